This design comes from an exercise in tuning for small area, a short achievable clock period and few clock cycles on the open sky130 flow, not from production work.
Only simulation tests tie the RTL to the original design; equivalence was not proved.
Order is by start time. A run may have started before the one above it ended, and the first run may already hold edits.
Some runs may be left out. An edit can pass the tests and still lose a function that they never use.

### design/flow/design.v
module tpu_top #(
    parameter int N      = 4,
    parameter int DATA_W = 8,
    parameter int ACC_W  = 32
) (
    input  logic                    clk,
    input  logic                    rst,
    input  logic                    start,
    input  logic [N*DATA_W-1:0]     act_data,
    input  logic [N*DATA_W-1:0]     weight_data,
    output logic                    done,
    output logic                    output_valid,
    output logic [N*N*ACC_W-1:0]    result
);
    localparam int CNT_W  = $clog2(3 * N);
    localparam int PROD_W = 2 * DATA_W;
    localparam logic [2:0] IDLE    = 3'd0;
    localparam logic [2:0] LOAD_W  = 3'd1;
    localparam logic [2:0] LOAD_A  = 3'd2;
    localparam logic [2:0] COMPUTE = 3'd3;
    localparam logic [2:0] DONE    = 3'd4;
    logic [2:0]                 state_q, state_d;
    logic [CNT_W-1:0]           cnt_q, cnt_d;
    logic                       done_q, done_d;
    logic                       valid_q, valid_d;
    logic [N*N*DATA_W-1:0]      w_q, abuf_q, a_q;
    logic [N*N*ACC_W-1:0]       p_q, res_q;
    logic [N*N*DATA_W-1:0]      a_in;
    logic [N*N*ACC_W-1:0]       p_in;
    wire in_load_w  = (state_q == LOAD_W);
    wire in_load_a  = (state_q == LOAD_A);
    wire in_compute = (state_q == COMPUTE);
    always_comb begin
        for (int k = 0; k < N; k++) begin
            a_in[(k*N)*DATA_W +: DATA_W] = '0;
            for (int i = 0; i < N; i++) begin
                if (cnt_q == (i + k)) begin
                    a_in[(k*N)*DATA_W +: DATA_W] = abuf_q[(i*N+k)*DATA_W +: DATA_W];
                end
            end
            for (int j = 1; j < N; j++) begin
                a_in[(k*N+j)*DATA_W +: DATA_W] = a_q[(k*N+j-1)*DATA_W +: DATA_W];
            end
        end
        for (int j = 0; j < N; j++) begin
            p_in[j*ACC_W +: ACC_W] = '0;
            for (int k = 1; k < N; k++) begin
                p_in[(k*N+j)*ACC_W +: ACC_W] = p_q[((k-1)*N+j)*ACC_W +: ACC_W];
            end
        end
    end
    always_comb begin
        state_d = state_q;
        cnt_d   = cnt_q;
        done_d  = 1'b0;
        valid_d = valid_q;
        case (state_q)
            IDLE: begin
                if (start) begin
                    state_d = LOAD_W;
                    cnt_d   = '0;
                end
            end
            LOAD_W: begin
                if (cnt_q == (N - 1)) begin
                    cnt_d   = '0;
                    state_d = LOAD_A;
                end else begin
                    cnt_d = cnt_q + 1'b1;
                end
            end
            LOAD_A: begin
                if (cnt_q == (N - 1)) begin
                    cnt_d   = '0;
                    state_d = COMPUTE;
                end else begin
                    cnt_d = cnt_q + 1'b1;
                end
            end
            COMPUTE: begin
                if (cnt_q == (3 * N - 2)) begin
                    cnt_d   = '0;
                    state_d = DONE;
                    done_d  = 1'b1;
                    valid_d = 1'b1;
                end else begin
                    cnt_d = cnt_q + 1'b1;
                end
            end
            DONE: begin
                if (start) begin
                    state_d = LOAD_W;
                    cnt_d   = '0;
                    valid_d = 1'b0;
                end
            end
            default: state_d = IDLE;
        endcase
    end
    always_ff @(posedge clk) begin
        if (rst) begin
            state_q <= IDLE;
            cnt_q   <= '0;
            done_q  <= 1'b0;
            valid_q <= 1'b0;
        end else begin
            state_q <= state_d;
            cnt_q   <= cnt_d;
            done_q  <= done_d;
            valid_q <= valid_d;
        end
    end
    genvar r, c;
    generate
        for (r = 0; r < N; r = r + 1) begin : g_row
            for (c = 0; c < N; c = c + 1) begin : g_col
                localparam int E = r * N + c;
                wire signed [DATA_W-1:0] a_el = a_in[E*DATA_W +: DATA_W];
                wire signed [DATA_W-1:0] w_el = w_q[E*DATA_W +: DATA_W];
                wire signed [PROD_W-1:0] prod = a_el * w_el;
                wire        [ACC_W-1:0]  mac  = p_in[E*ACC_W +: ACC_W]
                                              + {{(ACC_W-PROD_W){prod[PROD_W-1]}}, prod};
                wire        [ACC_W-1:0]  bot  = p_q[((N-1)*N+c)*ACC_W +: ACC_W];
                wire        [ACC_W-1:0]  post = bot;
                always_ff @(posedge clk) begin
                    if (rst) begin
                        w_q[E*DATA_W +: DATA_W] <= '0;
                    end else if (in_load_w && cnt_q == r) begin
                        w_q[E*DATA_W +: DATA_W] <= weight_data[c*DATA_W +: DATA_W];
                    end
                end
                always_ff @(posedge clk) begin
                    if (rst) begin
                        abuf_q[E*DATA_W +: DATA_W] <= '0;
                    end else if (in_load_a && cnt_q == r) begin
                        abuf_q[E*DATA_W +: DATA_W] <= act_data[c*DATA_W +: DATA_W];
                    end
                end
                always_ff @(posedge clk) begin
                    if (rst || !in_compute) begin
                        a_q[E*DATA_W +: DATA_W] <= '0;
                        p_q[E*ACC_W +: ACC_W]   <= '0;
                    end else begin
                        a_q[E*DATA_W +: DATA_W] <= a_in[E*DATA_W +: DATA_W];
                        p_q[E*ACC_W +: ACC_W]   <= mac;
                    end
                end
                always_ff @(posedge clk) begin
                    if (rst) begin
                        res_q[E*ACC_W +: ACC_W] <= '0;
                    end else if (in_compute && cnt_q == (r + c + N)) begin
                        res_q[E*ACC_W +: ACC_W] <= post;
                    end
                end
            end
        end
    endgenerate
    assign result       = res_q;
    assign done         = done_q;
    assign output_valid = valid_q;
endmodule
### design/flow/run.sh
#!/bin/bash
# synth_recipe.tcl (not shown) runs the flow's synth.tcl, then flattens the netlist and writes it again
# the make line also repeats each setting of config.mk as NAME=value (left out here)
make -C /OpenROAD-flow-scripts/flow DESIGN_CONFIG=/design/flow/config.mk WORK_HOME=/design/flow/orfs CLKGATE_MAP_FILE= SYNTH_SCRIPT=/design/flow/synth_recipe.tcl finish
### design/flow/config.mk
export PLATFORM = sky130hd
export DESIGN_NAME = tpu_top
export DESIGN_NICKNAME = tpu_top
export VERILOG_FILES = /design/flow/design.v
export SDC_FILE = /design/flow/constraint.sdc
export NUM_CORES = 4
export LEC_CHECK = 0
export CAP_MARGIN = 20
export CORE_MARGIN = 2
export CORE_UTILIZATION = 40
export SLEW_MARGIN = 20
### design/flow/constraint.sdc
create_clock -name core_clock -period 10.0 [get_ports {clk}]
set_input_delay 2.0000 -clock core_clock [delete_from_list [all_inputs] [get_ports {clk}]]
set_output_delay 2.0000 -clock core_clock [all_outputs]
set_load 0.01 [all_outputs]
==> notes.md, run 1 <==
status finished clean; CTS tree done; Final Cycle Share 91.62%; HP Class flip-flop to flip-flop; die area 226300 um^2; first-pass GRT wire length 381100 um; R2R depth 33; worst hold stages 2; ys flop type dfxtp_1; initial antenna violation count 12; DR vias 67857; Post-synth ARST share 0%; H-tree depth 4; Final TNS setup 0 ns; PortBufs 580; share of layout cells above drive strength 1 3.252%; Synth Area per Inst 8.709 um^2; dpl hpwl 187600 um; Seq/Total Area, Yosys 28.36%; GP Congestion 0.8573; commonest non-fill, non-tap cell in the layout nand2_1; post-layout min period 9.162 ns; Syn. warnings 1; Final Max Tran Viols 0; GR Util All Layers 21.15%; Layout area overhead 15.45%; largest stage delay on the critical path 0.69 ns; most frequent cells in the layout nand2_1, inv_1, dfxtp_1, a21oi_1, fa_1; Wirelength per Cell 17.64 um; largest net degree at the start of global routing 161; CTS clk-pin slew, worst paths 0.06 ns; Max clock buf depth 3; vias in the first global route 67978; Ports 581; final core occ 46.37%; Setup Buffers After CTS 0; total CTS buffers 145; Initial Utilization 40.16%; Critical Path Start Type flip-flop; max-capacitance violation count 0; Site Rows 173; CP Max Fanout 25; Post-Syn Area 89020 um^2; Resized cells post-CTS 0; Worst EP arrival 9.86 ns; number of setup violations in the final report 0; Nets 12355; total grt overflow 0; die height 475.8 um; kind of critical path flip-flop to flip-flop; total wire length 241900 um; Final ANT Viol Nets 0; measured slew at the worst slew-check pin 1.125 ns; 1st-iter DRT viols 4164; Vias/cell 4.948; top cell type's share of synthesized area 28.36%; RSZ-0062 raised after global routing no; Req. time, crit path 10.69 ns; Hold-fix buffers, CTS 0; Slew headroom 25.02%; Setup crit end kind flip-flop; dominant cells by area after synthesis dfxtp_1, fa_1, ha_1, nand2_1, a21oi_1; Worst Skew 0.04239 ns; number of iterations in the first detailed-routing pass 8; DIE WIDTH 475.8 um; syn nets 11964; clock root buffer clkbuf_16; core area 221700 um^2; Reg2Reg Setup Slack 0.84 ns; clk sinks 1261; Distinct cells, synth 70; Post-Syn Instances 10222; fmax 109.1 MHz; CP max stage cell a21oi_1; drt drc 0; Yosys reg bits 1261; final hold viol count 0; Post-synth EDFFs 0; area leader, netlist dfxtp_1; clk latency of the worst-skew pair 0.82 ns
[final timing paths]
check                   from    endpoint
setup / recovery    cnt_q[2]    p_q[414]
hold / removal    res_q[246]  res_q[246]
setup reg to reg    cnt_q[2]    p_q[414]
hold reg to reg   res_q[246]  res_q[246]
[worst max-delay path: cells and delay by family, from the launching register on]
| kind | cells | cell delay [ns] |
|---|---|---|
| buffers and inverters | 6 | 0.73 |
| and+or+nand+nor | 7 | 1.93 |
| adders and majority gates | 6 | 2.69 |
| AOI/OAI and AO/OA | 12 | 2.96 |
| DFF | 1 | 0.43 |
| xor gates and xnor gates | 2 | 0.28 |
[cell type report]
class / instances / area, um^2
multi-input combinational: 7269 / 57560
antenna: 8 / 20.02
tap: 2975 / 3722
sequential: 1261 / 25240
fill: 21360 / 118900
clock inverter: 61 / 897.1
timing repair buffer: 630 / 6211
inverter: 1306 / 4902
clock buffer: 204 / 4210
[synth_stat cells, types with 19 or more instances]
| library cell | instances |
|---|---|
| a21oi_1 | 1022 |
| inv_1 | 1306 |
| and2_1 | 687 |
| clkbuf_1 | 361 |
| nor3_1 | 93 |
| a21o_1 | 99 |
| o21ai_0 | 145 |
| nor2b_1 | 88 |
| dfxtp_1 | 1261 |
| a211oi_1 | 22 |
| xnor2_1 | 286 |
| o41ai_1 | 22 |
| or3_1 | 24 |
| fa_1 | 972 |
| nand2b_1 | 132 |
| ha_1 | 703 |
| o21a_1 | 20 |
| nand3_1 | 46 |
| xor2_1 | 123 |
| buf_1 | 25 |
| nor2_1 | 419 |
| a31oi_1 | 23 |
| nand2_1 | 2008 |
| and3_1 | 19 |
| o21ai_1 | 21 |
| o21bai_1 | 61 |
[metal layers]
layer	part of all wire [%]	wire (um)	vias to the layer above	GRT usage, %
met4	2.1	5009	0	5.179
met1	47	114000	33056	29.43
met3	5.1	12360	277	2.663
met2	46	110500	1531	34.78
li1	-	-	32993	-
met5	0	0	-	0
[flip-flops by register name, summed over array words and instances (netlist names)]
signal / cells
w_q: 128
state_q: 3
g_row.g_col.a_el: 96
abuf_q: 128
p_q: 388
res_q: 512
done_q: 1
cnt_q: 4
valid_q: 1
[cell families after synthesis]
logic type | count (synthesis) | share of synthesized area (%)
and+or+nand+nor | 3586 | 18.28
buffers and inverters | 1692 | 7.135
adders and majority gates | 1675 | 31.74
AOI/OAI and AO/OA | 1590 | 10.36
DFF | 1261 | 28.36
xor gates and xnor gates | 410 | 4.042
muxes | 8 | 0.09136
[per-stage QoR]
step	hold slack (ns)	instance area, um^2	std cells	worst slack, ns
after detailed placement	0.4443	97620	13441	0.9206
after CTS	0.4526	102700	13706	0.8987
after global routing	0.4650	102800	13712	0.1084
after floorplan	0.4332	89020	10222	1.834
final	0.4512	102800	13714	0.8376
after global placement	0.4381	97620	13441	1.070
Testbench counts, summed over its fixed seeds: cycles 6,400.
Power of run 1 is not shown: the default activity estimate is doubtful for this run.
==> inputs of run 2 (changes only) <==
==> design/flow/design.v (replaced) <==
module tpu_top (
    input  logic           clk,
    input  logic           rst,
    input  logic           start,
    input  logic [31:0]    act_data,
    input  logic [31:0]    weight_data,
    output logic           done,
    output logic           output_valid,
    output logic [511:0]   result
);
    localparam int RW = 18;   
    logic        busy_q, valid_q, done_q;
    logic [3:0]  cnt_q;
    logic [127:0] b_q;        
    logic [31:0]  a_q;        
    logic [4*4*RW-1:0] res_q;   
    wire accept = start && !busy_q;
    wire load_b = busy_q && (cnt_q < 4'd4);
    wire shift_c = busy_q && (cnt_q >= 4'd5) && (cnt_q <= 4'd8);
    wire last   = busy_q && (cnt_q == 4'd8);
    always_ff @(posedge clk) begin
        if (rst) begin
            busy_q  <= 1'b0;
            valid_q <= 1'b0;
            done_q  <= 1'b0;
            cnt_q   <= '0;
        end else begin
            done_q <= last;
            if (accept) begin
                busy_q  <= 1'b1;
                valid_q <= 1'b0;
                cnt_q   <= '0;
            end else if (busy_q) begin
                cnt_q <= cnt_q + 1'b1;
                if (last) begin
                    busy_q  <= 1'b0;
                    valid_q <= 1'b1;
                end
            end
        end
    end
    always_ff @(posedge clk) begin
        a_q <= act_data;
        if (load_b) b_q <= {weight_data, b_q[127:32]};
    end
    logic [4*RW-1:0] row_c;
    genvar gj, gk;
    generate
        for (gj = 0; gj < 4; gj++) begin : g_col
            wire signed [15:0] prod [4];
            for (gk = 0; gk < 4; gk++) begin : g_k
                wire signed [7:0] a_el = a_q[gk*8 +: 8];
                wire signed [7:0] b_el = b_q[gk*32 + gj*8 +: 8];
                assign prod[gk] = a_el * b_el;
            end
            wire signed [RW-1:0] s = prod[0] + prod[1] + prod[2] + prod[3];
            assign row_c[gj*RW +: RW] = s;
        end
    endgenerate
    always_ff @(posedge clk) begin
        if (shift_c) res_q <= {row_c, res_q[4*4*RW-1:4*RW]};
    end
    always_comb begin
        for (int e = 0; e < 16; e++)
            result[e*32 +: 32] = {{(32-RW){res_q[e*RW+RW-1]}}, res_q[e*RW +: RW]};
    end
    assign done         = done_q;
    assign output_valid = valid_q;
endmodule
==> run 2 against run 1 <==
  * Still clean
  * First-iteration DRC count decreased by 55%
  * Critical path depth shrank 13
  * Global-route usage down 1.7 points
  * Clock-buffer cell count shrank 134
  * Clock skew fell by 0.012 ns
  * Final cell count shrank 44%
  * Via count decreased by 48%
  * Sequential share of layout area fell by 4.9 points
  * Wire length fell by 42%
  * Critical endpoint is now res_q[250]
==> notes.md, run 2 <==
vias in the first global route 39766 (was 67978); Final ANT Viol Nets 0 (unchanged); total grt overflow 0 (unchanged); top cell type's share of synthesized area 43.08% (was 28.36%); Max clock buf depth 3 (unchanged); most frequent cells in the layout inv_1, fa_1, clkdlybuf4s50_1, and2_1, edfxtp_1 (was nand2_1, inv_1, dfxtp_1, a21oi_1, fa_1); DR vias 35521 (was 67857); number of iterations in the first detailed-routing pass 6 (was 8); total CTS buffers 59 (was 145); max-capacitance violation count 0 (unchanged); Final Cycle Share 78.50% (was 91.62%); Distinct cells, synth 53 (was 70); Final Max Tran Viols 0 (unchanged); RSZ-0062 raised after global routing no (unchanged); total wire length 140600 um (was 241900 um); Nets 7363 (was 12355); drt drc 0 (unchanged); Layout area overhead 14.34% (was 15.45%); CP Max Fanout 18 (was 25); Hold-fix buffers, CTS 0 (unchanged); share of layout cells above drive strength 1 2.606% (was 3.252%); fmax 127.4 MHz (was 109.1 MHz); PortBufs 580 (unchanged); Post-Syn Instances 5286 (was 10222); measured slew at the worst slew-check pin 1.203 ns (was 1.125 ns); Final TNS setup 0 ns (unchanged); Wirelength per Cell 18.46 um (was 17.64 um); Initial Utilization 40.13% (was 40.16%); number of setup violations in the final report 0 (unchanged); Post-Syn Area 59110 um^2 (was 89020 um^2); commonest non-fill, non-tap cell in the layout inv_1 (was nand2_1); Seq/Total Area, Yosys 22.45% (was 28.36%); clk latency of the worst-skew pair 0.70 ns (was 0.82 ns); die height 388.4 um (was 475.8 um); area leader, netlist fa_1 (was dfxtp_1); core area 147300 um^2 (was 221700 um^2); CTS tree done (unchanged); final hold viol count 0 (unchanged); worst reg2reg startpoint a_q[23] (was cnt_q[2]); dominant cells by area after synthesis fa_1, edfxtp_1, inv_1, ha_1, and2_1 (was dfxtp_1, fa_1, ha_1, nand2_1, a21oi_1); Synth Area per Inst 11.18 um^2 (was 8.709 um^2); Resized cells post-CTS 0 (unchanged); ys flop type edfxtp_1 (was dfxtp_1); Slew headroom 19.66% (was 25.02%); R2R depth 20 (was 33); clk sinks 455 (was 1261); worst hold stages 0 (was 2); Site Rows 141 (was 173); Reg2Reg Setup Slack 2.15 ns (was 0.84 ns); Req. time, crit path 10.44 ns (was 10.69 ns); die area 150900 um^2 (was 226300 um^2); Worst Skew 0.03070 ns (was 0.04239 ns); Setup crit end kind flip-flop (unchanged); 1st-iter DRT viols 1864 (was 4164); Post-synth EDFFs 416 (was 0); Synth top cells by count inv_1, fa_1, and2_1 (was nand2_1, inv_1, dfxtp_1); Critical Path Start Type flip-flop (unchanged); most frequent cell after synthesis inv_1 (was nand2_1); R2R Path End res_q[250] (was p_q[414]); first-pass GRT wire length 227200 um (was 381100 um); H-tree depth 2 (was 4); Worst Setup SP a_q[23] (was cnt_q[2]); GR Util All Layers 19.47% (was 21.15%); initial antenna violation count 10 (was 12); Syn. warnings 1 (unchanged); Fillers 13647 (was 21360); Setup Buffers After CTS 0 (unchanged); dpl hpwl 113300 um (was 187600 um); GP Congestion 0.8489 (was 0.8573); status finished clean (unchanged); max reg flops 288 (was 512); Reg with most FFs res_q (unchanged); Regs by FF count res_q: 288 flops, b_q: 128 flops, a_q: 32 flops (was res_q: 512 flops, p_q: 388 flops); Yosys reg bits 455 (was 1261); Ports 581 (unchanged); min-delay src res_q[231] (was res_q[246]); Hold Path Sink res_q[159] (was res_q[246]); HP Class flip-flop to flip-flop (unchanged); Vias/cell 4.666 (was 4.948); CTS clk-pin slew, worst paths 0.06 ns (about the same); clock root buffer clkbuf_16 (unchanged); kind of critical path flip-flop to flip-flop (unchanged); largest net degree at the start of global routing 145 (was 161); Worst EP arrival 8.29 ns (was 9.86 ns); syn nets 7017 (was 11964); Post-synth ARST share 0% (unchanged); DIE WIDTH 388.4 um (was 475.8 um); post-layout min period 7.850 ns (was 9.162 ns)
-- run 2: stage by stage --
stage | setup WS [ns] | utilization, % | instances | hold slack, ns | cell area, um^2
floorplan | 2.130 | - | 5286 | 0.4244 | 59110
global placement | 2.294 | 44.51 | 7501 | 0.4288 | 65560
detailed placement | 2.168 | 44.51 | 7501 | 0.4305 | 65560
CTS | 2.153 | 45.87 | 7610 | 0.4364 | 67580
global route | 1.889 | 45.87 | 7610 | 0.4489 | 67580
finish | 2.150 | 45.88 | 7613 | 0.4325 | 67580
-- run 2: cells by family after synthesis --
family | after synthesis | share of synthesized area, %
compound gates | 134 | 1.475
xor+xnor | 123 | 1.823
fa+ha+maj | 1664 | 51.38
buf+inv | 1804 | 12.88
flops | 455 | 22.45
mux | 3 | 0.05503
simple gates | 1103 | 9.936
-- run 2: critical path, cell delays in order (launching register included) --
cell and delay [ns]:
dfxtp_1 0.91, buf_4 0.35, nand2_1 0.19, fa_1 0.64
inv_1 0.14, fa_1 0.54, fa_1 0.46, fa_1 0.59
fa_1 0.44, fa_1 0.46, fa_1 0.50, inv_1 0.05
fa_1 0.47, inv_1 0.05, ha_1 0.35, a21o_1 0.20
a21o_1 0.20, or3_4 0.36, a211oi_4 0.26, nor3_1 0.09
or3b_1 0.34
-- run 2: layout make-up --
cell class / count / area [um^2] / share of cell area, %
antenna: 3 / 7.507 / 0.01111
timing repair buffer: 619 / 6111 / 9.042
clock inverter: 39 / 486.7 / 0.7202
sequential: 455 / 13280 / 19.64
clock buffer: 70 / 1528 / 2.260
tap: 1930 / 2415 / 3.573
multi-input combinational: 3027 / 38240 / 56.59
inverter: 1470 / 5518 / 8.164
-- run 2: metal layers --
layer / share of wire [%] / GRT usage [%] / up-vias
met2: 51 / 33.52 / 954
met1: 41 / 25.58 / 18495
li1: - / - / 15888
met4: 3.0 / 5.660 / 0
met5: 0 / 0 / -
met3: 5.6 / 2.763 / 184
-- run 2: how the worst max path moves through the flow --
stage | depth (start not counted) | slack (ns) | end
after floorplan | 6 | 2.13 | res_q[0]
after global placement | 21 | 2.29 | res_q[286]
after detailed placement | 20 | 2.17 | res_q[250]
after CTS | 21 | 2.15 | res_q[286]
after global routing | 21 | 1.89 | res_q[286]
final | 20 | 2.15 | res_q[250]
Testbench counts for the RTL of run 2, summed over its fixed seeds: cycles 3,200.
Power of run 2 is not shown: default switching activity piles up to over one toggle a cycle in this logic, so the estimate is an artifact.
## Run 3: large edit since run 2, in outline
design/flow/design.v: 69 -> 3648 lines; modules unchanged: 0
  tpu_top: edited, 69 -> 3648 lines, shown in part
==> module tpu_top, changes in run 3, first 52 of 3640 lines <==
@@ -11,13 +11,14 @@
     localparam int RW = 18;   
     logic        busy_q, valid_q, done_q;
     logic [3:0]  cnt_q;
-    logic [127:0] b_q;        
-    logic [31:0]  a_q;        
-    logic [4*4*RW-1:0] res_q;   
-    wire accept = start && !busy_q;
-    wire load_b = busy_q && (cnt_q < 4'd4);
-    wire shift_c = busy_q && (cnt_q >= 4'd5) && (cnt_q <= 4'd8);
-    wire last   = busy_q && (cnt_q == 4'd8);
+    logic [127:0] b_q;           
+    logic [15:0]  bo, bt, bn;    
+    logic [4*4*RW-1:0] res_q;    
+    logic [4*RW-1:0]   row_c;
+    wire accept  = start && !busy_q;
+    wire load_b  = busy_q && (cnt_q < 4'd4);
+    wire shift_c = busy_q && (cnt_q >= 4'd6) && (cnt_q <= 4'd9);
+    wire last    = busy_q && (cnt_q == 4'd9);
     always_ff @(posedge clk) begin
         if (rst) begin
             busy_q  <= 1'b0;
@@ -39,24 +40,3602 @@
             end
         end
     end
+    logic [15:0] bo_d, bt_d, bn_d;
+    always_comb begin
+        for (int k = 0; k < 4; k++) begin
+            for (int r = 0; r < 4; r++) begin
+                logic x2, x1, x0;
+                x2 = act_data[k*8 + 2*r + 1];
+                x1 = act_data[k*8 + 2*r];
+                x0 = (r == 0) ? 1'b0 : act_data[k*8 + 2*r - 1];
+                bo_d[k*4+r] = x1 ^ x0;
+                bt_d[k*4+r] = (x2 & ~x1 & ~x0) | (~x2 & x1 & x0);
+                bn_d[k*4+r] = x2;
+            end
+        end
+    end
     always_ff @(posedge clk) begin
-        a_q <= act_data;
+        bo <= bo_d;
+        bt <= bt_d;
+        bn <= bn_d;
         if (load_b) b_q <= {weight_data, b_q[127:32]};
     end
-    logic [4*RW-1:0] row_c;
-    genvar gj, gk;
-    generate
-        for (gj = 0; gj < 4; gj++) begin : g_col
-            wire signed [15:0] prod [4];
removed: design/flow/run.sh
==> design/flow/flow/run.sh (new file) <==
#!/bin/bash
# The standard layout, with timing repair asked to aim below the 10 ns clock period
# (repair_timing -setup_margin), so that the layout's achieved period is as short as it can be.
set -euo pipefail
bash standard.sh SETUP_SLACK_MARGIN=7 finish > make_finish.log 2>&1
==> design/flow/standard.sh (new file) <==
#!/bin/bash
# synth_recipe.tcl (not shown) runs the flow's synth.tcl, then flattens the netlist and writes it again
# the make line also repeats each setting of config.mk as NAME=value (left out here)
make -C /OpenROAD-flow-scripts/flow DESIGN_CONFIG=/design/flow/config.mk WORK_HOME=/design/flow/orfs CLKGATE_MAP_FILE= SYNTH_SCRIPT=/design/flow/synth_recipe.tcl "${@:-finish}"
==> run 3 against run 2 <==
  * Design area fell by 10%
  * Via count fell by 4.9%
  * Still clean
  * Sequential share of layout area rose by 9.4 points
  * Non-clock buffer count rose by 526
  * Final cell count fell by 18%
  * Flip-flop and latch count rose by 208
  * Clock-buffer cell count rose by 44
==> notes.md, run 3 <==
status finished clean (unchanged); Synth Area per Inst 11.64 um^2 (was 11.18 um^2); Reg2Reg Setup Slack 6.35 ns (was 2.15 ns); Setup crit end kind flip-flop (unchanged); Nets 5395 (was 7363); CTS clk-pin slew, worst paths 0.06 ns (about the same); RSZ-0062 raised after global routing yes (was no); Worst Skew 0.06147 ns (was 0.03070 ns); Final TNS setup 0 ns (unchanged); Vias/cell 5.413 (was 4.666); dpl hpwl 86060 um (was 113300 um); clk sinks 663 (was 455); Post-synth ARST share 0% (unchanged); initial antenna violation count 5 (was 10); core area 114200 um^2 (was 147300 um^2); Seq/Total Area, Yosys 37.95% (was 22.45%); Final Cycle Share 36.51% (was 78.50%); clk latency of the worst-skew pair 0.72 ns (was 0.70 ns); 1st-iter DRT viols 3671 (was 1864); total grt overflow 0 (unchanged); Final Max Tran Viols 0 (unchanged); post-layout min period 3.651 ns (was 7.850 ns); CTS tree done (unchanged); top cell type's share of synthesized area 27.19% (was 43.08%); routing usage on met3 9.552% (was 2.763%); syn nets 4678 (was 7017); Initial Utilization 40.24% (was 40.13%); GRT met2 Usage 38.42% (was 33.52%); Synth top cells by count inv_1, fa_1, xnor2_1 (was inv_1, fa_1, and2_1); Ports 581 (unchanged); drt drc 0 (unchanged); Reg with most FFs res_q (unchanged); number of setup violations in the final report 0 (unchanged); largest net degree at the start of global routing 159 (was 145); Wirelength per Cell 24.96 um (was 18.46 um); dominant cells by area after synthesis edfxtp_1, fa_1, dfxtp_1, xnor2_1, a22oi_1 (was fa_1, edfxtp_1, inv_1, ha_1, and2_1); measured slew at the worst slew-check pin 0.8581 ns (was 1.203 ns); GRT busiest layer met2 (unchanged); commonest non-fill, non-tap cell in the layout inv_1 (unchanged); most frequent cells in the layout inv_1, xnor2_1, edfxtp_1, fa_1, buf_6 (was inv_1, fa_1, clkdlybuf4s50_1, and2_1, edfxtp_1); total wire length 155800 um (was 140600 um); GR Util All Layers 25.46% (was 19.47%); GP Congestion 0.8403 (was 0.8489); final hold viol count 0 (unchanged); number of iterations in the first detailed-routing pass 8 (was 6); share of layout cells above drive strength 1 35.10% (was 2.606%); Final ANT Viol Nets 0 (unchanged); HP Class flip-flop to flip-flop (unchanged); die area 117600 um^2 (was 150900 um^2); area leader, netlist edfxtp_1 (was fa_1); PortBufs 580 (unchanged); first-pass GRT wire length 220800 um (was 227200 um); ys flop type edfxtp_1 (unchanged); Post-Syn Instances 3947 (was 5286); Syn. warnings 1 (unchanged); Site Rows 124 (was 141); GRT met1 Usage 31.68% (was 25.58%); kind of critical path flip-flop to flip-flop (unchanged); Max clock buf depth 3 (unchanged); H-tree depth 3 (was 2); Hold-fix buffers, CTS 0 (unchanged); clock root buffer clkbuf_16 (unchanged); Worst EP arrival 4.28 ns (was 8.29 ns); die height 342.9 um (was 388.4 um); vias in the first global route 34441 (was 39766); Layout area overhead 31.88% (was 14.34%); fmax 273.9 MHz (was 127.4 MHz); CP Max Fanout 7 (was 18); most frequent cell after synthesis inv_1 (unchanged); Req. time, crit path 10.63 ns (was 10.44 ns); Slew headroom 42.80% (was 19.66%); DR vias 33793 (was 35521); Critical Path Start Type flip-flop (unchanged); DIE WIDTH 342.9 um (was 388.4 um); max reg flops 288 (unchanged); max-capacitance violation count 0 (unchanged); Yosys reg bits 663 (was 455); Post-synth EDFFs 416 (unchanged); Post-Syn Area 45950 um^2 (was 59110 um^2); total CTS buffers 80 (was 59); Regs by FF count res_q: 288 flops, pq: 192 flops, b_q: 128 flops (was res_q: 288 flops, b_q: 128 flops, a_q: 32 flops); Distinct cells, synth 58 (was 53)
run 3: cell types whose count changed after synthesis, sizes merged, moves of 224 or more:
cell,delta
xnor2,+377
ha,-224
fa,-776
inv,-926
a22oi,+450
and2,-563
nand2,-268
run 3: worst max-delay path: stages, from the launching register on:
cell	delay, ns
dfxtp_4	0.43
buf_12	0.18
buf_6	0.12
a22oi_2	0.20
xor2_1	0.26
fa_2	0.50
fa_2	0.54
inv_2	0.04
fa_2	0.43
fa_2	0.36
fa_2	0.52
run 3: logic make-up (layout without fill, tap and decap cells):
kind of cell,Yosys count,count (layout),synth area share (%)
AO/OA/AOI/OAI,712,712,10.88
buffers and inverters,1057,1839,10.68
adder cells (fa/ha/maj),664,664,26.18
AND/OR/NAND/NOR,209,210,2.072
flip-flops,663,663,37.95
other,0,1,0
XOR/XNOR,640,640,12.20
multiplexers,2,2,0.04357
run 3: cell type report:
cell class	instances	area [um^2]
diodes	1	2.502
flip-flops and latches	663	17590
multi-input cells	2228	24960
fillers	9649	53590
clock buffers	114	2332
clock inverters	34	374.1
inverters	544	2116
repair inverters	2	17.52
well taps	1512	1892
repair buffers	1145	11320
run 3: worst paths after layout:
kind / startpoint / end / cells after the start
setup / recovery: bo[1] / pq[124] / 10
hold / removal: res_q[95] / res_q[23] / 0
setup reg to reg: bo[1] / pq[124] / 10
hold reg to reg: res_q[95] / res_q[23] / 0
run 3: repair_timing:
| action | 4_1_cts | 5_1_grt |
|---|---|---|
| pin swaps | 207 | 157 |
| gates cloned | 39 | 9 |
| resized for setup | 2575 | 460 |
| hold endpoints to repair | 0 | 0 |
| endpoints found under the setup margin | 704 | 746 |
| setup buffers | 368 | 111 |
run 3: per-stage QoR:
stage / utilization [%] / cells / cell area, um^2 / worst slack [ns] / hold WS [ns]
5_1_grt: 53.07 / 6243 / 60600 / 6.327 / 0.4453
2_1_floorplan: - / 3947 / 45980 / 4.106 / 0.4244
3_5_place_dp: 44.84 / 5567 / 51210 / 5.314 / 0.4328
6_report: 53.07 / 6243 / 60600 / 6.349 / 0.4385
3_3_place_gp: 44.84 / 5567 / 51210 / 5.346 / 0.4281
4_1_cts: 51.24 / 6122 / 58510 / 6.454 / 0.4327
run 3: metal layers:
layer	wire length [um]	share of wire, %
met1	56310	36
met2	68770	44
met3	21310	14
met4	9436	6.1
met5	26	0.017
Testbench counts for the RTL of run 3, summed over its fixed seeds: cycles 3,520.
Power of run 3 is not shown: the default activity estimate is doubtful for this run.
==> inputs of run 4 (changes only) <==
--- a/design/flow/design.v
+++ b/design/flow/design.v
@@ -8,10 +8,10 @@
     output logic           output_valid,
     output logic [511:0]   result
 );
-    localparam int RW = 18;   
+    localparam int RW = 20;   
     logic        busy_q, valid_q, done_q;
     logic [3:0]  cnt_q;
-    logic [127:0] b_q;           
+    wire [127:0] b_q = {res_q[272 +: 32], res_q[240 +: 32], res_q[192 +: 32], res_q[160 +: 32]};
     logic [15:0]  bo, bt, bn;    
     logic [4*4*RW-1:0] res_q;    
     logic [4*RW-1:0]   row_c;
@@ -58,7 +58,6 @@
         bo <= bo_d;
         bt <= bt_d;
         bn <= bn_d;
-        if (load_b) b_q <= {weight_data, b_q[127:32]};
     end
     wire pp1;
     wire pp2;
@@ -1844,7 +1843,7 @@
     wire c1782;
     wire s1783;
     wire c1784;
-    logic [191:0] pq;    
+    logic [247:0] pq;    
     assign pp1 = (bo[0] & b_q[0]) ^ bn[0];
     assign pp2 = ((bo[0] & b_q[1]) | (bt[0] & b_q[0])) ^ bn[0];
     assign pp3 = ((bo[0] & b_q[2]) | (bt[0] & b_q[1])) ^ bn[0];
@@ -2217,81 +2216,81 @@
     assign c370 = (pp36 & pp72) | (pp36 & pp108) | (pp72 & pp108);
     assign s371 = pp144 ^ c316;
     assign c372 = pp144 & c316;
-    assign s373 = pp37 ^ pp73;
-    assign c374 = pp37 & pp73;
-    assign s375 = pp74 ^ pp110 ^ c318;
-    assign c376 = (pp74 & pp110) | (pp74 & c318) | (pp110 & c318);
-    assign s377 = c320 ^ s321 ^ s251;
-    assign c378 = (c320 & s321) | (c320 & s251) | (s321 & s251);
-    assign s379 = c322 ^ c324 ^ s325;
-    assign c380 = (c322 & c324) | (c322 & s325) | (c324 & s325);
-    assign s381 = c326 ^ c328 ^ s329;
-    assign c382 = (c326 & c328) | (c326 & s329) | (c328 & s329);
-    assign s383 = c330 ^ s333 ^ c332;
-    assign c384 = (c330 & s333) | (c330 & c332) | (s333 & c332);
-    assign s385 = c334 ^ c336 ^ s337;
-    assign c386 = (c334 & c336) | (c334 & s337) | (c336 & s337);
-    assign s387 = c338 ^ s341 ^ c340;
-    assign c388 = (c338 & s341) | (c338 & c340) | (s341 & c340);
-    assign s389 = c342 ^ s345 ^ c344;
-    assign c390 = (c342 & s345) | (c342 & c344) | (s345 & c344);
-    assign s391 = c346 ^ s349 ^ c348;
-    assign c392 = (c346 & s349) | (c346 & c348) | (s349 & c348);
-    assign s393 = s353 ^ c350 ^ c352;
-    assign c394 = (s353 & c350) | (s353 & c352) | (c350 & c352);
-    assign s395 = c354 ^ s357 ^ c356;
-    assign c396 = (c354 & s357) | (c354 & c356) | (s357 & c356);
-    assign s397 = s361 ^ c358 ^ c360;
-    assign c398 = (s361 & c358) | (s361 & c360) | (c358 & c360);
-    assign s399 = s365 ^ c362 ^ s367;
-    assign c400 = (s365 & c362) | (s365 & s367) | (c362 & s367);
-    assign s401 = s369 ^ s371 ^ c366;
-    assign c402 = (s369 & s371) | (s369 & c366) | (s371 & c366);
-    assign s403 = pq[30] ^ pq[31];
-    assign c404 = pq[30] & pq[31];
-    assign s405 = pq[33] ^ pq[34] ^ pq[35];
-    assign c406 = (pq[33] & pq[34]) | (pq[33] & pq[35]) | (pq[34] & pq[35]);
-    assign s407 = pq[36] ^ pq[37];
-    assign c408 = pq[36] & pq[37];
-    assign s409 = pq[39] ^ pq[40] ^ pq[41];
-    assign c410 = (pq[39] & pq[40]) | (pq[39] & pq[41]) | (pq[40] & pq[41]);
-    assign s411 = pq[42] ^ pq[43];
-    assign c412 = pq[42] & pq[43];
-    assign s413 = pq[45] ^ pq[46] ^ pq[47];
-    assign c414 = (pq[45] & pq[46]) | (pq[45] & pq[47]) | (pq[46] & pq[47]);
-    assign s415 = pq[0] ^ pq[1];
-    assign c416 = pq[0] & pq[1];
-    assign s417 = pq[3] ^ pq[4] ^ pq[5];
-    assign c418 = (pq[3] & pq[4]) | (pq[3] & pq[5]) | (pq[4] & pq[5]);
-    assign s419 = pq[6] ^ pq[7] ^ pq[8];
-    assign c420 = (pq[6] & pq[7]) | (pq[6] & pq[8]) | (pq[7] & pq[8]);
-    assign s421 = pq[9] ^ pq[10] ^ pq[11];
-    assign c422 = (pq[9] & pq[10]) | (pq[9] & pq[11]) | (pq[10] & pq[11]);
-    assign s423 = pq[12] ^ pq[13] ^ pq[14];
-    assign c424 = (pq[12] & pq[13]) | (pq[12] & pq[14]) | (pq[13] & pq[14]);
-    assign s425 = pq[15] ^ pq[16] ^ pq[17];
-    assign c426 = (pq[15] & pq[16]) | (pq[15] & pq[17]) | (pq[16] & pq[17]);
-    assign s427 = pq[18] ^ pq[19] ^ pq[20];
-    assign c428 = (pq[18] & pq[19]) | (pq[18] & pq[20]) | (pq[19] & pq[20]);
-    assign s429 = pq[21] ^ pq[22] ^ pq[23];
-    assign c430 = (pq[21] & pq[22]) | (pq[21] & pq[23]) | (pq[22] & pq[23]);
-    assign s431 = pq[24] ^ pq[25] ^ pq[26];
-    assign c432 = (pq[24] & pq[25]) | (pq[24] & pq[26]) | (pq[25] & pq[26]);
-    assign s433 = pq[27] ^ pq[28] ^ pq[29];
-    assign c434 = (pq[27] & pq[28]) | (pq[27] & pq[29]) | (pq[28] & pq[29]);
-    assign s435 = pq[32] ^ 1'b1 ^ s403;
-    assign c436 = (pq[32] & 1'b1) | (pq[32] & s403) | (1'b1 & s403);
-    assign s437 = 1'b1 ^ c404 ^ s405;
-    assign c438 = (1'b1 & c404) | (1'b1 & s405) | (c404 & s405);
-    assign s439 = pq[38] ^ s407 ^ c406;
-    assign c440 = (pq[38] & s407) | (pq[38] & c406) | (s407 & c406);
-    assign s441 = 1'b1 ^ c408 ^ s409;
-    assign c442 = (1'b1 & c408) | (1'b1 & s409) | (c408 & s409);
-    assign s443 = pq[44] ^ s411 ^ c410;
-    assign c444 = (pq[44] & s411) | (pq[44] & c410) | (s411 & c410);
-    assign s445 = 1'b1 ^ c412 ^ s413;
-    assign c446 = (1'b1 & c412) | (1'b1 & s413) | (c412 & s413);
-    assign row_c[0 +: 18] = {1'b1 , c446 , c444 , c442 , c440 , c438 , c436 , c434 , c432 , c430 , c428 , c426 , c424 , c422 , c420 , c418 , c416 , s415} + {1'b0 , c414 , s445 , s443 , s441 , s439 , s437 , s435 , s433 , s431 , s429 , s427 , s425 , s423 , s421 , s419 , s417 , pq[2]};
+    assign s373 = pq[40] ^ pq[41];
+    assign c374 = pq[40] & pq[41];
+    assign s375 = pq[44] ^ pq[45] ^ pq[46];
+    assign c376 = (pq[44] & pq[45]) | (pq[44] & pq[46]) | (pq[45] & pq[46]);
+    assign s377 = pq[48] ^ pq[49];
+    assign c378 = pq[48] & pq[49];
+    assign s379 = pq[52] ^ pq[53] ^ pq[54];
+    assign c380 = (pq[52] & pq[53]) | (pq[52] & pq[54]) | (pq[53] & pq[54]);
+    assign s381 = pq[56] ^ pq[57];
+    assign c382 = pq[56] & pq[57];
+    assign s383 = pq[0] ^ pq[1];
+    assign c384 = pq[0] & pq[1];
+    assign s385 = pq[4] ^ pq[5] ^ pq[6];
+    assign c386 = (pq[4] & pq[5]) | (pq[4] & pq[6]) | (pq[5] & pq[6]);
+    assign s387 = pq[8] ^ pq[9] ^ pq[10];
+    assign c388 = (pq[8] & pq[9]) | (pq[8] & pq[10]) | (pq[9] & pq[10]);
+    assign s389 = pq[12] ^ pq[13] ^ pq[14];
+    assign c390 = (pq[12] & pq[13]) | (pq[12] & pq[14]) | (pq[13] & pq[14]);
+    assign s391 = pq[16] ^ pq[17] ^ pq[18];
+    assign c392 = (pq[16] & pq[17]) | (pq[16] & pq[18]) | (pq[17] & pq[18]);
+    assign s393 = pq[20] ^ pq[21] ^ pq[22];
+    assign c394 = (pq[20] & pq[21]) | (pq[20] & pq[22]) | (pq[21] & pq[22]);
+    assign s395 = pq[24] ^ pq[25] ^ pq[26];
+    assign c396 = (pq[24] & pq[25]) | (pq[24] & pq[26]) | (pq[25] & pq[26]);
+    assign s397 = pq[28] ^ pq[29] ^ pq[30];
+    assign c398 = (pq[28] & pq[29]) | (pq[28] & pq[30]) | (pq[29] & pq[30]);
+    assign s399 = pq[32] ^ pq[33] ^ pq[34];
+    assign c400 = (pq[32] & pq[33]) | (pq[32] & pq[34]) | (pq[33] & pq[34]);
+    assign s401 = pq[36] ^ pq[37] ^ pq[38];
+    assign c402 = (pq[36] & pq[37]) | (pq[36] & pq[38]) | (pq[37] & pq[38]);
+    assign s403 = pq[42] ^ pq[43] ^ 1'b1;
+    assign c404 = (pq[42] & pq[43]) | (pq[42] & 1'b1) | (pq[43] & 1'b1);
+    assign s405 = pq[47] ^ 1'b1 ^ c374;
+    assign c406 = (pq[47] & 1'b1) | (pq[47] & c374) | (1'b1 & c374);
+    assign s407 = pq[50] ^ pq[51] ^ s377;
+    assign c408 = (pq[50] & pq[51]) | (pq[50] & s377) | (pq[51] & s377);
+    assign s409 = pq[55] ^ 1'b1 ^ c378;
+    assign c410 = (pq[55] & 1'b1) | (pq[55] & c378) | (1'b1 & c378);
+    assign s411 = pq[58] ^ pq[59] ^ s381;
+    assign c412 = (pq[58] & pq[59]) | (pq[58] & s381) | (pq[59] & s381);
+    assign s413 = pq[60] ^ pq[61] ^ 1'b1;
+    assign c414 = (pq[60] & pq[61]) | (pq[60] & 1'b1) | (pq[61] & 1'b1);
+    assign s415 = pq[2] ^ pq[3];
+    assign c416 = pq[2] & pq[3];
+    assign s417 = pq[7] ^ c384 ^ s385;
+    assign c418 = (pq[7] & c384) | (pq[7] & s385) | (c384 & s385);
+    assign s419 = pq[11] ^ c386 ^ s387;
+    assign c420 = (pq[11] & c386) | (pq[11] & s387) | (c386 & s387);
+    assign s421 = pq[15] ^ c388 ^ s389;
+    assign c422 = (pq[15] & c388) | (pq[15] & s389) | (c388 & s389);
+    assign s423 = pq[19] ^ c390 ^ s391;
+    assign c424 = (pq[19] & c390) | (pq[19] & s391) | (c390 & s391);
+    assign s425 = pq[23] ^ c392 ^ s393;
+    assign c426 = (pq[23] & c392) | (pq[23] & s393) | (c392 & s393);
+    assign s427 = pq[27] ^ c394 ^ s395;
+    assign c428 = (pq[27] & c394) | (pq[27] & s395) | (c394 & s395);
+    assign s429 = pq[31] ^ c396 ^ s397;
+    assign c430 = (pq[31] & c396) | (pq[31] & s397) | (c396 & s397);
+    assign s431 = pq[35] ^ c398 ^ s399;
+    assign c432 = (pq[35] & c398) | (pq[35] & s399) | (c398 & s399);
+    assign s433 = pq[39] ^ c400 ^ s401;
+    assign c434 = (pq[39] & c400) | (pq[39] & s401) | (c400 & s401);
+    assign s435 = s373 ^ c402 ^ s403;
+    assign c436 = (s373 & c402) | (s373 & s403) | (c402 & s403);
+    assign s437 = c404 ^ s375 ^ s405;
+    assign c438 = (c404 & s375) | (c404 & s405) | (s375 & s405);
+    assign s439 = c376 ^ c406 ^ s407;
+    assign c440 = (c376 & c406) | (c376 & s407) | (c406 & s407);
+    assign s441 = s379 ^ c408 ^ s409;
+    assign c442 = (s379 & c408) | (s379 & s409) | (c408 & s409);
+    assign s443 = c380 ^ c410 ^ s411;
+    assign c444 = (c380 & c410) | (c380 & s411) | (c410 & s411);
+    assign s445 = c382 ^ s413 ^ c412;
+    assign c446 = (c382 & s413) | (c382 & c412) | (s413 & c412);
+    assign row_c[0 +: 20] = {1'b1 , 1'b1 , 1'b1 , c446 , c444 , c442 , c440 , c438 , c436 , c434 , c432 , c430 , c428 , c426 , c424 , c422 , c420 , c418 , c416 , s415} + {1'b0 , 1'b0 , 1'b0 , c414 , s445 , s443 , s441 , s439 , s437 , s435 , s433 , s431 , s429 , s427 , s425 , s423 , s421 , s419 , s417 , s383};
     assign pp447 = (bo[0] & b_q[8]) ^ bn[0];
     assign pp448 = ((bo[0] & b_q[9]) | (bt[0] & b_q[8])) ^ bn[0];
     assign pp449 = ((bo[0] & b_q[10]) | (bt[0] & b_q[9])) ^ bn[0];
@@ -2664,81 +2663,81 @@
     assign c816 = (pp482 & pp518) | (pp482 & pp554) | (pp518 & pp554);
     assign s817 = pp590 ^ c762;
     assign c818 = pp590 & c762;
-    assign s819 = pp483 ^ pp519;
-    assign c820 = pp483 & pp519;
-    assign s821 = pp520 ^ pp556 ^ c764;
-    assign c822 = (pp520 & pp556) | (pp520 & c764) | (pp556 & c764);
-    assign s823 = c766 ^ s767 ^ s697;
-    assign c824 = (c766 & s767) | (c766 & s697) | (s767 & s697);
-    assign s825 = c768 ^ c770 ^ s771;
-    assign c826 = (c768 & c770) | (c768 & s771) | (c770 & s771);
-    assign s827 = c772 ^ c774 ^ s775;
-    assign c828 = (c772 & c774) | (c772 & s775) | (c774 & s775);
-    assign s829 = c776 ^ s779 ^ c778;
-    assign c830 = (c776 & s779) | (c776 & c778) | (s779 & c778);
-    assign s831 = c780 ^ c782 ^ s783;
-    assign c832 = (c780 & c782) | (c780 & s783) | (c782 & s783);
-    assign s833 = c784 ^ s787 ^ c786;
-    assign c834 = (c784 & s787) | (c784 & c786) | (s787 & c786);
-    assign s835 = c788 ^ s791 ^ c790;
-    assign c836 = (c788 & s791) | (c788 & c790) | (s791 & c790);
-    assign s837 = c792 ^ s795 ^ c794;
-    assign c838 = (c792 & s795) | (c792 & c794) | (s795 & c794);
-    assign s839 = s799 ^ c796 ^ c798;
-    assign c840 = (s799 & c796) | (s799 & c798) | (c796 & c798);
-    assign s841 = c800 ^ s803 ^ c802;
-    assign c842 = (c800 & s803) | (c800 & c802) | (s803 & c802);
-    assign s843 = s807 ^ c804 ^ c806;
-    assign c844 = (s807 & c804) | (s807 & c806) | (c804 & c806);
-    assign s845 = s811 ^ c808 ^ s813;
-    assign c846 = (s811 & c808) | (s811 & s813) | (c808 & s813);
-    assign s847 = s815 ^ s817 ^ c812;
-    assign c848 = (s815 & s817) | (s815 & c812) | (s817 & c812);
-    assign s849 = pq[78] ^ pq[79];
-    assign c850 = pq[78] & pq[79];
-    assign s851 = pq[81] ^ pq[82] ^ pq[83];
-    assign c852 = (pq[81] & pq[82]) | (pq[81] & pq[83]) | (pq[82] & pq[83]);
-    assign s853 = pq[84] ^ pq[85];
-    assign c854 = pq[84] & pq[85];
-    assign s855 = pq[87] ^ pq[88] ^ pq[89];
-    assign c856 = (pq[87] & pq[88]) | (pq[87] & pq[89]) | (pq[88] & pq[89]);
-    assign s857 = pq[90] ^ pq[91];
-    assign c858 = pq[90] & pq[91];
-    assign s859 = pq[93] ^ pq[94] ^ pq[95];
-    assign c860 = (pq[93] & pq[94]) | (pq[93] & pq[95]) | (pq[94] & pq[95]);
-    assign s861 = pq[48] ^ pq[49];
-    assign c862 = pq[48] & pq[49];
-    assign s863 = pq[51] ^ pq[52] ^ pq[53];
-    assign c864 = (pq[51] & pq[52]) | (pq[51] & pq[53]) | (pq[52] & pq[53]);
-    assign s865 = pq[54] ^ pq[55] ^ pq[56];
-    assign c866 = (pq[54] & pq[55]) | (pq[54] & pq[56]) | (pq[55] & pq[56]);
-    assign s867 = pq[57] ^ pq[58] ^ pq[59];
-    assign c868 = (pq[57] & pq[58]) | (pq[57] & pq[59]) | (pq[58] & pq[59]);
-    assign s869 = pq[60] ^ pq[61] ^ pq[62];
-    assign c870 = (pq[60] & pq[61]) | (pq[60] & pq[62]) | (pq[61] & pq[62]);
-    assign s871 = pq[63] ^ pq[64] ^ pq[65];
-    assign c872 = (pq[63] & pq[64]) | (pq[63] & pq[65]) | (pq[64] & pq[65]);
-    assign s873 = pq[66] ^ pq[67] ^ pq[68];
-    assign c874 = (pq[66] & pq[67]) | (pq[66] & pq[68]) | (pq[67] & pq[68]);
-    assign s875 = pq[69] ^ pq[70] ^ pq[71];
-    assign c876 = (pq[69] & pq[70]) | (pq[69] & pq[71]) | (pq[70] & pq[71]);
-    assign s877 = pq[72] ^ pq[73] ^ pq[74];
-    assign c878 = (pq[72] & pq[73]) | (pq[72] & pq[74]) | (pq[73] & pq[74]);
-    assign s879 = pq[75] ^ pq[76] ^ pq[77];
-    assign c880 = (pq[75] & pq[76]) | (pq[75] & pq[77]) | (pq[76] & pq[77]);
-    assign s881 = pq[80] ^ 1'b1 ^ s849;
-    assign c882 = (pq[80] & 1'b1) | (pq[80] & s849) | (1'b1 & s849);
-    assign s883 = 1'b1 ^ c850 ^ s851;
-    assign c884 = (1'b1 & c850) | (1'b1 & s851) | (c850 & s851);
-    assign s885 = pq[86] ^ s853 ^ c852;
-    assign c886 = (pq[86] & s853) | (pq[86] & c852) | (s853 & c852);
-    assign s887 = 1'b1 ^ c854 ^ s855;
-    assign c888 = (1'b1 & c854) | (1'b1 & s855) | (c854 & s855);
-    assign s889 = pq[92] ^ s857 ^ c856;
-    assign c890 = (pq[92] & s857) | (pq[92] & c856) | (s857 & c856);
-    assign s891 = 1'b1 ^ c858 ^ s859;
-    assign c892 = (1'b1 & c858) | (1'b1 & s859) | (c858 & s859);
-    assign row_c[18 +: 18] = {1'b1 , c892 , c890 , c888 , c886 , c884 , c882 , c880 , c878 , c876 , c874 , c872 , c870 , c868 , c866 , c864 , c862 , s861} + {1'b0 , c860 , s891 , s889 , s887 , s885 , s883 , s881 , s879 , s877 , s875 , s873 , s871 , s869 , s867 , s865 , s863 , pq[50]};
+    assign s819 = pq[102] ^ pq[103];
+    assign c820 = pq[102] & pq[103];
+    assign s821 = pq[106] ^ pq[107] ^ pq[108];
+    assign c822 = (pq[106] & pq[107]) | (pq[106] & pq[108]) | (pq[107] & pq[108]);
+    assign s823 = pq[110] ^ pq[111];
+    assign c824 = pq[110] & pq[111];
+    assign s825 = pq[114] ^ pq[115] ^ pq[116];
+    assign c826 = (pq[114] & pq[115]) | (pq[114] & pq[116]) | (pq[115] & pq[116]);
+    assign s827 = pq[118] ^ pq[119];
+    assign c828 = pq[118] & pq[119];
+    assign s829 = pq[62] ^ pq[63];
+    assign c830 = pq[62] & pq[63];
+    assign s831 = pq[66] ^ pq[67] ^ pq[68];
+    assign c832 = (pq[66] & pq[67]) | (pq[66] & pq[68]) | (pq[67] & pq[68]);
+    assign s833 = pq[70] ^ pq[71] ^ pq[72];
+    assign c834 = (pq[70] & pq[71]) | (pq[70] & pq[72]) | (pq[71] & pq[72]);
+    assign s835 = pq[74] ^ pq[75] ^ pq[76];
+    assign c836 = (pq[74] & pq[75]) | (pq[74] & pq[76]) | (pq[75] & pq[76]);
+    assign s837 = pq[78] ^ pq[79] ^ pq[80];
+    assign c838 = (pq[78] & pq[79]) | (pq[78] & pq[80]) | (pq[79] & pq[80]);
+    assign s839 = pq[82] ^ pq[83] ^ pq[84];
+    assign c840 = (pq[82] & pq[83]) | (pq[82] & pq[84]) | (pq[83] & pq[84]);
+    assign s841 = pq[86] ^ pq[87] ^ pq[88];
+    assign c842 = (pq[86] & pq[87]) | (pq[86] & pq[88]) | (pq[87] & pq[88]);
+    assign s843 = pq[90] ^ pq[91] ^ pq[92];
+    assign c844 = (pq[90] & pq[91]) | (pq[90] & pq[92]) | (pq[91] & pq[92]);
+    assign s845 = pq[94] ^ pq[95] ^ pq[96];
+    assign c846 = (pq[94] & pq[95]) | (pq[94] & pq[96]) | (pq[95] & pq[96]);
+    assign s847 = pq[98] ^ pq[99] ^ pq[100];
+    assign c848 = (pq[98] & pq[99]) | (pq[98] & pq[100]) | (pq[99] & pq[100]);
+    assign s849 = pq[104] ^ pq[105] ^ 1'b1;
+    assign c850 = (pq[104] & pq[105]) | (pq[104] & 1'b1) | (pq[105] & 1'b1);
+    assign s851 = pq[109] ^ 1'b1 ^ c820;
+    assign c852 = (pq[109] & 1'b1) | (pq[109] & c820) | (1'b1 & c820);
+    assign s853 = pq[112] ^ pq[113] ^ s823;
+    assign c854 = (pq[112] & pq[113]) | (pq[112] & s823) | (pq[113] & s823);
+    assign s855 = pq[117] ^ 1'b1 ^ c824;
+    assign c856 = (pq[117] & 1'b1) | (pq[117] & c824) | (1'b1 & c824);
+    assign s857 = pq[120] ^ pq[121] ^ s827;
+    assign c858 = (pq[120] & pq[121]) | (pq[120] & s827) | (pq[121] & s827);
+    assign s859 = pq[122] ^ pq[123] ^ 1'b1;
+    assign c860 = (pq[122] & pq[123]) | (pq[122] & 1'b1) | (pq[123] & 1'b1);
+    assign s861 = pq[64] ^ pq[65];
+    assign c862 = pq[64] & pq[65];
+    assign s863 = pq[69] ^ c830 ^ s831;
+    assign c864 = (pq[69] & c830) | (pq[69] & s831) | (c830 & s831);
+    assign s865 = pq[73] ^ c832 ^ s833;
+    assign c866 = (pq[73] & c832) | (pq[73] & s833) | (c832 & s833);
+    assign s867 = pq[77] ^ c834 ^ s835;
+    assign c868 = (pq[77] & c834) | (pq[77] & s835) | (c834 & s835);
+    assign s869 = pq[81] ^ c836 ^ s837;
+    assign c870 = (pq[81] & c836) | (pq[81] & s837) | (c836 & s837);
+    assign s871 = pq[85] ^ c838 ^ s839;
+    assign c872 = (pq[85] & c838) | (pq[85] & s839) | (c838 & s839);
+    assign s873 = pq[89] ^ c840 ^ s841;
+    assign c874 = (pq[89] & c840) | (pq[89] & s841) | (c840 & s841);
+    assign s875 = pq[93] ^ c842 ^ s843;
+    assign c876 = (pq[93] & c842) | (pq[93] & s843) | (c842 & s843);
+    assign s877 = pq[97] ^ c844 ^ s845;
+    assign c878 = (pq[97] & c844) | (pq[97] & s845) | (c844 & s845);
+    assign s879 = pq[101] ^ c846 ^ s847;
+    assign c880 = (pq[101] & c846) | (pq[101] & s847) | (c846 & s847);
+    assign s881 = s819 ^ c848 ^ s849;
+    assign c882 = (s819 & c848) | (s819 & s849) | (c848 & s849);
+    assign s883 = c850 ^ s821 ^ s851;
+    assign c884 = (c850 & s821) | (c850 & s851) | (s821 & s851);
+    assign s885 = c822 ^ c852 ^ s853;
+    assign c886 = (c822 & c852) | (c822 & s853) | (c852 & s853);
+    assign s887 = s825 ^ c854 ^ s855;
+    assign c888 = (s825 & c854) | (s825 & s855) | (c854 & s855);
+    assign s889 = c826 ^ c856 ^ s857;
+    assign c890 = (c826 & c856) | (c826 & s857) | (c856 & s857);
+    assign s891 = c828 ^ s859 ^ c858;
+    assign c892 = (c828 & s859) | (c828 & c858) | (s859 & c858);
+    assign row_c[20 +: 20] = {1'b1 , 1'b1 , 1'b1 , c892 , c890 , c888 , c886 , c884 , c882 , c880 , c878 , c876 , c874 , c872 , c870 , c868 , c866 , c864 , c862 , s861} + {1'b0 , 1'b0 , 1'b0 , c860 , s891 , s889 , s887 , s885 , s883 , s881 , s879 , s877 , s875 , s873 , s871 , s869 , s867 , s865 , s863 , s829};
     assign pp893 = (bo[0] & b_q[16]) ^ bn[0];
     assign pp894 = ((bo[0] & b_q[17]) | (bt[0] & b_q[16])) ^ bn[0];
     assign pp895 = ((bo[0] & b_q[18]) | (bt[0] & b_q[17])) ^ bn[0];
@@ -3111,81 +3110,81 @@
     assign c1262 = (pp928 & pp964) | (pp928 & pp1000) | (pp964 & pp1000);
     assign s1263 = pp1036 ^ c1208;
     assign c1264 = pp1036 & c1208;
-    assign s1265 = pp929 ^ pp965;
-    assign c1266 = pp929 & pp965;
-    assign s1267 = pp966 ^ pp1002 ^ c1210;
-    assign c1268 = (pp966 & pp1002) | (pp966 & c1210) | (pp1002 & c1210);
-    assign s1269 = c1212 ^ s1213 ^ s1143;
-    assign c1270 = (c1212 & s1213) | (c1212 & s1143) | (s1213 & s1143);
-    assign s1271 = c1214 ^ c1216 ^ s1217;
-    assign c1272 = (c1214 & c1216) | (c1214 & s1217) | (c1216 & s1217);
-    assign s1273 = c1218 ^ c1220 ^ s1221;
-    assign c1274 = (c1218 & c1220) | (c1218 & s1221) | (c1220 & s1221);
-    assign s1275 = c1222 ^ s1225 ^ c1224;
-    assign c1276 = (c1222 & s1225) | (c1222 & c1224) | (s1225 & c1224);
-    assign s1277 = c1226 ^ c1228 ^ s1229;
-    assign c1278 = (c1226 & c1228) | (c1226 & s1229) | (c1228 & s1229);
-    assign s1279 = c1230 ^ s1233 ^ c1232;
-    assign c1280 = (c1230 & s1233) | (c1230 & c1232) | (s1233 & c1232);
-    assign s1281 = c1234 ^ s1237 ^ c1236;
-    assign c1282 = (c1234 & s1237) | (c1234 & c1236) | (s1237 & c1236);
-    assign s1283 = c1238 ^ s1241 ^ c1240;
-    assign c1284 = (c1238 & s1241) | (c1238 & c1240) | (s1241 & c1240);
-    assign s1285 = s1245 ^ c1242 ^ c1244;
-    assign c1286 = (s1245 & c1242) | (s1245 & c1244) | (c1242 & c1244);
-    assign s1287 = c1246 ^ s1249 ^ c1248;
-    assign c1288 = (c1246 & s1249) | (c1246 & c1248) | (s1249 & c1248);
-    assign s1289 = s1253 ^ c1250 ^ c1252;
-    assign c1290 = (s1253 & c1250) | (s1253 & c1252) | (c1250 & c1252);
-    assign s1291 = s1257 ^ c1254 ^ s1259;
-    assign c1292 = (s1257 & c1254) | (s1257 & s1259) | (c1254 & s1259);
-    assign s1293 = s1261 ^ s1263 ^ c1258;
-    assign c1294 = (s1261 & s1263) | (s1261 & c1258) | (s1263 & c1258);
-    assign s1295 = pq[126] ^ pq[127];
-    assign c1296 = pq[126] & pq[127];
-    assign s1297 = pq[129] ^ pq[130] ^ pq[131];
-    assign c1298 = (pq[129] & pq[130]) | (pq[129] & pq[131]) | (pq[130] & pq[131]);
-    assign s1299 = pq[132] ^ pq[133];
-    assign c1300 = pq[132] & pq[133];
-    assign s1301 = pq[135] ^ pq[136] ^ pq[137];
-    assign c1302 = (pq[135] & pq[136]) | (pq[135] & pq[137]) | (pq[136] & pq[137]);
-    assign s1303 = pq[138] ^ pq[139];
-    assign c1304 = pq[138] & pq[139];
-    assign s1305 = pq[141] ^ pq[142] ^ pq[143];
-    assign c1306 = (pq[141] & pq[142]) | (pq[141] & pq[143]) | (pq[142] & pq[143]);
-    assign s1307 = pq[96] ^ pq[97];
-    assign c1308 = pq[96] & pq[97];
-    assign s1309 = pq[99] ^ pq[100] ^ pq[101];
-    assign c1310 = (pq[99] & pq[100]) | (pq[99] & pq[101]) | (pq[100] & pq[101]);
-    assign s1311 = pq[102] ^ pq[103] ^ pq[104];
-    assign c1312 = (pq[102] & pq[103]) | (pq[102] & pq[104]) | (pq[103] & pq[104]);
-    assign s1313 = pq[105] ^ pq[106] ^ pq[107];
-    assign c1314 = (pq[105] & pq[106]) | (pq[105] & pq[107]) | (pq[106] & pq[107]);
-    assign s1315 = pq[108] ^ pq[109] ^ pq[110];
-    assign c1316 = (pq[108] & pq[109]) | (pq[108] & pq[110]) | (pq[109] & pq[110]);
-    assign s1317 = pq[111] ^ pq[112] ^ pq[113];
-    assign c1318 = (pq[111] & pq[112]) | (pq[111] & pq[113]) | (pq[112] & pq[113]);
-    assign s1319 = pq[114] ^ pq[115] ^ pq[116];
-    assign c1320 = (pq[114] & pq[115]) | (pq[114] & pq[116]) | (pq[115] & pq[116]);
-    assign s1321 = pq[117] ^ pq[118] ^ pq[119];
-    assign c1322 = (pq[117] & pq[118]) | (pq[117] & pq[119]) | (pq[118] & pq[119]);
-    assign s1323 = pq[120] ^ pq[121] ^ pq[122];
-    assign c1324 = (pq[120] & pq[121]) | (pq[120] & pq[122]) | (pq[121] & pq[122]);
-    assign s1325 = pq[123] ^ pq[124] ^ pq[125];
-    assign c1326 = (pq[123] & pq[124]) | (pq[123] & pq[125]) | (pq[124] & pq[125]);
-    assign s1327 = pq[128] ^ 1'b1 ^ s1295;
-    assign c1328 = (pq[128] & 1'b1) | (pq[128] & s1295) | (1'b1 & s1295);
-    assign s1329 = 1'b1 ^ c1296 ^ s1297;
-    assign c1330 = (1'b1 & c1296) | (1'b1 & s1297) | (c1296 & s1297);
-    assign s1331 = pq[134] ^ s1299 ^ c1298;
-    assign c1332 = (pq[134] & s1299) | (pq[134] & c1298) | (s1299 & c1298);
-    assign s1333 = 1'b1 ^ c1300 ^ s1301;
-    assign c1334 = (1'b1 & c1300) | (1'b1 & s1301) | (c1300 & s1301);
-    assign s1335 = pq[140] ^ s1303 ^ c1302;
-    assign c1336 = (pq[140] & s1303) | (pq[140] & c1302) | (s1303 & c1302);
-    assign s1337 = 1'b1 ^ c1304 ^ s1305;
-    assign c1338 = (1'b1 & c1304) | (1'b1 & s1305) | (c1304 & s1305);
-    assign row_c[36 +: 18] = {1'b1 , c1338 , c1336 , c1334 , c1332 , c1330 , c1328 , c1326 , c1324 , c1322 , c1320 , c1318 , c1316 , c1314 , c1312 , c1310 , c1308 , s1307} + {1'b0 , c1306 , s1337 , s1335 , s1333 , s1331 , s1329 , s1327 , s1325 , s1323 , s1321 , s1319 , s1317 , s1315 , s1313 , s1311 , s1309 , pq[98]};
+    assign s1265 = pq[164] ^ pq[165];
+    assign c1266 = pq[164] & pq[165];
+    assign s1267 = pq[168] ^ pq[169] ^ pq[170];
+    assign c1268 = (pq[168] & pq[169]) | (pq[168] & pq[170]) | (pq[169] & pq[170]);
+    assign s1269 = pq[172] ^ pq[173];
+    assign c1270 = pq[172] & pq[173];
+    assign s1271 = pq[176] ^ pq[177] ^ pq[178];
+    assign c1272 = (pq[176] & pq[177]) | (pq[176] & pq[178]) | (pq[177] & pq[178]);
+    assign s1273 = pq[180] ^ pq[181];
+    assign c1274 = pq[180] & pq[181];
+    assign s1275 = pq[124] ^ pq[125];
+    assign c1276 = pq[124] & pq[125];
+    assign s1277 = pq[128] ^ pq[129] ^ pq[130];
+    assign c1278 = (pq[128] & pq[129]) | (pq[128] & pq[130]) | (pq[129] & pq[130]);
+    assign s1279 = pq[132] ^ pq[133] ^ pq[134];
+    assign c1280 = (pq[132] & pq[133]) | (pq[132] & pq[134]) | (pq[133] & pq[134]);
+    assign s1281 = pq[136] ^ pq[137] ^ pq[138];
+    assign c1282 = (pq[136] & pq[137]) | (pq[136] & pq[138]) | (pq[137] & pq[138]);
+    assign s1283 = pq[140] ^ pq[141] ^ pq[142];
+    assign c1284 = (pq[140] & pq[141]) | (pq[140] & pq[142]) | (pq[141] & pq[142]);
+    assign s1285 = pq[144] ^ pq[145] ^ pq[146];
+    assign c1286 = (pq[144] & pq[145]) | (pq[144] & pq[146]) | (pq[145] & pq[146]);
+    assign s1287 = pq[148] ^ pq[149] ^ pq[150];
+    assign c1288 = (pq[148] & pq[149]) | (pq[148] & pq[150]) | (pq[149] & pq[150]);
+    assign s1289 = pq[152] ^ pq[153] ^ pq[154];
+    assign c1290 = (pq[152] & pq[153]) | (pq[152] & pq[154]) | (pq[153] & pq[154]);
+    assign s1291 = pq[156] ^ pq[157] ^ pq[158];
+    assign c1292 = (pq[156] & pq[157]) | (pq[156] & pq[158]) | (pq[157] & pq[158]);
+    assign s1293 = pq[160] ^ pq[161] ^ pq[162];
+    assign c1294 = (pq[160] & pq[161]) | (pq[160] & pq[162]) | (pq[161] & pq[162]);
+    assign s1295 = pq[166] ^ pq[167] ^ 1'b1;
+    assign c1296 = (pq[166] & pq[167]) | (pq[166] & 1'b1) | (pq[167] & 1'b1);
+    assign s1297 = pq[171] ^ 1'b1 ^ c1266;
+    assign c1298 = (pq[171] & 1'b1) | (pq[171] & c1266) | (1'b1 & c1266);
+    assign s1299 = pq[174] ^ pq[175] ^ s1269;
+    assign c1300 = (pq[174] & pq[175]) | (pq[174] & s1269) | (pq[175] & s1269);
+    assign s1301 = pq[179] ^ 1'b1 ^ c1270;
+    assign c1302 = (pq[179] & 1'b1) | (pq[179] & c1270) | (1'b1 & c1270);
+    assign s1303 = pq[182] ^ pq[183] ^ s1273;
+    assign c1304 = (pq[182] & pq[183]) | (pq[182] & s1273) | (pq[183] & s1273);
+    assign s1305 = pq[184] ^ pq[185] ^ 1'b1;
+    assign c1306 = (pq[184] & pq[185]) | (pq[184] & 1'b1) | (pq[185] & 1'b1);
+    assign s1307 = pq[126] ^ pq[127];
+    assign c1308 = pq[126] & pq[127];
+    assign s1309 = pq[131] ^ c1276 ^ s1277;
+    assign c1310 = (pq[131] & c1276) | (pq[131] & s1277) | (c1276 & s1277);
+    assign s1311 = pq[135] ^ c1278 ^ s1279;
+    assign c1312 = (pq[135] & c1278) | (pq[135] & s1279) | (c1278 & s1279);
+    assign s1313 = pq[139] ^ c1280 ^ s1281;
+    assign c1314 = (pq[139] & c1280) | (pq[139] & s1281) | (c1280 & s1281);
+    assign s1315 = pq[143] ^ c1282 ^ s1283;
+    assign c1316 = (pq[143] & c1282) | (pq[143] & s1283) | (c1282 & s1283);
+    assign s1317 = pq[147] ^ c1284 ^ s1285;
+    assign c1318 = (pq[147] & c1284) | (pq[147] & s1285) | (c1284 & s1285);
+    assign s1319 = pq[151] ^ c1286 ^ s1287;
+    assign c1320 = (pq[151] & c1286) | (pq[151] & s1287) | (c1286 & s1287);
+    assign s1321 = pq[155] ^ c1288 ^ s1289;
+    assign c1322 = (pq[155] & c1288) | (pq[155] & s1289) | (c1288 & s1289);
+    assign s1323 = pq[159] ^ c1290 ^ s1291;
+    assign c1324 = (pq[159] & c1290) | (pq[159] & s1291) | (c1290 & s1291);
+    assign s1325 = pq[163] ^ c1292 ^ s1293;
+    assign c1326 = (pq[163] & c1292) | (pq[163] & s1293) | (c1292 & s1293);
+    assign s1327 = s1265 ^ c1294 ^ s1295;
+    assign c1328 = (s1265 & c1294) | (s1265 & s1295) | (c1294 & s1295);
+    assign s1329 = c1296 ^ s1267 ^ s1297;
+    assign c1330 = (c1296 & s1267) | (c1296 & s1297) | (s1267 & s1297);
+    assign s1331 = c1268 ^ c1298 ^ s1299;
+    assign c1332 = (c1268 & c1298) | (c1268 & s1299) | (c1298 & s1299);
+    assign s1333 = s1271 ^ c1300 ^ s1301;
+    assign c1334 = (s1271 & c1300) | (s1271 & s1301) | (c1300 & s1301);
+    assign s1335 = c1272 ^ c1302 ^ s1303;
+    assign c1336 = (c1272 & c1302) | (c1272 & s1303) | (c1302 & s1303);
+    assign s1337 = c1274 ^ s1305 ^ c1304;
+    assign c1338 = (c1274 & s1305) | (c1274 & c1304) | (s1305 & c1304);
+    assign row_c[40 +: 20] = {1'b1 , 1'b1 , 1'b1 , c1338 , c1336 , c1334 , c1332 , c1330 , c1328 , c1326 , c1324 , c1322 , c1320 , c1318 , c1316 , c1314 , c1312 , c1310 , c1308 , s1307} + {1'b0 , 1'b0 , 1'b0 , c1306 , s1337 , s1335 , s1333 , s1331 , s1329 , s1327 , s1325 , s1323 , s1321 , s1319 , s1317 , s1315 , s1313 , s1311 , s1309 , s1275};
     assign pp1339 = (bo[0] & b_q[24]) ^ bn[0];
     assign pp1340 = ((bo[0] & b_q[25]) | (bt[0] & b_q[24])) ^ bn[0];
     assign pp1341 = ((bo[0] & b_q[26]) | (bt[0] & b_q[25])) ^ bn[0];
@@ -3558,90 +3557,96 @@
     assign c1708 = (pp1374 & pp1410) | (pp1374 & pp1446) | (pp1410 & pp1446);
     assign s1709 = pp1482 ^ c1654;
     assign c1710 = pp1482 & c1654;
-    assign s1711 = pp1375 ^ pp1411;
-    assign c1712 = pp1375 & pp1411;
-    assign s1713 = pp1412 ^ pp1448 ^ c1656;
-    assign c1714 = (pp1412 & pp1448) | (pp1412 & c1656) | (pp1448 & c1656);
-    assign s1715 = c1658 ^ s1659 ^ s1589;
-    assign c1716 = (c1658 & s1659) | (c1658 & s1589) | (s1659 & s1589);
-    assign s1717 = c1660 ^ c1662 ^ s1663;
-    assign c1718 = (c1660 & c1662) | (c1660 & s1663) | (c1662 & s1663);
-    assign s1719 = c1664 ^ c1666 ^ s1667;
-    assign c1720 = (c1664 & c1666) | (c1664 & s1667) | (c1666 & s1667);
-    assign s1721 = c1668 ^ s1671 ^ c1670;
-    assign c1722 = (c1668 & s1671) | (c1668 & c1670) | (s1671 & c1670);
-    assign s1723 = c1672 ^ c1674 ^ s1675;
-    assign c1724 = (c1672 & c1674) | (c1672 & s1675) | (c1674 & s1675);
-    assign s1725 = c1676 ^ s1679 ^ c1678;
-    assign c1726 = (c1676 & s1679) | (c1676 & c1678) | (s1679 & c1678);
-    assign s1727 = c1680 ^ s1683 ^ c1682;
-    assign c1728 = (c1680 & s1683) | (c1680 & c1682) | (s1683 & c1682);
-    assign s1729 = c1684 ^ s1687 ^ c1686;
-    assign c1730 = (c1684 & s1687) | (c1684 & c1686) | (s1687 & c1686);
-    assign s1731 = s1691 ^ c1688 ^ c1690;
-    assign c1732 = (s1691 & c1688) | (s1691 & c1690) | (c1688 & c1690);
-    assign s1733 = c1692 ^ s1695 ^ c1694;
-    assign c1734 = (c1692 & s1695) | (c1692 & c1694) | (s1695 & c1694);
-    assign s1735 = s1699 ^ c1696 ^ c1698;
-    assign c1736 = (s1699 & c1696) | (s1699 & c1698) | (c1696 & c1698);
-    assign s1737 = s1703 ^ c1700 ^ s1705;
-    assign c1738 = (s1703 & c1700) | (s1703 & s1705) | (c1700 & s1705);
-    assign s1739 = s1707 ^ s1709 ^ c1704;
-    assign c1740 = (s1707 & s1709) | (s1707 & c1704) | (s1709 & c1704);
-    assign s1741 = pq[174] ^ pq[175];
-    assign c1742 = pq[174] & pq[175];
-    assign s1743 = pq[177] ^ pq[178] ^ pq[179];
-    assign c1744 = (pq[177] & pq[178]) | (pq[177] & pq[179]) | (pq[178] & pq[179]);
-    assign s1745 = pq[180] ^ pq[181];
-    assign c1746 = pq[180] & pq[181];
-    assign s1747 = pq[183] ^ pq[184] ^ pq[185];
-    assign c1748 = (pq[183] & pq[184]) | (pq[183] & pq[185]) | (pq[184] & pq[185]);
-    assign s1749 = pq[186] ^ pq[187];
-    assign c1750 = pq[186] & pq[187];
-    assign s1751 = pq[189] ^ pq[190] ^ pq[191];
-    assign c1752 = (pq[189] & pq[190]) | (pq[189] & pq[191]) | (pq[190] & pq[191]);
-    assign s1753 = pq[144] ^ pq[145];
-    assign c1754 = pq[144] & pq[145];
-    assign s1755 = pq[147] ^ pq[148] ^ pq[149];
-    assign c1756 = (pq[147] & pq[148]) | (pq[147] & pq[149]) | (pq[148] & pq[149]);
-    assign s1757 = pq[150] ^ pq[151] ^ pq[152];
-    assign c1758 = (pq[150] & pq[151]) | (pq[150] & pq[152]) | (pq[151] & pq[152]);
-    assign s1759 = pq[153] ^ pq[154] ^ pq[155];
-    assign c1760 = (pq[153] & pq[154]) | (pq[153] & pq[155]) | (pq[154] & pq[155]);
-    assign s1761 = pq[156] ^ pq[157] ^ pq[158];
-    assign c1762 = (pq[156] & pq[157]) | (pq[156] & pq[158]) | (pq[157] & pq[158]);
-    assign s1763 = pq[159] ^ pq[160] ^ pq[161];
-    assign c1764 = (pq[159] & pq[160]) | (pq[159] & pq[161]) | (pq[160] & pq[161]);
-    assign s1765 = pq[162] ^ pq[163] ^ pq[164];
-    assign c1766 = (pq[162] & pq[163]) | (pq[162] & pq[164]) | (pq[163] & pq[164]);
-    assign s1767 = pq[165] ^ pq[166] ^ pq[167];
-    assign c1768 = (pq[165] & pq[166]) | (pq[165] & pq[167]) | (pq[166] & pq[167]);
-    assign s1769 = pq[168] ^ pq[169] ^ pq[170];
-    assign c1770 = (pq[168] & pq[169]) | (pq[168] & pq[170]) | (pq[169] & pq[170]);
-    assign s1771 = pq[171] ^ pq[172] ^ pq[173];
-    assign c1772 = (pq[171] & pq[172]) | (pq[171] & pq[173]) | (pq[172] & pq[173]);
-    assign s1773 = pq[176] ^ 1'b1 ^ s1741;
-    assign c1774 = (pq[176] & 1'b1) | (pq[176] & s1741) | (1'b1 & s1741);
-    assign s1775 = 1'b1 ^ c1742 ^ s1743;
-    assign c1776 = (1'b1 & c1742) | (1'b1 & s1743) | (c1742 & s1743);
-    assign s1777 = pq[182] ^ s1745 ^ c1744;
-    assign c1778 = (pq[182] & s1745) | (pq[182] & c1744) | (s1745 & c1744);
-    assign s1779 = 1'b1 ^ c1746 ^ s1747;
-    assign c1780 = (1'b1 & c1746) | (1'b1 & s1747) | (c1746 & s1747);
-    assign s1781 = pq[188] ^ s1749 ^ c1748;
-    assign c1782 = (pq[188] & s1749) | (pq[188] & c1748) | (s1749 & c1748);
-    assign s1783 = 1'b1 ^ c1750 ^ s1751;
-    assign c1784 = (1'b1 & c1750) | (1'b1 & s1751) | (c1750 & s1751);
-    assign row_c[54 +: 18] = {1'b1 , c1784 , c1782 , c1780 , c1778 , c1776 , c1774 , c1772 , c1770 , c1768 , c1766 , c1764 , c1762 , c1760 , c1758 , c1756 , c1754 , s1753} + {1'b0 , c1752 , s1783 , s1781 , s1779 , s1777 , s1775 , s1773 , s1771 , s1769 , s1767 , s1765 , s1763 , s1761 , s1759 , s1757 , s1755 , pq[146]};
+    assign s1711 = pq[226] ^ pq[227];
+    assign c1712 = pq[226] & pq[227];
+    assign s1713 = pq[230] ^ pq[231] ^ pq[232];
+    assign c1714 = (pq[230] & pq[231]) | (pq[230] & pq[232]) | (pq[231] & pq[232]);
+    assign s1715 = pq[234] ^ pq[235];
+    assign c1716 = pq[234] & pq[235];
+    assign s1717 = pq[238] ^ pq[239] ^ pq[240];
+    assign c1718 = (pq[238] & pq[239]) | (pq[238] & pq[240]) | (pq[239] & pq[240]);
+    assign s1719 = pq[242] ^ pq[243];
+    assign c1720 = pq[242] & pq[243];
+    assign s1721 = pq[186] ^ pq[187];
+    assign c1722 = pq[186] & pq[187];
+    assign s1723 = pq[190] ^ pq[191] ^ pq[192];
+    assign c1724 = (pq[190] & pq[191]) | (pq[190] & pq[192]) | (pq[191] & pq[192]);
+    assign s1725 = pq[194] ^ pq[195] ^ pq[196];
+    assign c1726 = (pq[194] & pq[195]) | (pq[194] & pq[196]) | (pq[195] & pq[196]);
+    assign s1727 = pq[198] ^ pq[199] ^ pq[200];
+    assign c1728 = (pq[198] & pq[199]) | (pq[198] & pq[200]) | (pq[199] & pq[200]);
+    assign s1729 = pq[202] ^ pq[203] ^ pq[204];
+    assign c1730 = (pq[202] & pq[203]) | (pq[202] & pq[204]) | (pq[203] & pq[204]);
+    assign s1731 = pq[206] ^ pq[207] ^ pq[208];
+    assign c1732 = (pq[206] & pq[207]) | (pq[206] & pq[208]) | (pq[207] & pq[208]);
+    assign s1733 = pq[210] ^ pq[211] ^ pq[212];
+    assign c1734 = (pq[210] & pq[211]) | (pq[210] & pq[212]) | (pq[211] & pq[212]);
+    assign s1735 = pq[214] ^ pq[215] ^ pq[216];
+    assign c1736 = (pq[214] & pq[215]) | (pq[214] & pq[216]) | (pq[215] & pq[216]);
+    assign s1737 = pq[218] ^ pq[219] ^ pq[220];
+    assign c1738 = (pq[218] & pq[219]) | (pq[218] & pq[220]) | (pq[219] & pq[220]);
+    assign s1739 = pq[222] ^ pq[223] ^ pq[224];
+    assign c1740 = (pq[222] & pq[223]) | (pq[222] & pq[224]) | (pq[223] & pq[224]);
+    assign s1741 = pq[228] ^ pq[229] ^ 1'b1;
+    assign c1742 = (pq[228] & pq[229]) | (pq[228] & 1'b1) | (pq[229] & 1'b1);
+    assign s1743 = pq[233] ^ 1'b1 ^ c1712;
+    assign c1744 = (pq[233] & 1'b1) | (pq[233] & c1712) | (1'b1 & c1712);
+    assign s1745 = pq[236] ^ pq[237] ^ s1715;
+    assign c1746 = (pq[236] & pq[237]) | (pq[236] & s1715) | (pq[237] & s1715);
+    assign s1747 = pq[241] ^ 1'b1 ^ c1716;
+    assign c1748 = (pq[241] & 1'b1) | (pq[241] & c1716) | (1'b1 & c1716);
+    assign s1749 = pq[244] ^ pq[245] ^ s1719;
+    assign c1750 = (pq[244] & pq[245]) | (pq[244] & s1719) | (pq[245] & s1719);
+    assign s1751 = pq[246] ^ pq[247] ^ 1'b1;
+    assign c1752 = (pq[246] & pq[247]) | (pq[246] & 1'b1) | (pq[247] & 1'b1);
+    assign s1753 = pq[188] ^ pq[189];
+    assign c1754 = pq[188] & pq[189];
+    assign s1755 = pq[193] ^ c1722 ^ s1723;
+    assign c1756 = (pq[193] & c1722) | (pq[193] & s1723) | (c1722 & s1723);
+    assign s1757 = pq[197] ^ c1724 ^ s1725;
+    assign c1758 = (pq[197] & c1724) | (pq[197] & s1725) | (c1724 & s1725);
+    assign s1759 = pq[201] ^ c1726 ^ s1727;
+    assign c1760 = (pq[201] & c1726) | (pq[201] & s1727) | (c1726 & s1727);
+    assign s1761 = pq[205] ^ c1728 ^ s1729;
+    assign c1762 = (pq[205] & c1728) | (pq[205] & s1729) | (c1728 & s1729);
+    assign s1763 = pq[209] ^ c1730 ^ s1731;
+    assign c1764 = (pq[209] & c1730) | (pq[209] & s1731) | (c1730 & s1731);
+    assign s1765 = pq[213] ^ c1732 ^ s1733;
+    assign c1766 = (pq[213] & c1732) | (pq[213] & s1733) | (c1732 & s1733);
+    assign s1767 = pq[217] ^ c1734 ^ s1735;
+    assign c1768 = (pq[217] & c1734) | (pq[217] & s1735) | (c1734 & s1735);
+    assign s1769 = pq[221] ^ c1736 ^ s1737;
+    assign c1770 = (pq[221] & c1736) | (pq[221] & s1737) | (c1736 & s1737);
+    assign s1771 = pq[225] ^ c1738 ^ s1739;
+    assign c1772 = (pq[225] & c1738) | (pq[225] & s1739) | (c1738 & s1739);
+    assign s1773 = s1711 ^ c1740 ^ s1741;
+    assign c1774 = (s1711 & c1740) | (s1711 & s1741) | (c1740 & s1741);
+    assign s1775 = c1742 ^ s1713 ^ s1743;
+    assign c1776 = (c1742 & s1713) | (c1742 & s1743) | (s1713 & s1743);
+    assign s1777 = c1714 ^ c1744 ^ s1745;
+    assign c1778 = (c1714 & c1744) | (c1714 & s1745) | (c1744 & s1745);
+    assign s1779 = s1717 ^ c1746 ^ s1747;
+    assign c1780 = (s1717 & c1746) | (s1717 & s1747) | (c1746 & s1747);
+    assign s1781 = c1718 ^ c1748 ^ s1749;
+    assign c1782 = (c1718 & c1748) | (c1718 & s1749) | (c1748 & s1749);
+    assign s1783 = c1720 ^ s1751 ^ c1750;
+    assign c1784 = (c1720 & s1751) | (c1720 & c1750) | (s1751 & c1750);
+    assign row_c[60 +: 20] = {1'b1 , 1'b1 , 1'b1 , c1784 , c1782 , c1780 , c1778 , c1776 , c1774 , c1772 , c1770 , c1768 , c1766 , c1764 , c1762 , c1760 , c1758 , c1756 , c1754 , s1753} + {1'b0 , 1'b0 , 1'b0 , c1752 , s1783 , s1781 , s1779 , s1777 , s1775 , s1773 , s1771 , s1769 , s1767 , s1765 , s1763 , s1761 , s1759 , s1757 , s1755 , s1721};
     always_ff @(posedge clk) begin
-        pq <= {c1710, c1708, c1740, c1706, s1739, c1738, c1702, s1737, c1736, s1701, s1735, c1734, s1697, s1733, c1732, s1693, s1731, c1730, s1689, s1729, c1728, s1685, s1727, c1726, s1681, s1725, c1724, s1677, s1723, c1722, s1673, s1721, c1720, s1669, s1719, c1718, s1665, s1717, c1716, s1661, s1715, c1714, s1657, s1713, c1712, s1655, pp1447, s1711, c1264, c1262, c1294, c1260, s1293, c1292, c1256, s1291, c1290, s1255, s1289, c1288, s1251, s1287, c1286, s1247, s1285, c1284, s1243, s1283, c1282, s1239, s1281, c1280, s1235, s1279, c1278, s1231, s1277, c1276, s1227, s1275, c1274, s1223, s1273, c1272, s1219, s1271, c1270, s1215, s1269, c1268, s1211, s1267, c1266, s1209, pp1001, s1265, c818, c816, c848, c814, s847, c846, c810, s845, c844, s809, s843, c842, s805, s841, c840, s801, s839, c838, s797, s837, c836, s793, s835, c834, s789, s833, c832, s785, s831, c830, s781, s829, c828, s777, s827, c826, s773, s825, c824, s769, s823, c822, s765, s821, c820, s763, pp555, s819, c372, c370, c402, c368, s401, c400, c364, s399, c398, s363, s397, c396, s359, s395, c394, s355, s393, c392, s351, s391, c390, s347, s389, c388, s343, s387, c386, s339, s385, c384, s335, s383, c382, s331, s381, c380, s327, s379, c378, s323, s377, c376, s319, s375, c374, s317, pp109, s373};
+        pq <= {c1710, c1708, s1709, s1707, c1706, c1704, s1705, s1703, c1702, c1700, s1701, s1699, c1698, c1696, s1697, s1695, c1694, c1692, s1693, s1691, c1690, c1688, s1689, s1687, c1686, c1684, s1685, s1683, c1682, c1680, s1681, s1679, c1678, c1676, s1677, s1675, c1674, c1672, s1673, s1671, c1670, c1668, s1669, s1667, c1666, c1664, s1665, s1663, c1662, c1660, s1589, s1661, s1659, c1658, pp1448, pp1412, s1657, c1656, pp1447, pp1411, pp1375, s1655, c1264, c1262, s1263, s1261, c1260, c1258, s1259, s1257, c1256, c1254, s1255, s1253, c1252, c1250, s1251, s1249, c1248, c1246, s1247, s1245, c1244, c1242, s1243, s1241, c1240, c1238, s1239, s1237, c1236, c1234, s1235, s1233, c1232, c1230, s1231, s1229, c1228, c1226, s1227, s1225, c1224, c1222, s1223, s1221, c1220, c1218, s1219, s1217, c1216, c1214, s1143, s1215, s1213, c1212, pp1002, pp966, s1211, c1210, pp1001, pp965, pp929, s1209, c818, c816, s817, s815, c814, c812, s813, s811, c810, c808, s809, s807, c806, c804, s805, s803, c802, c800, s801, s799, c798, c796, s797, s795, c794, c792, s793, s791, c790, c788, s789, s787, c786, c784, s785, s783, c782, c780, s781, s779, c778, c776, s777, s775, c774, c772, s773, s771, c770, c768, s697, s769, s767, c766, pp556, pp520, s765, c764, pp555, pp519, pp483, s763, c372, c370, s371, s369, c368, c366, s367, s365, c364, c362, s363, s361, c360, c358, s359, s357, c356, c354, s355, s353, c352, c350, s351, s349, c348, c346, s347, s345, c344, c342, s343, s341, c340, c338, s339, s337, c336, c334, s335, s333, c332, c330, s331, s329, c328, c326, s327, s325, c324, c322, s251, s323, s321, c320, pp110, pp74, s319, c318, pp109, pp73, pp37, s317};
     end
     always_ff @(posedge clk) begin
-        if (shift_c) res_q <= {row_c, res_q[4*4*RW-1:4*RW]};
+        for (int r = 0; r < 4; r++)
+            if (busy_q && cnt_q == 4'(6 + r)) res_q[r*4*RW +: 4*RW] <= row_c;
+        for (int k = 0; k < 4; k++)
+            if (busy_q && cnt_q == 4'(k)) res_q[(2 + k/2)*4*RW + (k%2)*32 +: 32] <= weight_data;
     end
     always_comb begin
-        for (int e = 0; e < 16; e++)
-            result[e*32 +: 32] = {{(32-RW){res_q[e*RW+RW-1]}}, res_q[e*RW +: RW]};
+        for (int e = 0; e < 16; e++) begin
+            result[e*32 +: 17] = res_q[e*RW +: 17];
+            for (int t = 17; t < 32; t++)
+                result[e*32 + t] = res_q[e*RW + 17 + (t - 17) * (RW - 17) / 15];
+        end
     end
     assign done         = done_q;
     assign output_valid = valid_q;
==> run 4 against run 3 <==
  * Sequential share of layout area is 3.9 points lower
  * Critical path type unchanged
  * Via count is 7.6% higher
  * Maximum frequency is 2.5% higher
  * Clock skew is 0.021 ns lower
  * Synthesized area hardly changed
  * Synthesized cell count is 11% higher
  * Wire length is 19% higher
  * Still clean
==> notes.md, run 4 <==
status finished clean (unchanged); top cell type's share of synthesized area 21.63% (was 27.19%); min-delay src valid_q (was res_q[95]); Fillers 9735 (was 9649); Yosys reg bits 613 (was 663); Compound-Gate Fraction of Synth Area 12.05% (was 10.88%); commonest non-fill, non-tap cell in the layout inv_1 (unchanged); Synth top cells by count inv_1, xnor2_1, fa_1 (was inv_1, fa_1, xnor2_1); number of iterations in the first detailed-routing pass 6 (was 8); Nets 5731 (was 5395); Syn. warnings 1 (unchanged); Register Area 15450 um^2 (was 17590 um^2); 1st-iter DRT viols 3803 (was 3671); clk latency of the worst-skew pair 0.68 ns (was 0.72 ns); Final TNS setup 0 ns (unchanged); R2R depth 14 (was 10); final core occ 53.84% (was 53.07%); Post-synth ARST share 0% (unchanged); PortBufs 580 (unchanged); largest stage delay on the critical path 0.56 ns (was 0.54 ns); die area 117500 um^2 (was 117600 um^2); total wire length 184700 um (was 155800 um); Hold Path Sink valid_q (was res_q[23]); Req. time, crit path 10.36 ns (was 10.63 ns); mux contribution to synthesized area 0.1363% (was 0.04357%); DIE WIDTH 342.8 um (was 342.9 um); largest family of logic cells by synthesized area adder cells (unchanged); Post-Syn Area 45910 um^2 (was 45950 um^2); max reg flops 310 (was 288); clock root buffer clkbuf_16 (unchanged); R2R Path End res_q[268] (was pq[124]); CTS clk-pin slew, worst paths 0.06 ns (about the same); Vias/cell 5.529 (was 5.413); Final ANT Viol Nets 0 (unchanged); DR vias 36355 (was 33793); drt drc 0 (unchanged); Distinct cells, synth 65 (was 58); Reg with most FFs res_q (unchanged); XOR/XNOR Fraction of Synth Area 12.28% (was 12.20%); Post-synth EDFFs 310 (was 416); share of layout cells above drive strength 1 36.22% (was 35.10%); kind of critical path flip-flop to flip-flop (unchanged); Post-Syn Instances 4375 (was 3947); Inst Count DP 6016 (was 5567); post-layout min period 3.561 ns (was 3.651 ns); CTS tree done (unchanged); Layout area overhead 33.73% (was 31.88%); Synth Area per Inst 10.49 um^2 (was 11.64 um^2); Ports 581 (unchanged); most frequent cell after synthesis inv_1 (unchanged); Critical Path Start Type flip-flop (unchanged); GP Congestion 0.9169 (was 0.8403); number of setup violations in the final report 0 (unchanged); Worst EP arrival 3.92 ns (was 4.28 ns); fmax 280.8 MHz (was 273.9 MHz); Final Max Tran Viols 0 (unchanged); CP bufs+invs 5 (was 3); dominant cells by area after synthesis fa_1, edfxtp_1, dfxtp_1, xnor2_1, a22oi_1 (was edfxtp_1, fa_1, dfxtp_1, xnor2_1, a22oi_1); area leader, netlist fa_1 (was edfxtp_1); simple-gate area share of the yosys netlist 3.758% (was 2.072%); placed cell areas 51880 um^2 (was 51210 um^2); CP max stage cell fa_2 (unchanged); Slew headroom 35.82% (was 42.80%); total CTS buffers 76 (was 80); Site Rows 124 (unchanged); post-route cell area 61400 um^2 (was 60600 um^2); multi-input logic area 28490 um^2 (was 24960 um^2); delay-heaviest family, CP adder cells (unchanged); ys flop type edfxtp_1 (unchanged); HP Class flip-flop to flip-flop (unchanged); most frequent cells in the layout inv_1, xnor2_1, buf_6, fa_1, a22oi_1 (was inv_1, xnor2_1, edfxtp_1, fa_1, buf_6); worst hold stages 2 (was 0); final hold viol count 0 (unchanged); clk sinks 613 (was 663); crit path cell chain inv_2 > fa_2 > inv_2 > fa_2 > inv_2 > fa_2 > nor2b_4 > o31a_1 > buf_4 > or3_4 > a31oi_4 > xor2_2 > buf_6 > o21ai_1 (was buf_12 > buf_6 > a22oi_2 > xor2_1 > fa_2 > fa_2 > inv_2 > fa_2 > fa_2 > fa_2); syn nets 5107 (was 4678); core area 114000 um^2 (was 114200 um^2); initial antenna violation count 2 (was 5); worst reg2reg startpoint pq[66] (was bo[1]); final non-filler cell total 6575 (was 6243); Wirelength per Cell 28.09 um (was 24.96 um); H-tree depth 3 (unchanged); Setup crit end kind flip-flop (unchanged); vias in the first global route 36406 (was 34441); first-pass GRT wire length 260000 um (was 220800 um); dpl hpwl 122700 um (was 86060 um); RSZ-0062 raised after global routing yes (unchanged); Final Cycle Share 35.61% (was 36.51%); Reg2Reg Setup Slack 6.44 ns (was 6.35 ns); Max clock buf depth 3 (unchanged); Regs by FF count res_q: 310 flops, pq: 248 flops (was res_q: 288 flops, pq: 192 flops, b_q: 128 flops); die height 342.8 um (was 342.9 um); adder-cell share of the synthesized area 26.23% (was 26.18%); Seq/Total Area, Yosys 33.49% (was 37.95%); largest net degree at the start of global routing 53 (was 159); Initial Utilization 40.26% (was 40.24%); Worst Skew 0.04026 ns (was 0.06147 ns); CP Max Fanout 4 (was 7); total grt overflow 0 (unchanged); measured slew at the worst slew-check pin 0.9617 ns (was 0.8581 ns); max-capacitance violation count 0 (unchanged); GR Util All Layers 30.74% (was 25.46%)
-- run 4: kinds of logic (layout without fill, tap and decap cells) --
kind of cell    count (synthesis)  count (layout)
buf+inv                      1236            1921
compound gates                821             821
fa+ha+maj                     665             665
xor+xnor                      643             643
flops                         613             613
simple gates                  391             392
mux                             6               6
other cells                     0               2
-- run 4: cell type report --
cell class,instances,area share (%)
tap,1512,3.081
timing repair buffer,1065,16.68
antenna,2,0.008151
clock inverter,40,0.6990
inverter,716,4.502
multi-input combinational,2527,46.40
clock buffer,100,3.470
sequential,613,25.16
-- run 4: how the worst max path moves through the flow --
stage                    start     endpoint  slack (ns)  cells after the start
finish                  pq[66]   res_q[268]        6.44                     14
global route            pq[66]   res_q[268]        6.40                     14
CTS                 res_q[238]  result[378]        6.49                      2
detailed placement       bn[6]      pq[143]        5.90                      7
global placement         bn[1]      pq[151]        5.96                      7
floorplan               pq[72]   res_q[196]        6.83                     11
-- run 4: worst register-to-register path, stage by stage (launching register included) --
cell     delay, ns
dfxtp_2       0.32
inv_2         0.04
fa_2          0.56
inv_2         0.04
fa_2          0.44
inv_2         0.07
fa_2          0.23
nor2b_4       0.05
o31a_1        0.36
buf_4         0.19
or3_4         0.34
a31oi_4       0.18
xor2_2        0.22
buf_6         0.16
o21ai_1       0.07
-- run 4: layer usage --
metal  GRT usage [%]  part of all wire [%]  vias to the layer above  routed length [um]
met3           9.497                    12                      554               22540
met1           38.01                    36                    18171               66700
met5               0                0.0070                        -                  13
li1                -                     -                    15176                   -
met2           48.05                    45                     2452               83360
met4           16.65                   6.5                        2               12080
-- run 4: stage by stage --
stage | hold slack, ns | setup slack, ns
final | 0.5159 | 6.439
after global routing | 0.5647 | 6.402
after CTS | 0.5085 | 6.488
after detailed placement | 0.4925 | 5.895
after global placement | 0.4990 | 5.960
after floorplan | 0.5167 | 6.834
-- run 4: what timing repair did --
item                        CTS  global route
setup buffers               337            67
pin swaps                   263           259
cloned                       11             2
hold buffers                  0             0
gates resized for setup    2849           574
setup endpoints to repair   953           900
Testbench counts for the RTL of run 4, summed over its fixed seeds: cycles 3,520.
Power of run 4 is left out: the tool's default activity adds up to more than one toggle a clock period on the data nets, which glitch-free logic cannot reach.
## Run 5: large edit since run 4, in outline
design/flow/design.v: 3653 -> 3404 lines; modules unchanged: 0
  tpu_top: edited, 3653 -> 3404 lines, shown in part
==> module tpu_top, changes in run 5, first 95 of 4129 lines <==
@@ -54,6 +54,13 @@
             end
         end
     end
+    logic [8:0] nsum_d, nsum_q;
+    always_comb begin
+        nsum_d = '0;
+        for (int k = 0; k < 4; k++)
+            nsum_d = nsum_d + {2'b00, act_data[k*8+7], 1'b0, act_data[k*8+5], 1'b0, act_data[k*8+3], 1'b0, act_data[k*8+1]};
+    end
+    always_ff @(posedge clk) nsum_q <= nsum_d;
     always_ff @(posedge clk) begin
         bo <= bo_d;
         bt <= bt_d;
@@ -473,38 +480,38 @@
     wire c412;
     wire s413;
     wire c414;
-    wire s415;
-    wire c416;
-    wire s417;
-    wire c418;
-    wire s419;
-    wire c420;
-    wire s421;
-    wire c422;
-    wire s423;
-    wire c424;
-    wire s425;
-    wire c426;
-    wire s427;
-    wire c428;
-    wire s429;
-    wire c430;
-    wire s431;
-    wire c432;
-    wire s433;
-    wire c434;
-    wire s435;
-    wire c436;
-    wire s437;
-    wire c438;
-    wire s439;
-    wire c440;
-    wire s441;
-    wire c442;
-    wire s443;
-    wire c444;
-    wire s445;
-    wire c446;
+    wire pp415;
+    wire pp416;
+    wire pp417;
+    wire pp418;
+    wire pp419;
+    wire pp420;
+    wire pp421;
+    wire pp422;
+    wire pp423;
+    wire pp424;
+    wire pp425;
+    wire pp426;
+    wire pp427;
+    wire pp428;
+    wire pp429;
+    wire pp430;
+    wire pp431;
+    wire pp432;
+    wire pp433;
+    wire pp434;
+    wire pp435;
+    wire pp436;
+    wire pp437;
+    wire pp438;
+    wire pp439;
+    wire pp440;
+    wire pp441;
+    wire pp442;
+    wire pp443;
+    wire pp444;
+    wire pp445;
+    wire pp446;
     wire pp447;
     wire pp448;
     wire pp449;
@@ -617,38 +624,38 @@
     wire pp556;
     wire pp557;
     wire pp558;
-    wire pp559;
-    wire pp560;
-    wire pp561;
-    wire pp562;
-    wire pp563;
-    wire pp564;
==> design/flow/flow/run.sh (replaced) <==
#!/bin/bash
# The standard layout, with timing repair asked to aim below the 10 ns clock period
# (repair_timing -setup_margin), so that the layout's achieved period is as short as it can be.
set -euo pipefail
bash standard.sh SETUP_SLACK_MARGIN=6.7 finish > make_finish.log 2>&1
==> run 5 against run 4 <==
  * Hold slack lost 0.022 ns
  * Via count decreased by 0.54%
  * Synthesized cell count rose by 0.41%
  * Critical endpoint is now res_q[176]
  * Design area fell by 4.0%
  * Non-clock buffer count decreased by 55
==> notes.md, run 5 <==
Req. time, crit path 10.40 ns (was 10.36 ns); dominant cells by area after synthesis fa_1, edfxtp_1, dfxtp_1, a22oi_1, xnor2_1 (was fa_1, edfxtp_1, dfxtp_1, xnor2_1, a22oi_1); PortBufs 580 (unchanged); Distinct cells, synth 65 (unchanged); placed cell areas 51140 um^2 (was 51880 um^2); Post-synth EDFFs 310 (unchanged); GP Congestion 0.9219 (was 0.9169); drt drc 0 (unchanged); Yosys reg bits 622 (was 613); max-capacitance violation count 0 (unchanged); Worst EP arrival 4.04 ns (was 3.92 ns); Ports 581 (unchanged); Final TNS setup 0 ns (unchanged); Worst Skew 0.03907 ns (was 0.04026 ns); die area 117000 um^2 (was 117500 um^2); clk latency of the worst-skew pair 0.68 ns (about the same); total grt overflow 0 (unchanged); vias in the first global route 35932 (was 36406); number of setup violations in the final report 0 (unchanged); Wirelength per Cell 27.48 um (was 28.09 um); most frequent cell after synthesis inv_1 (unchanged); kind of critical path flip-flop to flip-flop (unchanged); Vias/cell 5.533 (was 5.529); Seq/Total Area, Yosys 34.02% (was 33.49%); die height 342.1 um (was 342.8 um); status finished clean (unchanged); clk sinks 622 (was 613); Critical Path Start Type flip-flop (unchanged); initial antenna violation count 9 (was 2); most frequent cells in the layout inv_1, fa_1, a22oi_1, buf_6, xnor2_1 (was inv_1, xnor2_1, buf_6, fa_1, a22oi_1); DR vias 36160 (was 36355); number of iterations in the first detailed-routing pass 6 (unchanged); area leader, netlist fa_1 (unchanged); first-pass GRT wire length 249700 um (was 260000 um); Syn. warnings 1 (unchanged); Final ANT Viol Nets 0 (unchanged); ys flop type dfxtp_1 (was edfxtp_1); post-layout min period 3.639 ns (was 3.561 ns); clock root buffer clkbuf_16 (unchanged); Synth top cells by count inv_1, fa_1, a22oi_1 (was inv_1, xnor2_1, fa_1); Slew headroom 32.81% (was 35.82%); CTS clk-pin slew, worst paths 0.06 ns (about the same); Final Max Tran Viols 0 (unchanged); DIE WIDTH 342.1 um (was 342.8 um); syn nets 5089 (was 5107); top cell type's share of synthesized area 21.19% (was 21.63%); dpl hpwl 118700 um (was 122700 um); Site Rows 124 (unchanged); Register Area 15630 um^2 (was 15450 um^2); Post-Syn Instances 4393 (was 4375); final non-filler cell total 6535 (was 6575); post-route cell area 58910 um^2 (was 61400 um^2); share of layout cells above drive strength 1 28.34% (was 36.22%); Initial Utilization 40.15% (was 40.26%); total wire length 179600 um (was 184700 um); measured slew at the worst slew-check pin 1.008 ns (was 0.9617 ns); max reg flops 310 (unchanged); Nets 5652 (was 5731); Fillers 9981 (was 9735); 1st-iter DRT viols 3955 (was 3803); Max clock buf depth 3 (unchanged); largest net degree at the start of global routing 54 (was 53); Post-Syn Area 45730 um^2 (was 45910 um^2); GR Util All Layers 29.62% (was 30.74%); Regs by FF count res_q: 310 flops, pq: 248 flops (unchanged); Setup crit end kind flip-flop (unchanged); commonest non-fill, non-tap cell in the layout inv_1 (unchanged); fmax 274.8 MHz (was 280.8 MHz); HP Class flip-flop to flip-flop (unchanged); core area 113900 um^2 (was 114000 um^2); CTS tree done (unchanged); H-tree depth 3 (unchanged); RSZ-0062 raised after global routing yes (unchanged); hold_ws 0.4944 ns (was 0.5159 ns); Synth Area per Inst 10.41 um^2 (was 10.49 um^2); CP Max Fanout 3 (was 4); Inst Count DP 6018 (was 6016); Post-synth ARST share 0% (unchanged); final hold viol count 0 (unchanged); Hold-fix buffers, CTS 0 (unchanged); Layout area overhead 28.84% (was 33.73%); multi-input logic area 26610 um^2 (was 28490 um^2); total CTS buffers 75 (was 76); Reg with most FFs res_q (unchanged); Final Cycle Share 36.39% (was 35.61%)
run 5: logic make-up (layout without fill, tap and decap cells):
group	after synthesis	after routing	share of synthesized area (%)
DFF	622	622	34.02
buffers and inverters	1247	1872	12.17
AOI/OAI and AO/OA	829	829	12.23
adders and majority gates	629	629	25.16
xor gates and xnor gates	640	640	12.26
other	0	5	0
and+or+nand+nor	426	426	4.162
run 5: final cells by class:
class,instances,share of cell area (%)
clock buffer,108,3.678
antenna,5,0.02124
timing repair buffer,1010,16.09
inverter,723,4.670
tap,1512,3.211
multi-input combinational,2524,45.17
sequential,622,26.53
clock inverter,31,0.6244
run 5: metrics by stage:
| step | util, % | setup slack (ns) |
|---|---|---|
| 3_3_place_gp | 44.90 | 5.732 |
| 3_5_place_dp | 44.90 | 5.689 |
| 6_report | 51.73 | 6.361 |
| 2_1_floorplan | - | 6.395 |
| 4_1_cts | 50.04 | 6.455 |
| 5_1_grt | 51.73 | 6.327 |
run 5: path summary, 6_finish.rpt:
kind / cells after the start / startpoint / slack, ns / endpoint
setup / recovery: 13 / pq[28] / 6.36 / res_q[176]
hold / removal: 2 / valid_q / 0.49 / valid_q
hold reg to reg: 2 / valid_q / 0.49 / valid_q
setup reg to reg: 13 / pq[28] / 6.36 / res_q[176]
run 5: critical path: stages (launching register included):
cell and delay [ns]:
dfxtp_1 0.30, inv_1 0.05, fa_1 0.59, fa_1 0.45
inv_1 0.13, ha_4 0.22, a21o_1 0.19, a31oi_1 0.23
o21ai_1 0.15, nor2b_2 0.20, o311a_1 0.39, a211oi_4 0.24
buf_6 0.17, o21ai_1 0.06
run 5: metal layers:
| metal | vias up | part of all wire (%) | routed length (um) | track usage, % |
|---|---|---|---|---|
| met5 | - | 0.032 | 57 | 0.3676 |
| met4 | 4 | 7.4 | 13300 | 17.50 |
| met3 | 572 | 11 | 18870 | 7.251 |
| met2 | 2253 | 46 | 83360 | 48.00 |
| met1 | 18241 | 36 | 64000 | 35.78 |
| li1 | 15090 | - | - | - |
run 5: repair_timing:
item | CTS | global route
setup endpoints to repair | 789 | 576
setup buffers | 288 | 75
resized for setup | 2356 | 564
cloned | 4 | 6
pin swaps | 147 | 194
Testbench counts for the RTL of run 5, summed over its fixed seeds: cycles 3,520.
Power of run 5 is left out for the same reason.
--- run 6: outline of the changes from run 5 ---
design/flow/design.v: 3404 -> 3591 lines; modules unchanged: 0
  tpu_top: edited, 3404 -> 3591 lines, shown in part
==> module tpu_top, changes in run 6, first 49 of 3877 lines <==
@@ -8,17 +8,21 @@
     output logic           output_valid,
     output logic [511:0]   result
 );
-    localparam int RW = 20;   
+    localparam int RW = 18;    
+    localparam int EW = 17;    
     logic        busy_q, valid_q, done_q;
     logic [3:0]  cnt_q;
-    wire [127:0] b_q = {res_q[272 +: 32], res_q[240 +: 32], res_q[192 +: 32], res_q[160 +: 32]};
-    logic [15:0]  bo, bt, bn;    
-    logic [4*4*RW-1:0] res_q;    
-    logic [4*RW-1:0]   row_c;
-    wire accept  = start && !busy_q;
-    wire load_b  = busy_q && (cnt_q < 4'd4);
-    wire shift_c = busy_q && (cnt_q >= 4'd6) && (cnt_q <= 4'd9);
-    wire last    = busy_q && (cnt_q == 4'd9);
+    logic [15:0] bo, bt, bn;         
+    logic [16*EW-1:0] res_q;         
+    logic [15:0]       sgn_q;       
+    logic [15:0]       sgn_o;       
+    logic [4*RW-1:0]  row_c;         
+    logic [127:0] b_q;           
+    wire accept = start && !busy_q;
+    wire last   = busy_q && (cnt_q == 4'd9);
+    logic [3:0] wr;                  
+    always_comb
+        for (int r = 0; r < 4; r++) wr[r] = busy_q && (cnt_q == 4'(6 + r));
     always_ff @(posedge clk) begin
         if (rst) begin
             busy_q  <= 1'b0;
@@ -54,18 +58,17 @@
             end
         end
     end
-    logic [8:0] nsum_d, nsum_q;
-    always_comb begin
-        nsum_d = '0;
-        for (int k = 0; k < 4; k++)
-            nsum_d = nsum_d + {2'b00, act_data[k*8+7], 1'b0, act_data[k*8+5], 1'b0, act_data[k*8+3], 1'b0, act_data[k*8+1]};
-    end
-    always_ff @(posedge clk) nsum_q <= nsum_d;
     always_ff @(posedge clk) begin
         bo <= bo_d;
         bt <= bt_d;
         bn <= bn_d;
     end
+    logic [2:0] ncnt_q;
+    always_ff @(posedge clk)
==> design/flow/flow/run.sh (replaced) <==
#!/bin/bash
# The standard layout, with two changes to how it is made:
# - timing repair aims below the 10 ns clock period (repair_timing -setup_margin), so that the
#   layout's achieved period is as short as it can be;
# - ports are buffered with buf_2 cells (buffer_ports -buffer_cell) instead of the delay cells
#   buffer_ports picks by itself.
set -euo pipefail
bash standard.sh SETUP_SLACK_MARGIN=6.8 "BUFFER_PORTS_ARGS=-buffer_cell sky130_fd_sc_hd__buf_2" finish > make_finish.log 2>&1
==> run 6 against run 5 <==
  * Worst setup slack better by 0.27 ns
  * Via count down 4.3%
  * Clock-buffer cell count unchanged
  * Critical path depth down 3
  * Flip-flop and latch count up 116
  * Maximum frequency up 8.0%
  * Design area up 4.0%
  * Final cell count down 0.90%
  * Critical endpoint is now pq[105]
  * Largest cell class unchanged
  * Highest routed layer unchanged
==> notes.md, run 6 <==
H-tree depth 3 (unchanged); share of layout cells above drive strength 1 31.28% (was 28.34%); placed cell areas 50530 um^2 (was 51140 um^2); CP max stage cell edfxtp_1 (was fa_1); Req. time, crit path 10.62 ns (was 10.40 ns); total grt overflow 0 (unchanged); vias in the first global route 34210 (was 35932); R2R depth 10 (was 13); final non-filler cell total 6476 (was 6535); Critical Path Most Common Cell fa_2; clk latency of the worst-skew pair 0.68 ns (about the same); max-capacitance violation count 0 (unchanged); Max clock buf depth 3 (unchanged); area leader, netlist edfxtp_1 (was fa_1); total wire length 164600 um (was 179600 um); Wirelength per Cell 25.42 um (was 27.48 um); kind of critical path flip-flop to flip-flop (unchanged); Final ANT Viol Nets 0 (unchanged); Post-Syn Instances 4223 (was 4393); PortBufs 580 (unchanged); CTS clk-pin slew, worst paths 0.07 ns (was 0.06 ns); measured slew at the worst slew-check pin 1.065 ns (was 1.008 ns); dpl hpwl 98940 um (was 118700 um); Layout area overhead 27.35% (was 28.84%); total CTS buffers 84 (was 75); Worst Skew 0.02742 ns (was 0.03907 ns); clock root buffer clkbuf_16 (unchanged); status finished clean (unchanged); CTS tree done (unchanged); die area 123100 um^2 (was 117000 um^2); most frequent cell after synthesis inv_1 (unchanged); number of iterations in the first detailed-routing pass 8 (was 6); dominant cells by area after synthesis edfxtp_1, fa_1, dfxtp_1, xnor2_1, a22oi_1 (was fa_1, edfxtp_1, dfxtp_1, a22oi_1, xnor2_1); logic depth of the worst path, buffers included 10 (was 13); 1st-iter DRT viols 3599 (was 3955); CP bufs+invs 4 (was 3); Post-synth EDFFs 400 (was 310); RSZ-0062 raised after global routing yes (unchanged); ys flop type edfxtp_1 (was dfxtp_1); fmax 296.8 MHz (was 274.8 MHz); Vias/cell 5.342 (was 5.533); Inst Count DP 5939 (was 6018); Seq/Total Area, Yosys 39.02% (was 34.02%); Final Max Tran Viols 0 (unchanged); Post-Syn Area 48120 um^2 (was 45730 um^2); max reg flops 272 (was 310); Final TNS setup 0 ns (unchanged); Reg with most FFs res_q (unchanged); initial antenna violation count 14 (was 9); die height 350.8 um (was 342.1 um); Synth Area per Inst 11.39 um^2 (was 10.41 um^2); Ports 581 (unchanged); first-pass GRT wire length 225400 um (was 249700 um); HP Class flip-flop to flip-flop (unchanged); Worst EP arrival 3.99 ns (was 4.04 ns); worst hold stages 2 (unchanged); final hold viol count 0 (unchanged); clk sinks 738 (was 622); top cell type's share of synthesized area 24.96% (was 21.19%); largest net degree at the start of global routing 52 (was 54); GR Util All Layers 25.08% (was 29.62%); Distinct cells, synth 71 (was 65); most frequent cells in the layout inv_1, fa_1, xnor2_1, a22oi_1, edfxtp_1 (was inv_1, fa_1, a22oi_1, buf_6, xnor2_1); commonest non-fill, non-tap cell in the layout inv_1 (unchanged); Regs by FF count res_q: 272 flops, pq: 248 flops, b_q: 128 flops (was res_q: 310 flops, pq: 248 flops); post-layout min period 3.369 ns (was 3.639 ns); Initial Utilization 40.22% (was 40.15%); GP Congestion 0.9214 (was 0.9219); DIE WIDTH 350.8 um (was 342.1 um); crit path cell chain buf_4 > buf_6 > a22oi_2 > xnor2_2 > fa_2 > inv_2 > fa_2 > fa_2 > inv_1 > fa_2 (was inv_1 > fa_1 > fa_1 > inv_1 > ha_4 > a21o_1 > a31oi_1 > o21ai_1 > nor2b_2 > o311a_1 > a211oi_4 > buf_6 > o21ai_1); core area 119700 um^2 (was 113900 um^2); syn nets 4944 (was 5089); Post-synth ARST share 0% (unchanged); delay-heaviest family, CP adder cells (was compound AO/OA/AOI/OAI gates); largest stage delay on the critical path 0.57 ns (was 0.59 ns); Nets 5510 (was 5652); Slew headroom 28.46% (was 32.81%); drt drc 0 (unchanged); Setup crit end kind flip-flop (unchanged); Synth top cells by count inv_1, fa_1, xnor2_1 (was inv_1, fa_1, a22oi_1); Syn. warnings 1 (unchanged); post-route cell area 61280 um^2 (was 58910 um^2); CP Max Fanout 6 (was 3); Hold-fix buffers, CTS 0 (unchanged); Site Rows 127 (was 124); Critical Path Start Type flip-flop (unchanged); DR vias 34594 (was 36160); number of setup violations in the final report 0 (unchanged); Yosys reg bits 738 (was 622); Final Cycle Share 33.69% (was 36.39%)
==> run 6: cell type report <==
type | count | area (um^2)
diodes | 5 | 12.51
clock buffers | 108 | 2308
clock inverters | 48 | 590.6
fillers | 10289 | 58370
inverters | 677 | 2580
multi-input cells | 2285 | 25830
flip-flops and latches | 738 | 18980
well taps | 1612 | 2017
repair buffers | 1003 | 8964
==> run 6: kinds of logic after synthesis <==
kind of cell	Yosys count	share of synthesized area, %
compound gates	717	10.47
xor+xnor	641	11.67
fa+ha+maj	654	24.74
buf+inv	1200	11.40
flops	738	39.02
mux	3	0.06241
simple gates	270	2.637
==> run 6: layer usage <==
metal	share of wire, %	global-route usage (%)	up-vias
met5	0.036	0.1962	-
met4	5.6	11.12	10
met3	11	7.350	543
met2	45	38.89	2127
met1	38	32.50	17284
li1	-	-	14630
==> run 6: worst paths after layout <==
| check | start | end | slack, ns |
|---|---|---|---|
| worst max-delay path | b_q[11] | pq[105] | 6.63 |
| worst min-delay path | sgn_q[4] | sgn_q[4] | 0.45 |
| worst max register to register | b_q[11] | pq[105] | 6.63 |
| worst min register to register | sgn_q[4] | sgn_q[4] | 0.45 |
==> run 6: metrics by stage <==
step	worst slack, ns	hold slack [ns]	utilization (%)
after floorplan	6.799	0.4131	-
after global placement	5.952	0.4216	42.21
after detailed placement	5.949	0.4352	42.23
after CTS	6.602	0.4504	48.11
after global routing	6.549	0.4661	51.21
final	6.631	0.4472	51.21
==> run 6: worst reg2reg max path, cell delays in order, from the launching register on <==
cell and delay (ns):
edfxtp_1 0.57, buf_4 0.22, buf_6 0.11, a22oi_2 0.20, xnor2_2 0.13, fa_2 0.38
inv_2 0.08, fa_2 0.46, fa_2 0.57, inv_1 0.06, fa_2 0.55
==> run 6: repair_timing <==
item,4_1_cts,5_1_grt
endpoints found under the setup margin,778,755
setup buffers,177,183
cloned,11,5
gates resized for setup,494,435
hold endpoints to repair,0,0
pin swaps,104,165
Testbench counts for the RTL of run 6, summed over its fixed seeds: cycles 3,520.
Power of run 6 is not shown: the default activity estimate is doubtful for this run.
==> inputs of run 7 (changes only) <==
--- a/design/flow/design.v
+++ b/design/flow/design.v
@@ -3565,20 +3565,13 @@
     always_ff @(posedge clk) begin
         pq <= {c1680, c1678, s1679, s1677, c1676, c1674, s1675, s1673, c1672, c1670, s1671, s1669, c1668, c1666, s1667, s1665, c1664, c1662, s1663, s1661, c1660, c1658, s1659, s1657, c1656, c1654, s1655, s1653, c1652, c1650, s1651, s1649, c1648, c1646, s1647, s1645, c1644, c1642, s1643, s1641, c1640, c1638, s1639, s1637, c1636, c1634, s1635, s1633, c1632, c1630, s1557, s1631, s1629, c1628, pp1418, pp1382, s1627, c1626, pp1417, pp1381, pp1345, s1625, c1244, c1242, s1243, s1241, c1240, c1238, s1239, s1237, c1236, c1234, s1235, s1233, c1232, c1230, s1231, s1229, c1228, c1226, s1227, s1225, c1224, c1222, s1223, s1221, c1220, c1218, s1219, s1217, c1216, c1214, s1215, s1213, c1212, c1210, s1211, s1209, c1208, c1206, s1207, s1205, c1204, c1202, s1203, s1201, c1200, c1198, s1199, s1197, c1196, c1194, s1121, s1195, s1193, c1192, pp982, pp946, s1191, c1190, pp981, pp945, pp909, s1189, c808, c806, s807, s805, c804, c802, s803, s801, c800, c798, s799, s797, c796, c794, s795, s793, c792, c790, s791, s789, c788, c786, s787, s785, c784, c782, s783, s781, c780, c778, s779, s777, c776, c774, s775, s773, c772, c770, s771, s769, c768, c766, s767, s765, c764, c762, s763, s761, c760, c758, s685, s759, s757, c756, pp546, pp510, s755, c754, pp545, pp509, pp473, s753, c372, c370, s371, s369, c368, c366, s367, s365, c364, c362, s363, s361, c360, c358, s359, s357, c356, c354, s355, s353, c352, c350, s351, s349, c348, c346, s347, s345, c344, c342, s343, s341, c340, c338, s339, s337, c336, c334, s335, s333, c332, c330, s331, s329, c328, c326, s327, s325, c324, c322, s249, s323, s321, c320, pp110, pp74, s319, c318, pp109, pp73, pp37, s317};
     end
+    wire shift = |wr;
     always_ff @(posedge clk) begin
-        for (int r = 0; r < 4; r++) begin
-            if (wr[r]) res_q[(r*4+0)*EW +: EW] <= row_c[0*RW +: EW];
-            if (wr[r]) res_q[(r*4+1)*EW +: EW] <= row_c[1*RW +: EW];
-            if (wr[r]) res_q[(r*4+2)*EW +: EW] <= row_c[2*RW +: EW];
-            if (wr[r]) res_q[(r*4+3)*EW +: EW] <= row_c[3*RW +: EW];
+        if (shift) begin
+            res_q <= {row_c[54 +: EW], row_c[36 +: EW], row_c[18 +: EW], row_c[0 +: EW], res_q[16*EW-1:4*EW]};
+            sgn_q <= {row_c[71], row_c[53], row_c[35], row_c[17], sgn_q[15:4]};
         end
-    end
-    always_ff @(posedge clk) begin
-        for (int r = 0; r < 4; r++)
-            for (int j = 0; j < 4; j++) begin
-                if (wr[r]) sgn_q[r*4+j] <= row_c[j*RW + RW-1];
-                sgn_o[r*4+j] <= accept ? 1'b0 : wr[r] ? row_c[j*RW + RW-1] : sgn_q[r*4+j];
-            end
+        sgn_o <= accept ? 16'd0 : shift ? {row_c[71], row_c[53], row_c[35], row_c[17], sgn_q[15:4]} : sgn_q;
     end
     always_comb begin
         for (int e = 0; e < 16; e++) begin
--- a/design/flow/flow/run.sh
+++ b/design/flow/flow/run.sh
@@ -5,4 +5,4 @@
 # - ports are buffered with buf_2 cells (buffer_ports -buffer_cell) instead of the delay cells
 #   buffer_ports picks by itself.
 set -euo pipefail
-bash standard.sh SETUP_SLACK_MARGIN=6.8 "BUFFER_PORTS_ARGS=-buffer_cell sky130_fd_sc_hd__buf_2" finish > make_finish.log 2>&1
+bash standard.sh SETUP_SLACK_MARGIN=6.5 "BUFFER_PORTS_ARGS=-buffer_cell sky130_fd_sc_hd__buf_2" finish > make_finish.log 2>&1
==> run 7 against run 6 <==
  * Still clean on timing, DRC and antenna
  * Design area shrank 11%
  * Flip-flop and latch count is the same
  * Core utilization shrank 5.6 points
  * Clock skew grew 0.020 ns
  * Final cell count shrank 5.2%
  * Synthesized area is the same
  * Clock-buffer cell count grew 5
  * Global-route usage shrank 1.9 points
  * Synthesized cell count is essentially flat
  * Largest cell class unchanged
  * Highest routed layer unchanged
==> notes.md, run 7 <==
status finished clean (unchanged); Setup crit end kind flip-flop (unchanged); number of setup violations in the final report 0 (unchanged); GRT met1 Usage 30.06% (was 32.50%); Post-Syn Instances 4220 (was 4223); syn nets 4941 (was 4944); die height 350.8 um (unchanged); RSZ-0062 raised after global routing yes (unchanged); PortBufs 580 (unchanged); initial antenna violation count 8 (was 14); Layout area overhead 13.42% (was 27.35%); Fillers 11117 (was 10289); Worst Skew 0.04715 ns (was 0.02742 ns); DR vias 31899 (was 34594); clk sinks 738 (unchanged); Syn. warnings 1 (unchanged); largest net degree at the start of global routing 109 (was 52); routing usage on met3 6.129% (was 7.350%); vias in the first global route 32122 (was 34210); placed cell areas 50560 um^2 (was 50530 um^2); total wire length 145900 um (was 164600 um); fmax 291.5 MHz (was 296.8 MHz); 1st-iter DRT viols 3105 (was 3599); clock root buffer clkbuf_16 (unchanged); H-tree depth 3 (unchanged); core area 119700 um^2 (unchanged); number of iterations in the first detailed-routing pass 6 (was 8); Post-synth EDFFs 400 (unchanged); Seq/Total Area, Yosys 39.02% (unchanged); worst hold stages 0 (was 2); drt drc 0 (unchanged); Yosys reg bits 738 (unchanged); Reg with most FFs res_q (unchanged); Hold Path Sink res_q[176] (was sgn_q[4]); Synth top cells by count inv_1, fa_1, xnor2_1 (unchanged); GRT busiest layer met2 (unchanged); CP Max Fanout 32 (was 6); CP max stage cell fa_1 (was edfxtp_1); Vias/cell 5.194 (was 5.342); Req. time, crit path 10.52 ns (was 10.62 ns); measured slew at the worst slew-check pin 1.191 ns (was 1.065 ns); Final Max Tran Viols 0 (unchanged); most frequent cells in the layout inv_1, buf_2, xnor2_1, fa_1, a22oi_1 (was inv_1, fa_1, xnor2_1, a22oi_1, edfxtp_1); die area 123100 um^2 (unchanged); Final Cycle Share 34.31% (was 33.69%); area leader, netlist edfxtp_1 (unchanged); dpl hpwl 97950 um (was 98940 um); top cell type's share of synthesized area 24.96% (unchanged); post-layout min period 3.431 ns (was 3.369 ns); Reg2Reg Setup Slack 6.57 ns (was 6.63 ns); CTS clk-pin slew, worst paths 0.06 ns (was 0.07 ns); Site Rows 127 (unchanged); most frequent cell after synthesis inv_1 (unchanged); Critical Path Start Type flip-flop (unchanged); Final ANT Viol Nets 0 (unchanged); crit path cell chain buf_4 > a22oi_1 > xnor2_1 > fa_1 > fa_1 > fa_1 > inv_1 > fa_1 (was buf_4 > buf_6 > a22oi_2 > xnor2_2 > fa_2 > inv_2 > fa_2 > fa_2 > inv_1 > fa_2); Worst Setup SP bt[9] (was b_q[11]); first-pass GRT wire length 209600 um (was 225400 um); HP Class flip-flop to flip-flop (unchanged); clk latency of the worst-skew pair 0.69 ns (was 0.68 ns); Ports 581 (unchanged); GRT met2 Usage 35.68% (was 38.89%); Post-synth ARST share 0% (unchanged); ys flop type edfxtp_1 (unchanged); worst reg2reg startpoint bt[9] (was b_q[11]); Synth Area per Inst 11.40 um^2 (was 11.39 um^2); GP Congestion 0.9007 (was 0.9214); commonest non-fill, non-tap cell in the layout inv_1 (unchanged); max-capacitance violation count 0 (unchanged); Distinct cells, synth 66 (was 71); Hold-fix buffers, CTS 0 (unchanged); share of layout cells above drive strength 1 20.84% (was 31.28%); R2R Path End pq[163] (was pq[105]); GR Util All Layers 23.14% (was 25.08%); R2R depth 8 (was 10); Nets 5175 (was 5510); Post-Syn Area 48120 um^2 (unchanged); min-delay src res_q[244] (was sgn_q[4]); Critical Path Most Common Cell fa_1 (was fa_2); Worst EP arrival 3.95 ns (was 3.99 ns); Max clock buf depth 3 (unchanged); kind of critical path flip-flop to flip-flop (unchanged); max reg flops 272 (unchanged); Wirelength per Cell 23.76 um (was 25.42 um); CTS tree done (unchanged); Final TNS setup 0 ns (unchanged); Slew headroom 20.63% (was 28.46%); DIE WIDTH 350.8 um (unchanged); final hold viol count 0 (unchanged); post-route cell area 54580 um^2 (was 61280 um^2); total grt overflow 0 (unchanged); total CTS buffers 90 (was 84); largest stage delay on the critical path 0.54 ns (was 0.57 ns); dominant cells by area after synthesis edfxtp_1, fa_1, dfxtp_1, xnor2_1, a22oi_1 (unchanged); Initial Utilization 40.22% (unchanged); Regs by FF count res_q: 272 flops, pq: 248 flops, b_q: 128 flops (unchanged)
-- run 7: per-stage QoR --
stage,setup slack [ns],cells,hold WS [ns],util (%)
after floorplan,6.504,4220,0.4110,-
after global placement,5.554,5941,0.4226,42.25
after detailed placement,5.496,5941,0.4263,42.25
after CTS,6.501,6115,0.4321,45.12
after global routing,6.385,6142,0.4400,45.61
final,6.569,6142,0.4259,45.61
-- run 7: repair_timing --
action                                 4_1_cts  5_1_grt
pin swaps                                   12       31
setup endpoints to repair                  308      140
endpoints found under the hold margin        0        0
resized for setup                           77       77
gates cloned                                 1        0
setup buffers                                6       26
-- run 7: how the worst max path moves through the flow --
stage                       endpoint  slack, ns  depth (start not counted)
after floorplan             res_q[0]       6.50                          6
after global placement        pq[19]       5.55                          8
final                        pq[163]       6.57                          8
after detailed placement     pq[143]       5.50                          8
after CTS                 res_q[270]       6.50                         12
after global routing      res_q[254]       6.39                         12
-- run 7: critical path, delay by kind of cell (launching register included) --
kind	cells	cell delay (ns)
AO/OA/AOI/OAI	1	0.21
adder cells (fa/ha/maj)	4	2.02
buffers and inverters	2	0.53
flip-flops	1	0.31
XOR/XNOR	1	0.19
-- run 7: logic make-up after synthesis --
group / after synthesis / synth area share [%]
compound gates: 686 / 10.22
mux: 4 / 0.08581
flops: 738 / 39.02
simple gates: 290 / 2.868
xor+xnor: 637 / 11.59
fa+ha+maj: 654 / 24.74
buf+inv: 1211 / 11.47
-- run 7: layout make-up --
cell class                 instances  area [um^2]  area share [%]
antenna                            1        2.502        0.004585
clock buffer                     113         2446           4.482
clock inverter                    54        565.5           1.036
inverter                         692         2633           4.823
multi-input combinational       2271        24210           44.35
sequential                       738        18900           34.62
tap                             1612         2017           3.696
timing repair buffer             661         3812           6.985
-- run 7: per-layer routing --
layer  share of wire, %  vias up
li1                   -    13901
met1                 40    15811
met2                 44     1770
met3                 10      409
met4                5.5        8
met5              0.028        -
Testbench counts for the RTL of run 7, summed over its fixed seeds: cycles 3,520.
Power of run 7 is not shown: the default activity estimate is doubtful for this run.
## Run 8: large edit since run 7, in outline
design/flow/design.v: 3584 -> 3068 lines; modules unchanged: 0
  tpu_top: edited, 3584 -> 3068 lines, shown in part
==> module tpu_top, changes in run 8, first 36 of 1712 lines <==
@@ -1958,298 +1958,169 @@
     assign pp142 = ((bo[15] & b_q[102]) | (bt[15] & b_q[101])) ^ bn[15];
     assign pp143 = ((bo[15] & b_q[103]) | (bt[15] & b_q[102])) ^ bn[15];
     assign pp144 = ~(((bo[15] | bt[15]) & b_q[103]) ^ bn[15]);
-    assign s145 = bn[2] ^ bn[6] ^ bn[10];
-    assign c146 = (bn[2] & bn[6]) | (bn[2] & bn[10]) | (bn[6] & bn[10]);
+    assign {c146, s145} = bn[2] + bn[6] + bn[10];
     assign s147 = bn[14] ^ pp5;
     assign c148 = bn[14] & pp5;
     assign s149 = pp6 ^ pp13;
     assign c150 = pp6 & pp13;
-    assign s151 = ncnt_q[0] ^ pp7 ^ pp14;
-    assign c152 = (ncnt_q[0] & pp7) | (ncnt_q[0] & pp14) | (pp7 & pp14);
-    assign s153 = pp21 ^ pp28 ^ pp43;
-    assign c154 = (pp21 & pp28) | (pp21 & pp43) | (pp28 & pp43);
+    assign {c152, s151} = ncnt_q[0] + pp7 + pp14;
+    assign {c154, s153} = pp21 + pp28 + pp43;
     assign s155 = pp50 ^ pp57;
     assign c156 = pp50 & pp57;
-    assign s157 = ncnt_q[1] ^ pp8 ^ pp15;
-    assign c158 = (ncnt_q[1] & pp8) | (ncnt_q[1] & pp15) | (pp8 & pp15);
-    assign s159 = pp22 ^ pp29 ^ pp44;
-    assign c160 = (pp22 & pp29) | (pp22 & pp44) | (pp29 & pp44);
-    assign s161 = pp51 ^ pp58 ^ pp65;
-    assign c162 = (pp51 & pp58) | (pp51 & pp65) | (pp58 & pp65);
+    assign {c158, s157} = ncnt_q[1] + pp8 + pp15;
+    assign {c160, s159} = pp22 + pp29 + pp44;
+    assign {c162, s161} = pp51 + pp58 + pp65;
     assign s163 = pp80 ^ pp87;
     assign c164 = pp80 & pp87;
-    assign s165 = ncnt_q[2] ^ pp9 ^ pp16;
-    assign c166 = (ncnt_q[2] & pp9) | (ncnt_q[2] & pp16) | (pp9 & pp16);
-    assign s167 = pp23 ^ pp30 ^ pp45;
-    assign c168 = (pp23 & pp30) | (pp23 & pp45) | (pp30 & pp45);
-    assign s169 = pp52 ^ pp59 ^ pp66;
-    assign c170 = (pp52 & pp59) | (pp52 & pp66) | (pp59 & pp66);
==> design/flow/flow/run.sh (replaced) <==
#!/bin/bash
# The standard layout, with these changes to how it is made:
# - timing repair aims below the 10 ns clock period (repair_timing -setup_margin), so that the
#   layout's achieved period is as short as it can be;
# - ports are buffered with buf_2 cells (buffer_ports -buffer_cell) instead of the delay cells
#   buffer_ports picks by itself;
# - clock tree sink clusters of up to 20 flip-flops within 100 um (fewer clock buffers).
set -euo pipefail
bash standard.sh SETUP_SLACK_MARGIN=6.5 "BUFFER_PORTS_ARGS=-buffer_cell sky130_fd_sc_hd__buf_2" CTS_CLUSTER_SIZE=20 CTS_CLUSTER_DIAMETER=100 finish > make_finish.log 2>&1
==> run 8 against run 7 <==
  * Still clean
  * Flip-flop and latch count unchanged
  * Synthesized area is 1.9% lower
  * Sequential share of layout area increased by 2.3 points
  * Register-to-register slack lost 0.03 ns
  * Clock-buffer cell count decreased by 40
  * Global-route usage shrank 1.4 points
  * Hold slack better by 0.016 ns
  * Final cell count is 7.5% lower
  * Non-clock buffer count is 37 lower
  * Critical path depth fell by 2
  * Core utilization is 2.1 points lower
  * Clock skew is 0.0018 ns lower
==> notes.md, run 8 <==
most frequent cell after synthesis fa_1 (was inv_1); clk sinks 738 (unchanged); Wirelength per Cell 23.66 um (was 23.76 um); Critical Path Start Type flip-flop (unchanged); ys flop type edfxtp_1 (unchanged); Final Cycle Share 34.59% (was 34.31%); worst hold stages 0 (unchanged); Fillers 10980 (was 11117); CP Max Fanout 32 (unchanged); Vias/cell 5.345 (was 5.194); Site Rows 126 (was 127); most frequent cells in the layout buf_2, fa_1, a22oi_1, inv_1, edfxtp_1 (was inv_1, buf_2, xnor2_1, fa_1, a22oi_1); GRT met1 Usage 29.62% (was 30.06%); clock root buffer clkbuf_16 (unchanged); 1st-iter DRT viols 3195 (was 3105); share of layout cells above drive strength 1 18.92% (was 20.84%); Layout area overhead 8.334% (was 13.42%); Post-synth ARST share 0% (unchanged); total CTS buffers 46 (was 90); status finished clean (unchanged); routing usage on met3 5.627% (was 6.129%); Worst EP arrival 4.00 ns (was 3.95 ns); die area 120800 um^2 (was 123100 um^2); GRT busiest layer met2 (unchanged); Setup crit end kind flip-flop (unchanged); Post-Syn Area 47230 um^2 (was 48120 um^2); CTS clk-pin slew, worst paths 0.09 ns (was 0.06 ns); top cell type's share of synthesized area 25.43% (was 24.96%); mux contribution to synthesized area 0.3497% (was 0.08581%); H-tree depth 2 (was 3); dominant cells by area after synthesis edfxtp_1, fa_1, dfxtp_1, a22oi_1, xor2_1 (was edfxtp_1, fa_1, dfxtp_1, xnor2_1, a22oi_1); min-delay src res_q[115] (was res_q[244]); GRT met2 Usage 33.76% (was 35.68%); syn nets 4677 (was 4941); Regs by FF count res_q: 272 flops, pq: 248 flops, b_q: 128 flops (unchanged); Final Max Tran Viols 0 (unchanged); Reg2Reg Setup Slack 6.54 ns (was 6.57 ns); DR vias 30375 (was 31899); measured slew at the worst slew-check pin 1.181 ns (was 1.191 ns); Worst Setup Slack, final 6.541 ns (was 6.569 ns); final core occ 43.51% (was 45.61%); fmax 289.1 MHz (was 291.5 MHz); Max clock buf depth 3 (unchanged); kind of critical path flip-flop to flip-flop (unchanged); total grt overflow 0 (unchanged); Reg with most FFs res_q (unchanged); Ports 581 (unchanged); Req. time, crit path 10.54 ns (was 10.52 ns); final hold viol count 0 (unchanged); first-pass GRT wire length 198100 um (was 209600 um); die height 347.6 um (was 350.8 um); GP Congestion 0.9013 (was 0.9007); Syn. warnings 1 (unchanged); number of iterations in the first detailed-routing pass 7 (was 6); RSZ-0062 raised after global routing yes (unchanged); Worst Skew 0.04532 ns (was 0.04715 ns); Distinct cells, synth 64 (was 66); Final ANT Viol Nets 0 (unchanged); Yosys reg bits 738 (unchanged); drt drc 0 (unchanged); area leader, netlist edfxtp_1 (unchanged); Hold Path Sink res_q[47] (was res_q[176]); Slew headroom 21.25% (was 20.63%); Final TNS setup 0 ns (unchanged); largest net degree at the start of global routing 125 (was 109); max-capacitance violation count 0 (unchanged); Synth Area per Inst 11.94 um^2 (was 11.40 um^2); DIE WIDTH 347.6 um (was 350.8 um); initial antenna violation count 15 (was 8); GR Util All Layers 21.74% (was 23.14%); XOR/XNOR Fraction of Synth Area 11.89% (was 11.59%); CTS tree done (unchanged); number of setup violations in the final report 0 (unchanged); core area 117600 um^2 (was 119700 um^2); clk latency of the worst-skew pair 0.68 ns (was 0.69 ns); total wire length 134400 um (was 145900 um); R2R Path End pq[217] (was pq[163]); Initial Utilization 40.16% (was 40.22%); PortBufs 580 (unchanged); largest family of logic cells by synthesized area adder cells (unchanged); Nets 4828 (was 5175); Compound-Gate Fraction of Synth Area 10.80% (was 10.22%); vias in the first global route 30494 (was 32122); Synth top cells by count fa_1, a22oi_1, inv_1 (was inv_1, fa_1, xnor2_1); simple-gate area share of the yosys netlist 2.339% (was 2.868%); dpl hpwl 91650 um (was 97950 um); placed cell areas 49590 um^2 (was 50560 um^2); Post-Syn Instances 3956 (was 4220); worst reg2reg startpoint bt[14] (was bt[9]); adder-cell share of the synthesized area 25.21% (was 24.74%); post-layout min period 3.459 ns (was 3.431 ns); Setup WS pre-CTS 6.321 ns (was 5.496 ns); commonest non-fill, non-tap cell in the layout buf_2 (was inv_1); post-route cell area 51170 um^2 (was 54580 um^2); R2R depth 6 (was 8); Post-synth EDFFs 400 (unchanged); Seq/Total Area, Yosys 39.76% (was 39.02%); max reg flops 272 (unchanged); HP Class flip-flop to flip-flop (unchanged)
==> run 8: cell types whose count changed in the layout (fill, tap and decap cells not counted), moves of 12 or more <==
| cell | change |
|---|---|
| and2_1 | -19 |
| inv_1 | -249 |
| xnor2_1 | -219 |
| clkinvlp_4 | -12 |
| nand2_1 | -22 |
| a21o_1 | +14 |
| a21oi_1 | +14 |
| nor2_1 | -13 |
| clkinv_1 | -12 |
| buf_4 | -20 |
| xor2_1 | +225 |
| clkbuf_16 | -46 |
==> run 8: worst max-delay path by stage <==
stage	end	slack (ns)	cells past startpoint	startpoint
final	pq[217]	6.54	6	bt[14]
after floorplan	res_q[0]	4.48	7	cnt_q[0]
after global placement	sgn_o[15]	6.18	3	start
after detailed placement	pq[93]	6.32	8	bo[1]
after global routing	res_q[235]	6.41	11	pq[66]
after CTS	res_q[235]	6.50	11	pq[66]
==> run 8: what timing repair did <==
item / CTS / global route
cloned: 0 / 1
hold buffers: 0 / 0
pin swaps: 3 / 8
setup buffers: 1 / 2
endpoints found under the setup margin: 153 / 201
gates resized for setup: 19 / 28
==> run 8: routing by layer <==
layer,vias to the layer above,wire [um]
met2,1557,60410
met3,268,13290
met5,-,145
li1,13215,-
met4,16,4820
met1,15319,55760
==> run 8: critical path, cell delays in order, from the launching register on <==
cell and delay, ns:
dfxtp_2 1.12, a22oi_1 0.27, xor2_1 0.22, fa_1 0.57, fa_1 0.50, fa_1 0.58
inv_1 0.05
==> run 8: kinds of logic after synthesis <==
group,Yosys count
muxes,15
AOI/OAI and AO/OA,723
xor gates and xnor gates,641
and+or+nand+nor,230
buffers and inverters,955
adders and majority gates,654
DFF,738
==> run 8: stage by stage <==
stage / cells / hold WS [ns]
finish: 5683 / 0.4421
global route: 5681 / 0.4531
CTS: 5677 / 0.4447
detailed placement: 5591 / 0.4257
global placement: 5590 / 0.4237
floorplan: 3956 / 0.4201
==> run 8: final cells by class <==
cell class | count | area [um^2] | share of cell area [%]
timing repair buffer | 624 | 3343 | 6.534
inverter | 433 | 1632 | 3.189
sequential | 738 | 18880 | 36.91
clock buffer | 73 | 1284 | 2.509
clock inverter | 12 | 101.3 | 0.1981
tap | 1536 | 1922 | 3.756
timing repair inverter | 1 | 5.005 | 0.009782
multi-input combinational | 2263 | 23990 | 46.88
antenna | 3 | 7.507 | 0.01467
Testbench counts for the RTL of run 8, summed over its fixed seeds: cycles 3,520.
Power of run 8 is not shown: the default activity estimate is doubtful for this run.
==> inputs of run 9 (changes only) <==
==> design/flow/flow/run.sh (replaced) <==
#!/bin/bash
# The standard layout, with these changes to how it is made:
# - after the standard synthesis, flow/fixinv.py removes inverters between full adders by
#   flipping full adders (a full adder with all inputs complemented gives complemented
#   outputs); registers and all other cells are kept as synthesis made them;
# - timing repair aims below the 10 ns clock period (repair_timing -setup_margin), so that the
#   layout's achieved period is as short as it can be;
# - ports are buffered with buf_2 cells (buffer_ports -buffer_cell) instead of the delay cells
#   buffer_ports picks by itself;
# - clock tree sink clusters of up to 20 flip-flops within 100 um (fewer clock buffers).
set -euo pipefail
ARGS=(SETUP_SLACK_MARGIN=6.5 "BUFFER_PORTS_ARGS=-buffer_cell sky130_fd_sc_hd__buf_2" CTS_CLUSTER_SIZE=20 CTS_CLUSTER_DIAMETER=100)
R=orfs/results/sky130hd/tpu_top/base
bash standard.sh "${ARGS[@]}" synth > make_synth.log 2>&1
cp $R/1_2_yosys.v $R/1_2_yosys_standard.v
python3 flow/fixinv.py $R/1_2_yosys_standard.v $R/1_2_yosys.v > fixinv.log 2>&1
rm -f $R/1_synth.odb $R/1_synth.sdc
bash standard.sh "${ARGS[@]}" finish > make_finish.log 2>&1
==> design/flow/flow/fixinv.py (new file) <==
#!/usr/bin/env python3
"""Removes inverters between full adders in a flat sky130 gate netlist written by Yosys.

A full adder is self-dual: FA(~a, ~b, ~c) = (~sum, ~cout). So a full adder may be flipped: its
inputs take the complements of its old inputs and its outputs then carry the complements of
their old values. This script chooses which full adders to flip so that as few inverters as
possible are needed, then rewires the netlist: every inverter whose output is not a port is
removed, and one inverter is added for each signal whose complement some pin still needs.
Flip-flops and every other cell are left as they are.

usage: fixinv.py IN.v OUT.v
"""
import re, sys
from collections import defaultdict

src = open(sys.argv[1]).read()
m = re.search(r'^module\s+(\S+)\s*\((.*?)\);', src, re.S | re.M)
header_end = m.end()
endmod = src.rindex('endmodule')
body = src[header_end:endmod]

# ports
ports = set()
for kind, rng, names in re.findall(r'^\s*(input|output|inout)\s*(\[[^\]]*\])?\s*([^;]*);', body, re.M):
    for n in names.split(','):
        n = n.strip()
        if rng:
            hi, lo = [int(x) for x in rng[1:-1].split(':')]
            for i in range(min(hi, lo), max(hi, lo) + 1):
                ports.add(f'{n}[{i}]')
        ports.add(n)

inst_re = re.compile(r'^(\s*)(sky130_fd_sc_hd__\w+)\s+(\S+(?: )?)\s*\((.*?)\n\s*\);\n', re.S | re.M)
pin_re = re.compile(r'\.(\w+)\(((?:\\\S+ )|[^()]*?)\)')
insts = []
for mm in inst_re.finditer(body):
    typ, name, pins = mm.group(2), mm.group(3), mm.group(4)
    conns = [(p, n.strip()) for p, n in pin_re.findall(pins)]
    insts.append(dict(span=mm.span(), indent=mm.group(1), typ=typ, name=name, conns=conns))

OUTS = {'X', 'Y', 'Q', 'Q_N', 'SUM', 'COUT', 'HI', 'LO'}
def norm(n):
    n = n.strip()
    if n.startswith('\\'):
        return n
    return n
driver = {}
for i, c in enumerate(insts):
    for p, n in c['conns']:
        if p in OUTS:
            driver[norm(n)] = (i, p)

def is_inv(c):
    return re.match(r'sky130_fd_sc_hd__(clk)?inv_\d+$', c['typ']) is not None
def is_port(n):
    base = n.lstrip('\\').strip()
    return base in ports or re.sub(r'\s+', '', base) in ports

# inverters that may be removed: output net is not a port
rem = set()
for i, c in enumerate(insts):
    if is_inv(c):
        y = dict(c['conns'])['Y']
        if not is_port(norm(y)):
            rem.add(i)

def root(n):
    """(root net, parity): n carries root ^ parity."""
    par = 0
    seen = 0
    while True:
        d = driver.get(n)
        if d is None or d[0] not in rem:
            return n, par
        n = norm(dict(insts[d[0]]['conns'])['A'])
        par ^= 1
        seen += 1
        assert seen < 100

# load requirements: for each non-removed cell input pin, (root, parity)
loads = []   # (inst index, pin, root, parity)
for i, c in enumerate(insts):
    if i in rem:
        continue
    for p, n in c['conns']:
        if p in OUTS:
            continue
        r, q = root(norm(n))
        loads.append((i, p, r, q))

fa = [i for i, c in enumerate(insts) if re.match(r'sky130_fd_sc_hd__fa_\d+$', c['typ'])]
flip = {i: 0 for i in fa}
# roots: physical polarity of a root net = flip of its driver if it is a full adder
loads_by_root = defaultdict(list)
for k, (i, p, r, q) in enumerate(loads):
    loads_by_root[r].append(k)
fa_in_roots = defaultdict(set)
fa_out_roots = defaultdict(set)
for k, (i, p, r, q) in enumerate(loads):
    if i in flip:
        fa_in_roots[i].add(r)
for i in fa:
    for p, n in insts[i]['conns']:
        if p in OUTS:
            fa_out_roots[i].add(norm(n))

def phys(r):
    d = driver.get(r)
    if d is not None and d[0] in flip:
        return flip[d[0]]
    return 0
def need(k):
    i, p, r, q = loads[k]
    return q ^ (flip[i] if i in flip else 0)
def cost(r):
    ph = phys(r)
    return 1 if any(need(k) != ph for k in loads_by_root[r]) else 0

before = sum(cost(r) for r in loads_by_root)
for it in range(20):
    changed = 0
    for i in fa:
        rs = fa_in_roots[i] | fa_out_roots[i]
        c0 = sum(cost(r) for r in rs)
        flip[i] ^= 1
        c1 = sum(cost(r) for r in rs)
        if c1 < c0:
            changed += 1
        else:
            flip[i] ^= 1
    if not changed:
        break
# simulated annealing from the greedy result
import random, math
rng = random.Random(1)
cur = sum(cost(r) for r in loads_by_root)
best = cur
best_flip = dict(flip)
T = 1.0
steps = 300000
for step in range(steps):
    T = 1.0 * (1 - step / steps) + 0.02
    i = fa[rng.randrange(len(fa))]
    rs = fa_in_roots[i] | fa_out_roots[i]
    c0 = sum(cost(r) for r in rs)
    flip[i] ^= 1
    c1 = sum(cost(r) for r in rs)
    d = c1 - c0
    if d <= 0 or rng.random() < math.exp(-d / T):
        cur += d
        if cur < best:
            best = cur
            best_flip = dict(flip)
    else:
        flip[i] ^= 1
flip.update(best_flip)
after = sum(cost(r) for r in loads_by_root)
print(f'{len(rem)} removable inverters; inverters needed: {before} unflipped, {after} with '
      f'{sum(flip.values())} of {len(fa)} full adders flipped', file=sys.stderr)

# rewrite
newnet = {}
newinv = []
for r in loads_by_root:
    if cost(r):
        k = len(newinv)
        y = f'_fixinv_{k}_'
        newnet[r] = y
        newinv.append((r, y))
pinmap = {}   # (inst, pin) -> net
for k, (i, p, r, q) in enumerate(loads):
    pinmap[(i, p)] = r if need(k) == phys(r) else newnet[r]

def esc(n):
    return n + ' ' if n.startswith('\\') else n

out = []
pos = 0
for i, c in enumerate(insts):
    s, e = c['span']
    out.append(body[pos:s])
    pos = e
    if i in rem:
        continue
    pins = ',\n'.join(f"{c['indent']}  .{p}({esc(pinmap.get((i, p), n))})" for p, n in c['conns'])
    out.append(f"{c['indent']}{c['typ']} {c['name']} (\n{pins}\n{c['indent']});\n")
out.append(body[pos:])
newbody = ''.join(out)
decl = ''.join(f'  wire {y};\n' for r, y in newinv)
cells = ''.join(f'  sky130_fd_sc_hd__inv_1 _fixinv_cell_{k}_ (\n    .A({esc(r)}),\n    .Y({y})\n  );\n'
                for k, (r, y) in enumerate(newinv))
res = src[:header_end] + '\n' + decl + newbody + cells + src[endmod:]
open(sys.argv[2], 'w').write(res)
==> run 9 against run 8 <==
  * Synthesized cell count down 4.2%
  * Via count decreased by 3.0%
  * Critical path depth up 2
  * Hold slack got worse by 0.0046 ns
  * Largest cell class unchanged
  * Still clean on timing, DRC and antenna
  * Critical path type unchanged
  * Die area decreased by 1.3%
==> notes.md, run 9 <==
Final Max Tran Viols 0 (unchanged); crit path cell chain buf_4 > a22oi_1 > xor2_1 > fa_1 > fa_1 > fa_1 > inv_1 > fa_1 (was a22oi_1 > xor2_1 > fa_1 > fa_1 > fa_1 > inv_1); Ports 581 (unchanged); Fillers 10822 (was 10980); multi-input logic area 23970 um^2 (was 23990 um^2); CP bufs+invs 2 (was 1); dpl hpwl 92750 um (was 91650 um); number of iterations in the first detailed-routing pass 6 (was 7); core area 115900 um^2 (was 117600 um^2); Wirelength per Cell 23.97 um (was 23.66 um); Synth Area per Inst 12.30 um^2 (was 11.94 um^2); Req. time, crit path 10.53 ns (was 10.54 ns); Post-Syn Instances 3788 (was 3956); Nets 4664 (was 4828); number of setup violations in the final report 0 (unchanged); final hold viol count 0 (unchanged); vias in the first global route 30118 (was 30494); die area 119200 um^2 (was 120800 um^2); total wire length 132000 um (was 134400 um); first-pass GRT wire length 196200 um (was 198100 um); clock root buffer clkbuf_16 (unchanged); Site Rows 125 (was 126); measured slew at the worst slew-check pin 1.135 ns (was 1.181 ns); Post-Syn Area 46600 um^2 (was 47230 um^2); final core occ 43.63% (was 43.51%); clk sinks 738 (unchanged); H-tree depth 2 (unchanged); Reg2Reg Setup Slack 6.57 ns (was 6.54 ns); Critical Path Most Common Cell fa_1 (unchanged); Final TNS setup 0 ns (unchanged); DR vias 29459 (was 30375); Final Cycle Share 34.34% (was 34.59%); Setup crit end kind flip-flop (unchanged); Worst EP arrival 3.96 ns (was 4.00 ns); largest stage delay on the critical path 0.51 ns (was 1.12 ns); die height 345.3 um (was 347.6 um); syn nets 4509 (was 4677); post-layout min period 3.434 ns (was 3.459 ns); fmax 291.2 MHz (was 289.1 MHz); 1st-iter DRT viols 2819 (was 3195); largest net degree at the start of global routing 81 (was 125); Slew headroom 24.31% (was 21.25%); status finished clean (unchanged); HP Class flip-flop to flip-flop (unchanged); delay-heaviest family, CP adder cells (unchanged); kind of critical path flip-flop to flip-flop (unchanged); Regs by FF count res_q: 272 flops, pq: 248 flops, b_q: 128 flops (unchanged); clk latency of the worst-skew pair 0.68 ns (about the same); CP Max Fanout 36 (was 32); Register Area 18880 um^2 (about the same); CP max stage cell fa_1 (was dfxtp_2); total grt overflow 0 (unchanged); PortBufs 580 (unchanged); hold_ws 0.4375 ns (was 0.4421 ns); DIE WIDTH 345.3 um (was 347.6 um); Final ANT Viol Nets 0 (unchanged); share of layout cells above drive strength 1 19.64% (was 18.92%); initial antenna violation count 7 (was 15); total CTS buffers 46 (unchanged); RSZ-0062 raised after global routing yes (unchanged); Worst Skew 0.04569 ns (was 0.04532 ns); drt drc 0 (unchanged); max reg flops 272 (unchanged); most frequent cells in the layout buf_2, fa_1, a22oi_1, edfxtp_1, xor2_1 (was buf_2, fa_1, a22oi_1, inv_1, edfxtp_1); GR Util All Layers 21.81% (was 21.74%); commonest non-fill, non-tap cell in the layout buf_2 (unchanged); Layout area overhead 8.498% (was 8.334%); GP Congestion 0.9001 (was 0.9013); Syn. warnings 1 (unchanged); Initial Utilization 40.21% (was 40.16%); Critical Path Start Type flip-flop (unchanged); Vias/cell 5.349 (was 5.345); max-capacitance violation count 0 (unchanged); Reg with most FFs res_q (unchanged); CTS clk-pin slew, worst paths 0.09 ns (about the same); CTS tree done (unchanged); Max clock buf depth 3 (unchanged)
run 9: what timing repair did:
item,CTS,global route
pin swaps,1,8
resized for setup,17,29
hold buffers,0,0
setup buffers,0,4
gates cloned,0,0
endpoints found under the setup margin,188,155
run 9: per-layer routing:
layer  vias to the layer above  global-route usage (%)  wire length [um]
li1                      12886                       -                 -
met1                     14876                   29.05             54390
met2                      1461                   33.78             59360
met3                       230                   6.444             13380
met4                         6                   7.769              4820
met5                         -                       0                42
run 9: worst paths after layout:
check        depth (start not counted)         to        from
max                                  8    pq[163]       bo[9]
min                                  0  res_q[83]  res_q[151]
max reg2reg                          8    pq[163]       bo[9]
min reg2reg                          0  res_q[83]  res_q[151]
run 9: cell type report:
type / instances / share of cell area (%)
Multi-Input combinational cell: 2263 / 47.41
Sequential cell: 738 / 37.34
Timing Repair Buffer: 629 / 6.566
Tap cell: 1524 / 3.772
Clock buffer: 77 / 2.735
Inverter: 265 / 1.980
Clock inverter: 9 / 0.1930
Antenna cell: 2 / 0.009899
run 9: stage by stage:
stage / setup WS, ns / instances / instance area (um^2)
floorplan: 4.481 / 3788 / 46650
global placement: 6.184 / 5415 / 48920
detailed placement: 6.218 / 5415 / 48920
CTS: 6.496 / 5501 / 50440
global route: 6.453 / 5505 / 50550
finish: 6.566 / 5507 / 50560
Power of run 9 is not shown: the default activity estimate is doubtful for this run.
==> inputs of run 10 (changes only) <==
--- a/design/flow/flow/run.sh
+++ b/design/flow/flow/run.sh
@@ -9,7 +9,7 @@
 #   buffer_ports picks by itself;
 # - clock tree sink clusters of up to 20 flip-flops within 100 um (fewer clock buffers).
 set -euo pipefail
-ARGS=(SETUP_SLACK_MARGIN=6.5 "BUFFER_PORTS_ARGS=-buffer_cell sky130_fd_sc_hd__buf_2" CTS_CLUSTER_SIZE=20 CTS_CLUSTER_DIAMETER=100)
+ARGS=(SETUP_SLACK_MARGIN=6.7 "BUFFER_PORTS_ARGS=-buffer_cell sky130_fd_sc_hd__buf_2" CTS_CLUSTER_SIZE=20 CTS_CLUSTER_DIAMETER=100)
 R=orfs/results/sky130hd/tpu_top/base
 bash standard.sh "${ARGS[@]}" synth > make_synth.log 2>&1
 cp $R/1_2_yosys.v $R/1_2_yosys_standard.v
==> run 10 against run 9 <==
  * Critical path type is now flip-flop to output port
  * Global-route usage grew 0.48 points
  * Clock skew decreased by 0.0043 ns
  * Non-clock buffer count increased by 88
  * Highest routed layer unchanged
  * Clock-buffer cell count fell by 3
  * Critical path depth is 6 lower
  * Maximum frequency grew 2.9%
==> notes.md, run 10 <==
status finished clean (unchanged); core area 115900 um^2 (unchanged); CP Max Fanout 8 (was 36); DIE WIDTH 345.3 um (unchanged); total CTS buffers 47 (was 46); Initial Utilization 40.21% (unchanged); most frequent cells in the layout buf_2, fa_1, a22oi_1, edfxtp_1, xor2_1 (unchanged); GP Congestion 0.8651 (was 0.9001); total grt overflow 0 (unchanged); Antenna Cells 0 (was 2); dpl hpwl 91130 um (was 92750 um); Final Cycle Share 33.38% (was 34.34%); Regs by FF count res_q: 272 flops, pq: 248 flops, b_q: 128 flops (unchanged); max-capacitance violation count 0 (unchanged); Layout area overhead 12.84% (was 8.498%); Setup crit end kind output port (was flip-flop); CTS tree done (unchanged); worst reg2reg startpoint pq[4] (was bo[9]); 1st-iter DRT viols 2991 (was 2819); Nets 4755 (was 4664); measured slew at the worst slew-check pin 1.091 ns (was 1.135 ns); largest net degree at the start of global routing 167 (was 81); final hold viol count 0 (unchanged); post-layout min period 3.338 ns (was 3.434 ns); Slew headroom 27.30% (was 24.31%); Req. time, crit path 8.00 ns (was 10.53 ns); crit path cell chain buf_4 > buf_2 (was buf_4 > a22oi_1 > xor2_1 > fa_1 > fa_1 > fa_1 > inv_1 > fa_1); first-pass GRT wire length 200200 um (was 196200 um); Post-Syn Area 46600 um^2 (unchanged); Ports 581 (unchanged); Reg with most FFs res_q (unchanged); drt drc 0 (unchanged); Synth Area per Inst 12.30 um^2 (unchanged); die area 119200 um^2 (unchanged); Worst Setup SP sgn_o[5] (was bo[9]); Final Max Tran Viols 0 (unchanged); RSZ-0062 raised after global routing yes (unchanged); Worst Skew 0.04141 ns (was 0.04569 ns); GR Util All Layers 22.29% (was 21.81%); Vias/cell 5.394 (was 5.349); Worst EP arrival 1.34 ns (was 3.96 ns); routing usage on met3 5.771% (was 6.444%); GRT busiest layer met2 (unchanged); PortBufs 580 (unchanged); min-delay src res_q[151] (unchanged); Final ANT Viol Nets 0 (unchanged); commonest non-fill, non-tap cell in the layout buf_2 (unchanged); GRT met2 Usage 34.37% (was 33.78%); H-tree depth 2 (unchanged); GRT met1 Usage 29.94% (was 29.05%); number of iterations in the first detailed-routing pass 6 (unchanged); Hold-fix buffers, CTS 0 (unchanged); Critical Path Start Type flip-flop (unchanged); DR vias 30186 (was 29459); fmax 299.6 MHz (was 291.2 MHz); total wire length 138700 um (was 132000 um); initial antenna violation count 10 (was 7); number of setup violations in the final report 0 (unchanged); share of layout cells above drive strength 1 22.89% (was 19.64%); Syn. warnings 1 (unchanged); clk sinks 738 (unchanged); Wirelength per Cell 24.79 um (was 23.97 um); clk latency of the worst-skew pair 0.68 ns (about the same); Site Rows 125 (unchanged); clock root buffer clkbuf_16 (unchanged); largest stage delay on the critical path 0.36 ns (was 0.51 ns); CP max stage cell dfxtp_4 (was fa_1); die height 345.3 um (unchanged); HP Class flip-flop to flip-flop (unchanged); vias in the first global route 30477 (was 30118); max reg flops 272 (unchanged); Max clock buf depth 3 (unchanged); kind of critical path flip-flop to output port (was flip-flop to flip-flop); CTS clk-pin slew, worst paths 0.09 ns (about the same); Final TNS setup 0 ns (unchanged); Post-Syn Instances 3788 (unchanged); syn nets 4509 (unchanged)
run 10: layout make-up:
cell class                      count  area [um^2]
Clock buffer                       74         1350
Clock inverter                     13        145.1
Fill cell                       10576        63310
Inverter                          265         1001
Multi-Input combinational cell   2263        24220
Sequential cell                   738        18960
Tap cell                         1524         1907
Timing Repair Buffer              717         4986
Timing Repair inverter              2        10.01
run 10: final timing paths:
path | to | slack (ns) | depth (start not counted)
min reg2reg | res_q[83] | 0.43 | 0
min | res_q[83] | 0.43 | 0
max reg2reg | res_q[220] | 6.69 | 10
max | result[186] | 6.66 | 2
run 10: what timing repair did:
item	in CTS	in global routing
setup endpoints to repair	599	266
setup buffers	24	73
pin swaps	15	20
resized for setup	166	108
gates cloned	1	2
run 10: per-stage QoR:
stage | instances | area (um^2) | setup slack [ns] | hold WS (ns) | util (%)
after floorplan | 3788 | 46670 | 4.481 | 0.4201 | -
after global placement | 5408 | 48890 | 6.280 | 0.4230 | 42.18
after detailed placement | 5408 | 48890 | 6.240 | 0.4274 | 42.18
after CTS | 5520 | 51320 | 6.625 | 0.4363 | 44.29
after global routing | 5596 | 52580 | 6.594 | 0.4367 | 45.37
final | 5596 | 52580 | 6.662 | 0.4322 | 45.37
run 10: metal layers:
layer	share of wire (%)	routed length (um)
met5	0.10	144
met3	10	14360
met2	44	61720
met1	41	56340
met4	4.5	6175
run 10: worst max-delay path: cells and delay by family (launching register included):
family	cells	cell delay, ns
buffers and inverters	2	0.32
DFF	1	0.36
Power of run 10 is not shown: the default activity estimate is doubtful for this run.
==> inputs of run 11 (changes only) <==
--- a/design/flow/flow/run.sh
+++ b/design/flow/flow/run.sh
@@ -2,7 +2,8 @@
 # The standard layout, with these changes to how it is made:
 # - after the standard synthesis, flow/fixinv.py removes inverters between full adders by
 #   flipping full adders (a full adder with all inputs complemented gives complemented
-#   outputs); registers and all other cells are kept as synthesis made them;
+#   outputs) and swapping xor2 and xnor2 cells; registers and all other cells are kept as
+#   synthesis made them;
 # - timing repair aims below the 10 ns clock period (repair_timing -setup_margin), so that the
 #   layout's achieved period is as short as it can be;
 # - ports are buffered with buf_2 cells (buffer_ports -buffer_cell) instead of the delay cells
--- a/design/flow/flow/fixinv.py
+++ b/design/flow/flow/fixinv.py
@@ -89,7 +89,15 @@
         loads.append((i, p, r, q))
 
 fa = [i for i, c in enumerate(insts) if re.match(r'sky130_fd_sc_hd__fa_\d+$', c['typ'])]
+# xor2 and xnor2 cells may be swapped for each other: that complements the output only
+XSWAP = {}
+for i, c in enumerate(insts):
+    mt = re.match(r'sky130_fd_sc_hd__(xor2|xnor2)_(\d+)$', c['typ'])
+    if mt:
+        XSWAP[i] = 'sky130_fd_sc_hd__' + ('xnor2' if mt.group(1) == 'xor2' else 'xor2') + '_' + mt.group(2)
 flip = {i: 0 for i in fa}
+for i in XSWAP:
+    flip[i] = 0
 # roots: physical polarity of a root net = flip of its driver if it is a full adder
 loads_by_root = defaultdict(list)
 for k, (i, p, r, q) in enumerate(loads):
@@ -97,9 +105,9 @@
 fa_in_roots = defaultdict(set)
 fa_out_roots = defaultdict(set)
 for k, (i, p, r, q) in enumerate(loads):
-    if i in flip:
+    if i in flip and i not in XSWAP:
         fa_in_roots[i].add(r)
-for i in fa:
+for i in list(fa) + list(XSWAP):
     for p, n in insts[i]['conns']:
         if p in OUTS:
             fa_out_roots[i].add(norm(n))
@@ -111,7 +119,7 @@
     return 0
 def need(k):
     i, p, r, q = loads[k]
-    return q ^ (flip[i] if i in flip else 0)
+    return q ^ (flip[i] if (i in flip and i not in XSWAP) else 0)
 def cost(r):
     ph = phys(r)
     return 1 if any(need(k) != ph for k in loads_by_root[r]) else 0
@@ -119,7 +127,7 @@
 before = sum(cost(r) for r in loads_by_root)
 for it in range(20):
     changed = 0
-    for i in fa:
+    for i in list(fa) + list(XSWAP):
         rs = fa_in_roots[i] | fa_out_roots[i]
         c0 = sum(cost(r) for r in rs)
         flip[i] ^= 1
@@ -130,6 +138,7 @@
             flip[i] ^= 1
     if not changed:
         break
+allflip = list(fa) + list(XSWAP)
 # simulated annealing from the greedy result
 import random, math
 rng = random.Random(1)
@@ -140,7 +149,7 @@
 steps = 300000
 for step in range(steps):
     T = 1.0 * (1 - step / steps) + 0.02
-    i = fa[rng.randrange(len(fa))]
+    i = allflip[rng.randrange(len(allflip))]
     rs = fa_in_roots[i] | fa_out_roots[i]
     c0 = sum(cost(r) for r in rs)
     flip[i] ^= 1
@@ -156,7 +165,8 @@
 flip.update(best_flip)
 after = sum(cost(r) for r in loads_by_root)
 print(f'{len(rem)} removable inverters; inverters needed: {before} unflipped, {after} with '
-      f'{sum(flip.values())} of {len(fa)} full adders flipped', file=sys.stderr)
+      f'{sum(flip[i] for i in fa)} of {len(fa)} full adders flipped and '
+      f'{sum(flip[i] for i in XSWAP)} of {len(XSWAP)} xor/xnor cells swapped', file=sys.stderr)
 
 # rewrite
 newnet = {}
@@ -182,8 +192,14 @@
     pos = e
     if i in rem:
         continue
-    pins = ',\n'.join(f"{c['indent']}  .{p}({esc(pinmap.get((i, p), n))})" for p, n in c['conns'])
-    out.append(f"{c['indent']}{c['typ']} {c['name']} (\n{pins}\n{c['indent']});\n")
+    swap = i in XSWAP and flip[i]
+    typ = XSWAP[i] if swap else c['typ']
+    def pn(p):
+        if swap and p in ('X', 'Y'):
+            return 'Y' if p == 'X' else 'X'   # xor2 drives X, xnor2 drives Y
+        return p
+    pins = ',\n'.join(f"{c['indent']}  .{pn(p)}({esc(pinmap.get((i, p), n))})" for p, n in c['conns'])
+    out.append(f"{c['indent']}{typ} {c['name']} (\n{pins}\n{c['indent']});\n")
 out.append(body[pos:])
 newbody = ''.join(out)
 decl = ''.join(f'  wire {y};\n' for r, y in newinv)
==> run 11 against run 10 <==
  * Still clean on timing, DRC and antenna
  * Hold slack gained 0.0069 ns
  * Synthesized cell count shrank 5.2%
  * Sequential share of layout area rose by 1.3 points
  * Critical path depth up 9
  * Wire length is 4.9% lower
  * Register-to-register slack got worse by 0.02 ns
  * First-iteration DRC count fell by 2.7%
  * Flip-flop and latch count stayed put
  * Non-clock buffer count decreased by 57
  * Global-route usage is 0.68 points lower
  * Via count shrank 3.8%
  * Clock-buffer cell count is the same
  * Largest cell class unchanged
==> notes.md, run 11 <==
max-capacitance violation count 0 (unchanged); post-layout min period 3.335 ns (was 3.338 ns); share of layout cells above drive strength 1 22.27% (was 22.89%); Worst EP arrival 3.75 ns (was 1.34 ns); H-tree depth 2 (unchanged); Fillers 10484 (was 10576); Register Area 18940 um^2 (was 18960 um^2); initial antenna violation count 10 (unchanged); Regs by FF count res_q: 272 flops, pq: 248 flops, b_q: 128 flops (unchanged); multi-input logic area 24140 um^2 (was 24220 um^2); clock root buffer clkbuf_16 (unchanged); Req. time, crit path 10.42 ns (was 8.00 ns); vias in the first global route 29308 (was 30477); number of iterations in the first detailed-routing pass 6 (unchanged); placed cell areas 48150 um^2 (was 48890 um^2); Vias/cell 5.454 (was 5.394); CP max stage cell fa_1 (was dfxtp_4); largest net degree at the start of global routing 78 (was 167); Reg2Reg Setup Slack 6.67 ns (was 6.69 ns); GP Congestion 0.8846 (was 0.8651); fmax 299.9 MHz (was 299.6 MHz); HP Class flip-flop to flip-flop (unchanged); 1st-iter DRT viols 2910 (was 2991); Critical Path Most Common Cell fa_1; commonest non-fill, non-tap cell in the layout buf_2 (unchanged); Synth Area per Inst 12.77 um^2 (was 12.30 um^2); Final Max Tran Viols 0 (unchanged); post-route cell area 50700 um^2 (was 52580 um^2); hold_ws 0.4390 ns (was 0.4322 ns); die area 117400 um^2 (was 119200 um^2); Ports 581 (unchanged); syn nets 4312 (was 4509); total grt overflow 0 (unchanged); clk sinks 738 (unchanged); crit path cell chain fa_1 > fa_1 > fa_2 > inv_2 > nor2b_4 > o31a_1 > o311ai_4 > buf_4 > a311o_1 > mux2i_1 > a221oi_2 (was buf_4 > buf_2); Final ANT Viol Nets 0 (unchanged); Syn. warnings 1 (unchanged); Post-Syn Area 45860 um^2 (was 46600 um^2); kind of critical path flip-flop to flip-flop (was flip-flop to output port); Slew headroom 30.04% (was 27.30%); most frequent cells in the layout buf_2, xnor2_1, fa_1, a22oi_1, edfxtp_1 (was buf_2, fa_1, a22oi_1, edfxtp_1, xor2_1); DR vias 29052 (was 30186); DIE WIDTH 342.6 um (was 345.3 um); Final Cycle Share 33.35% (was 33.38%); Site Rows 124 (was 125); Post-Syn Instances 3591 (was 3788); final hold viol count 0 (unchanged); drt drc 0 (unchanged); Setup crit end kind flip-flop (was output port); Critical Path Start Type flip-flop (unchanged); total wire length 131900 um (was 138700 um); total CTS buffers 45 (was 47); Nets 4497 (was 4755); CTS tree done (unchanged); Reg with most FFs res_q (unchanged); Hold-fix buffers, CTS 0 (unchanged); Wirelength per Cell 24.76 um (was 24.79 um); Layout area overhead 10.56% (was 12.84%); measured slew at the worst slew-check pin 1.049 ns (was 1.091 ns); number of setup violations in the final report 0 (unchanged); Initial Utilization 40.22% (was 40.21%); Max clock buf depth 3 (unchanged); first-pass GRT wire length 190400 um (was 200200 um); core area 114000 um^2 (was 115900 um^2); RSZ-0062 raised after global routing yes (unchanged); clk latency of the worst-skew pair 0.68 ns (about the same); max reg flops 272 (unchanged); CP Max Fanout 2 (was 8); GR Util All Layers 21.61% (was 22.29%); die height 342.6 um (was 345.3 um); Worst Skew 0.04994 ns (was 0.04141 ns); CTS clk-pin slew, worst paths 0.09 ns (about the same); Final TNS setup 0 ns (unchanged); PortBufs 580 (unchanged); dpl hpwl 88710 um (was 91130 um); status finished clean (unchanged); largest stage delay on the critical path 0.55 ns (was 0.36 ns)
-- run 11: changes by cell type in the layout (fill, tap and decap cells not counted), sizes merged --
| cell | change |
|---|---|
| xnor2 | +256 |
| xor2 | -256 |
| inv | -202 |
| buf | -57 |
| clkinv | +3 |
| clkinvlp | -2 |
| diode | +2 |
| bufinv | -1 |
-- run 11: worst paths after layout --
path | start | endpoint | cells past startpoint
max | pq[4] | res_q[218] | 11
min | res_q[83] | res_q[15] | 0
max reg2reg | pq[4] | res_q[218] | 11
min reg2reg | res_q[83] | res_q[15] | 0
-- run 11: routing by layer --
metal	up-vias	GRT usage (%)	wire, um
li1	12558	-	-
met1	14697	30.17	54010
met2	1537	33.42	59900
met3	254	4.571	12890
met4	6	7.392	4990
met5	-	0	104
-- run 11: per-stage QoR --
stage | utilization (%) | worst slack (ns) | cells
global placement | 42.23 | 5.847 | 5203
global route | 44.46 | 6.573 | 5325
floorplan | - | 4.481 | 3591
finish | 44.46 | 6.665 | 5327
detailed placement | 42.23 | 5.800 | 5203
CTS | 43.83 | 6.671 | 5303
-- run 11: cell type report --
type | count | share of cell area (%)
timing repair buffer | 660 | 7.988
multi-input combinational | 2263 | 47.62
inverter | 68 | 0.5158
clock buffer | 74 | 2.623
antenna | 2 | 0.009871
sequential | 738 | 37.36
tap | 1512 | 3.731
clock inverter | 10 | 0.1555
-- run 11: what timing repair did --
item / CTS / global route
endpoints found under the setup margin: 495 / 317
setup buffers: 16 / 22
pin swaps: 15 / 11
resized for setup: 90 / 96
-- run 11: worst max-delay path: cells and delay by family, from the launching register on --
kind / cells / cell delay [ns]
flops: 1 / 0.33
fa+ha+maj: 3 / 1.37
buf+inv: 2 / 0.25
compound gates: 4 / 0.86
simple gates: 1 / 0.04
mux: 1 / 0.23
Power of run 11 is not shown: the default activity estimate is doubtful for this run.

[what the ideal ports hide]
The flow's constraints put no driver on any port. The routed layouts listed below were extracted and timed again, unchanged, in two steps. Step 1, drivers: a clkbuf_16 drives clk and a buf_2 each remaining input, both assumed. Step 2 times the ports against the registers' clock, not the clock port: input delays grow and output delays shrink by t, the midpoint of the rising clock arrivals with the driver on. Three values: no drivers, after step 1, after step 2; two values: the first two.
run	t (ns)	setup slack, ns	hold slack, ns	worst slew at a driven data input, ns
run 1	0.888	0.838 / 0.838 / 0.838	0.451 / 0.451 / 0.451	0.26
run 2	0.760	2.150 / 2.150 / 2.150	0.432 / 0.432 / 0.432	0.09
run 3	0.760	6.349 / 6.349 / 6.349	0.438 / 0.438 / 0.438	0.08
run 4	0.726	6.439 / 6.437 / 6.439	0.516 / 0.516 / 0.516	0.11
run 5	0.732	6.361 / 6.358 / 6.079	0.494 / 0.494 / 0.494	0.18
run 6	0.740	6.631 / 6.620 / 6.500	0.447 / 0.447 / 0.447	0.21
run 7	0.742	6.569 / 6.543 / 6.485	0.426 / 0.426 / 0.426	0.14
run 8	0.710	6.541 / 6.541 / 6.541	0.442 / 0.442 / 0.442	0.24
run 9	0.709	6.566 / 6.541 / 6.566	0.437 / 0.437 / 0.437	0.21
run 10	0.710	6.662 / 6.607 / 6.560	0.432 / 0.432 / 0.432	0.20
run 11	0.706	6.665 / 6.634 / 6.559	0.439 / 0.439 / 0.439	0.19
After both steps every run listed still meets setup and hold. For run 5, which loses most, drivers alone change the setup slack by -0.003 ns; drivers and shift together by -0.282 ns.
